Source: an optimization exercise on an open RTL-to-GDS flow (aim: small area). Production flows keep margins and buffers that such runs may drop.
At most, simulation tests tie the RTL to the original design; equivalence was not proved.
The runs stand in the order in which they began. Some may have run side by side, so a run need not build on the results above it, and the first need not be the original design.
Not every run is shown, and edits may drop behaviour that the tests do not exercise.
Function not checked in runs 4, 5, 10 and 11: the RTL went through the layout flow alone.

[design/flow/config.mk]
export PLATFORM = sky130hd
export DESIGN_NAME = pid_controller_clamped_unit
export DESIGN_NICKNAME = pid_controller_clamped_unit
export VERILOG_FILES = /design/flow/design.v
export SDC_FILE = /design/flow/constraint.sdc
export NUM_CORES = 4
export LEC_CHECK = 0
export CAP_MARGIN = 20
export CORE_MARGIN = 2
export CORE_UTILIZATION = 40
export SLEW_MARGIN = 20
[design/flow/constraint.sdc]
create_clock -name core_clock -period 11.0 [get_ports {clk_i}]
set_input_delay 2.2000 -clock core_clock [delete_from_list [all_inputs] [get_ports {clk_i}]]
set_output_delay 2.2000 -clock core_clock [all_outputs]
set_load 0.01 [all_outputs]
[design/flow/design.v]
`default_nettype none
package pcc_pkg;
  localparam int unsigned DataW = 16;
  localparam int unsigned IntegW = 24;
  localparam int unsigned CfgIdxW = 3;
endpackage
`default_nettype wire
`default_nettype none
module pid_controller_clamped_unit #(
  parameter int unsigned UPDATE_RATE_HZ = 30
) (
  input  wire                               clk_i,
  input  wire                               rst_ni,
  input  wire                               cfg_valid_i,
  output logic                              cfg_ready_o,
  input  wire  [pcc_pkg::CfgIdxW-1:0]       cfg_index_i,
  input  wire  [pcc_pkg::DataW-1:0]         cfg_data_i,
  input  wire                               in_valid_i,
  output logic                              in_ready_o,
  input  wire                               time_passed_i,
  input  wire  signed [pcc_pkg::DataW-1:0]  setpoint_i,
  input  wire  signed [pcc_pkg::DataW-1:0]  measured_i,
  output logic                              out_valid_o,
  input  wire                               out_ready_i,
  output logic signed [pcc_pkg::DataW-1:0]  drive_o
);
  localparam logic [2:0] PhIdle = 3'd0;
  localparam logic [2:0] Ph1    = 3'd1;
  localparam logic [2:0] Ph2    = 3'd2;
  localparam logic [2:0] Ph3    = 3'd3;
  localparam logic [2:0] Ph4    = 3'd4;
  logic signed [15:0] kp_q, ki_q, kd_q, mn_q, mx_q;
  logic signed [23:0] integ_q;
  logic signed [15:0] prev_q;
  logic               out_valid_q;
  logic        [15:0] drive_q;
  logic [2:0] ph_q, ph_d;
  logic [5:0] n_q, n_d;
  logic        br_e_q, br_d_q, br_30_q;   
  logic [4:0]  dl_q;                      
  logic [17:0] acc_q;                     
  logic        pd_q;                      
  logic [3:0]  r_q;                       
  logic        br_q_q;                    
  logic        cy_q;                      
  logic        br_l_q, br_h_q;            
  logic        lt_q, gt_q, inv_q;         
  logic [23:0] scr_q;                     
  logic hold, first, jfirst, last;
  logic accept;
  assign cfg_ready_o = 1'b1;
  assign out_valid_o = out_valid_q;
  assign drive_o     = drive_q;
  assign hold        = !time_passed_i;
  always_ff @(posedge clk_i or negedge rst_ni) begin
    if (!rst_ni) begin
      kp_q <= '0;
      ki_q <= '0;
      kd_q <= '0;
      mn_q <= '0;
      mx_q <= '0;
    end else if (cfg_valid_i) begin
      case (cfg_index_i)
        3'd0: kp_q <= cfg_data_i;
        3'd1: ki_q <= cfg_data_i;
        3'd2: kd_q <= cfg_data_i;
        3'd3: mn_q <= cfg_data_i;
        3'd4: mx_q <= cfg_data_i;
        default: ;
      endcase
    end
  end
  always_comb begin
    ph_d = ph_q;
    n_d  = n_q + 6'd1;
    last = 1'b0;
    unique case (ph_q)
      Ph1: if (n_q == 6'd32) begin ph_d = Ph2; n_d = '0; end
      Ph2: if (n_q == 6'd28) begin ph_d = Ph3; n_d = '0; end
      Ph3: if (n_q == 6'd37) begin ph_d = Ph4; n_d = 6'd9; end
      Ph4: if (n_q == 6'd24) begin ph_d = PhIdle; last = 1'b1; end
      default: begin
        ph_d = hold ? Ph4 : Ph1;
        n_d  = hold ? 6'd9 : 6'd0;
      end
    endcase
    if (ph_q == PhIdle && (!in_valid_i || out_valid_q)) begin
      ph_d = PhIdle;
    end
    if (!in_valid_i) begin
      ph_d = PhIdle;
    end
  end
  always_ff @(posedge clk_i or negedge rst_ni) begin
    if (!rst_ni) begin
      ph_q <= PhIdle;
      n_q  <= '0;
    end else begin
      ph_q <= ph_d;
      n_q  <= n_d;
    end
  end
  assign in_ready_o = last;
  assign accept     = last && in_valid_i;
  assign first      = (n_q == 6'd0);
  assign jfirst     = (n_q == 6'd1);
  logic [3:0] ie;
  logic       sp_b, pv_b, prev_b;
  logic       e_b, dlt_b, d30_b;
  logic       a_b, b_b;
  assign ie     = (n_q[5:4] != 2'b00) ? 4'd15 : n_q[3:0];
  assign sp_b   = setpoint_i[ie];
  assign pv_b   = measured_i[ie];
  assign prev_b = prev_q[ie];
  logic br_e_in, br_d_in, br_30_in;
  assign br_e_in  = br_e_q  && !first;
  assign br_d_in  = br_d_q  && !first;
  assign br_30_in = br_30_q && !first;
  assign e_b   = sp_b ^ pv_b ^ br_e_in;
  assign dlt_b = pv_b ^ prev_b ^ br_d_in;
  assign a_b   = dl_q[4];
  assign b_b   = dl_q[0];
  assign d30_b = a_b ^ b_b ^ br_30_in;
  always_ff @(posedge clk_i) begin
    br_e_q  <= (!sp_b && pv_b) || (!(sp_b ^ pv_b) && br_e_in);
    br_d_q  <= (!pv_b && prev_b) || (!(pv_b ^ prev_b) && br_d_in);
    br_30_q <= (!a_b && b_b) || (!(a_b ^ b_b) && br_30_in);
    dl_q    <= {dl_q[3:0], dlt_b && (ph_q == Ph3)};
  end
  logic        mact, sgn;
  logic [15:0] k1, op_a, op_b;
  logic [18:0] acc_in, sum;
  logic        x_b;
  assign mact   = (n_q <= 6'd21);
  assign sgn    = (n_q == 6'd21);
  assign k1     = (ph_q == Ph3) ? kp_q : ki_q;
  assign op_a   = (mact && e_b) ? k1 : 16'd0;
  assign op_b   = (mact && d30_b && (ph_q == Ph3)) ? kd_q : 16'd0;
  assign acc_in = first ? 19'd0 : {acc_q[17], acc_q};
  assign sum    = acc_in
                + {{3{op_a[15] ^ sgn}}, op_a ^ {16{sgn}}}
                + {{3{op_b[15] ^ !sgn}}, op_b ^ {16{!sgn}}}
                + 19'd1;
  assign x_b    = sum[0];
  always_ff @(posedge clk_i) begin
    acc_q <= sum[18:1];
    pd_q  <= x_b;
  end
  logic [5:0] j;
  logic [4:0] ii;
  logic [5:0] mj;
  logic [3:0] im;
  logic       i_b, lo_b, hi_b;
  assign j    = n_q - 6'd1;
  assign ii   = (j > 6'd23) ? 5'd23 : j[4:0];
  assign i_b  = integ_q[ii];
  assign mj   = n_q - 6'd9;
  assign im   = (mj[5:4] != 2'b00) ? 4'd15 : mj[3:0];
  assign lo_b = (n_q >= 6'd9) && mn_q[im];
  assign hi_b = (n_q >= 6'd9) && mx_q[im];
  logic [3:0] r_add, r_inc, r_dec;
  assign r_inc = (r_q == 4'd14) ? 4'd0 : r_q + 4'd1;
  assign r_dec = (r_q == 4'd0) ? 4'd14 : r_q - 4'd1;
  assign r_add = !x_b ? r_q : (n_q == 6'd32) ? r_dec : r_inc;
  logic br_q_in, q_b;
  assign br_q_in = br_q_q && !jfirst;
  assign q_b     = r_q[0] ^ x_b ^ br_q_in;
  logic i2_b;
  always_comb begin
    if (j > 6'd23)  i2_b = scr_q[23];
    else if (lt_q)  i2_b = inv_q ? hi_b : lo_b;
    else if (gt_q)  i2_b = hi_b;
    else            i2_b = scr_q[0];
  end
  logic u_b, w_b, cy_in, v_b;
  assign u_b   = (ph_q == Ph3) ? pd_q : q_b;
  assign w_b   = (ph_q == Ph3) ? i2_b : i_b;
  assign cy_in = cy_q && !jfirst;
  assign v_b   = u_b ^ w_b ^ cy_in;
  logic c_b, br_l_in, br_h_in, l_b, h_b;
  assign c_b     = (ph_q == Ph1) ? lo_b : v_b;
  assign br_l_in = br_l_q && !jfirst;
  assign br_h_in = br_h_q && !jfirst;
  assign l_b     = c_b ^ lo_b ^ br_l_in;    
  assign h_b     = hi_b ^ c_b ^ br_h_in;    
  always_ff @(posedge clk_i) begin
    br_q_q <= (!r_q[0] && x_b) || (!(r_q[0] ^ x_b) && br_q_in);
    cy_q   <= (u_b && w_b) || ((u_b ^ w_b) && cy_in);
    br_l_q <= (!c_b && lo_b) || (!(c_b ^ lo_b) && br_l_in);
    br_h_q <= (!hi_b && c_b) || (!(hi_b ^ c_b) && br_h_in);
    unique case (ph_q)
      Ph1: begin
        if (first) r_q <= '0;
        else       r_q <= {r_add[0], r_add[3:1]};
        if (n_q == 6'd28) inv_q <= h_b;
      end
      Ph2: begin
        if (!first) r_q <= {q_b, r_q[3:1]};
        if (!first && j <= 6'd23) scr_q <= {v_b, scr_q[23:1]};
        if (n_q == 6'd28) begin
          lt_q <= l_b;
          gt_q <= h_b;
        end
      end
      Ph3: begin
        if (!first && j <= 6'd23) scr_q <= {i2_b, scr_q[23:1]};
        if (j >= 6'd8 && j <= 6'd23) drive_q <= {v_b, drive_q[15:1]};
        if (n_q == 6'd37) begin
          lt_q <= l_b;
          gt_q <= h_b;
        end
      end
      Ph4: begin
        drive_q <= {hold ? 1'b0 : gt_q ? hi_b : lt_q ? lo_b : drive_q[0],
                    drive_q[15:1]};
      end
      default: ;
    endcase
  end
  always_ff @(posedge clk_i or negedge rst_ni) begin
    if (!rst_ni) begin
      integ_q <= '0;
      prev_q  <= '0;
    end else if (accept && !hold) begin
      integ_q <= scr_q;
      prev_q  <= measured_i;
    end
  end
  always_ff @(posedge clk_i or negedge rst_ni) begin
    if (!rst_ni) begin
      out_valid_q <= 1'b0;
    end else if (accept) begin
      out_valid_q <= 1'b1;
    end else if (out_ready_i) begin
      out_valid_q <= 1'b0;
    end
  end
endmodule
`default_nettype wire
[design/flow/run.sh]
#!/bin/bash
# synth_recipe.tcl (not shown) runs the flow's synth.tcl, then flattens the netlist and writes it again
# the make line also repeats each setting of config.mk as NAME=value (left out here)
make -C /OpenROAD-flow-scripts/flow DESIGN_CONFIG=/design/flow/config.mk WORK_HOME=/design/flow/orfs CLKGATE_MAP_FILE= SYNTH_SCRIPT=/design/flow/synth_recipe.tcl finish
==> results of run 1 <==
-- cells by family (layout without fill, tap and decap cells) --
kind of cell / after synthesis / after routing / synth area share [%]
AOI/OAI and AO/OA: 174 / 174 / 10.3
xor gates and xnor gates: 57 / 57 / 4.67
adders and majority gates: 51 / 51 / 7.34
buffers and inverters: 91 / 170 / 3.54
DFF: 208 / 208 / 47.0
muxes: 145 / 145 / 15.9
other: 1 / 1 / 0.0334
and+or+nand+nor: 261 / 261 / 11.2
-- routing by layer --
metal | GRT usage [%] | up-vias | wire length, µm
li1 | - | 3647 | -
met1 | 25.5 | 3856 | 12200
met2 | 28.4 | 140 | 11600
met3 | 2.37 | 33 | 960
met4 | 3.72 | 0 | 380
met5 | 0 | - | 0
-- cells in the mapped netlist, types with 6 or more instances --
| library cell | instances | area share (%) |
|---|---|---|
| a21oi_1 | 55 | 2.4 |
| a31oi_1 | 7 | 0.39 |
| and2_1 | 10 | 0.56 |
| buf_2 | 18 | 0.80 |
| clkbuf_1 | 22 | 0.73 |
| dfrtp_1 | 130 | 29 |
| dfxtp_1 | 31 | 5.5 |
| edfxtp_1 | 47 | 13 |
| fa_1 | 25 | 4.5 |
| ha_1 | 26 | 2.9 |
| inv_1 | 39 | 1.3 |
| mux2_2 | 125 | 13 |
| mux4_2 | 14 | 2.8 |
| nand2_1 | 108 | 3.6 |
| nand2b_1 | 7 | 0.39 |
| nand3_1 | 25 | 1.1 |
| nor2_1 | 39 | 1.3 |
| nor2b_1 | 18 | 1.0 |
| nor3_1 | 16 | 0.71 |
| o211ai_1 | 9 | 0.60 |
| o21ai_0 | 35 | 1.6 |
| o31ai_1 | 6 | 0.40 |
| or3_1 | 11 | 0.61 |
| xnor2_1 | 31 | 2.4 |
| xor2_1 | 24 | 1.9 |
-- cell usage in the layout (no fill, tap or decap), types with 18 or more instances in the layout --
cell / count
clkbuf_16: 23
dfxtp_1: 31
ha_1: 26
nand2_1: 108
dfrtp_1: 130
nand3_1: 24
o21ai_0: 35
clkdlybuf4s50_1: 73
edfxtp_1: 47
xnor2_1: 31
xor2_1: 24
mux2_2: 125
a21oi_1: 55
nor2b_1: 18
nor2_1: 39
inv_1: 39
fa_1: 25
-- critical path, delay by kind of cell --
| family | cells | cell delay [ns] |
|---|---|---|
| AND/OR/NAND/NOR | 4 | 1.01 |
| multiplexers | 2 | 0.77 |
| AO/OA/AOI/OAI | 3 | 0.50 |
| XOR/XNOR | 1 | 0.09 |
| adder cells (fa/ha/maj) | 5 | 2.48 |
| buffers and inverters | 3 | 0.57 |
-- sequential cells by signal, indices dropped and copies added, names as in the netlist, 3 cells and up --
name     flops
ph_q         3
n_q          6
integ_q     24
drive_q     16
scr_q       24
dl_q         5
kp_q        16
acc_q       18
r_q          4
mx_q        16
ki_q        16
kd_q        16
prev_q      16
mn_q        16
-- per-stage QoR --
stage	hold slack, ns	utilization [%]	instances	cell area, µm²
2_1_floorplan	0.310	-	988	11200
3_3_place_gp	0.310	44.5	1403	12300
3_5_place_dp	0.320	44.6	1404	12400
4_1_cts	0.329	47.6	1445	13200
5_1_grt	0.340	47.6	1445	13200
6_report	0.327	47.6	1445	13200
-- final cells by class --
cell class	instances	area (µm²)
Fill cell	2506	14500
Clock inverter	12	185
Sequential cell	208	5290
Clock buffer	29	648
Tap cell	378	473
Inverter	41	154
Multi-Input combinational cell	689	5580
Timing Repair Buffer	88	867
-- worst paths after layout --
kind | slack, ns | cells after the start | endpoint
worst max-delay path | 3.62 | 18 | gt_q
worst min-delay path | 0.33 | 0 | dl_q[2]
worst max register to register | 4.33 | 23 | gt_q
worst min register to register | 0.33 | 0 | dl_q[2]
max in group asynchronous | 8.06 | 2 | kp_q[4]
min in group asynchronous | 1.71 | 1 | integ_q[9]
==> run summary, run 1 <==
First-pass GRT wire length: 41.4 mm
Final WS setup: 3.62 ns
Final ANT Viol Nets: 0
Critical path's slowest cell: fa_1
Crit path kind: input pin to flop
# rows: 61
Post-synth EDFFs: 47
Vias in the first global route: 7682
Setup Buffers After CTS: 0
Critical Path Source Type: input pin
RD Place Congestion: 0.831
Total CTS buffers: 23
Fraction of layout instances using a drive strength above 1: 20.4%
CP max FO: 16
Post-cts sizing count: 0
Core Footprint: 27700 µm²
Initial antenna violation count: 0
TritonRoute pass-1 iters: 4
Die width: 172 µm
Vias: 7676
Slew Limit Fails: 0
Hold WC Path Type: flop to flop
CTS Buffer Depth: 3
Initial DRC count: 659
NumNets Final: 1159
P&R area growth vs syn: 17.3%
Root Driver: clkbuf_16
RSZ-0062 raised after global routing: no
PortBufs: 74
Hold Path Origin: dl_q[1]
Post-detail-place hpwl: 17.4 mm
Final Critical Period: 7.38 ns
Fin crit share: 67.1%
Sequential share of the synthesized area: 47.0%
H-tree levels: 1
Final WL: 25.1 mm
Reg2reg start: n_q[0]
Global route overflow: 0
Worst slack, placed: 3.12 ns
Total GRT Usage: 17.7%
Number of setup violations in the final report: 0
Post-Syn Nets: 1096
DRC viols: 0
Status: timing/DRC/antenna clean
Largest net degree at the start of global routing: 79
Max Freq: 0.136 GHz
Clock Latency Late Sink: 0.51 ns
Final Hold Violating Endpoints: 0
CP max stage delay: 0.56 ns
Hold_buf cts: 0
MaxCap Viol Count: 0
Initial Util: 40.6%
YS warnings: 1
Wire per inst: 17.4 µm
Crit path required time: 11.26 ns
Synth Area per Inst: 11.4 µm²
Cells along the critical path: clkdlybuf4s50_1 -> or3_1 -> mux4_2 -> a31oi_1 -> a31oi_1 -> fa_1 -> or2_2 -> a21oi_1 -> xor2_1 -> ha_1 -> inv_1 -> fa_1 -> nand2_1 -> nand2_1 -> fa_1 -> mux2_4 -> fa_1 -> inv_1
TritonCTS clock tree: done
Mapped Area: 11200 µm²
WP data arrival: 7.63 ns
Async SR Flop Fraction: 62.5%
Ports: 76
Most frequent CP cell: fa_1
Cells after synthesis: 988
Synth unique cells: 79
ANT cells: 0
Crit. Startpoint: measured_i[10]
Die Height: 172 µm
Worst slew margin: 33.4%
Setup TNS: 0 ns
Clock sink total: 208
Die Footprint: 29500 µm²
Via density: 5.31
Worst-path clk slew: 0.06 ns
Worst slew pin tran: 0.999 ns
Ys flop type: dfrtp_1
Final Skew: 0.0189 ns
FF+latch count, synth: 208
Critical Path Sink Type: flop
Power of run 1 is not shown: the default activity estimate is doubtful for this run.
==> run 2, diff against run 1 <==
--- a/design/flow/design.v
+++ b/design/flow/design.v
@@ -31,6 +31,8 @@
   localparam logic [2:0] Ph4    = 3'd4;
   logic signed [15:0] kp_q, ki_q, kd_q, mn_q, mx_q;
+  logic        [4:0]  cv_q;     
   logic signed [23:0] integ_q;
   logic signed [15:0] prev_q;
+  logic               sv_q;     
   logic               out_valid_q;
   logic        [15:0] drive_q;
@@ -55,10 +57,18 @@
   always_ff @(posedge clk_i or negedge rst_ni) begin
     if (!rst_ni) begin
-      kp_q <= '0;
-      ki_q <= '0;
-      kd_q <= '0;
-      mn_q <= '0;
-      mx_q <= '0;
+      cv_q <= '0;
     end else if (cfg_valid_i) begin
+      case (cfg_index_i)
+        3'd0: cv_q[0] <= 1'b1;
+        3'd1: cv_q[1] <= 1'b1;
+        3'd2: cv_q[2] <= 1'b1;
+        3'd3: cv_q[3] <= 1'b1;
+        3'd4: cv_q[4] <= 1'b1;
+        default: ;
+      endcase
+    end
+  end
+  always_ff @(posedge clk_i) begin
+    if (cfg_valid_i) begin
       case (cfg_index_i)
         3'd0: kp_q <= cfg_data_i;
@@ -95,9 +105,10 @@
     if (!rst_ni) begin
       ph_q <= PhIdle;
-      n_q  <= '0;
     end else begin
       ph_q <= ph_d;
-      n_q  <= n_d;
-    end
+    end
+  end
+  always_ff @(posedge clk_i) begin
+    n_q <= n_d;
   end
   assign in_ready_o = last;
@@ -112,5 +123,5 @@
   assign sp_b   = setpoint_i[ie];
   assign pv_b   = measured_i[ie];
-  assign prev_b = prev_q[ie];
+  assign prev_b = sv_q && prev_q[ie];
   logic br_e_in, br_d_in, br_30_in;
   assign br_e_in  = br_e_q  && !first;
@@ -130,4 +141,5 @@
   logic        mact, sgn;
   logic [15:0] k1, op_a, op_b;
+  logic        k1v;
   logic [18:0] acc_in, sum;
   logic        x_b;
@@ -135,6 +147,7 @@
   assign sgn    = (n_q == 6'd21);
   assign k1     = (ph_q == Ph3) ? kp_q : ki_q;
-  assign op_a   = (mact && e_b) ? k1 : 16'd0;
-  assign op_b   = (mact && d30_b && (ph_q == Ph3)) ? kd_q : 16'd0;
+  assign k1v    = (ph_q == Ph3) ? cv_q[0] : cv_q[1];
+  assign op_a   = (mact && e_b && k1v) ? k1 : 16'd0;
+  assign op_b   = (mact && d30_b && cv_q[2] && (ph_q == Ph3)) ? kd_q : 16'd0;
   assign acc_in = first ? 19'd0 : {acc_q[17], acc_q};
   assign sum    = acc_in
@@ -154,9 +167,9 @@
   assign j    = n_q - 6'd1;
   assign ii   = (j > 6'd23) ? 5'd23 : j[4:0];
-  assign i_b  = integ_q[ii];
+  assign i_b  = sv_q && integ_q[ii];
   assign mj   = n_q - 6'd9;
   assign im   = (mj[5:4] != 2'b00) ? 4'd15 : mj[3:0];
-  assign lo_b = (n_q >= 6'd9) && mn_q[im];
-  assign hi_b = (n_q >= 6'd9) && mx_q[im];
+  assign lo_b = (n_q >= 6'd9) && cv_q[3] && mn_q[im];
+  assign hi_b = (n_q >= 6'd9) && cv_q[4] && mx_q[im];
   logic [3:0] r_add, r_inc, r_dec;
   assign r_inc = (r_q == 4'd14) ? 4'd0 : r_q + 4'd1;
@@ -220,7 +233,11 @@
   always_ff @(posedge clk_i or negedge rst_ni) begin
     if (!rst_ni) begin
-      integ_q <= '0;
-      prev_q  <= '0;
+      sv_q <= 1'b0;
     end else if (accept && !hold) begin
+      sv_q <= 1'b1;
+    end
+  end
+  always_ff @(posedge clk_i) begin
+    if (accept && !hold) begin
       integ_q <= scr_q;
       prev_q  <= measured_i;
==> run summary, run 2 <==
Cell with the most instances after synthesis: edfxtp_1
First-pass GRT wire length: 35.4 mm (-15%)
Synth top cells by count: edfxtp_1, nand2_1, a21oi_1, nor2_1, inv_1
Wire per inst: 16.9 µm (-2.9%)
Commonest non-fill, non-tap cell in the layout: edfxtp_1
Clock Latency Late Sink: 0.52 ns (about the same)
Number of setup violations in the final report: 0 (unchanged)
Reg2reg path depth: 23 (unchanged)
Core Footprint: 25800 µm² (-7.0%)
Hold Path Stages: 0 (unchanged)
NumNets Final: 1042 (-10%)
Mapped Area: 10400 µm² (-7.5%)
Reg2reg start: n_q[0]
Final ANT Viol Nets: 0 (unchanged)
Crit path kind: input pin to flop
CTS Buffer Depth: 3 (unchanged)
Hold_buf cts: 0 (unchanged)
Post-detail-place hpwl: 14.6 mm (-16%)
Hold WC Path Type: flop to flop
Critical path's slowest cell: a2111oi_0
Layout Utilization: 48.1% (+0.45 points)
Hold path endpoint: dl_q[3]
Fillers: 2273 (-9.3%)
FF+latch count, synth: 214 (+2.9%)
Post-synth EDFFs: 167 (+260%)
Final Skew: 0.00772 ns (-0.0111 ns)
Sequential share of the synthesized area: 57.8% (+11 points)
CP top delay family: compound AO/OA/AOI/OAI gates
Cells after synthesis: 856 (-13%)
Most frequent cells in the layout: edfxtp_1, nand2_1, clkdlybuf4s50_1
Vias in the first global route: 6631 (-14%)
Largest net degree at the start of global routing: 43 (-46%)
Async SR Flop Fraction: 4.67% (-58 points)
Fin crit share: 71.1% (+4.0 points)
Die Height: 165 µm (-3.8%)
Final WL: 21.7 mm (-13%)
# rows: 59 (-3.3%)
DRC viols: 0 (unchanged)
Max Freq: 0.128 GHz (-5.7%)
Die Footprint: 27300 µm² (-7.4%)
Cells along the critical path: clkdlybuf4s50_1 -> mux4_2 -> and2_1 -> o32a_1 -> fa_1 -> a211o_1 -> a21oi_1 -> xnor2_1 -> fa_1 -> inv_1 -> fa_1 -> a21oi_1 -> o21ai_1 -> a2111oi_0 -> o21a_1 -> o31ai_1 -> o41ai_1 -> o21bai_1 -> a21oi_1 -> xnor2_1
Hold Path Origin: dl_q[2]
Hold Slack: 0.326 ns (-0.000930 ns)
Total GRT Usage: 16.5% (-1.1 points)
Share of the synthesized area in the top cell type: 48.2% (+19 points)
TritonRoute pass-1 iters: 5 (+1)
YS warnings: 1 (unchanged)
Worst path depth: 20 (+2)
TritonCTS clock tree: done
Post-cts sizing count: 0 (unchanged)
Status: timing/DRC/antenna clean
Final Hold Violating Endpoints: 0 (unchanged)
Global route overflow: 0 (unchanged)
Synth area leaders: edfxtp_1, dfxtp_1, fa_1
Synth Area per Inst: 12.1 µm² (+6.7%)
MaxCap Viol Count: 0 (unchanged)
Initial antenna violation count: 0 (unchanged)
H-tree levels: 1 (unchanged)
PortBufs: 74 (unchanged)
Area occupied by multi-input gates: 4090 µm² (-27%)
Top Registers: integ_q (24), scr_q (24), acc_q (18)
Clock sink total: 214 (+2.9%)
Vias: 6665 (-13%)
Dominant cell type by area after synthesis: edfxtp_1
Fraction of layout instances using a drive strength above 1: 9.02% (-11 points)
Register Area: 6010 µm² (+14%)
Ports: 76 (unchanged)
Total CTS buffers: 25 (+8.7%)
Root Driver: clkbuf_16
Initial DRC count: 580 (-12%)
Post-Syn Nets: 964 (-12%)
Slew Limit Fails: 0 (unchanged)
P&R area growth vs syn: 19.1%
CP max stage delay: 0.62 ns (+0.06 ns)
Worst slew margin: 34.4% (+1.0 points)
CP max FO: 16 (unchanged)
ANT cells: 0 (unchanged)
Ys flop type: edfxtp_1
Critical Path Source Type: input pin
Die width: 165 µm (-3.8%)
Setup TNS: 0 ns (unchanged)
Synth unique cells: 68 (-14%)
Worst slew pin tran: 0.984 ns (-0.0150 ns)
Crit path required time: 11.45 ns (+0.19 ns)
Crit path buf inv count: 2 (-1)
RSZ-0062 raised after global routing: no
FF-to-FF End: acc_q[17]
Critical Path Sink Type: flop
RD Place Congestion: 0.812 (-2.3%)
Worst-path clk slew: 0.06 ns (about the same)
WP data arrival: 8.27 ns (+0.64 ns)
Initial Util: 40.3% (-0.23 points)
Via density: 5.17 (-2.6%)
R2R setup slack: 3.91 ns (-0.42 ns)
Final Critical Period: 7.82 ns (+0.443 ns)
Setup Buffers After CTS: 0 (unchanged)
-- run 2: worst max-delay path by stage --
stage | endpoint | slack (ns) | startpoint
after floorplan | acc_q[17] | 3.76 | measured_i[7]
after global placement | acc_q[17] | 2.78 | measured_i[7]
after detailed placement | acc_q[17] | 2.67 | measured_i[7]
after CTS | acc_q[17] | 3.16 | measured_i[7]
after global routing | acc_q[17] | 2.64 | measured_i[6]
final | acc_q[17] | 3.18 | measured_i[7]
-- run 2: layout make-up --
class                      count  area share (%)
inverter                      42            1.27
sequential                   214            48.5
timing repair buffer          86            6.71
clock inverter                16            1.73
clock buffer                  30            5.36
multi-input combinational    565            33.0
tap                          335            3.38
-- run 2: logic make-up after synthesis --
family | Yosys count | synth area share, %
other | 1 | 0.0361
AND/OR/NAND/NOR | 268 | 12.1
buffers and inverters | 77 | 3.02
AO/OA/AOI/OAI | 155 | 9.64
XOR/XNOR | 59 | 5.22
multiplexers | 31 | 4.25
adder cells (fa/ha/maj) | 51 | 7.94
flip-flops | 214 | 57.8
-- run 2: layer usage --
layer / routed length [µm] / global-route usage [%] / vias up
li1: - / - / 3235
met1: 10200 / 23.4 / 3256
met2: 10300 / 27.0 / 150
met3: 966 / 2.52 / 24
met4: 330 / 3.56 / 0
met5: 0 / 0 / -
-- run 2: metrics by stage --
step	setup slack (ns)	instances	instance area, µm²
floorplan	3.76	856	10400
global placement	2.78	1242	11500
detailed placement	2.67	1242	11500
CTS	3.16	1288	12400
global route	2.64	1288	12400
finish	3.18	1288	12400
Power of run 2 is not shown: the default activity estimate is doubtful for this run.
==> run 3, diff against run 2 <==
--- a/design/flow/config.mk
+++ b/design/flow/config.mk
@@ -6,6 +6,8 @@
 export NUM_CORES = 4
 export LEC_CHECK = 0
+export ABC_AREA = 1
 export CAP_MARGIN = 20
 export CORE_MARGIN = 2
 export CORE_UTILIZATION = 40
+export CTS_BUF_LIST = sky130_fd_sc_hd__clkbuf_2 sky130_fd_sc_hd__clkbuf_4
 export SLEW_MARGIN = 20
==> run summary, run 3 <==
Initial DRC count: 397 (-32%)
Top Registers: integ_q (24), scr_q (24), acc_q (18)
FF+latch count, synth: 214 (unchanged)
Dominant cell type by area after synthesis: edfxtp_1
Worst slew margin: 40.3% (+5.9 points)
Worst slew pin tran: 0.892 ns (-0.0922 ns)
Ys flop type: edfxtp_1
NumNets Final: 1215 (+17%)
Critical path's slowest cell: a2111oi_4
Synth area leaders: edfxtp_1, nand2_1, dfxtp_1
Post-detail-place hpwl: 16.0 mm (+9.7%)
Total CTS buffers: 59 (+140%)
Largest net degree at the start of global routing: 42 (-2.3%)
Synth unique cells: 52 (-24%)
Post-cts sizing count: 0 (unchanged)
Sequential share of the synthesized area: 57.9% (+0.091 points)
Fin crit share: 69.1% (-2.0 points)
PortBufs: 74 (unchanged)
Most frequent cells in the layout: nand2_1, edfxtp_1, inv_1
CP max stage delay: 0.78 ns (+0.16 ns)
Final WS setup: 3.40 ns (+0.215 ns)
Die Height: 165 µm (about the same)
Hold_buf cts: 0 (unchanged)
Commonest non-fill, non-tap cell in the layout: nand2_1
CP max FO: 16 (unchanged)
Wire per inst: 15.8 µm (-6.7%)
Final WL: 23.5 mm (+7.9%)
Root Driver: clkbuf_4
Post-synth EDFFs: 167 (unchanged)
Worst-path clk slew: 0.07 ns (about the same)
Max Freq: 0.132 GHz (+2.8%)
Mapped Area: 10400 µm² (-0.16%)
Async SR Flop Fraction: 4.67% (unchanged)
Status: timing/DRC/antenna clean
Share of the synthesized area in the top cell type: 48.3% (+0.076 points)
Reg2reg start: n_q[4]
Global route overflow: 0 (unchanged)
Crit path required time: 11.40 ns (-0.05 ns)
R2R setup slack: 3.40 ns (-0.51 ns)
Reg2reg path depth: 23 (unchanged)
Total GRT Usage: 17.8% (+1.3 points)
Vias in the first global route: 7184 (+8.3%)
Final Hold Violating Endpoints: 0 (unchanged)
Die width: 165 µm (about the same)
H-tree levels: 2 (+1)
DRC viols: 0 (unchanged)
Initial Util: 41.0% (+0.63 points)
First-pass GRT wire length: 37.8 mm (+7.0%)
TritonCTS clock tree: done
MaxCap Viol Count: 0 (unchanged)
Vias: 7285 (+9.3%)
Slew Limit Fails: 0 (unchanged)
CTS Buffer Depth: 3 (unchanged)
Clock Latency Late Sink: 0.70 ns (+0.18 ns)
Cells after synthesis: 985 (+15%)
Worst slack, placed: 2.80 ns (+0.133 ns)
Critical Path Sink Type: flop
Crit path kind: flop to flop
Synth Area per Inst: 10.5 µm² (-13%)
Fraction of layout instances using a drive strength above 1: 12.8% (+3.8 points)
Ports: 76 (unchanged)
Final Critical Period: 7.60 ns (-0.215 ns)
Die Footprint: 27300 µm² (-0.15%)
Final ANT Viol Nets: 0 (unchanged)
Initial antenna violation count: 1 (+1)
Most frequent CP cell: inv_1
Via density: 4.89 (-5.5%)
Cells along the critical path: inv_2 -> nand2_2 -> nor2_1 -> clkinv_1 -> a21oi_1 -> a221oi_1 -> or3_1 -> nand2_1 -> inv_1 -> fa_1 -> a2111oi_4 -> nand2_1 -> xnor2_1 -> ha_1 -> inv_1 -> fa_1 -> inv_1 -> o21ai_0 -> fa_1 -> o21ai_0 -> inv_1 -> fa_1 -> inv_1
Final Skew: 0.0666 ns (+0.0588 ns)
Critical Path Source Type: flop
WP data arrival: 8.01 ns (-0.26 ns)
Post-Syn Nets: 1093 (+13%)
Hold WC Path Type: flop to flop
# rows: 58 (-1.7%)
Cell with the most instances after synthesis: nand2_1
Setup TNS: 0 ns (unchanged)
Critical Path End: gt_q
RD Place Congestion: 0.883 (+8.8%)
YS warnings: 1 (unchanged)
TritonRoute pass-1 iters: 5 (unchanged)
FF-to-FF End: gt_q
Clock sink total: 214 (unchanged)
P&R area growth vs syn: 18.5%
RSZ-0062 raised after global routing: no
Core Footprint: 25300 µm² (-1.7%)
Setup Buffers After CTS: 0 (unchanged)
Synth top cells by count: nand2_1, edfxtp_1, inv_1, nand3_1, nor2_1
Crit. Startpoint: n_q[4]
Number of setup violations in the final report: 0 (unchanged)
-- run 3: changes by cell type after synthesis, moves of 15 or more --
cell / delta
nand2_1: +115
inv_1: +63
nand3_1: +56
a21oi_1: -20
and2_1: -17
nor2b_1: -17
clkbuf_1: -15
mux2i_1: -15
nor2_1: +15
-- run 3: stage by stage --
| stage | area, µm² | hold slack, ns | util, % | instances |
|---|---|---|---|---|
| floorplan | 10400 | 0.310 | - | 985 |
| global placement | 11500 | 0.310 | 45.4 | 1376 |
| detailed placement | 11500 | 0.315 | 45.4 | 1376 |
| CTS | 12300 | 0.328 | 48.5 | 1488 |
| global route | 12300 | 0.342 | 48.5 | 1489 |
| finish | 12300 | 0.326 | 48.5 | 1489 |
-- run 3: worst max-delay path, delay by kind of cell, from the launching register on --
family	cells	cell delay, ns
fa+ha+maj	5	2.41
compound gates	5	1.77
simple gates	5	1.53
flops	1	0.39
xor+xnor	1	0.17
buf+inv	7	1.07
-- run 3: cell type report --
cell class                      count  area [µm²]
Sequential cell                   214        6010
Fill cell                        2301       13000
Multi-Input combinational cell    630        3820
Tap cell                          330         413
Clock buffer                       93         698
Inverter                          116         435
Clock inverter                     19        86.3
Antenna cell                        1        2.50
Timing Repair Buffer               86         831
-- run 3: worst min-delay path by stage --
stage	startpoint	to	slack, ns	depth (start not counted)
5_1_grt	dl_q[1]	dl_q[2]	0.34	0
6_report	dl_q[3]	dl_q[4]	0.33	0
3_5_place_dp	dl_q[2]	dl_q[3]	0.32	0
3_3_place_gp	dl_q[1]	dl_q[2]	0.31	0
4_1_cts	dl_q[2]	dl_q[3]	0.33	0
2_1_floorplan	dl_q[1]	dl_q[2]	0.31	0
-- run 3: cell families after synthesis --
group                      after synthesis  synth area share [%]
AOI/OAI and AO/OA                      119                  7.15
xor gates and xnor gates                55                  4.64
adders and majority gates               51                  7.96
buffers and inverters                  141                  5.49
DFF                                    214                  57.9
muxes                                    4                 0.386
other                                    1                0.0361
and+or+nand+nor                        400                  16.5
-- run 3: per-layer routing --
metal / track usage (%) / wire length [µm] / vias to the layer above
met3: 4.45 / 1280 / 52
met2: 26.7 / 10500 / 180
li1: - / - / 3633
met5: 0 / 0 / -
met4: 6.72 / 637 / 0
met1: 24.9 / 11000 / 3420
Power of run 3 is not shown: the default activity estimate is doubtful for this run.
==> run 4, diff against run 3 <==
--- a/design/flow/design.v
+++ b/design/flow/design.v
@@ -116,12 +116,14 @@
   assign first      = (n_q == 6'd0);
   assign jfirst     = (n_q == 6'd1);
-  logic [3:0] ie;
-  logic       sp_b, pv_b, prev_b;
-  logic       e_b, dlt_b, d30_b;
-  logic       a_b, b_b;
-  assign ie     = (n_q[5:4] != 2'b00) ? 4'd15 : n_q[3:0];
-  assign sp_b   = setpoint_i[ie];
-  assign pv_b   = measured_i[ie];
-  assign prev_b = sv_q && prev_q[ie];
+  logic [63:0] sp_x, pv_x, prev_x;
+  logic        sp_b, pv_b, prev_b;
+  logic        e_b, dlt_b, d30_b;
+  logic        a_b, b_b;
+  assign sp_x   = {{48{setpoint_i[15]}}, setpoint_i};
+  assign pv_x   = {{48{measured_i[15]}}, measured_i};
+  assign prev_x = {{48{prev_q[15]}}, prev_q};
+  assign sp_b   = sp_x[n_q];
+  assign pv_b   = pv_x[n_q];
+  assign prev_b = sv_q && prev_x[n_q];
   logic br_e_in, br_d_in, br_30_in;
   assign br_e_in  = br_e_q  && !first;
@@ -130,6 +132,6 @@
   assign e_b   = sp_b ^ pv_b ^ br_e_in;
   assign dlt_b = pv_b ^ prev_b ^ br_d_in;
-  assign a_b   = dl_q[4];
-  assign b_b   = dl_q[0];
+  assign a_b   = dl_q[0];
+  assign b_b   = dl_q[4];
   assign d30_b = a_b ^ b_b ^ br_30_in;
   always_ff @(posedge clk_i) begin
@@ -139,20 +141,14 @@
     dl_q    <= {dl_q[3:0], dlt_b && (ph_q == Ph3)};
   end
-  logic        mact, sgn;
   logic [15:0] k1, op_a, op_b;
   logic        k1v;
   logic [18:0] acc_in, sum;
   logic        x_b;
-  assign mact   = (n_q <= 6'd21);
-  assign sgn    = (n_q == 6'd21);
   assign k1     = (ph_q == Ph3) ? kp_q : ki_q;
   assign k1v    = (ph_q == Ph3) ? cv_q[0] : cv_q[1];
-  assign op_a   = (mact && e_b && k1v) ? k1 : 16'd0;
-  assign op_b   = (mact && d30_b && cv_q[2] && (ph_q == Ph3)) ? kd_q : 16'd0;
+  assign op_a   = (e_b && k1v) ? k1 : 16'd0;
+  assign op_b   = (d30_b && cv_q[2] && (ph_q == Ph3)) ? kd_q : 16'd0;
   assign acc_in = first ? 19'd0 : {acc_q[17], acc_q};
-  assign sum    = acc_in
-                + {{3{op_a[15] ^ sgn}}, op_a ^ {16{sgn}}}
-                + {{3{op_b[15] ^ !sgn}}, op_b ^ {16{!sgn}}}
-                + 19'd1;
+  assign sum    = acc_in + {{3{op_a[15]}}, op_a} + {{3{op_b[15]}}, op_b};
   assign x_b    = sum[0];
   always_ff @(posedge clk_i) begin
@@ -160,16 +156,12 @@
     pd_q  <= x_b;
   end
-  logic [5:0] j;
-  logic [4:0] ii;
-  logic [5:0] mj;
-  logic [3:0] im;
-  logic       i_b, lo_b, hi_b;
-  assign j    = n_q - 6'd1;
-  assign ii   = (j > 6'd23) ? 5'd23 : j[4:0];
-  assign i_b  = sv_q && integ_q[ii];
-  assign mj   = n_q - 6'd9;
-  assign im   = (mj[5:4] != 2'b00) ? 4'd15 : mj[3:0];
-  assign lo_b = (n_q >= 6'd9) && cv_q[3] && mn_q[im];
-  assign hi_b = (n_q >= 6'd9) && cv_q[4] && mx_q[im];
+  logic [63:0] i_x, lo_x, hi_x;
+  logic        i_b, lo_b, hi_b;
+  assign i_x  = {{39{integ_q[23]}}, integ_q, 1'b0};
+  assign lo_x = {{39{mn_q[15]}}, mn_q, 9'd0};
+  assign hi_x = {{39{mx_q[15]}}, mx_q, 9'd0};
+  assign i_b  = sv_q && i_x[n_q];
+  assign lo_b = cv_q[3] && lo_x[n_q];
+  assign hi_b = cv_q[4] && hi_x[n_q];
   logic [3:0] r_add, r_inc, r_dec;
   assign r_inc = (r_q == 4'd14) ? 4'd0 : r_q + 4'd1;
@@ -181,5 +173,5 @@
   logic i2_b;
   always_comb begin
-    if (j > 6'd23)  i2_b = scr_q[23];
+    if (n_q > 6'd24) i2_b = scr_q[23];
     else if (lt_q)  i2_b = inv_q ? hi_b : lo_b;
     else if (gt_q)  i2_b = hi_b;
@@ -210,5 +202,5 @@
       Ph2: begin
         if (!first) r_q <= {q_b, r_q[3:1]};
-        if (!first && j <= 6'd23) scr_q <= {v_b, scr_q[23:1]};
+        if (!first && n_q <= 6'd24) scr_q <= {v_b, scr_q[23:1]};
         if (n_q == 6'd28) begin
           lt_q <= l_b;
@@ -217,6 +209,6 @@
       end
       Ph3: begin
-        if (!first && j <= 6'd23) scr_q <= {i2_b, scr_q[23:1]};
-        if (j >= 6'd8 && j <= 6'd23) drive_q <= {v_b, drive_q[15:1]};
+        if (!first && n_q <= 6'd24) scr_q <= {i2_b, scr_q[23:1]};
+        if (n_q >= 6'd9 && n_q <= 6'd24) drive_q <= {v_b, drive_q[15:1]};
         if (n_q == 6'd37) begin
           lt_q <= l_b;
--- a/design/flow/config.mk
+++ b/design/flow/config.mk
@@ -6,8 +6,9 @@
 export NUM_CORES = 4
 export LEC_CHECK = 0
-export ABC_AREA = 1
 export CAP_MARGIN = 20
 export CORE_MARGIN = 2
-export CORE_UTILIZATION = 40
-export CTS_BUF_LIST = sky130_fd_sc_hd__clkbuf_2 sky130_fd_sc_hd__clkbuf_4
+export CORE_UTILIZATION = 60
+export CTS_BUF_LIST = sky130_fd_sc_hd__clkbuf_8
+export CTS_CLUSTER_DIAMETER = 60
+export CTS_CLUSTER_SIZE = 16
 export SLEW_MARGIN = 20
==> run summary, run 4 <==
Status: timing/DRC/antenna clean
FF-to-FF End: gt_q
Die width: 133 µm (-20%)
Critical path's slowest cell: fa_1
MaxCap Viol Count: 0 (unchanged)
Reg2reg start: n_q[0]
Share of the synthesized area in compound gates (AO/OA/AOI/OAI): 8.09% (+0.94 points)
Total CTS buffers: 18 (-69%)
Final WL: 19.6 mm (-16%)
Dominant cell type by area after synthesis: edfxtp_1
Initial Util: 60.6% (+20 points)
Worst-path clk slew: 0.09 ns (+0.02 ns)
Root Driver: clkbuf_8
WP data arrival: 8.00 ns (about the same)
CTS Buffer Depth: 3 (unchanged)
Xor/xnor share of the synthesized area: 1.76% (-2.9 points)
Cells after synthesis: 749 (-24%)
Setup Buffers After CTS: 0 (unchanged)
Synth top cells by count: edfxtp_1, nand2_1, inv_1, dfxtp_1, a21oi_1
RSZ-0062 raised after global routing: no
Synth unique cells: 64 (+23%)
Die Height: 133 µm (-20%)
Cell with the most instances after synthesis: edfxtp_1
Final ANT Viol Nets: 0 (unchanged)
P&R area growth vs syn: 13.0%
Number of setup violations in the final report: 0 (unchanged)
Async SR Flop Fraction: 4.67% (unchanged)
Initial antenna violation count: 0 (-1)
Initial DRC count: 469 (+18%)
Crit path buf inv count: 2 (-5)
Final Skew: 0.0381 ns (-0.0284 ns)
Final Critical Period: 7.75 ns (+0.146 ns)
Core Footprint: 16400 µm² (-35%)
Share of the synthesized area in the top cell type: 50.4% (+2.1 points)
Worst slew margin: 32.9% (-7.4 points)
Vias: 6111 (-16%)
Fin crit share: 70.5% (+1.3 points)
Post-detail-place hpwl: 13.8 mm (-14%)
Fraction of layout instances using a drive strength above 1: 8.22% (-4.6 points)
ANT cells: 0 (-1)
Reg2reg path depth: 16 (-30%)
Hold Slack: 0.336 ns (+0.00987 ns)
Cells along the critical path: clkdlybuf4s50_1 -> mux4_2 -> mux4_2 -> mux2_2 -> fa_1 -> nor2_1 -> nand2_1 -> fa_1 -> fa_1 -> nand2_1 -> nand2_1 -> fa_1 -> nand2_1 -> o21ai_0 -> fa_1 -> inv_1
Max Freq: 0.129 GHz (-1.9%)
Adder-Cell Fraction of Synth Area: 8.25% (+0.29 points)
Fillers: 1186 (-48%)
H-tree levels: 1 (-1)
CP top delay family: adder cells
Total GRT Usage: 22.8% (+5.0 points)
Clock Latency Late Sink: 0.52 ns (-0.18 ns)
Most frequent cells in the layout: edfxtp_1, nand2_1, clkdlybuf4s50_1
Post-synthesis mux area share: 7.31% (+6.9 points)
NumNets Final: 934 (-23%)
Via density: 5.77 (+18%)
PortBufs: 74 (unchanged)
Die Footprint: 17600 µm² (-35%)
Slew Limit Fails: 0 (unchanged)
Largest net degree at the start of global routing: 42 (unchanged)
DRC viols: 0 (unchanged)
R2R setup slack: 4.45 ns (+1.05 ns)
Global route overflow: 0 (unchanged)
Layout Utilization: 68.5% (+20 points)
Synth Area per Inst: 13.3 µm² (+26%)
Final Hold Violating Endpoints: 0 (unchanged)
Hold_buf cts: 0 (unchanged)
Critical Path End: gt_q
FF+latch count, synth: 214 (unchanged)
YS warnings: 1 (unchanged)
Crit. Startpoint: measured_i[15]
Mapped Area: 9950 µm² (-4.1%)
Worst path depth: 16 (-30%)
TritonRoute pass-1 iters: 6 (+1)
Wire per inst: 18.6 µm (+18%)
Crit path required time: 11.25 ns (-0.15 ns)
Post-synth EDFFs: 167 (unchanged)
Post-cts sizing count: 0 (unchanged)
Setup TNS: 0 ns (unchanged)
Top Registers: integ_q (24), scr_q (24), acc_q (18)
Sequential share of the synthesized area: 60.4% (+2.5 points)
CP max FO: 9 (-7)
Worst slew pin tran: 1.00 ns (+0.111 ns)
RD Place Congestion: 0.879 (-0.43%)
CP max stage delay: 0.70 ns (-0.08 ns)
Clock sink total: 214 (unchanged)
Most frequent CP cell: fa_1
First-pass GRT wire length: 31.7 mm (-16%)
Largest family of logic cells by synthesized area: simple AND/OR/NAND/NOR gates
Critical Path Sink Type: flop
Vias in the first global route: 6103 (-15%)
Simple-Gate Fraction of Synth Area: 11.1% (-5.4 points)
Post-Syn Nets: 856 (-22%)
Commonest non-fill, non-tap cell in the layout: edfxtp_1
Synth area leaders: edfxtp_1, dfxtp_1, fa_1
TritonCTS clock tree: done
Critical Path Source Type: input pin
Crit path kind: input pin to flop
Ys flop type: edfxtp_1
Ports: 76 (unchanged)
# rows: 47 (-19%)
Hold WC Path Type: flop to flop
==> run 4: kinds of logic (layout without fill, tap and decap cells) <==
kind of cell	after synthesis	in the layout
AND/OR/NAND/NOR	233	233
flip-flops	214	214
AO/OA/AOI/OAI	120	120
buffers and inverters	71	161
adder cells (fa/ha/maj)	50	50
multiplexers	40	40
XOR/XNOR	20	20
other	1	1
==> run 4: final cells by class <==
type / instances / area, µm² / share of cell area (%)
tap: 220 / 275 / 2.45
clock buffer: 19 / 262 / 2.33
inverter: 44 / 165 / 1.47
sequential: 214 / 6010 / 53.4
clock inverter: 13 / 63.8 / 0.567
timing repair buffer: 85 / 823 / 7.32
multi-input combinational: 464 / 3650 / 32.4
==> run 4: worst min-delay path by stage <==
stage                    to     from  cells after the start
global placement    dl_q[4]  dl_q[3]                      0
CTS                 dl_q[2]  dl_q[1]                      0
global route        dl_q[2]  dl_q[1]                      0
finish              dl_q[2]  dl_q[1]                      0
detailed placement  dl_q[2]  dl_q[1]                      0
floorplan           dl_q[2]  dl_q[1]                      0
==> run 4: layer usage <==
metal  global-route usage [%]  vias to the layer above  routed length, µm
met3                     3.41                       22               1130
li1                         -                     2886                  -
met4                     4.84                        0                332
met1                     33.8                     3022               8960
met5                        0                        -                  0
met2                     36.4                      181               9230
==> run 4: per-stage QoR <==
stage                     cells  instance area [µm²]  setup WS, ns
after floorplan             749                 9950          3.86
after global placement     1027                10900          2.88
after detailed placement   1027                10900          2.74
after CTS                  1059                11200          3.26
after global routing       1059                11200          3.04
final                      1059                11200          3.25
Power of run 4 is not shown: the default activity estimate is doubtful for this run.
==> run 5, diff against run 4 <==
--- a/design/flow/config.mk
+++ b/design/flow/config.mk
@@ -9,6 +9,6 @@
 export CORE_MARGIN = 2
 export CORE_UTILIZATION = 60
-export CTS_BUF_LIST = sky130_fd_sc_hd__clkbuf_8
-export CTS_CLUSTER_DIAMETER = 60
-export CTS_CLUSTER_SIZE = 16
+export CTS_BUF_LIST = sky130_fd_sc_hd__clkbuf_16
+export CTS_CLUSTER_DIAMETER = 80
+export CTS_CLUSTER_SIZE = 30
 export SLEW_MARGIN = 20
==> run summary, run 5 <==
Number of setup violations in the final report: 0 (unchanged)
Crit path buf inv count: 2 (unchanged)
Met2 usage: 36.5% (+0.12 points)
Cell with the most instances after synthesis: edfxtp_1
Hold WC Path Type: flop to flop
Grt peak-use layer: met2
Dominant cell type by area after synthesis: edfxtp_1
Synth Area per Inst: 13.3 µm² (unchanged)
Fraction of layout instances using a drive strength above 1: 7.62% (-0.61 points)
Final Hold Violating Endpoints: 0 (unchanged)
H-tree levels: 1 (unchanged)
Critical Path Sink Type: flop
Post-detail-place hpwl: 13.8 mm (unchanged)
DRC viols: 0 (unchanged)
Clock Latency Late Sink: 0.48 ns (-0.04 ns)
Mapped Area: 9950 µm² (unchanged)
Setup Buffers After CTS: 0 (unchanged)
Cells after synthesis: 749 (unchanged)
Ports: 76 (unchanged)
NumNets Final: 928 (-0.64%)
Worst slew margin: 32.3% (-0.61 points)
Status: timing/DRC/antenna clean
Async SR Flop Fraction: 4.67% (unchanged)
Clock sink total: 214 (unchanged)
Fillers: 1178 (-0.67%)
Initial Util: 60.6% (unchanged)
RSZ-0062 raised after global routing: no
GRT met1 Usage: 33.9% (+0.13 points)
Worst-path clk slew: 0.10 ns (about the same)
Ys flop type: edfxtp_1
CP max stage delay: 0.70 ns (about the same)
Die Footprint: 17600 µm² (unchanged)
Vias: 6162 (+0.83%)
YS warnings: 1 (unchanged)
Synth area leaders: edfxtp_1, dfxtp_1, fa_1
Final ANT Viol Nets: 0 (unchanged)
Share of the synthesized area in compound gates (AO/OA/AOI/OAI): 8.09% (unchanged)
Synth unique cells: 64 (unchanged)
Final Skew: 0.0380 ns (-0.000127 ns)
Commonest non-fill, non-tap cell in the layout: edfxtp_1
Die Height: 133 µm (unchanged)
Largest family of logic cells by synthesized area: simple AND/OR/NAND/NOR gates
TritonRoute pass-1 iters: 5 (-1)
Fin crit share: 70.5% (+0.076 points)
Reg2reg start: n_q[0]
Hold_buf cts: 0 (unchanged)
Critical Path End: gt_q
Share of the synthesized area in the top cell type: 50.4% (unchanged)
Total CTS buffers: 12 (-6)
MaxCap Viol Count: 0 (unchanged)
CP top delay family: adder cells
First-pass GRT wire length: 31.6 mm (-0.31%)
Crit. Startpoint: measured_i[15]
TritonCTS clock tree: done
Sequential share of the synthesized area: 60.4% (unchanged)
Largest net degree at the start of global routing: 42 (unchanged)
Post-Layout Inst Area: 11300 µm² (+0.50%)
Post-cts sizing count: 0 (unchanged)
Reg2reg path depth: 16 (unchanged)
Initial antenna violation count: 0 (unchanged)
Worst slew pin tran: 1.01 ns (+0.00909 ns)
Critical Path Source Type: input pin
CP max FO: 9 (unchanged)
Cells along the critical path: clkdlybuf4s50_1 -> mux4_2 -> mux4_2 -> mux2_2 -> fa_1 -> nor2_1 -> nand2_1 -> fa_1 -> fa_1 -> nand2_1 -> nand2_1 -> fa_1 -> nand2_1 -> o21ai_0 -> fa_1 -> inv_1
Max Freq: 0.129 GHz (-0.11%)
# rows: 47 (unchanged)
Initial DRC count: 448 (-4.5%)
Post-Syn Nets: 856 (unchanged)
Synth top cells by count: edfxtp_1, nand2_1, inv_1, dfxtp_1, a21oi_1
WP data arrival: 7.98 ns (-0.02 ns)
P&R area growth vs syn: 13.6%
CTS Buffer Depth: 3 (unchanged)
Most frequent cells in the layout: edfxtp_1, nand2_1, clkdlybuf4s50_1
RD Place Congestion: 0.879 (unchanged)
FF+latch count, synth: 214 (unchanged)
Post-synth EDFFs: 167 (unchanged)
Total GRT Usage: 22.6% (-0.15 points)
Critical path's slowest cell: fa_1
FF-to-FF End: gt_q
R2R setup slack: 4.49 ns (+0.04 ns)
Setup TNS: 0 ns (unchanged)
Wire per inst: 18.6 µm (+0.26%)
Slew Limit Fails: 0 (unchanged)
Global route overflow: 0 (unchanged)
Crit path kind: input pin to flop
Simple-Gate Fraction of Synth Area: 11.1% (unchanged)
PortBufs: 74 (unchanged)
Via density: 5.89 (+2.0%)
Worst path depth: 16 (unchanged)
Final WL: 19.5 mm (-0.88%)
Placed cell area: 10900 µm² (unchanged)
Core Footprint: 16400 µm² (unchanged)
Most frequent CP cell: fa_1
Crit path required time: 11.22 ns (-0.03 ns)
Post-synthesis mux area share: 7.31% (unchanged)
Vias in the first global route: 6017 (-1.4%)
Xor/xnor share of the synthesized area: 1.76% (unchanged)
Root Driver: clkbuf_16
M3 GR Usage: 2.53% (-0.88 points)
Die width: 133 µm (unchanged)
ANT cells: 0 (unchanged)
Top Registers: integ_q (24), scr_q (24), acc_q (18)
Final Critical Period: 7.76 ns (+0.00835 ns)
Adder-Cell Fraction of Synth Area: 8.25% (unchanged)
[run 5: worst register-to-register path, stage by stage (launching register included)]
cell,delay (ns)
dfxtp_2,0.32
buf_4,0.50
mux4_1,0.64
mux4_2,0.46
mux2_2,0.32
fa_1,0.51
nor2_1,0.62
nand2_1,0.18
fa_1,0.70
fa_1,0.48
nand2_1,0.07
nand2_1,0.08
fa_1,0.54
nand2_1,0.08
o21ai_0,0.17
fa_1,0.55
inv_1,0.05
[run 5: final cells by class]
| type | instances | area (µm²) | share of cell area [%] |
|---|---|---|---|
| clock buffer | 13 | 325 | 2.88 |
| tap | 220 | 275 | 2.44 |
| multi-input combinational | 464 | 3650 | 32.3 |
| clock inverter | 7 | 56.3 | 0.498 |
| inverter | 44 | 165 | 1.46 |
| sequential | 214 | 6010 | 53.2 |
| timing repair buffer | 85 | 823 | 7.29 |
[run 5: routing by layer]
metal	up-vias	routed length, µm	part of all wire (%)
met1	3061	8820	45
met4	0	314	1.6
met3	22	1060	5.4
met2	195	9290	48
li1	2884	-	-
met5	-	0	0
[run 5: how the worst min path moves through the flow]
stage / startpoint / endpoint / cells after the start
5_1_grt: dl_q[1] / dl_q[2] / 0
3_3_place_gp: dl_q[3] / dl_q[4] / 0
2_1_floorplan: dl_q[1] / dl_q[2] / 0
3_5_place_dp: dl_q[1] / dl_q[2] / 0
4_1_cts: dl_q[1] / dl_q[2] / 0
6_report: dl_q[1] / dl_q[2] / 0
[run 5: cells by family (layout without fill, tap and decap cells)]
kind of cell               after synthesis  in the layout
adders and majority gates               50             50
other                                    1              1
xor gates and xnor gates                20             20
DFF                                    214            214
buffers and inverters                   71            149
and+or+nand+nor                        233            233
muxes                                   40             40
AOI/OAI and AO/OA                      120            120
[run 5: stage by stage]
stage / util (%) / hold slack [ns] / setup WS (ns) / std cells
floorplan: - / 0.310 / 3.86 / 749
global placement: 66.6 / 0.315 / 2.88 / 1027
detailed placement: 66.6 / 0.313 / 2.74 / 1027
CTS: 68.9 / 0.339 / 3.23 / 1047
global route: 68.9 / 0.344 / 3.01 / 1047
finish: 68.9 / 0.339 / 3.24 / 1047
Power of run 5 is not shown: the default activity estimate is doubtful for this run.
==> run 6, diff against run 5 <==
--- a/design/flow/design.v
+++ b/design/flow/design.v
@@ -49,4 +49,5 @@
   logic        lt_q, gt_q, inv_q;         
   logic [23:0] scr_q;                     
+  logic        sgn_q;                     
   logic hold, first, jfirst, last;
   logic accept;
@@ -87,6 +88,6 @@
     unique case (ph_q)
       Ph1: if (n_q == 6'd32) begin ph_d = Ph2; n_d = '0; end
-      Ph2: if (n_q == 6'd28) begin ph_d = Ph3; n_d = '0; end
-      Ph3: if (n_q == 6'd37) begin ph_d = Ph4; n_d = 6'd9; end
+      Ph2: if (n_q == 6'd47) begin ph_d = Ph3; n_d = '0; end
+      Ph3: if (n_q == 6'd57) begin ph_d = Ph4; n_d = 6'd9; end
       Ph4: if (n_q == 6'd24) begin ph_d = PhIdle; last = 1'b1; end
       default: begin
@@ -173,5 +174,5 @@
   logic i2_b;
   always_comb begin
-    if (n_q > 6'd24) i2_b = scr_q[23];
+    if (n_q > 6'd24) i2_b = sgn_q;
     else if (lt_q)  i2_b = inv_q ? hi_b : lo_b;
     else if (gt_q)  i2_b = hi_b;
@@ -202,5 +203,4 @@
       Ph2: begin
         if (!first) r_q <= {q_b, r_q[3:1]};
-        if (!first && n_q <= 6'd24) scr_q <= {v_b, scr_q[23:1]};
         if (n_q == 6'd28) begin
           lt_q <= l_b;
@@ -209,5 +209,5 @@
       end
       Ph3: begin
-        if (!first && n_q <= 6'd24) scr_q <= {i2_b, scr_q[23:1]};
+        if (n_q == 6'd24) sgn_q <= i2_b;
         if (n_q >= 6'd9 && n_q <= 6'd24) drive_q <= {v_b, drive_q[15:1]};
         if (n_q == 6'd37) begin
@@ -223,4 +223,15 @@
     endcase
   end
+  logic scr_in;
+  always_comb begin
+    scr_in = scr_q[0];
+    if (!first && n_q <= 6'd24) begin
+      if (ph_q == Ph2) scr_in = v_b;
+      if (ph_q == Ph3) scr_in = i2_b;
+    end
+  end
+  always_ff @(posedge clk_i) begin
+    scr_q <= {scr_in, scr_q[23:1]};
+  end
   always_ff @(posedge clk_i or negedge rst_ni) begin
     if (!rst_ni) begin
--- a/design/flow/config.mk
+++ b/design/flow/config.mk
@@ -9,6 +9,6 @@
 export CORE_MARGIN = 2
 export CORE_UTILIZATION = 60
-export CTS_BUF_LIST = sky130_fd_sc_hd__clkbuf_16
-export CTS_CLUSTER_DIAMETER = 80
-export CTS_CLUSTER_SIZE = 30
+export CTS_BUF_LIST = sky130_fd_sc_hd__clkbuf_8
+export CTS_CLUSTER_DIAMETER = 60
+export CTS_CLUSTER_SIZE = 16
 export SLEW_MARGIN = 20
==> run summary, run 6 <==
Most frequent CP cell: fa_1
Cell with the most instances after synthesis: edfxtp_1
Ports: 76 (unchanged)
Metal-1 WL: 8.45 mm (-4.2%)
Ys flop type: edfxtp_1
Hold Path Origin: dl_q[2]
Hold WC Path Type: flop to flop
NumNets Final: 912 (-1.7%)
Final Critical Period: 8.06 ns (+0.299 ns)
Core Footprint: 15900 µm² (-3.2%)
Setup Buffers After CTS: 0 (unchanged)
H-tree levels: 1 (unchanged)
Number of setup violations in the final report: 0 (unchanged)
FF+latch count, synth: 215 (+0.47%)
Final WL: 18.9 mm (-3.1%)
Commonest non-fill, non-tap cell in the layout: edfxtp_1
Synth top cells by count: edfxtp_1, nand2_1, dfxtp_1, inv_1, a21oi_1
Hold Slack: 0.330 ns (-0.00916 ns)
Synth area leaders: edfxtp_1, dfxtp_1, fa_1
Synth unique cells: 61 (-4.7%)
Mapped Area: 9740 µm² (-2.2%)
Worst-path clk slew: 0.10 ns (about the same)
Worst slew pin tran: 0.940 ns (-0.0725 ns)
Worst slew margin: 37.1% (+4.9 points)
Wire per inst: 18.3 µm (-1.7%)
WP data arrival: 8.30 ns (+0.32 ns)
Fraction of layout instances using a drive strength above 1: 10.5% (+2.9 points)
PortBufs: 74 (unchanged)
Metal3 WL: 866 µm (-18%)
Total CTS buffers: 18 (+6)
First-pass GRT wire length: 30.9 mm (-2.3%)
Final ANT Viol Nets: 0 (unchanged)
Fin crit share: 73.2% (+2.7 points)
Clock Latency Late Sink: 0.53 ns (+0.05 ns)
Crit path kind: input pin to flop
DRC viols: 0 (unchanged)
CP max FO: 13 (+4)
Post-Syn Nets: 832 (-2.8%)
CP max stage delay: 0.77 ns (+0.07 ns)
Die width: 131 µm (-1.1%)
RD Place Congestion: 0.852 (-3.1%)
Met2 wire length: 9.16 mm (-1.4%)
Total GRT Usage: 22.3% (-0.28 points)
Initial DRC count: 398 (-11%)
Critical Path Sink Type: flop
Post-cts sizing count: 0 (unchanged)
Final Skew: 0.0362 ns (-0.00184 ns)
Setup TNS: 0 ns (unchanged)
TritonCTS clock tree: done
Crit. Startpoint: measured_i[15]
TritonRoute pass-1 iters: 4 (-1)
Cells after synthesis: 724 (-3.3%)
# rows: 46 (-2.1%)
Critical Path Source Type: input pin
Most frequent cells in the layout: edfxtp_1, clkdlybuf4s50_1, nand2_1
Reg2reg start: n_q[1]
Post-detail-place hpwl: 13.5 mm (-2.1%)
YS warnings: 1 (unchanged)
Post-Layout Inst Area: 11100 µm² (-2.1%)
Async SR Flop Fraction: 4.65% (-0.022 points)
Die Height: 131 µm (-1.1%)
Share of the synthesized area in the top cell type: 44.4% (-6.0 points)
Critical path's slowest cell: nor2_1
Initial antenna violation count: 0 (unchanged)
Placed cell area: 10700 µm² (-1.8%)
Die Footprint: 17300 µm² (-2.1%)
Synth Area per Inst: 13.4 µm² (+1.2%)
Initial Util: 61.3% (+0.64 points)
Status: timing/DRC/antenna clean
ANT cells: 0 (unchanged)
Top Registers: integ_q (24), scr_q (24), acc_q (18)
Root Driver: clkbuf_8
CTS Buffer Depth: 3 (unchanged)
Clock sink total: 215 (+0.47%)
Max Freq: 0.124 GHz (-3.7%)
P&R area growth vs syn: 13.6% (about the same)
Slew Limit Fails: 0 (unchanged)
Final Hold Violating Endpoints: 0 (unchanged)
Hold_buf cts: 0 (unchanged)
Crit path required time: 11.24 ns (+0.02 ns)
Global route overflow: 0 (unchanged)
Vias: 5928 (-3.8%)
Largest net degree at the start of global routing: 42 (unchanged)
Dominant cell type by area after synthesis: edfxtp_1
Sequential share of the synthesized area: 59.5% (-0.83 points)
Vias in the first global route: 6101 (+1.4%)
Worst slack, placed: 2.43 ns (-0.319 ns)
Post-synth EDFFs: 144 (-14%)
Via density: 5.74 (-2.4%)
Cells along the critical path: clkdlybuf4s50_1 -> mux4_2 -> mux4_2 -> mux2_2 -> fa_1 -> nor2_1 -> nand2_1 -> fa_1 -> fa_1 -> mux2_2 -> fa_1 -> mux2i_1 -> inv_1 -> fa_1
RSZ-0062 raised after global routing: no
Highest metal used: met4
Final WS setup: 2.94 ns (-0.299 ns)
MaxCap Viol Count: 0 (unchanged)
[run 6: cell types whose count changed in the layout (fill, tap and decap cells not counted), sizes merged, moves of 5 or more]
cell,previous run,this run
nand2,111,72
and2,25,14
nor2,28,23
edfxtp,167,144
mux2i,13,18
and3,2,11
clkbuf,13,18
mux2,4,19
o211ai,9,4
inv,48,62
dfxtp,37,61
[run 6: area by class of cell]
cell class	count	area [µm²]
repair buffers	84	823
well taps	216	270
multi-input cells	434	3650
clock inverters	14	77.6
inverters	51	191
clock buffers	18	248
flip-flops and latches	215	5800
fillers	1173	4820
[run 6: worst max-delay path: cells and delay by family]
kind | cells | cell delay, ns
adder cells (fa/ha/maj) | 5 | 2.75
AND/OR/NAND/NOR | 2 | 0.96
buffers and inverters | 2 | 0.56
multiplexers | 5 | 1.82
[run 6: layer usage]
metal | up-vias | global-route usage, %
met3 | 28 | 3.24
met4 | 0 | 5.86
met5 | - | 0
met1 | 2952 | 31.3
met2 | 145 | 37.2
li1 | 2803 | -
[run 6: path summary, 6_finish.rpt]
check / end / cells past startpoint / slack, ns
setup reg to reg: lt_q / 14 / 3.95
hold reg to reg: dl_q[3] / 0 / 0.33
hold / removal: dl_q[3] / 0 / 0.33
min in group asynchronous: cv_q[1] / 1 / 2.05
max in group asynchronous: ph_q[0] / 1 / 8.51
setup / recovery: lt_q / 14 / 2.94
[run 6: stage by stage]
step	utilization (%)	instances
finish	69.6	1032
global route	69.6	1032
CTS	69.5	1031
detailed placement	67.5	999
global placement	67.5	999
floorplan	-	724
[run 6: logic make-up (layout without fill, tap and decap cells)]
family | count (synthesis) | in the layout | synth area share, %
AOI/OAI and AO/OA | 108 | 108 | 7.31
xor gates and xnor gates | 19 | 19 | 1.71
adders and majority gates | 51 | 51 | 8.56
buffers and inverters | 75 | 167 | 3.11
DFF | 215 | 215 | 59.5
muxes | 61 | 61 | 9.79
other | 1 | 1 | 0.0385
and+or+nand+nor | 194 | 194 | 9.95
Power of run 6 is not shown: the default activity estimate is doubtful for this run.
==> run 7, diff against run 6 <==
==> design/flow/flow/run.sh (new file) <==
#!/bin/bash
# The standard layout with two changes: the port buffers are the smallest
# buffer cell, and the clock tree is built without dummy loads.
set -euo pipefail
export BUFFER_PORTS_ARGS="-buffer_cell sky130_fd_sc_hd__buf_1"
export CTS_ARGS="-sink_clustering_enable -repair_clock_nets -buf_list sky130_fd_sc_hd__clkbuf_8 -sink_clustering_size 16 -sink_clustering_max_diameter 60 -dont_use_dummy_load"
bash standard.sh > standard.log 2>&1
==> design/flow/standard.sh (new file) <==
#!/bin/bash
# synth_recipe.tcl (not shown) runs the flow's synth.tcl, then flattens the netlist and writes it again
# the make line also repeats each setting of config.mk as NAME=value (left out here)
make -C /OpenROAD-flow-scripts/flow DESIGN_CONFIG=/design/flow/config.mk WORK_HOME=/design/flow/orfs CLKGATE_MAP_FILE= SYNTH_SCRIPT=/design/flow/synth_recipe.tcl "${@:-finish}"
removed: design/flow/run.sh
==> run summary, run 7 <==
Status: timing/DRC/antenna clean
Fin cells: 1018 (-1.4%)
Final ANT Viol Nets: 0 (unchanged)
ANT cells: 0 (unchanged)
Placed cell area: 10300 µm² (-4.3%)
Final Hold Violating Endpoints: 0 (unchanged)
Cell with the most instances after synthesis: edfxtp_1
Hold_buf cts: 0 (unchanged)
Final Critical Period: 7.68 ns (-0.374 ns)
Fraction of layout instances using a drive strength above 1: 10.1% (-0.44 points)
Ys flop type: edfxtp_1
Die Footprint: 17300 µm² (unchanged)
YS warnings: 1 (unchanged)
Post-Layout Inst Area: 10500 µm² (-4.8%)
Post-cts sizing count: 0 (unchanged)
Initial antenna violation count: 0 (unchanged)
MaxCap Viol Count: 0 (unchanged)
Number of setup violations in the final report: 0 (unchanged)
Sequential share of the synthesized area: 59.5% (unchanged)
Dominant cell type by area after synthesis: edfxtp_1
Wire per inst: 18.3 µm (+0.29%)
Most frequent cells in the layout: edfxtp_1, buf_1, nand2_1
H-tree levels: 1 (unchanged)
Worst-path clk slew: 0.09 ns (about the same)
Reg2reg path depth: 14 (unchanged)
Cells after synthesis: 724 (unchanged)
Synth unique cells: 61 (unchanged)
WP data arrival: 7.90 ns (-0.40 ns)
Synth area leaders: edfxtp_1, dfxtp_1, fa_1
RD Place Congestion: 0.860 (+0.93%)
Total CTS buffers: 18 (unchanged)
Share of the synthesized area in the top cell type: 44.4% (unchanged)
TritonCTS clock tree: done
Crit. Startpoint: measured_i[15]
TritonRoute pass-1 iters: 5 (+1)
Critical Path Sink Type: flop
Clock sink total: 215 (unchanged)
CP max FO: 13 (unchanged)
Mapped Area: 9740 µm² (unchanged)
Post-synth EDFFs: 144 (unchanged)
RSZ-0062 raised after global routing: no
NumNets Final: 912 (unchanged)
Die width: 131 µm (unchanged)
Crit path kind: input pin to flop
Vias in the first global route: 6027 (-1.2%)
Max Freq: 0.130 GHz (+4.9%)
Async SR Flop Fraction: 4.65% (unchanged)
FF-to-FF End: lt_q
Setup TNS: 0 ns (unchanged)
Initial Util: 61.3% (unchanged)
Die Height: 131 µm (unchanged)
Largest net degree at the start of global routing: 42 (unchanged)
Fin crit share: 69.9% (-3.4 points)
Global route overflow: 0 (unchanged)
Reg2reg start: n_q[1]
Placed cells: 999 (unchanged)
Crit path required time: 11.22 ns (-0.02 ns)
Critical Path End: lt_q
Commonest non-fill, non-tap cell in the layout: edfxtp_1
Final WS setup: 3.32 ns (+0.374 ns)
Slew Limit Fails: 0 (unchanged)
Via density: 5.82 (+1.3%)
CTS Buffer Depth: 3 (unchanged)
Final Skew: 0.0555 ns (+0.0194 ns)
Post-Syn Nets: 832 (unchanged)
Synth top cells by count: edfxtp_1, nand2_1, dfxtp_1, inv_1, a21oi_1
FF+latch count, synth: 215 (unchanged)
PortBufs: 74 (unchanged)
Core Footprint: 15900 µm² (unchanged)
Synth Area per Inst: 13.4 µm² (unchanged)
Root Driver: clkbuf_8
Initial DRC count: 528 (+33%)
Critical Path Source Type: input pin
Hold WC Path Type: flop to flop
P&R area growth vs syn: 8.12%
Ports: 76 (unchanged)
Worst slew margin: 33.4% (-3.7 points)
Clock Latency Late Sink: 0.51 ns (-0.02 ns)
Worst slew pin tran: 0.998 ns (+0.0579 ns)
Post-detail-place hpwl: 13.2 mm (-2.3%)
Setup Buffers After CTS: 0 (unchanged)
DRC viols: 0 (unchanged)
Vias: 5921 (-0.12%)
Top Registers: integ_q (24), scr_q (24), acc_q (18)
First-pass GRT wire length: 30.6 mm (-1.1%)
# rows: 46 (unchanged)
Worst slack, placed: 2.74 ns (+0.317 ns)
R2R setup slack: 3.98 ns (+0.03 ns)
Final WL: 18.7 mm (-1.1%)
Total GRT Usage: 22.1% (-0.19 points)
-- run 7: cell count changes in the layout (fill, tap and decap cells not counted), sizes merged --
cell	previous run	this run
clkinv	1	0
inv	62	51
buf	10	84
clkdlybuf4s50	74	0
clkinvlp	2	0
-- run 7: cell type report --
class | instances | area, µm²
Fill cell | 1190 | 5360
Tap cell | 216 | 270
Clock buffer | 18 | 248
Timing Repair Buffer | 84 | 365
Inverter | 51 | 191
Multi-Input combinational cell | 434 | 3650
Sequential cell | 215 | 5800
-- run 7: cells by family (layout without fill, tap and decap cells) --
group | after synthesis | in the layout | synth area share [%]
AOI/OAI and AO/OA | 108 | 108 | 7.31
adders and majority gates | 51 | 51 | 8.56
buffers and inverters | 75 | 153 | 3.11
other | 1 | 1 | 0.0385
and+or+nand+nor | 194 | 194 | 9.95
DFF | 215 | 215 | 59.5
muxes | 61 | 61 | 9.79
xor gates and xnor gates | 19 | 19 | 1.71
-- run 7: worst min path at each step --
| stage | start | endpoint | slack [ns] | cells past startpoint |
|---|---|---|---|---|
| 2_1_floorplan | dl_q[1] | dl_q[2] | 0.31 | 0 |
| 3_3_place_gp | dl_q[1] | dl_q[2] | 0.31 | 0 |
| 3_5_place_dp | dl_q[3] | dl_q[4] | 0.31 | 0 |
| 4_1_cts | dl_q[1] | dl_q[2] | 0.34 | 0 |
| 5_1_grt | dl_q[1] | dl_q[2] | 0.35 | 0 |
| 6_report | dl_q[1] | dl_q[2] | 0.34 | 0 |
-- run 7: per-stage QoR --
stage                     hold WS, ns  util, %
after floorplan                 0.310        -
after detailed placement        0.314     64.6
after global routing            0.351     66.3
after global placement          0.312     64.6
after CTS                       0.341     66.1
final                           0.338     66.3
-- run 7: per-layer routing --
metal	wire length, µm	GRT usage (%)	part of all wire (%)
met3	827	3.43	4.4
met5	0	0	0
met2	9080	36.3	49
met1	8470	32.0	45
met4	288	4.71	1.5
-- run 7: critical path: stages --
cell     delay (ns)
buf_1          0.10
mux4_2         0.46
mux4_2         0.47
mux2_2         0.32
fa_1           0.56
nor2_1         0.76
nand2_1        0.18
fa_1           0.71
fa_1           0.47
mux2_2         0.30
fa_1           0.52
mux2i_1        0.27
inv_1          0.10
fa_1           0.47
Power of run 7 is not shown: the default activity estimate is doubtful for this run.
==> run 8, diff against run 7 <==
--- a/design/flow/design.v
+++ b/design/flow/design.v
@@ -157,12 +157,15 @@
     pd_q  <= x_b;
   end
-  logic [63:0] i_x, lo_x, hi_x;
+  logic [63:0] i_x;
   logic        i_b, lo_b, hi_b;
   assign i_x  = {{39{integ_q[23]}}, integ_q, 1'b0};
-  assign lo_x = {{39{mn_q[15]}}, mn_q, 9'd0};
-  assign hi_x = {{39{mx_q[15]}}, mx_q, 9'd0};
   assign i_b  = sv_q && i_x[n_q];
-  assign lo_b = cv_q[3] && lo_x[n_q];
-  assign hi_b = cv_q[4] && hi_x[n_q];
+  logic [3:0] mi;
+  logic       m_in, m_top;
+  assign mi    = n_q[3:0] + 4'd7;
+  assign m_in  = (n_q >= 6'd9) && (n_q <= 6'd24);
+  assign m_top = (n_q > 6'd24);
+  assign lo_b = cv_q[3] && ((m_in && mn_q[mi]) || (m_top && mn_q[15]));
+  assign hi_b = cv_q[4] && ((m_in && mx_q[mi]) || (m_top && mx_q[15]));
   logic [3:0] r_add, r_inc, r_dec;
   assign r_inc = (r_q == 4'd14) ? 4'd0 : r_q + 4'd1;
==> design/flow/flow/run.sh (replaced) <==
#!/bin/bash
# The standard layout with three changes:
#  - synthesis maps with an area-oriented ABC script (flow/abc_area.script in
#    place of ORFS's abc_speed.script; everything else in the scripts folder
#    is ORFS's own, copied unchanged);
#  - the port buffers are the smallest buffer cell;
#  - the clock tree is built from clkbuf_8 without dummy loads.
set -euo pipefail
here=$PWD
rm -rf "$here/scripts_area"
cp -r "$FLOW_HOME/scripts" "$here/scripts_area"
cp "$here/flow/abc_area.script" "$here/scripts_area/abc_speed.script"
export BUFFER_PORTS_ARGS="-buffer_cell sky130_fd_sc_hd__buf_1"
export CTS_ARGS="-sink_clustering_enable -repair_clock_nets -buf_list sky130_fd_sc_hd__clkbuf_8 -sink_clustering_size 16 -sink_clustering_max_diameter 60 -dont_use_dummy_load"
bash standard.sh "SCRIPTS_DIR=$here/scripts_area" finish > standard.log 2>&1
==> design/flow/flow/abc_area.script (new file) <==
&get -n
&st
&dch -f
&nf -a
&st
&syn2
&dch -f
&nf -a
&put
==> run summary, run 8 <==
Number of setup violations in the final report: 0 (unchanged)
WP data arrival: 8.00 ns (+0.10 ns)
Initial Util: 61.1% (-0.16 points)
Total CTS buffers: 18 (unchanged)
Ys flop type: edfxtp_1
Die width: 128 µm (-2.6%)
RSZ-0062 raised after global routing: no
First-pass GRT wire length: 28.5 mm (-6.7%)
Worst slew margin: 39.3% (+5.9 points)
NumNets Final: 874 (-4.2%)
Synth top cells by count: edfxtp_1, nand2_1, dfxtp_1, clkinv_1, nor2_1
Final Hold Violating Endpoints: 0 (unchanged)
Fin crit share: 69.1% (-0.75 points)
Final WL: 17.6 mm (-5.9%)
Cells after synthesis: 664 (-8.3%)
Ports: 76 (unchanged)
Via density: 5.75 (-1.1%)
Setup TNS: 0 ns (unchanged)
ANT cells: 0 (unchanged)
Slew Limit Fails: 0 (unchanged)
YS warnings: 1 (unchanged)
Max Freq: 0.132 GHz (+1.1%)
Cell with the most instances after synthesis: edfxtp_1
PortBufs: 74 (unchanged)
Critical Path Sink Type: flop
Dominant cell type by area after synthesis: edfxtp_1
Sequential share of the synthesized area: 62.8% (+3.3 points)
TritonCTS clock tree: done
Most frequent cells in the layout: edfxtp_1, nand2_1, buf_1
Critical Path Source Type: input pin
Post-Syn Nets: 772 (-7.2%)
RD Place Congestion: 0.862 (+0.20%)
Fraction of layout instances using a drive strength above 1: 7.20% (-2.9 points)
Grt peak-use layer: met2
Met2 usage: 36.0% (-0.24 points)
Status: timing/DRC/antenna clean
Post-synth EDFFs: 144 (unchanged)
Total GRT Usage: 22.5% (+0.38 points)
Placed cell area: 9820 µm² (-4.3%)
Final Skew: 0.0790 ns (+0.0234 ns)
Global route overflow: 0 (unchanged)
CP max FO: 14 (+1)
Share of the synthesized area in the top cell type: 46.9% (+2.5 points)
P&R area growth vs syn: 9.13%
Post-cts sizing count: 0 (unchanged)
Synth area leaders: edfxtp_1, dfxtp_1, fa_1
Setup Buffers After CTS: 0 (unchanged)
Post-detail-place hpwl: 12.5 mm (-4.9%)
TritonRoute pass-1 iters: 5 (unchanged)
CTS Buffer Depth: 3 (unchanged)
Wire per inst: 18.4 µm (+0.62%)
Post-Layout Inst Area: 10100 µm² (-4.4%)
DRC viols: 0 (unchanged)
Hold WC Path Type: flop to flop
Synth unique cells: 46 (-25%)
Largest net degree at the start of global routing: 42 (unchanged)
Crit path kind: input pin to flop
H-tree levels: 1 (unchanged)
Register Area: 5800 µm² (unchanged)
Commonest non-fill, non-tap cell in the layout: edfxtp_1
Vias: 5474 (-7.5%)
Crit path required time: 11.40 ns (+0.18 ns)
Area occupied by multi-input gates: 3230 µm² (-12%)
Initial antenna violation count: 0 (unchanged)
Final ANT Viol Nets: 0 (unchanged)
Die Height: 128 µm (-2.6%)
M3 GR Usage: 3.71% (+0.28 points)
MaxCap Viol Count: 0 (unchanged)
Final Critical Period: 7.60 ns (-0.0821 ns)
Synth Area per Inst: 13.9 µm² (+3.3%)
Clock sink total: 215 (unchanged)
Mapped Area: 9220 µm² (-5.3%)
Core Footprint: 15100 µm² (-5.0%)
Async SR Flop Fraction: 4.65% (unchanged)
# rows: 45 (-2.2%)
Hold_buf cts: 0 (unchanged)
Initial DRC count: 378 (-28%)
Worst-path clk slew: 0.10 ns (about the same)
FF+latch count, synth: 215 (unchanged)
Vias in the first global route: 5612 (-6.9%)
Worst slew pin tran: 0.911 ns (-0.0865 ns)
Clock Latency Late Sink: 0.52 ns (about the same)
Die Footprint: 16400 µm² (-5.1%)
Top Registers: integ_q (24), scr_q (24), acc_q (18)
GRT met1 Usage: 32.9% (+0.89 points)
Fillers: 1119 (-6.0%)
Root Driver: clkbuf_8
## run 8: metrics by stage
step | setup WS (ns) | hold WS [ns] | instances | util (%)
floorplan | 3.43 | 0.310 | 664 | -
global placement | 3.09 | 0.314 | 934 | 65.0
detailed placement | 2.98 | 0.326 | 934 | 65.1
CTS | 3.46 | 0.342 | 952 | 66.7
global route | 3.02 | 0.350 | 952 | 66.7
finish | 3.40 | 0.336 | 952 | 66.7
## run 8: layer usage
layer	part of all wire, %	vias up
met1	46	2702
li1	-	2597
met4	2.0	0
met2	48	145
met3	4.7	30
met5	0	-
## run 8: worst paths after layout
check | start | to | slack (ns) | cells past startpoint
worst max-delay path | measured_i[3] | acc_q[17] | 3.40 | 26
worst min-delay path | dl_q[3] | dl_q[4] | 0.34 | 0
worst max register to register | n_q[1] | acc_q[17] | 3.75 | 26
worst min register to register | dl_q[3] | dl_q[4] | 0.34 | 0
max in group asynchronous | rst_ni | sv_q | 8.91 | 1
min in group asynchronous | rst_ni | cv_q[4] | 1.69 | 1
## run 8: cell type report
class	count	share of cell area (%)
Clock buffer	18	2.46
Timing Repair Buffer	83	3.43
Inverter	56	2.09
Tap cell	188	2.34
Multi-Input combinational cell	392	32.1
Sequential cell	215	57.6
## run 8: worst max-delay path, stage by stage
cell and delay, ns:
buf_1 0.09, mux4_2 0.46, o22ai_1 0.21, o21ai_0 0.12, o21a_1 0.20, fa_1 0.54
nor2_1 0.14, buf_4 0.22, nand2_1 0.10, fa_1 0.60, clkinv_1 0.09, ha_1 0.30
a21o_1 0.19, a21oi_1 0.22, o21ai_0 0.18, a31oi_1 0.30, o21bai_1 0.11, a21oi_1 0.28
o21ai_0 0.20, a21o_1 0.22, a21o_1 0.19, a21o_1 0.18, a21o_1 0.19, a21o_1 0.17
a21oi_1 0.16, xnor2_1 0.13
## run 8: cell families (layout without fill, tap and decap cells)
group                    count (synthesis)  after routing  share of synthesized area, %
AO/OA/AOI/OAI                          103            103                          7.26
multiplexers                            44             44                          7.99
XOR/XNOR                                23             23                          2.18
other                                    1              1                        0.0407
buffers and inverters                   57            157                          2.36
adder cells (fa/ha/maj)                 51             51                          9.03
AND/OR/NAND/NOR                        170            170                          8.30
flip-flops                             215            215                          62.8
Power of run 8 is not shown: the default activity estimate is doubtful for this run.
==> run 9, diff against run 8 <==
--- a/design/flow/config.mk
+++ b/design/flow/config.mk
@@ -6,5 +6,5 @@
 export NUM_CORES = 4
 export LEC_CHECK = 0
-export CAP_MARGIN = 20
+export CAP_MARGIN = 0
 export CORE_MARGIN = 2
 export CORE_UTILIZATION = 60
@@ -12,3 +12,4 @@
 export CTS_CLUSTER_DIAMETER = 60
 export CTS_CLUSTER_SIZE = 16
-export SLEW_MARGIN = 20
+export GPL_TIMING_DRIVEN = 0
+export SLEW_MARGIN = 0
==> run summary, run 9 <==
Hold WC Path Type: flop to flop
Total GRT Usage: 21.7% (-0.80 points)
Crit path required time: 11.39 ns (about the same)
Critical Path Sink Type: flop
Fraction of layout instances using a drive strength above 1: 7.09% (-0.11 points)
Clock Latency Late Sink: 0.51 ns (about the same)
Max Freq: 0.119 GHz (-9.3%)
Worst-path clk slew: 0.10 ns (about the same)
TritonRoute pass-1 iters: 5 (unchanged)
RSZ-0062 raised after global routing: no
Cell with the most instances after synthesis: edfxtp_1
Number of setup violations in the final report: 0 (unchanged)
Global route overflow: 0 (unchanged)
Post-cts sizing count: 0 (unchanged)
DRC viols: 0 (unchanged)
Vias: 5400 (-1.4%)
Final Hold Violating Endpoints: 0 (unchanged)
R2R setup slack: 2.85 ns (-0.90 ns)
Synth unique cells: 46 (unchanged)
Die Footprint: 16400 µm² (unchanged)
TritonCTS clock tree: done
Most frequent cells in the layout: edfxtp_1, nand2_1, buf_1
Most frequent CP cell: a21o_1
ANT cells: 0 (unchanged)
Reg2reg path depth: 24 (-7.7%)
Final ANT Viol Nets: 0 (unchanged)
Critical Path End: acc_q[17]
Worst path depth: 25 (-3.8%)
First-pass GRT wire length: 27.8 mm (-2.6%)
Share of the synthesized area in the top cell type: 46.9% (unchanged)
Critical Path Source Type: input pin
Post-synth EDFFs: 144 (unchanged)
Slew Limit Fails: 0 (unchanged)
Worst slew pin tran: 1.35 ns (+0.439 ns)
Xor/xnor share of the synthesized area: 2.18% (unchanged)
Largest net degree at the start of global routing: 42 (unchanged)
Status: timing/DRC/antenna clean
# rows: 45 (unchanged)
Setup Buffers After CTS: 0 (unchanged)
Mapped Area: 9220 µm² (unchanged)
Post-Syn Nets: 772 (unchanged)
Synth top cells by count: edfxtp_1, nand2_1, dfxtp_1, clkinv_1, nor2_1
Worst slew margin: 9.80% (-29 points)
Cells after synthesis: 664 (unchanged)
Final Skew: 0.0468 ns (-0.0322 ns)
FF+latch count, synth: 215 (unchanged)
Critical path's slowest cell: nor2_1
Largest family of logic cells by synthesized area: adder cells
Hold_buf cts: 0 (unchanged)
Clock sink total: 215 (unchanged)
Setup TNS: 0 ns (unchanged)
Worst slack, placed: 2.14 ns (-0.840 ns)
WP data arrival: 8.76 ns (+0.76 ns)
CP max stage delay: 0.91 ns (+0.31 ns)
Crit path kind: input pin to flop
Ys flop type: edfxtp_1
Crit path buf inv count: 2 (-1)
Final WS setup: 2.62 ns (-0.775 ns)
Post-synthesis mux area share: 7.99% (unchanged)
CP max FO: 14 (unchanged)
Simple-Gate Fraction of Synth Area: 8.30% (unchanged)
Share of the synthesized area in compound gates (AO/OA/AOI/OAI): 7.26% (unchanged)
Sequential share of the synthesized area: 62.8% (unchanged)
CP top delay family: compound AO/OA/AOI/OAI gates
NumNets Final: 872 (-0.23%)
Initial antenna violation count: 1 (+1)
Commonest non-fill, non-tap cell in the layout: edfxtp_1
Die Height: 128 µm (unchanged)
Synth area leaders: edfxtp_1, dfxtp_1, fa_1
Total CTS buffers: 18 (unchanged)
Top Registers: integ_q (24), scr_q (24), acc_q (18)
YS warnings: 1 (unchanged)
Placed cells: 932 (-0.21%)
Crit. Startpoint: measured_i[15]
Reg2reg start: n_q[1]
Die width: 128 µm (unchanged)
H-tree levels: 1 (unchanged)
Ports: 76 (unchanged)
Wire per inst: 17.6 µm (-4.5%)
P&R area growth vs syn: 9.45%
Async SR Flop Fraction: 4.65% (unchanged)
Initial Util: 61.1% (unchanged)
Vias in the first global route: 5549 (-1.1%)
FF-to-FF End: acc_q[17]
CTS Buffer Depth: 3 (unchanged)
Fin crit share: 76.1% (+7.0 points)
Layout Utilization: 66.9% (+0.20 points)
MaxCap Viol Count: 0 (unchanged)
RD Place Congestion: 0.854 (-0.89%)
Fin cells: 950 (-0.21%)
Dominant cell type by area after synthesis: edfxtp_1
Post-detail-place hpwl: 12.2 mm (-2.9%)
Via density: 5.68 (-1.1%)
Adder-Cell Fraction of Synth Area: 9.03% (unchanged)
Synth Area per Inst: 13.9 µm² (unchanged)
Core Footprint: 15100 µm² (unchanged)
Final WL: 16.7 mm (-4.7%)
Initial DRC count: 285 (-25%)
PortBufs: 74 (unchanged)
Root Driver: clkbuf_8
Final Critical Period: 8.38 ns (+0.775 ns)
==> run 9: worst min-delay path by stage <==
stage / start / end / depth (start not counted)
floorplan: dl_q[1] / dl_q[2] / 0
global placement: dl_q[3] / dl_q[4] / 0
detailed placement: dl_q[1] / dl_q[2] / 0
CTS: dl_q[1] / dl_q[2] / 0
global route: dl_q[1] / dl_q[2] / 0
finish: dl_q[3] / dl_q[4] / 0
==> run 9: routing by layer <==
metal | vias up | share of wire (%) | wire length, µm | track usage (%)
met5 | - | 0.060 | 10 | 0
met1 | 2687 | 47 | 7790 | 30.8
met4 | 2 | 1.5 | 248 | 4.40
met2 | 97 | 48 | 8050 | 36.4
li1 | 2589 | - | - | -
met3 | 25 | 3.8 | 629 | 3.46
==> run 9: metrics by stage <==
| step | hold WS (ns) | area, µm² |
|---|---|---|
| 6_report | 0.339 | 10100 |
| 5_1_grt | 0.355 | 10100 |
| 4_1_cts | 0.338 | 10100 |
| 3_5_place_dp | 0.314 | 9850 |
| 3_3_place_gp | 0.317 | 9740 |
| 2_1_floorplan | 0.310 | 9220 |
==> run 9: logic make-up (layout without fill, tap and decap cells) <==
group	count (synthesis)	after routing
buf+inv	57	155
other cells	1	1
flops	215	215
mux	44	44
simple gates	170	170
fa+ha+maj	51	51
xor+xnor	23	23
compound gates	103	103
==> run 9: layout make-up <==
type | instances | area [µm²]
clock buffer | 18 | 248
timing repair buffer | 80 | 367
tap | 188 | 235
sequential | 215 | 5800
buffer | 1 | 7.51
multi-input combinational | 392 | 3230
inverter | 56 | 210
fill | 1114 | 4990
Power of run 9 is not shown: the default activity estimate is doubtful for this run.
==> run 10, diff against run 9 <==
--- a/design/flow/design.v
+++ b/design/flow/design.v
@@ -32,5 +32,4 @@
   logic signed [15:0] kp_q, ki_q, kd_q, mn_q, mx_q;
   logic        [4:0]  cv_q;     
-  logic signed [23:0] integ_q;
   logic signed [15:0] prev_q;
   logic               sv_q;     
@@ -41,5 +40,5 @@
   logic        br_e_q, br_d_q, br_30_q;   
   logic [4:0]  dl_q;                      
-  logic [17:0] acc_q;                     
+  logic [16:0] acc_q;                     
   logic        pd_q;                      
   logic [3:0]  r_q;                       
@@ -48,5 +47,7 @@
   logic        br_l_q, br_h_q;            
   logic        lt_q, gt_q, inv_q;         
-  logic [23:0] scr_q;                     
+  logic [23:0] ra_q, rb_q;                
+  logic        p_q;                       
+  logic [4:0]  g_q;                       
   logic        sgn_q;                     
   logic hold, first, jfirst, last;
@@ -87,7 +88,7 @@
     last = 1'b0;
     unique case (ph_q)
-      Ph1: if (n_q == 6'd32) begin ph_d = Ph2; n_d = '0; end
+      Ph1: if (n_q >= 6'd32 && g_q == 5'd22) begin ph_d = Ph2; n_d = '0; end
       Ph2: if (n_q == 6'd47) begin ph_d = Ph3; n_d = '0; end
-      Ph3: if (n_q == 6'd57) begin ph_d = Ph4; n_d = 6'd9; end
+      Ph3: if (n_q == 6'd37) begin ph_d = Ph4; n_d = 6'd9; end
       Ph4: if (n_q == 6'd24) begin ph_d = PhIdle; last = 1'b1; end
       default: begin
@@ -144,5 +145,5 @@
   logic [15:0] k1, op_a, op_b;
   logic        k1v;
-  logic [18:0] acc_in, sum;
+  logic [17:0] acc_in, sum;   
   logic        x_b;
   assign k1     = (ph_q == Ph3) ? kp_q : ki_q;
@@ -150,15 +151,13 @@
   assign op_a   = (e_b && k1v) ? k1 : 16'd0;
   assign op_b   = (d30_b && cv_q[2] && (ph_q == Ph3)) ? kd_q : 16'd0;
-  assign acc_in = first ? 19'd0 : {acc_q[17], acc_q};
-  assign sum    = acc_in + {{3{op_a[15]}}, op_a} + {{3{op_b[15]}}, op_b};
+  assign acc_in = first ? 18'd0 : {acc_q[16], acc_q};
+  assign sum    = acc_in + {{2{op_a[15]}}, op_a} + {{2{op_b[15]}}, op_b};
   assign x_b    = sum[0];
   always_ff @(posedge clk_i) begin
-    acc_q <= sum[18:1];
+    acc_q <= sum[17:1];
     pd_q  <= x_b;
   end
-  logic [63:0] i_x;
   logic        i_b, lo_b, hi_b;
-  assign i_x  = {{39{integ_q[23]}}, integ_q, 1'b0};
-  assign i_b  = sv_q && i_x[n_q];
+  assign i_b  = sv_q && ((n_q > 6'd24) ? sgn_q : (p_q ? rb_q[0] : ra_q[0]));
   logic [3:0] mi;
   logic       m_in, m_top;
@@ -180,5 +179,5 @@
     else if (lt_q)  i2_b = inv_q ? hi_b : lo_b;
     else if (gt_q)  i2_b = hi_b;
-    else            i2_b = scr_q[0];
+    else            i2_b = p_q ? ra_q[0] : rb_q[0];
   end
   logic u_b, w_b, cy_in, v_b;
@@ -201,9 +200,10 @@
       Ph1: begin
         if (first) r_q <= '0;
-        else       r_q <= {r_add[0], r_add[3:1]};
+        else if (n_q <= 6'd32) r_q <= {r_add[0], r_add[3:1]};
         if (n_q == 6'd28) inv_q <= h_b;
       end
       Ph2: begin
         if (!first) r_q <= {q_b, r_q[3:1]};
+        if (n_q == 6'd24) sgn_q <= i_b;
         if (n_q == 6'd28) begin
           lt_q <= l_b;
@@ -226,14 +226,19 @@
     endcase
   end
-  logic scr_in;
-  always_comb begin
-    scr_in = scr_q[0];
-    if (!first && n_q <= 6'd24) begin
-      if (ph_q == Ph2) scr_in = v_b;
-      if (ph_q == Ph3) scr_in = i2_b;
-    end
-  end
-  always_ff @(posedge clk_i) begin
-    scr_q <= {scr_in, scr_q[23:1]};
+  logic w_en, wr_b, ra_in, rb_in;
+  assign w_en  = !first && (n_q <= 6'd24) && ((ph_q == Ph2) || (ph_q == Ph3));
+  assign wr_b  = (ph_q == Ph3) ? i2_b : v_b;
+  assign ra_in = (w_en &&  p_q) ? wr_b : ra_q[0];
+  assign rb_in = (w_en && !p_q) ? wr_b : rb_q[0];
+  always_ff @(posedge clk_i) begin
+    ra_q <= {ra_in, ra_q[23:1]};
+    rb_q <= {rb_in, rb_q[23:1]};
+  end
+  always_ff @(posedge clk_i or negedge rst_ni) begin
+    if (!rst_ni) begin
+      g_q <= '0;
+    end else begin
+      g_q <= (g_q == 5'd23) ? 5'd0 : g_q + 5'd1;
+    end
   end
   always_ff @(posedge clk_i or negedge rst_ni) begin
@@ -246,6 +251,6 @@
   always_ff @(posedge clk_i) begin
     if (accept && !hold) begin
-      integ_q <= scr_q;
-      prev_q  <= measured_i;
+      p_q    <= !p_q;
+      prev_q <= measured_i;
     end
   end
--- a/design/flow/config.mk
+++ b/design/flow/config.mk
@@ -6,5 +6,5 @@
 export NUM_CORES = 4
 export LEC_CHECK = 0
-export CAP_MARGIN = 0
+export CAP_MARGIN = 20
 export CORE_MARGIN = 2
 export CORE_UTILIZATION = 60
@@ -12,4 +12,3 @@
 export CTS_CLUSTER_DIAMETER = 60
 export CTS_CLUSTER_SIZE = 16
-export GPL_TIMING_DRIVEN = 0
-export SLEW_MARGIN = 0
+export SLEW_MARGIN = 20
==> run summary, run 10 <==
TritonRoute pass-1 iters: 4 (-1)
Most frequent CP cell: o21ai_0
Hold Path Stages: 0 (unchanged)
Mapped Area: 9090 µm² (-1.4%)
NumNets Final: 924 (+6.0%)
Setup Buffers After CTS: 0 (unchanged)
Critical path's slowest cell: fa_1
Post-cts sizing count: 0 (unchanged)
Critical Path Sink Type: flop
PortBufs: 74 (unchanged)
H-tree levels: 1 (unchanged)
Cells after synthesis: 716 (+7.8%)
Sequential share of the synthesized area: 62.6% (-0.25 points)
CP max stage delay: 0.49 ns (-0.42 ns)
Worst slew margin: 35.1% (+25 points)
# rows: 44 (-2.2%)
Ports: 76 (unchanged)
FF+latch count, synth: 220 (+2.3%)
Total CTS buffers: 17 (-1)
Critical Path Source Type: input pin
Met2 usage: 36.9% (+0.51 points)
Hold WC Path Type: flop to flop
Post-detail-place hpwl: 12.2 mm (about the same)
Cell with the most instances after synthesis: nand2_1
P&R area growth vs syn: 8.92%
R2R setup slack: 3.92 ns (+1.07 ns)
MaxCap Viol Count: 0 (unchanged)
Via density: 5.61 (-1.3%)
Post-Syn Nets: 824 (+6.7%)
Post-Layout Inst Area: 9900 µm² (-1.9%)
Crit path kind: input pin to flop
Dominant cell type by area after synthesis: edfxtp_1
Grt peak-use layer: met2
Setup TNS: 0 ns (unchanged)
TritonCTS clock tree: done
Final Skew: 0.0325 ns (-0.0143 ns)
Initial Util: 62.1% (+0.96 points)
Fin crit share: 72.0% (-4.1 points)
Root Driver: clkbuf_8
M3 GR Usage: 3.27% (-0.20 points)
Top Registers: ra_q (24), rb_q (24), acc_q (17)
First-pass GRT wire length: 28.4 mm (+2.4%)
Most frequent cells in the layout: nand2_1, edfxtp_1, dfxtp_1
Die width: 127 µm (-0.70%)
Status: timing/DRC/antenna clean
Core Footprint: 14600 µm² (-3.0%)
Initial DRC count: 435 (+53%)
Worst-path clk slew: 0.09 ns (about the same)
CP max FO: 12 (-2)
Hold Slack: 0.328 ns (-0.0107 ns)
Fraction of layout instances using a drive strength above 1: 5.77% (-1.3 points)
Final WL: 17.3 mm (+3.4%)
Largest net degree at the start of global routing: 28 (-33%)
Slew Limit Fails: 0 (unchanged)
Max Freq: 0.126 GHz (+5.7%)
Vias: 5601 (+3.7%)
Worst slew pin tran: 0.973 ns (-0.377 ns)
Final Critical Period: 7.92 ns (-0.453 ns)
Async SR Flop Fraction: 6.82% (+2.2 points)
Synth top cells by count: nand2_1, edfxtp_1, dfxtp_1, clkinv_1, nor2_1
Number of setup violations in the final report: 0 (unchanged)
Layout Utilization: 67.6% (+0.72 points)
YS warnings: 1 (unchanged)
Hold Path Origin: ra_q[9]
Share of the synthesized area in the top cell type: 40.0% (-6.9 points)
Clock Latency Late Sink: 0.51 ns (about the same)
GRT met1 Usage: 32.6% (+1.8 points)
Wire per inst: 17.3 µm (-1.6%)
WP data arrival: 8.32 ns (-0.44 ns)
Global route overflow: 0 (unchanged)
Final ANT Viol Nets: 0 (unchanged)
ANT cells: 0 (unchanged)
Vias in the first global route: 5599 (+0.90%)
Crit path required time: 11.40 ns (about the same)
RSZ-0062 raised after global routing: no
DRC viols: 0 (unchanged)
FF-to-FF End: acc_q[16]
Commonest non-fill, non-tap cell in the layout: nand2_1
Fillers: 1105 (-0.81%)
Die Height: 127 µm (-0.70%)
Total GRT Usage: 22.3% (+0.63 points)
Ys flop type: edfxtp_1
Clock sink total: 220 (+2.3%)
Initial antenna violation count: 0 (-1)
CTS Buffer Depth: 3 (unchanged)
Placed cell area: 9670 µm² (-1.8%)
Synth Area per Inst: 12.7 µm² (-8.6%)
Hold_buf cts: 0 (unchanged)
Synth unique cells: 42 (-8.7%)
Reg2reg path depth: 29 (+21%)
Hold path endpoint: ra_q[8]
Die Footprint: 16200 µm² (-1.4%)
Final Hold Violating Endpoints: 0 (unchanged)
Synth area leaders: edfxtp_1, dfxtp_1, fa_1
RD Place Congestion: 0.824 (-3.6%)
Reg2reg start: n_q[1]
Post-synth EDFFs: 121 (-16%)
-- run 10: metrics by stage --
stage / setup slack, ns / instances
2_1_floorplan: 3.55 / 716
3_3_place_gp: 2.83 / 981
3_5_place_dp: 2.58 / 981
4_1_cts: 3.13 / 998
5_1_grt: 2.33 / 998
6_report: 3.08 / 998
-- run 10: how the worst max path moves through the flow --
| stage | slack [ns] | start | cells after the start | end |
|---|---|---|---|---|
| after CTS | 3.13 | measured_i[15] | 30 | acc_q[16] |
| after floorplan | 3.55 | measured_i[11] | 29 | acc_q[16] |
| final | 3.08 | measured_i[15] | 30 | acc_q[16] |
| after detailed placement | 2.58 | measured_i[15] | 30 | acc_q[16] |
| after global placement | 2.83 | measured_i[11] | 30 | acc_q[16] |
| after global routing | 2.33 | measured_i[15] | 30 | acc_q[16] |
-- run 10: critical path, delay by kind of cell --
family	cells	cell delay, ns
buf+inv	3	0.27
mux	1	0.24
compound gates	16	3.34
fa+ha+maj	4	1.54
simple gates	5	0.58
xor+xnor	1	0.13
-- run 10: layout make-up --
cell class | count | area (µm²) | share of cell area [%]
repair buffers | 82 | 338 | 3.41
well taps | 184 | 230 | 2.32
multi-input cells | 438 | 3200 | 32.3
inverters | 57 | 214 | 2.16
flip-flops and latches | 220 | 5690 | 57.5
clock buffers | 17 | 234 | 2.36
-- run 10: metal layers --
layer  vias up  part of all wire [%]
li1       2671                     -
met1      2753                    46
met2       154                    46
met3        23                   6.0
met4         0                   1.6
met5         -                     0
-- run 10: cell families after synthesis --
group	count (synthesis)	share of synthesized area, %
AO/OA/AOI/OAI	92	6.11
XOR/XNOR	21	2.02
adder cells (fa/ha/maj)	51	9.08
buffers and inverters	58	2.44
flip-flops	220	62.6
multiplexers	30	6.10
other	1	0.0412
AND/OR/NAND/NOR	243	11.6
Power of run 10 is not shown: the default activity estimate is doubtful for this run.
==> run 11, diff against run 10 <==
--- a/design/flow/design.v
+++ b/design/flow/design.v
@@ -152,5 +152,17 @@
   assign op_b   = (d30_b && cv_q[2] && (ph_q == Ph3)) ? kd_q : 16'd0;
   assign acc_in = first ? 18'd0 : {acc_q[16], acc_q};
-  assign sum    = acc_in + {{2{op_a[15]}}, op_a} + {{2{op_b[15]}}, op_b};
+  logic [17:0] ea, eb, cs_s, cs_c;
+  logic [18:0] rc;
+  assign ea   = {{2{op_a[15]}}, op_a};
+  assign eb   = {{2{op_b[15]}}, op_b};
+  assign cs_s = acc_in ^ ea ^ eb;
+  assign cs_c = (acc_in & ea) | (acc_in & eb) | (ea & eb);
+  assign rc[0] = 1'b0;
+  for (genvar i = 0; i < 18; i++) begin : g_rip
+    logic cb;
+    assign cb        = (i == 0) ? 1'b0 : cs_c[i-1];
+    assign sum[i]    = cs_s[i] ^ cb ^ rc[i];
+    assign rc[i+1]   = (cs_s[i] & cb) | (cs_s[i] & rc[i]) | (cb & rc[i]);
+  end
   assign x_b    = sum[0];
   always_ff @(posedge clk_i) begin
==> run summary, run 11 <==
Setup Buffers After CTS: 0 (unchanged)
Final WL: 15.5 mm (-10%)
Die width: 125 µm (-1.9%)
Root Driver: clkbuf_8
Cell with the most instances after synthesis: edfxtp_1
FF-to-FF End: acc_q[16]
RSZ-0062 raised after global routing: no
Worst-path clk slew: 0.09 ns (about the same)
NumNets Final: 823 (-11%)
Crit. Startpoint: measured_i[12]
Critical Path Sink Type: flop
Fraction of layout instances using a drive strength above 1: 7.28% (+1.5 points)
Clock Latency Late Sink: 0.50 ns (about the same)
Max Freq: 0.0944 GHz (-25%)
Hold Path Stages: 0 (unchanged)
Final Skew: 0.0135 ns (-0.0190 ns)
TritonCTS clock tree: done
Most frequent cells in the layout: edfxtp_1, dfxtp_1, nand2_1
Mapped Area: 8730 µm² (-3.9%)
Initial DRC count: 311 (-29%)
Post-synthesis mux area share: 5.53% (-0.57 points)
# rows: 44 (unchanged)
MaxCap Viol Count: 0 (unchanged)
Post-cts sizing count: 0 (unchanged)
Ys flop type: edfxtp_1
Crit path kind: input pin to flop
Most frequent CP cell: fa_1
TritonRoute pass-1 iters: 5 (+1)
Hold WC Path Type: flop to flop
Status: timing/DRC/antenna clean
Synth area leaders: edfxtp_1, dfxtp_1, fa_1
Total GRT Usage: 20.8% (-1.5 points)
CTS Buffer Depth: 3 (unchanged)
Post-synth EDFFs: 121 (unchanged)
Die Footprint: 15500 µm² (-3.8%)
Die Height: 125 µm (-1.9%)
R2R setup slack: 1.11 ns (-2.81 ns)
Fin cells: 898 (-10%)
Crit path required time: 11.39 ns (about the same)
Adder-Cell Fraction of Synth Area: 10.5% (+1.4 points)
Final Critical Period: 10.59 ns (+2.67 ns)
PortBufs: 74 (unchanged)
Fillers: 1060 (-4.1%)
Crit path buf inv count: 2 (-1)
Critical Path End: acc_q[16]
Worst path depth: 28 (-6.7%)
YS warnings: 1 (unchanged)
Share of the synthesized area in compound gates (AO/OA/AOI/OAI): 5.54% (-0.57 points)
Placed cells: 881 (-10%)
Async SR Flop Fraction: 6.82% (unchanged)
Initial antenna violation count: 0 (unchanged)
Global route overflow: 0 (unchanged)
Wire per inst: 17.2 µm (-0.47%)
Commonest non-fill, non-tap cell in the layout: edfxtp_1
CP max stage delay: 0.48 ns (about the same)
WP data arrival: 10.99 ns (+2.67 ns)
FF+latch count, synth: 220 (unchanged)
Xor/xnor share of the synthesized area: 1.30% (-0.72 points)
Sequential share of the synthesized area: 65.2% (+2.6 points)
CP max FO: 4 (-8)
Synth unique cells: 44 (+4.8%)
Worst slew margin: 41.6% (+6.5 points)
P&R area growth vs syn: 9.57%
Simple-Gate Fraction of Synth Area: 10.9% (-0.71 points)
Vias: 5007 (-11%)
Worst slew pin tran: 0.876 ns (-0.0964 ns)
Slew Limit Fails: 0 (unchanged)
DRC viols: 0 (unchanged)
Hold Slack: 0.331 ns (+0.00324 ns)
Final Hold Violating Endpoints: 0 (unchanged)
Largest family of logic cells by synthesized area: simple AND/OR/NAND/NOR gates
Initial Util: 60.8% (-1.3 points)
Reg2reg path depth: 28 (-3.4%)
CP top delay family: adder cells
Share of the synthesized area in the top cell type: 41.6% (+1.6 points)
Vias in the first global route: 5234 (-6.5%)
Largest net degree at the start of global routing: 28 (unchanged)
Post-Syn Nets: 719 (-13%)
Post-detail-place hpwl: 10.8 mm (-11%)
Clock sink total: 220 (unchanged)
Dominant cell type by area after synthesis: edfxtp_1
Reg2reg start: n_q[0]
Top Registers: ra_q (24), rb_q (24), acc_q (17)
Core Footprint: 14400 µm² (-1.9%)
Cells after synthesis: 612 (-15%)
Critical Path Source Type: input pin
Via density: 5.58 (-0.65%)
Final ANT Viol Nets: 0 (unchanged)
Ports: 76 (unchanged)
First-pass GRT wire length: 25.9 mm (-9.0%)
Fin crit share: 96.3% (+24 points)
Hold_buf cts: 0 (unchanged)
ANT cells: 0 (unchanged)
RD Place Congestion: 0.809 (-1.7%)
Synth top cells by count: edfxtp_1, dfxtp_1, nand2_1, nor2_1, fa_1
Number of setup violations in the final report: 0 (unchanged)
H-tree levels: 1 (unchanged)
Total CTS buffers: 17 (unchanged)
Critical path's slowest cell: fa_1
Synth Area per Inst: 14.3 µm² (+12%)
-- run 11: cell count changes in the layout (fill, tap and decap cells not counted), sizes merged, moves of 10 or more --
cell    previous run  this run
nand2            131        78
nand3             10        20
clkinv            57        21
and2              14        35
ha                26        11
o21ai             26        16
fa                25        39
-- run 11: per-stage QoR --
step / util, % / setup WS (ns) / cell area [µm²] / setup TNS (ns)
after global placement: 65.0 / 0.0109 / 9340 / 0
after global routing: 66.6 / 0.0402 / 9570 / 0
after CTS: 66.6 / 0.341 / 9570 / 0
final: 66.6 / 0.406 / 9570 / 0
after detailed placement: 65.0 / -0.184 / 9340 / -0.314
after floorplan: - / 0.118 / 8730 / 0
-- run 11: how the worst min path moves through the flow --
stage,start,end,slack [ns]
2_1_floorplan,dl_q[1],dl_q[2],0.31
3_3_place_gp,dl_q[3],dl_q[4],0.31
6_report,rb_q[22],rb_q[21],0.33
3_5_place_dp,dl_q[3],dl_q[4],0.31
5_1_grt,dl_q[3],dl_q[4],0.33
4_1_cts,dl_q[3],dl_q[4],0.33
-- run 11: kinds of logic after synthesis --
logic type	after synthesis
buffers and inverters	22
AO/OA/AOI/OAI	78
adder cells (fa/ha/maj)	50
other	1
multiplexers	23
XOR/XNOR	13
AND/OR/NAND/NOR	205
flip-flops	220
-- run 11: final cells by class --
| class | count | area (µm²) | share of cell area [%] |
|---|---|---|---|
| timing repair buffer | 86 | 368 | 3.84 |
| tap | 184 | 230 | 2.41 |
| inverter | 21 | 78.8 | 0.824 |
| clock buffer | 17 | 234 | 2.45 |
| multi-input combinational | 370 | 2970 | 31.0 |
| sequential | 220 | 5690 | 59.5 |
-- run 11: worst register-to-register path: cells and delay by family, from the launching register on --
family / cells / cell delay [ns]
XOR/XNOR: 1 / 0.13
adder cells (fa/ha/maj): 19 / 7.34
buffers and inverters: 3 / 0.73
AND/OR/NAND/NOR: 3 / 0.46
AO/OA/AOI/OAI: 2 / 0.27
flip-flops: 1 / 0.89
-- run 11: metal layers --
metal / up-vias / global-route usage (%) / part of all wire, %
met1: 2477 / 29.1 / 44
met4: 0 / 5.62 / 2.5
met5: - / 0 / 0
met2: 134 / 34.9 / 49
li1: 2373 / - / -
met3: 23 / 2.92 / 4.3
Power of run 11 is not shown: the default activity estimate is doubtful for this run.
==> run 12, diff against run 11 <==
--- a/design/flow/design.v
+++ b/design/flow/design.v
@@ -37,5 +37,7 @@
   logic        [15:0] drive_q;
   logic [2:0] ph_q, ph_d;
-  logic [5:0] n_q, n_d;
+  logic [4:0] g_q;                       
+  logic       rd_q;                       
+  logic [5:0] n_q;                        
   logic        br_e_q, br_d_q, br_30_q;   
   logic [4:0]  dl_q;                      
@@ -49,5 +51,4 @@
   logic [23:0] ra_q, rb_q;                
   logic        p_q;                       
-  logic [4:0]  g_q;                       
   logic        sgn_q;                     
   logic hold, first, jfirst, last;
@@ -85,33 +86,29 @@
   always_comb begin
     ph_d = ph_q;
-    n_d  = n_q + 6'd1;
     last = 1'b0;
     unique case (ph_q)
-      Ph1: if (n_q >= 6'd32 && g_q == 5'd22) begin ph_d = Ph2; n_d = '0; end
-      Ph2: if (n_q == 6'd47) begin ph_d = Ph3; n_d = '0; end
-      Ph3: if (n_q == 6'd37) begin ph_d = Ph4; n_d = 6'd9; end
-      Ph4: if (n_q == 6'd24) begin ph_d = PhIdle; last = 1'b1; end
-      default: begin
-        ph_d = hold ? Ph4 : Ph1;
-        n_d  = hold ? 6'd9 : 6'd0;
-      end
+      Ph1: if (rd_q && g_q == 5'd23) ph_d = Ph2;
+      Ph2: if (rd_q && g_q == 5'd23) ph_d = Ph3;
+      Ph3: if (rd_q && g_q == 5'd23) ph_d = Ph4;
+      Ph4: if (rd_q && g_q == 5'd0) begin ph_d = PhIdle; last = 1'b1; end
+      default: if (g_q == 5'd23) ph_d = hold ? Ph4 : Ph1;
     endcase
-    if (ph_q == PhIdle && (!in_valid_i || out_valid_q)) begin
+    if (!in_valid_i || (ph_q == PhIdle && out_valid_q)) begin
       ph_d = PhIdle;
     end
-    if (!in_valid_i) begin
-      ph_d = PhIdle;
-    end
   end
   always_ff @(posedge clk_i or negedge rst_ni) begin
     if (!rst_ni) begin
       ph_q <= PhIdle;
+      rd_q <= 1'b0;
+      g_q  <= '0;
     end else begin
       ph_q <= ph_d;
-    end
-  end
-  always_ff @(posedge clk_i) begin
-    n_q <= n_d;
-  end
+      if (ph_q == PhIdle || ph_d == PhIdle) rd_q <= 1'b0;
+      else if (g_q == 5'd23) rd_q <= !rd_q;
+      g_q  <= (g_q == 5'd23) ? 5'd0 : g_q + 5'd1;
+    end
+  end
+  assign n_q = {1'b0, g_q} + (rd_q ? 6'd24 : 6'd0);
   assign in_ready_o = last;
   assign accept     = last && in_valid_i;
@@ -231,5 +228,5 @@
         end
       end
-      Ph4: begin
+      Ph4: if (n_q >= 6'd9) begin
         drive_q <= {hold ? 1'b0 : gt_q ? hi_b : lt_q ? lo_b : drive_q[0],
                     drive_q[15:1]};
@@ -249,11 +246,4 @@
   always_ff @(posedge clk_i or negedge rst_ni) begin
     if (!rst_ni) begin
-      g_q <= '0;
-    end else begin
-      g_q <= (g_q == 5'd23) ? 5'd0 : g_q + 5'd1;
-    end
-  end
-  always_ff @(posedge clk_i or negedge rst_ni) begin
-    if (!rst_ni) begin
       sv_q <= 1'b0;
     end else if (accept && !hold) begin
==> run summary, run 12 <==
Via density: 5.67 (+1.7%)
Critical path's slowest cell: fa_1
Fin crit share: 97.2% (+0.91 points)
RD Place Congestion: 0.835 (+3.2%)
Commonest non-fill, non-tap cell in the layout: edfxtp_1
Total GRT Usage: 22.1% (+1.2 points)
Status: timing/DRC/antenna clean
Simple-Gate Fraction of Synth Area: 10.3% (-0.57 points)
Largest net degree at the start of global routing: 24 (-14%)
TritonCTS clock tree: done
Clock Latency Late Sink: 0.50 ns (about the same)
Ports: 76 (unchanged)
Most frequent CP cell: fa_1
H-tree levels: 1 (unchanged)
Post-synthesis mux area share: 6.10% (+0.57 points)
Hold WC Path Type: flop to flop
Worst slew margin: 37.0% (-4.6 points)
Worst path depth: 28 (unchanged)
CP top delay family: adder cells
Worst-path clk slew: 0.10 ns (about the same)
Cells after synthesis: 576 (-5.9%)
Die width: 123 µm (-1.0%)
Critical Path Sink Type: flop
Total CTS buffers: 17 (unchanged)
TritonRoute pass-1 iters: 5 (unchanged)
Vias in the first global route: 5134 (-1.9%)
Clock sink total: 215 (-2.3%)
Crit path required time: 11.38 ns (about the same)
P&R area growth vs syn: 10.4%
Final Critical Period: 10.69 ns (+0.100 ns)
Initial antenna violation count: 0 (unchanged)
Final WL: 15.7 mm (+1.6%)
Xor/xnor share of the synthesized area: 0.614% (-0.69 points)
Crit path kind: input pin to flop
Layout Utilization: 68.0% (+1.4 points)
Synth Area per Inst: 14.8 µm² (+4.0%)
Wire per inst: 18.2 µm (+5.4%)
Worst slack, placed: -0.400 ns (-0.216 ns)
Mapped Area: 8550 µm² (-2.1%)
Global route overflow: 0 (unchanged)
Post-Syn Nets: 683 (-5.0%)
CTS Buffer Depth: 3 (unchanged)
FF+latch count, synth: 215 (-2.3%)
Cell with the most instances after synthesis: edfxtp_1
Async SR Flop Fraction: 7.44% (+0.62 points)
YS warnings: 1 (unchanged)
DRC viols: 0 (unchanged)
NumNets Final: 794 (-3.5%)
Reg2reg path depth: 27 (-3.6%)
Sequential share of the synthesized area: 65.4% (+0.27 points)
Die Height: 123 µm (-1.0%)
CP max FO: 4 (unchanged)
Share of the synthesized area in the top cell type: 42.5% (+0.88 points)
Fillers: 1002 (-5.5%)
Synth area leaders: edfxtp_1, dfxtp_1, fa_1
Crit path buf inv count: 1 (-1)
MaxCap Viol Count: 0 (unchanged)
Final WS setup: 0.306 ns (-0.100 ns)
Vias: 4904 (-2.1%)
Number of setup violations in the final report: 0 (unchanged)
Slew Limit Fails: 0 (unchanged)
Setup Buffers After CTS: 0 (unchanged)
Initial Util: 61.6% (+0.83 points)
Critical Path Source Type: input pin
Die Footprint: 15200 µm² (-2.0%)
RSZ-0062 raised after global routing: no
Worst slew pin tran: 0.945 ns (+0.0686 ns)
Largest family of logic cells by synthesized area: adder cells
Initial DRC count: 323 (+3.9%)
Top Registers: ra_q (24), rb_q (24), acc_q (17)
PortBufs: 74 (unchanged)
Synth unique cells: 49 (+11%)
Synth top cells by count: edfxtp_1, dfxtp_1, nand2_1, fa_1, a21oi_1
Ys flop type: edfxtp_1
Post-Layout Inst Area: 9440 µm² (-1.3%)
Final Skew: 0.0204 ns (+0.00690 ns)
ANT cells: 0 (unchanged)
Root Driver: clkbuf_8
Post-synth EDFFs: 121 (unchanged)
Fraction of layout instances using a drive strength above 1: 9.05% (+1.8 points)
WP data arrival: 11.07 ns (+0.08 ns)
# rows: 43 (-2.3%)
Placed cell area: 9190 µm² (-1.5%)
Share of the synthesized area in compound gates (AO/OA/AOI/OAI): 5.94% (+0.40 points)
Post-detail-place hpwl: 11.0 mm (+1.7%)
Max Freq: 0.0935 GHz (-0.94%)
Most frequent cells in the layout: edfxtp_1, dfxtp_1, buf_1
Final ANT Viol Nets: 0 (unchanged)
Dominant cell type by area after synthesis: edfxtp_1
First-pass GRT wire length: 25.8 mm (-0.24%)
Hold Path Stages: 0 (unchanged)
Core Footprint: 13900 µm² (-3.4%)
CP max stage delay: 0.48 ns (about the same)
Adder-Cell Fraction of Synth Area: 10.8% (+0.31 points)
Final Hold Violating Endpoints: 0 (unchanged)
run 12: changes by cell type in the layout (fill, tap and decap cells not counted), moves of 7 or more:
| cell | previous run | this run |
|---|---|---|
| clkinv_1 | 21 | 14 |
| xnor2_1 | 9 | 2 |
| and2_0 | 35 | 20 |
| nand3_1 | 20 | 7 |
| buf_4 | 12 | 19 |
| nor2_1 | 42 | 28 |
| nand2_1 | 78 | 66 |
| nor2b_1 | 4 | 22 |
run 12: cells by family (layout without fill, tap and decap cells):
kind of cell | Yosys count | count (layout)
muxes | 27 | 27
buffers and inverters | 15 | 124
AOI/OAI and AO/OA | 83 | 83
and+or+nand+nor | 179 | 179
xor gates and xnor gates | 6 | 6
other | 1 | 1
adders and majority gates | 50 | 50
DFF | 215 | 215
run 12: worst reg2reg max path, cell delays in order, from the launching register on:
cell and delay (ns):
dfrtp_1 0.97, clkinv_1 0.27, ha_1 0.33, nand3b_1 0.22, nor2_1 0.09, nor2b_1 0.16
fa_1 0.42, nor2_1 0.45, and2_0 0.26, fa_1 0.44, ha_1 0.23, fa_1 0.37
fa_1 0.39, fa_1 0.39, fa_1 0.39, fa_1 0.39, fa_1 0.40, fa_1 0.40
fa_1 0.41, fa_1 0.40, fa_1 0.40, fa_1 0.40, fa_1 0.39, fa_1 0.39
fa_1 0.41, fa_2 0.37, xnor2_2 0.14, xnor2_1 0.12
run 12: routing by layer:
metal | wire (µm) | track usage, %
met1 | 6690 | 29.1
met2 | 7940 | 38.2
met3 | 685 | 3.23
met4 | 417 | 6.53
met5 | 0 | 0
run 12: final timing paths:
| path | from | slack [ns] | to |
|---|---|---|---|
| worst max register to register | g_q[0] | 0.91 | acc_q[16] |
| worst min register to register | ra_q[4] | 0.33 | ra_q[3] |
| min in group asynchronous | rst_ni | 1.81 | ph_q[1] |
| max in group asynchronous | rst_ni | 8.60 | cv_q[0] |
| worst max-delay path | measured_i[11] | 0.31 | acc_q[16] |
| worst min-delay path | ra_q[4] | 0.33 | ra_q[3] |
run 12: layout make-up:
type	count	area, µm²	area share, %
Multi-Input combinational cell	346	2920	30.9
Inverter	14	52.6	0.556
Tap cell	180	225	2.38
Timing Repair Buffer	93	420	4.45
Clock buffer	17	234	2.48
Sequential cell	215	5600	59.2
run 12: per-stage QoR:
step	TNS, ns	hold WS [ns]	cells
after detailed placement	-0.578	0.312	848
after global routing	0	0.341	865
after global placement	-0.199	0.310	848
final	0	0.331	865
after floorplan	0	0.310	576
after CTS	0	0.337	865
run 12: what timing repair did:
| action | in CTS | in global routing |
|---|---|---|
| hold buffers | 0 | 0 |
| endpoints found under the setup margin | 0 | 1 |
| gates resized for setup | 0 | 5 |
| hold endpoints to repair | 0 | 0 |
Power of run 12 is not shown: the default activity estimate is doubtful for this run.
==> run 13, diff against run 12 <==
--- a/design/flow/design.v
+++ b/design/flow/design.v
@@ -39,5 +39,4 @@
   logic [4:0] g_q;                       
   logic       rd_q;                       
-  logic [5:0] n_q;                        
   logic        br_e_q, br_d_q, br_30_q;   
   logic [4:0]  dl_q;                      
@@ -110,19 +109,27 @@
     end
   end
-  assign n_q = {1'b0, g_q} + (rd_q ? 6'd24 : 6'd0);
+  logic n_hi, n_mid, n_le24, n_gt24, n_ge9, n_24, n_28, n_32, n_le32, n_37;
+  assign n_hi   = rd_q || g_q[4];                      
+  assign n_le24 = !rd_q || (g_q == 5'd0);              
+  assign n_gt24 = !n_le24;                             
+  assign n_ge9  = rd_q || (g_q >= 5'd9);               
+  assign n_mid  = !rd_q && (g_q >= 5'd9);              
+  assign n_24   = rd_q && (g_q == 5'd0);
+  assign n_28   = rd_q && (g_q == 5'd4);
+  assign n_32   = rd_q && (g_q == 5'd8);
+  assign n_le32 = !rd_q || (g_q <= 5'd8);
+  assign n_37   = rd_q && (g_q == 5'd13);
   assign in_ready_o = last;
   assign accept     = last && in_valid_i;
-  assign first      = (n_q == 6'd0);
-  assign jfirst     = (n_q == 6'd1);
-  logic [63:0] sp_x, pv_x, prev_x;
+  assign first      = !rd_q && (g_q == 5'd0);
+  assign jfirst     = !rd_q && (g_q == 5'd1);
+  logic [3:0]  ie;
   logic        sp_b, pv_b, prev_b;
   logic        e_b, dlt_b, d30_b;
   logic        a_b, b_b;
-  assign sp_x   = {{48{setpoint_i[15]}}, setpoint_i};
-  assign pv_x   = {{48{measured_i[15]}}, measured_i};
-  assign prev_x = {{48{prev_q[15]}}, prev_q};
-  assign sp_b   = sp_x[n_q];
-  assign pv_b   = pv_x[n_q];
-  assign prev_b = sv_q && prev_x[n_q];
+  assign ie     = n_hi ? 4'd15 : g_q[3:0];
+  assign sp_b   = setpoint_i[ie];
+  assign pv_b   = measured_i[ie];
+  assign prev_b = sv_q && prev_q[ie];
   logic br_e_in, br_d_in, br_30_in;
   assign br_e_in  = br_e_q  && !first;
@@ -168,10 +175,10 @@
   end
   logic        i_b, lo_b, hi_b;
-  assign i_b  = sv_q && ((n_q > 6'd24) ? sgn_q : (p_q ? rb_q[0] : ra_q[0]));
+  assign i_b  = sv_q && (n_gt24 ? sgn_q : (p_q ? rb_q[0] : ra_q[0]));
   logic [3:0] mi;
   logic       m_in, m_top;
-  assign mi    = n_q[3:0] + 4'd7;
-  assign m_in  = (n_q >= 6'd9) && (n_q <= 6'd24);
-  assign m_top = (n_q > 6'd24);
+  assign mi    = g_q[3:0] + 4'd7;
+  assign m_in  = n_mid;
+  assign m_top = rd_q;                                 
   assign lo_b = cv_q[3] && ((m_in && mn_q[mi]) || (m_top && mn_q[15]));
   assign hi_b = cv_q[4] && ((m_in && mx_q[mi]) || (m_top && mx_q[15]));
@@ -179,5 +186,5 @@
   assign r_inc = (r_q == 4'd14) ? 4'd0 : r_q + 4'd1;
   assign r_dec = (r_q == 4'd0) ? 4'd14 : r_q - 4'd1;
-  assign r_add = !x_b ? r_q : (n_q == 6'd32) ? r_dec : r_inc;
+  assign r_add = !x_b ? r_q : n_32 ? r_dec : r_inc;
   logic br_q_in, q_b;
   assign br_q_in = br_q_q && !jfirst;
@@ -185,5 +192,5 @@
   logic i2_b;
   always_comb begin
-    if (n_q > 6'd24) i2_b = sgn_q;
+    if (n_gt24)      i2_b = sgn_q;
     else if (lt_q)  i2_b = inv_q ? hi_b : lo_b;
     else if (gt_q)  i2_b = hi_b;
@@ -209,11 +216,11 @@
       Ph1: begin
         if (first) r_q <= '0;
-        else if (n_q <= 6'd32) r_q <= {r_add[0], r_add[3:1]};
-        if (n_q == 6'd28) inv_q <= h_b;
+        else if (n_le32) r_q <= {r_add[0], r_add[3:1]};
+        if (n_28) inv_q <= h_b;
       end
       Ph2: begin
         if (!first) r_q <= {q_b, r_q[3:1]};
-        if (n_q == 6'd24) sgn_q <= i_b;
-        if (n_q == 6'd28) begin
+        if (n_24) sgn_q <= i_b;
+        if (n_28) begin
           lt_q <= l_b;
           gt_q <= h_b;
@@ -221,12 +228,12 @@
       end
       Ph3: begin
-        if (n_q == 6'd24) sgn_q <= i2_b;
-        if (n_q >= 6'd9 && n_q <= 6'd24) drive_q <= {v_b, drive_q[15:1]};
-        if (n_q == 6'd37) begin
+        if (n_24) sgn_q <= i2_b;
+        if (n_ge9 && n_le24) drive_q <= {v_b, drive_q[15:1]};
+        if (n_37) begin
           lt_q <= l_b;
           gt_q <= h_b;
         end
       end
-      Ph4: if (n_q >= 6'd9) begin
+      Ph4: if (n_ge9) begin
         drive_q <= {hold ? 1'b0 : gt_q ? hi_b : lt_q ? lo_b : drive_q[0],
                     drive_q[15:1]};
@@ -236,5 +243,5 @@
   end
   logic w_en, wr_b, ra_in, rb_in;
-  assign w_en  = !first && (n_q <= 6'd24) && ((ph_q == Ph2) || (ph_q == Ph3));
+  assign w_en  = !first && n_le24 && ((ph_q == Ph2) || (ph_q == Ph3));
   assign wr_b  = (ph_q == Ph3) ? i2_b : v_b;
   assign ra_in = (w_en &&  p_q) ? wr_b : ra_q[0];
==> run summary, run 13 <==
Status: timing/DRC/antenna clean
Mapped Area: 8580 µm² (+0.29%)
Via density: 5.59 (-1.4%)
Post-synth EDFFs: 121 (unchanged)
CTS Buffer Depth: 3 (unchanged)
Max Freq: 0.0953 GHz (+1.9%)
TritonCTS clock tree: done
Post-synthesis mux area share: 4.61% (-1.5 points)
Initial Util: 61.6% (about the same)
# rows: 43 (unchanged)
TritonRoute pass-1 iters: 4 (-1)
Share of the synthesized area in compound gates (AO/OA/AOI/OAI): 6.24% (+0.30 points)
Global route overflow: 0 (unchanged)
Top Registers: ra_q (24), rb_q (24), acc_q (17)
Final WL: 16.0 mm (+1.5%)
Critical Path Source Type: input pin
Sequential share of the synthesized area: 65.2% (-0.19 points)
Largest family of logic cells by synthesized area: simple AND/OR/NAND/NOR gates
Fillers: 1039 (+3.7%)
Final Critical Period: 10.49 ns (-0.201 ns)
Simple-Gate Fraction of Synth Area: 11.3% (+0.98 points)
Area occupied by multi-input gates: 2920 µm² (+0.17%)
Die width: 124 µm (+0.14%)
Crit path kind: input pin to flop
Cells after synthesis: 600 (+4.2%)
Dominant cell type by area after synthesis: edfxtp_1
Xor/xnor share of the synthesized area: 0.817% (+0.20 points)
Initial antenna violation count: 0 (unchanged)
Die Footprint: 15300 µm² (+0.28%)
Largest net degree at the start of global routing: 27 (+13%)
Clock Latency Late Sink: 0.50 ns (about the same)
Synth top cells by count: edfxtp_1, dfxtp_1, nand2_1, fa_1, a21oi_1
CP max FO: 3 (-1)
Setup Buffers After CTS: 0 (unchanged)
Die Height: 124 µm (+0.14%)
MaxCap Viol Count: 0 (unchanged)
Worst-path clk slew: 0.10 ns (about the same)
Fraction of layout instances using a drive strength above 1: 6.40% (-2.6 points)
Ports: 76 (unchanged)
Total GRT Usage: 22.4% (+0.30 points)
P&R area growth vs syn: 9.86%
Post-Syn Nets: 708 (+3.7%)
Wire per inst: 18.1 µm (-0.55%)
Worst slew margin: 36.2% (-0.79 points)
Synth area leaders: edfxtp_1, dfxtp_1, fa_1
Synth unique cells: 49 (unchanged)
Post-detail-place hpwl: 11.4 mm (+3.5%)
PortBufs: 74 (unchanged)
Initial DRC count: 385 (+19%)
NumNets Final: 813 (+2.4%)
FF+latch count, synth: 215 (unchanged)
Ys flop type: edfxtp_1
RD Place Congestion: 0.842 (+0.90%)
Most frequent cells in the layout: edfxtp_1, dfxtp_1, nand2_1, buf_1, fa_1
Adder-Cell Fraction of Synth Area: 10.9% (+0.027 points)
Root Driver: clkbuf_8
Number of setup violations in the final report: 0 (unchanged)
Total CTS buffers: 17 (unchanged)
YS warnings: 1 (unchanged)
ANT cells: 0 (unchanged)
First-pass GRT wire length: 26.1 mm (+0.99%)
Post-cts sizing count: 0 (unchanged)
Layout Utilization: 67.6% (-0.42 points)
Slew Limit Fails: 0 (unchanged)
Final Hold Violating Endpoints: 0 (unchanged)
Fin crit share: 95.4% (-1.8 points)
Share of the synthesized area in the top cell type: 42.4% (-0.12 points)
Core Footprint: 13900 µm² (+0.39%)
RSZ-0062 raised after global routing: no
H-tree levels: 1 (unchanged)
Async SR Flop Fraction: 7.44% (unchanged)
Synth Area per Inst: 14.3 µm² (-3.7%)
Cell with the most instances after synthesis: edfxtp_1
Final Skew: 0.0393 ns (+0.0189 ns)
DRC viols: 0 (unchanged)
Vias in the first global route: 5113 (-0.41%)
Vias: 4938 (+0.69%)
Worst slew pin tran: 0.953 ns (+0.00830 ns)
Register Area: 5600 µm² (unchanged)
Final ANT Viol Nets: 0 (unchanged)
Hold WC Path Type: flop to flop
WP data arrival: 10.90 ns (-0.17 ns)
Hold_buf cts: 0 (unchanged)
Critical Path Sink Type: flop
Clock sink total: 215 (unchanged)
Commonest non-fill, non-tap cell in the layout: edfxtp_1
Crit path required time: 11.40 ns (+0.02 ns)
-- run 13: cell types whose count changed in the layout (fill, tap and decap cells not counted), moves of 5 or more --
| cell | delta |
|---|---|
| buf_4 | -7 |
| nand2_1 | +8 |
| or3_1 | +5 |
| nand3_1 | +5 |
| mux4_2 | -8 |
| nor3_1 | +5 |
| nor2_1 | -5 |
-- run 13: per-layer routing --
layer,track usage (%),vias up,wire length [µm]
li1,-,2356,-
met1,31.1,2434,7170
met2,37.6,124,7850
met3,3.00,24,627
met4,5.75,0,328
met5,0,-,0
-- run 13: cells by family (layout without fill, tap and decap cells) --
kind of cell | after synthesis | after routing
flip-flops | 215 | 215
AND/OR/NAND/NOR | 197 | 197
AO/OA/AOI/OAI | 85 | 85
adder cells (fa/ha/maj) | 51 | 51
multiplexers | 24 | 24
buffers and inverters | 19 | 122
XOR/XNOR | 8 | 8
other | 1 | 1
-- run 13: final cells by class --
type,instances,area share (%)
tap,180,2.39
sequential,215,59.4
inverter,18,0.717
multi-input combinational,366,31.0
timing repair buffer,87,4.02
clock buffer,17,2.48
-- run 13: worst max-delay path, cell delays in order --
cell	delay [ns]
buf_1	0.09
mux4_2	0.46
a21oi_1	0.15
nand2_1	0.07
o31a_1	0.13
fa_1	0.49
nor2_1	0.11
o21ai_0	0.22
a21oi_1	0.27
fa_1	0.46
ha_1	0.23
fa_1	0.38
fa_1	0.39
fa_1	0.40
fa_1	0.39
fa_1	0.39
fa_1	0.41
fa_1	0.39
fa_1	0.39
fa_1	0.39
fa_1	0.39
fa_1	0.39
fa_1	0.39
fa_1	0.38
fa_1	0.38
fa_1	0.38
xnor2_1	0.13
-- run 13: worst paths after layout --
path                                start   endpoint  slack, ns  cells after the start
min                              ra_q[16]   ra_q[15]       0.33                      0
max                        measured_i[11]  acc_q[16]       0.51                     27
min reg2reg                      ra_q[16]   ra_q[15]       0.33                      0
min in group asynchronous          rst_ni     g_q[1]       1.59                      1
max reg2reg                        g_q[1]  acc_q[16]       1.13                     29
max in group asynchronous          rst_ni    ph_q[0]       8.92                      2
-- run 13: per-stage QoR --
| stage | instances | cell area (µm²) | hold WS [ns] | setup slack, ns | TNS, ns |
|---|---|---|---|---|---|
| final | 883 | 9420 | 0.329 | 0.507 | 0 |
| after global placement | 865 | 9170 | 0.310 | 0.152 | 0 |
| after global routing | 883 | 9420 | 0.339 | 0.137 | 0 |
| after detailed placement | 865 | 9170 | 0.312 | -0.0856 | -0.0930 |
| after floorplan | 600 | 8580 | 0.310 | 0.224 | 0 |
| after CTS | 882 | 9410 | 0.328 | 0.449 | 0 |
Power of run 13 is not shown: the default activity estimate is doubtful for this run.
==> run 14, diff against run 13 <==
--- a/design/flow/flow/run.sh
+++ b/design/flow/flow/run.sh
@@ -12,4 +12,4 @@
 cp "$here/flow/abc_area.script" "$here/scripts_area/abc_speed.script"
 export BUFFER_PORTS_ARGS="-buffer_cell sky130_fd_sc_hd__buf_1"
-export CTS_ARGS="-sink_clustering_enable -repair_clock_nets -buf_list sky130_fd_sc_hd__clkbuf_8 -sink_clustering_size 16 -sink_clustering_max_diameter 60 -dont_use_dummy_load"
+export CTS_ARGS="-sink_clustering_enable -repair_clock_nets -buf_list sky130_fd_sc_hd__clkbuf_4 -sink_clustering_size 10 -sink_clustering_max_diameter 50 -dont_use_dummy_load"
 bash standard.sh "SCRIPTS_DIR=$here/scripts_area" finish > standard.log 2>&1
==> run summary, run 14 <==
Ports: 76 (unchanged)
Sequential share of the synthesized area: 65.2% (unchanged)
CP top delay family: adder cells
Fraction of layout instances using a drive strength above 1: 7.58% (+1.2 points)
Initial DRC count: 430 (+12%)
Post-cts sizing count: 0 (unchanged)
DRC viols: 0 (unchanged)
Total GRT Usage: 22.6% (+0.25 points)
ANT cells: 0 (unchanged)
Final WL: 16.1 mm (+0.80%)
Max Freq: 0.0961 GHz (+0.88%)
Crit path kind: input pin to flop
Top Registers: ra_q (24), rb_q (24), acc_q (17)
CP max stage delay: 0.49 ns (about the same)
Worst-path clk slew: 0.10 ns (about the same)
CTS Buffer Depth: 3 (unchanged)
Post-detail-place hpwl: 11.4 mm (unchanged)
Vias: 4952 (+0.28%)
Root Driver: clkbuf_4
Post-synthesis mux area share: 4.61% (unchanged)
RD Place Congestion: 0.842 (unchanged)
Clock sink total: 215 (unchanged)
Fin crit share: 94.6% (-0.83 points)
Largest family of logic cells by synthesized area: simple AND/OR/NAND/NOR gates
P&R area growth vs syn: 9.41%
Slew Limit Fails: 0 (unchanged)
TritonRoute pass-1 iters: 4 (unchanged)
FF+latch count, synth: 215 (unchanged)
Synth Area per Inst: 14.3 µm² (unchanged)
Hold_buf cts: 0 (unchanged)
Status: timing/DRC/antenna clean
WP data arrival: 10.92 ns (+0.02 ns)
Die Height: 124 µm (unchanged)
Share of the synthesized area in compound gates (AO/OA/AOI/OAI): 6.24% (unchanged)
Worst slew pin tran: 0.949 ns (-0.00424 ns)
Mapped Area: 8580 µm² (unchanged)
Synth area leaders: edfxtp_1, dfxtp_1, fa_1
Initial Util: 61.6% (unchanged)
Cells after synthesis: 600 (unchanged)
Xor/xnor share of the synthesized area: 0.817% (unchanged)
Fin cells: 892 (+1.0%)
Ys flop type: edfxtp_1
Most frequent cells in the layout: edfxtp_1, dfxtp_1, nand2_1, buf_1, fa_1
Post-Syn Nets: 708 (unchanged)
Critical path's slowest cell: fa_1
YS warnings: 1 (unchanged)
Hold WC Path Type: flop to flop
TritonCTS clock tree: done
Final ANT Viol Nets: 0 (unchanged)
Adder-Cell Fraction of Synth Area: 10.9% (unchanged)
Crit path required time: 11.51 ns (+0.11 ns)
Vias in the first global route: 5172 (+1.2%)
Cell with the most instances after synthesis: edfxtp_1
Setup TNS: 0 ns (unchanged)
Core Footprint: 13900 µm² (unchanged)
Worst slew margin: 36.5% (+0.28 points)
RSZ-0062 raised after global routing: no
Placed cells: 865 (unchanged)
Final Critical Period: 10.40 ns (-0.0913 ns)
Commonest non-fill, non-tap cell in the layout: edfxtp_1
Setup Buffers After CTS: 0 (unchanged)
Largest net degree at the start of global routing: 27 (unchanged)
Post-synth EDFFs: 121 (unchanged)
Dominant cell type by area after synthesis: edfxtp_1
Simple-Gate Fraction of Synth Area: 11.3% (unchanged)
Wire per inst: 18.0 µm (-0.22%)
Final Skew: 0.0441 ns (+0.00480 ns)
Share of the synthesized area in the top cell type: 42.4% (unchanged)
MaxCap Viol Count: 0 (unchanged)
R2R setup slack: 1.08 ns (-0.05 ns)
# rows: 43 (unchanged)
Clock Latency Late Sink: 0.64 ns (+0.14 ns)
Die width: 124 µm (unchanged)
Highest metal used: met4
Critical Path Source Type: input pin
Final Hold Violating Endpoints: 0 (unchanged)
Critical Path Sink Type: flop
Number of setup violations in the final report: 0 (unchanged)
Synth unique cells: 49 (unchanged)
NumNets Final: 822 (+1.1%)
Met2 wire length: 7.88 mm (+0.50%)
First-pass GRT wire length: 26.3 mm (+0.98%)
Total CTS buffers: 26 (+9)
Global route overflow: 0 (unchanged)
Async SR Flop Fraction: 7.44% (unchanged)
Synth top cells by count: edfxtp_1, dfxtp_1, nand2_1, fa_1, a21oi_1
H-tree levels: 1 (unchanged)
Initial antenna violation count: 0 (unchanged)
CP max FO: 3 (unchanged)
PortBufs: 74 (unchanged)
Crit path buf inv count: 1 (unchanged)
Most frequent CP cell: fa_1
Metal-1 WL: 7.19 mm (+0.27%)
Via density: 5.55 (-0.73%)
Metal3 WL: 671 µm (+7.0%)
Layout Utilization: 67.3% (-0.28 points)
Die Footprint: 15300 µm² (unchanged)
run 14: final cells by class:
type                    instances  area, µm²
clock buffers                  26        195
fillers                      1048       4550
inverters                      18       67.6
multi-input cells             366       2920
flip-flops and latches        215       5600
well taps                     180        225
repair buffers                 87        379
run 14: final timing paths:
kind,cells past startpoint,startpoint,endpoint
worst max-delay path,27,measured_i[11],acc_q[16]
worst min-delay path,0,rb_q[6],rb_q[5]
worst max register to register,27,rd_q,acc_q[16]
worst min register to register,0,rb_q[6],rb_q[5]
max in group asynchronous,2,rst_ni,ph_q[2]
min in group asynchronous,1,rst_ni,g_q[3]
run 14: routing by layer:
metal	vias up	GRT usage, %
met5	-	0
met4	0	6.25
met3	22	3.60
met2	111	37.8
met1	2436	31.1
li1	2383	-
run 14: cell families (layout without fill, tap and decap cells):
family / Yosys count / count (layout)
and+or+nand+nor: 197 / 197
buffers and inverters: 19 / 131
DFF: 215 / 215
other: 1 / 1
AOI/OAI and AO/OA: 85 / 85
adders and majority gates: 51 / 51
muxes: 24 / 24
xor gates and xnor gates: 8 / 8
run 14: per-stage QoR:
stage          setup slack, ns  hold WS (ns)  area (µm²)
6_report                 0.598         0.324        9380
5_1_grt                  0.272         0.335        9380
4_1_cts                  0.591         0.320        9370
3_5_place_dp           -0.0856         0.312        9170
3_3_place_gp             0.152         0.310        9170
2_1_floorplan            0.224         0.310        8580
run 14: worst register-to-register path, stage by stage, from the launching register on:
cell and delay [ns]:
dfrtp_1 0.57, or3_1 0.58, a21o_1 0.22, a21oi_1 0.19, a211oi_1 0.09, o31a_1 0.34
fa_1 0.49, nor2_1 0.11, o21ai_0 0.23, a21oi_1 0.28, fa_1 0.46, ha_1 0.23
fa_1 0.38, fa_1 0.39, fa_1 0.40, fa_1 0.39, fa_1 0.39, fa_1 0.41
fa_1 0.39, fa_1 0.39, fa_1 0.39, fa_1 0.39, fa_1 0.39, fa_1 0.39
fa_1 0.38, fa_1 0.38, fa_1 0.38, xnor2_1 0.13
Power of run 14 is not shown: the default activity estimate is doubtful for this run.
==> run 15, diff against run 14 <==
--- a/design/flow/flow/run.sh
+++ b/design/flow/flow/run.sh
@@ -12,4 +12,4 @@
 cp "$here/flow/abc_area.script" "$here/scripts_area/abc_speed.script"
 export BUFFER_PORTS_ARGS="-buffer_cell sky130_fd_sc_hd__buf_1"
-export CTS_ARGS="-sink_clustering_enable -repair_clock_nets -buf_list sky130_fd_sc_hd__clkbuf_4 -sink_clustering_size 10 -sink_clustering_max_diameter 50 -dont_use_dummy_load"
+export CTS_ARGS="-sink_clustering_enable -repair_clock_nets -buf_list sky130_fd_sc_hd__clkbuf_8 -sink_clustering_size 16 -sink_clustering_max_diameter 60 -dont_use_dummy_load"
 bash standard.sh "SCRIPTS_DIR=$here/scripts_area" finish > standard.log 2>&1
--- a/design/flow/config.mk
+++ b/design/flow/config.mk
@@ -8,7 +8,8 @@
 export CAP_MARGIN = 20
 export CORE_MARGIN = 2
-export CORE_UTILIZATION = 60
+export CORE_UTILIZATION = 75
 export CTS_BUF_LIST = sky130_fd_sc_hd__clkbuf_8
 export CTS_CLUSTER_DIAMETER = 60
 export CTS_CLUSTER_SIZE = 16
+export PLACE_DENSITY = 0.8
 export SLEW_MARGIN = 20
==> run summary, run 15 <==
Most frequent CP cell: fa_1
Largest net degree at the start of global routing: 27 (unchanged)
Ys flop type: edfxtp_1
PortBufs: 74 (unchanged)
Dominant cell type by area after synthesis: edfxtp_1
Slew Limit Fails: 0 (unchanged)
Worst-path clk slew: 0.09 ns (about the same)
Post-synth EDFFs: 121 (unchanged)
Hold path endpoint: ra_q[22]
Die Height: 111 µm (-10%)
RSZ-0062 raised after global routing: no
Via density: 6.05 (+8.9%)
Clock Latency Late Sink: 0.51 ns (-0.13 ns)
TritonRoute pass-1 iters: 4 (unchanged)
Final Hold Violating Endpoints: 0 (unchanged)
First-pass GRT wire length: 26.9 mm (+2.2%)
FF+latch count, synth: 215 (unchanged)
Initial DRC count: 478 (+11%)
Mapped Area: 8580 µm² (unchanged)
Core Footprint: 11300 µm² (-19%)
Status: timing/DRC/antenna clean
Met2 usage: 47.6% (+9.8 points)
Wire per inst: 19.3 µm (+7.2%)
Synth top cells by count: edfxtp_1, dfxtp_1, nand2_1, fa_1, a21oi_1
Commonest non-fill, non-tap cell in the layout: edfxtp_1
Crit path required time: 11.36 ns (-0.15 ns)
Die Footprint: 12300 µm² (-19%)
Vias in the first global route: 5495 (+6.2%)
Synth Area per Inst: 14.3 µm² (unchanged)
Worst slew margin: 32.6% (-3.9 points)
ANT cells: 0 (unchanged)
Hold Path Stages: 0 (unchanged)
CP max stage delay: 0.48 ns (about the same)
Hold WC Path Type: flop to flop
TritonCTS clock tree: done
Die width: 111 µm (-10%)
Post-Syn Nets: 708 (unchanged)
# rows: 39 (-9.3%)
Global route overflow: 0 (unchanged)
Post-detail-place hpwl: 11.5 mm (+0.69%)
M3 GR Usage: 4.70% (+1.1 points)
FF-to-FF End: acc_q[16]
Initial Util: 76.1% (+15 points)
Crit path kind: input pin to flop
Setup Buffers After CTS: 0 (unchanged)
Hold_buf cts: 0 (unchanged)
Post-cts sizing count: 0 (unchanged)
Most frequent cells in the layout: edfxtp_1, dfxtp_1, nand2_1
DRC viols: 0 (unchanged)
Root Driver: clkbuf_8
Fillers: 622 (-41%)
CP max FO: 4 (+1)
P&R area growth vs syn: 9.19%
Final WL: 16.3 mm (+1.5%)
Critical Path Source Type: input pin
Clock sink total: 215 (unchanged)
Max Freq: 0.0953 GHz (-0.86%)
R2R setup slack: 1.14 ns (+0.06 ns)
Cells after synthesis: 600 (unchanged)
YS warnings: 1 (unchanged)
Fraction of layout instances using a drive strength above 1: 6.42% (-1.2 points)
Final ANT Viol Nets: 0 (unchanged)
MaxCap Viol Count: 0 (unchanged)
Cell with the most instances after synthesis: edfxtp_1
Number of setup violations in the final report: 0 (unchanged)
Worst slew pin tran: 1.00 ns (+0.0540 ns)
Ports: 76 (unchanged)
Reg2reg start: g_q[1]
Share of the synthesized area in the top cell type: 42.4% (unchanged)
Final Critical Period: 10.49 ns (+0.0905 ns)
Initial antenna violation count: 0 (unchanged)
Grt peak-use layer: met2
RD Place Congestion: 0.868 (+3.1%)
CTS Buffer Depth: 3 (unchanged)
Critical path's slowest cell: fa_1
NumNets Final: 811 (-1.3%)
WP data arrival: 10.86 ns (-0.06 ns)
Setup TNS: 0 ns (unchanged)
Hold Path Origin: ra_q[23]
Top Registers: ra_q (24), rb_q (24), acc_q (17)
Total CTS buffers: 17 (-35%)
GRT met1 Usage: 36.6% (+5.5 points)
Vias: 5102 (+3.0%)
Fin crit share: 95.4% (+0.82 points)
Sequential share of the synthesized area: 65.2% (unchanged)
Reg2reg path depth: 29 (+7.4%)
Total GRT Usage: 28.0% (+5.4 points)
Async SR Flop Fraction: 7.44% (unchanged)
Final Skew: 0.0393 ns (-0.00481 ns)
Synth unique cells: 49 (unchanged)
Layout Utilization: 83.1% (+16 points)
H-tree levels: 1 (unchanged)
Critical Path Sink Type: flop
Synth area leaders: edfxtp_1, dfxtp_1, fa_1
## run 15: cell types whose count changed in the layout (fill, tap and decap cells not counted), moves of 2 or more
cell      change
clkbuf_4     -26
clkbuf_8     +17
nor2_1        -2
nor2_2        +2
## run 15: worst max path at each step
stage / from / end / slack (ns) / cells past startpoint
finish: measured_i[11] / acc_q[16] / 0.51 / 27
global route: measured_i[11] / acc_q[16] / 0.17 / 27
CTS: measured_i[11] / acc_q[16] / 0.53 / 27
detailed placement: measured_i[11] / acc_q[16] / 0.06 / 27
global placement: measured_i[11] / acc_q[16] / 0.17 / 27
floorplan: measured_i[11] / acc_q[16] / 0.22 / 26
## run 15: layout make-up
| class | count | area (µm²) | share of cell area (%) |
|---|---|---|---|
| Sequential cell | 215 | 5600 | 59.7 |
| Multi-Input combinational cell | 366 | 2930 | 31.3 |
| Timing Repair Buffer | 85 | 362 | 3.86 |
| Clock buffer | 17 | 234 | 2.50 |
| Tap cell | 143 | 179 | 1.91 |
| Inverter | 18 | 67.6 | 0.721 |
## run 15: critical path, delay by kind of cell
family / cells / cell delay [ns]
compound gates: 4 / 0.75
xor+xnor: 1 / 0.13
fa+ha+maj: 18 / 7.03
buf+inv: 1 / 0.08
mux: 1 / 0.47
simple gates: 2 / 0.19
## run 15: cells by family after synthesis
logic type,Yosys count,share of synthesized area [%]
XOR/XNOR,8,0.817
AND/OR/NAND/NOR,197,11.3
other,1,0.0437
flip-flops,215,65.2
multiplexers,24,4.61
AO/OA/AOI/OAI,85,6.24
buffers and inverters,19,0.875
adder cells (fa/ha/maj),51,10.9
## run 15: stage by stage
stage / hold slack (ns) / cells / instance area [µm²] / setup WS (ns)
CTS: 0.321 / 844 / 9360 / 0.535
global route: 0.323 / 844 / 9370 / 0.175
floorplan: 0.310 / 600 / 8580 / 0.224
detailed placement: 0.312 / 827 / 9130 / 0.0597
global placement: 0.310 / 827 / 9130 / 0.167
finish: 0.321 / 844 / 9370 / 0.507
## run 15: routing by layer
metal / routed length [µm] / part of all wire, %
met3: 998 / 6.1
met2: 8150 / 50
met5: 0 / 0
met1: 6530 / 40
met4: 646 / 4.0
Power of run 15 is not shown: the default activity estimate is doubtful for this run.
==> run 16, diff against run 15 <==
--- a/design/flow/design.v
+++ b/design/flow/design.v
@@ -156,16 +156,18 @@
   assign op_b   = (d30_b && cv_q[2] && (ph_q == Ph3)) ? kd_q : 16'd0;
   assign acc_in = first ? 18'd0 : {acc_q[16], acc_q};
-  logic [17:0] ea, eb, cs_s, cs_c;
-  logic [18:0] rc;
+  logic [17:0] ea, eb, cs_s;
+  logic [16:0] cs_c;
+  logic [16:0] rc;
   assign ea   = {{2{op_a[15]}}, op_a};
   assign eb   = {{2{op_b[15]}}, op_b};
   assign cs_s = acc_in ^ ea ^ eb;
-  assign cs_c = (acc_in & ea) | (acc_in & eb) | (ea & eb);
-  assign rc[0] = 1'b0;
-  for (genvar i = 0; i < 18; i++) begin : g_rip
-    logic cb;
-    assign cb        = (i == 0) ? 1'b0 : cs_c[i-1];
-    assign sum[i]    = cs_s[i] ^ cb ^ rc[i];
-    assign rc[i+1]   = (cs_s[i] & cb) | (cs_s[i] & rc[i]) | (cb & rc[i]);
+  assign cs_c = (acc_in[16:0] & ea[16:0]) | (acc_in[16:0] & eb[16:0]) | (ea[16:0] & eb[16:0]);
+  assign rc[0]  = 1'b0;
+  assign sum[0] = cs_s[0];
+  for (genvar i = 1; i < 18; i++) begin : g_rip
+    assign sum[i] = cs_s[i] ^ cs_c[i-1] ^ rc[i-1];
+    if (i < 17) begin : g_c
+      assign rc[i] = (cs_s[i] & cs_c[i-1]) | (cs_s[i] & rc[i-1]) | (cs_c[i-1] & rc[i-1]);
+    end
   end
   assign x_b    = sum[0];
@@ -258,7 +260,13 @@
     end
   end
+  always_ff @(posedge clk_i or negedge rst_ni) begin
+    if (!rst_ni) begin
+      p_q <= 1'b0;
+    end else if (accept && !hold) begin
+      p_q <= !p_q;
+    end
+  end
   always_ff @(posedge clk_i) begin
     if (accept && !hold) begin
-      p_q    <= !p_q;
       prev_q <= measured_i;
     end
--- a/design/flow/flow/run.sh
+++ b/design/flow/flow/run.sh
@@ -12,4 +12,4 @@
 cp "$here/flow/abc_area.script" "$here/scripts_area/abc_speed.script"
 export BUFFER_PORTS_ARGS="-buffer_cell sky130_fd_sc_hd__buf_1"
-export CTS_ARGS="-sink_clustering_enable -repair_clock_nets -buf_list sky130_fd_sc_hd__clkbuf_8 -sink_clustering_size 16 -sink_clustering_max_diameter 60 -dont_use_dummy_load"
+export CTS_ARGS="-sink_clustering_enable -repair_clock_nets -buf_list sky130_fd_sc_hd__clkbuf_4 -sink_clustering_size 8 -sink_clustering_max_diameter 40 -dont_use_dummy_load"
 bash standard.sh "SCRIPTS_DIR=$here/scripts_area" finish > standard.log 2>&1
--- a/design/flow/config.mk
+++ b/design/flow/config.mk
@@ -8,8 +8,7 @@
 export CAP_MARGIN = 20
 export CORE_MARGIN = 2
-export CORE_UTILIZATION = 75
+export CORE_UTILIZATION = 60
 export CTS_BUF_LIST = sky130_fd_sc_hd__clkbuf_8
 export CTS_CLUSTER_DIAMETER = 60
 export CTS_CLUSTER_SIZE = 16
-export PLACE_DENSITY = 0.8
 export SLEW_MARGIN = 20
==> run summary, run 16 <==
Top Registers: ra_q (24), rb_q (24), acc_q (17)
TritonRoute pass-1 iters: 5 (+1)
Wire per inst: 17.9 µm (-7.4%)
Crit path buf inv count: 2 (+1)
Initial Util: 61.7% (-14 points)
Crit path kind: input pin to flop
Synth unique cells: 47 (-4.1%)
Worst slew pin tran: 0.973 ns (-0.0300 ns)
Final ANT Viol Nets: 0 (unchanged)
Vias: 5165 (+1.2%)
Cells after synthesis: 605 (+0.83%)
Largest net degree at the start of global routing: 29 (+7.4%)
Most frequent cells in the layout: edfxtp_1, dfxtp_1, nand2_1
Critical Path Sink Type: flop
Setup Buffers After CTS: 0 (unchanged)
Clock Latency Late Sink: 0.60 ns (+0.09 ns)
Slew Limit Fails: 0 (unchanged)
Reg2reg start: g_q[1]
Die width: 124 µm (+11%)
Max Freq: 0.0952 GHz (about the same)
Mapped Area: 8590 µm² (+0.18%)
H-tree levels: 2 (+1)
Hold_buf cts: 0 (unchanged)
YS warnings: 1 (unchanged)
Clock sink total: 215 (unchanged)
Vias in the first global route: 5275 (-4.0%)
CP max FO: 4 (unchanged)
Share of the synthesized area in the top cell type: 41.9% (-0.42 points)
CP top delay family: adder cells
Die Height: 124 µm (+11%)
Cell with the most instances after synthesis: edfxtp_1
Root Driver: clkbuf_4
Core Footprint: 13900 µm² (+24%)
Final Skew: 0.0675 ns (+0.0282 ns)
CP max stage delay: 0.47 ns (about the same)
Critical path's slowest cell: fa_1
Via density: 5.68 (-6.0%)
Synth area leaders: edfxtp_1, dfxtp_1, fa_1
First-pass GRT wire length: 26.3 mm (-2.2%)
# rows: 43 (+10%)
Die Footprint: 15300 µm² (+24%)
Post-detail-place hpwl: 11.2 mm (-2.2%)
PortBufs: 74 (unchanged)
RD Place Congestion: 0.830 (-4.5%)
Critical Path Source Type: input pin
Final Hold Violating Endpoints: 0 (unchanged)
Fin crit share: 95.5% (about the same)
Number of setup violations in the final report: 0 (unchanged)
FF+latch count, synth: 215 (unchanged)
Post-cts sizing count: 0 (unchanged)
Worst-path clk slew: 0.08 ns (about the same)
Synth Area per Inst: 14.2 µm² (-0.65%)
Hold Path Origin: ra_q[7]
Initial antenna violation count: 1 (+1)
Dominant cell type by area after synthesis: edfxtp_1
Fraction of layout instances using a drive strength above 1: 8.93% (+2.5 points)
Worst slew margin: 34.9% (+2.3 points)
Sequential share of the synthesized area: 65.1% (-0.17 points)
Post-Syn Nets: 713 (+0.71%)
Final WL: 16.3 mm (-0.29%)
RSZ-0062 raised after global routing: no
DRC viols: 0 (unchanged)
Global route overflow: 0 (unchanged)
Commonest non-fill, non-tap cell in the layout: edfxtp_1
Crit path required time: 11.49 ns (+0.13 ns)
TritonCTS clock tree: done
P&R area growth vs syn: 10.4%
Total GRT Usage: 22.8% (-5.2 points)
Crit. Startpoint: measured_i[11]
NumNets Final: 838 (+3.3%)
Ys flop type: edfxtp_1
Async SR Flop Fraction: 7.91% (+0.47 points)
Hold Slack: 0.320 ns (-0.000939 ns)
Ports: 76 (unchanged)
WP data arrival: 10.99 ns (+0.13 ns)
Total CTS buffers: 36 (+19)
Hold WC Path Type: flop to flop
Most frequent CP cell: fa_1
Status: timing/DRC/antenna clean
Final Critical Period: 10.50 ns (+0.00877 ns)
CTS Buffer Depth: 3 (unchanged)
Synth top cells by count: edfxtp_1, dfxtp_1, nand2_1, fa_1, a21oi_1
Initial DRC count: 302 (-37%)
Post-synth EDFFs: 120 (-0.83%)
MaxCap Viol Count: 0 (unchanged)
## run 16: changes by cell type in the layout (fill, tap and decap cells not counted), sizes merged, moves of 4 or more
cell,change
a211oi,-4
o21ai,+4
nor2b,+4
a31oi,+4
buf,+4
clkbuf,+18
## run 16: worst paths after layout
path	endpoint	slack, ns	cells past startpoint
max	acc_q[16]	0.50	29
min	ra_q[6]	0.32	0
max reg2reg	acc_q[16]	1.00	31
min reg2reg	ra_q[6]	0.32	0
max in group asynchronous	g_q[2]	9.01	2
min in group asynchronous	rd_q	1.52	1
## run 16: cell type report
| class | count | area (µm²) |
|---|---|---|
| repair buffers | 88 | 387 |
| fillers | 1013 | 4450 |
| multi-input cells | 372 | 2950 |
| clock buffers | 36 | 270 |
| inverters | 17 | 63.8 |
| diodes | 1 | 2.50 |
| well taps | 180 | 225 |
| flip-flops and latches | 215 | 5590 |
## run 16: logic make-up after synthesis
kind of cell / synth area share [%]
buffers and inverters: 0.830
AO/OA/AOI/OAI: 6.60
other: 0.0436
multiplexers: 4.65
flip-flops: 65.1
AND/OR/NAND/NOR: 11.3
adder cells (fa/ha/maj): 10.8
XOR/XNOR: 0.714
## run 16: worst register-to-register path, delay by kind of cell, from the launching register on
family                     cells  cell delay, ns
xor gates and xnor gates       2            0.26
buffers and inverters          3            0.69
DFF                            1            0.51
adders and majority gates     20            7.53
and+or+nand+nor                4            0.64
AOI/OAI and AO/OA              2            0.27
## run 16: through the flow
step | utilization (%) | setup WS (ns) | TNS [ns] | area, µm² | cells
2_1_floorplan | - | 0.0797 | 0 | 8590 | 605
3_3_place_gp | 66.0 | -0.0125 | -0.0125 | 9200 | 871
3_5_place_dp | 66.0 | -0.180 | -0.180 | 9200 | 871
4_1_cts | 68.0 | 0.509 | 0 | 9470 | 907
5_1_grt | 68.1 | 0.232 | 0 | 9490 | 909
6_report | 68.1 | 0.499 | 0 | 9490 | 909
## run 16: layer usage
layer  part of all wire, %  global-route usage [%]
met5                     0                       0
met4                   2.0                    7.88
met3                   5.7                    4.35
met2                    49                    38.3
met1                    44                    30.1
Power of run 16 is not shown: the default activity estimate is doubtful for this run.
==> run 17, diff against run 16 <==
--- a/design/flow/flow/run.sh
+++ b/design/flow/flow/run.sh
@@ -12,4 +12,4 @@
 cp "$here/flow/abc_area.script" "$here/scripts_area/abc_speed.script"
 export BUFFER_PORTS_ARGS="-buffer_cell sky130_fd_sc_hd__buf_1"
-export CTS_ARGS="-sink_clustering_enable -repair_clock_nets -buf_list sky130_fd_sc_hd__clkbuf_4 -sink_clustering_size 8 -sink_clustering_max_diameter 40 -dont_use_dummy_load"
+export CTS_ARGS="-sink_clustering_enable -repair_clock_nets -buf_list sky130_fd_sc_hd__clkbuf_8 -sink_clustering_size 16 -sink_clustering_max_diameter 60 -dont_use_dummy_load"
 bash standard.sh "SCRIPTS_DIR=$here/scripts_area" finish > standard.log 2>&1
==> run summary, run 17 <==
Clock sink total: 215 (unchanged)
Final WS setup: 0.424 ns (-0.0749 ns)
Fin crit share: 96.1% (+0.68 points)
H-tree levels: 1 (-1)
Worst slew pin tran: 0.962 ns (-0.0106 ns)
Synth Area per Inst: 14.2 µm² (unchanged)
Met2 usage: 38.0% (-0.24 points)
Crit path required time: 11.40 ns (-0.09 ns)
Vias in the first global route: 5157 (-2.2%)
P&R area growth vs syn: 9.95%
Die Height: 124 µm (unchanged)
Ys flop type: edfxtp_1
Most frequent CP cell: fa_1
Final WL: 16.1 mm (-1.2%)
GRT met1 Usage: 30.1% (about the same)
First-pass GRT wire length: 26.1 mm (-0.97%)
Worst slack, placed: -0.180 ns (unchanged)
YS warnings: 1 (unchanged)
Critical Path Source Type: input pin
Hold WC Path Type: flop to flop
Placed cells: 871 (unchanged)
Post-synth EDFFs: 120 (unchanged)
Hold_buf cts: 0 (unchanged)
Placed cell area: 9200 µm² (unchanged)
TritonCTS clock tree: done
Crit path kind: input pin to flop
Total CTS buffers: 17 (-53%)
Top Registers: ra_q (24), rb_q (24), acc_q (17)
Wire per inst: 18.1 µm (+1.1%)
Layout Utilization: 67.8% (-0.28 points)
Post-Layout Inst Area: 9450 µm² (-0.41%)
Total GRT Usage: 22.2% (-0.58 points)
Worst-path clk slew: 0.09 ns (about the same)
Critical Path Sink Type: flop
Synth unique cells: 47 (unchanged)
CTS Buffer Depth: 3 (unchanged)
Critical path's slowest cell: mux4_2
Share of the synthesized area in the top cell type: 41.9% (unchanged)
Async SR Flop Fraction: 7.91% (unchanged)
Final Hold Violating Endpoints: 0 (unchanged)
Final Skew: 0.0516 ns (-0.0159 ns)
MaxCap Viol Count: 0 (unchanged)
Synth area leaders: edfxtp_1, dfxtp_1, fa_1
Status: timing/DRC/antenna clean
# rows: 43 (unchanged)
Die Footprint: 15300 µm² (unchanged)
Worst slew margin: 35.6% (+0.71 points)
Sequential share of the synthesized area: 65.1% (unchanged)
Post-Syn Nets: 713 (unchanged)
Post-detail-place hpwl: 11.2 mm (unchanged)
M3 GR Usage: 3.25% (-1.1 points)
Max Freq: 0.0946 GHz (-0.71%)
Most frequent cells in the layout: edfxtp_1, dfxtp_1, nand2_1
Setup Buffers After CTS: 0 (unchanged)
Ports: 76 (unchanged)
Largest net degree at the start of global routing: 29 (unchanged)
PortBufs: 74 (unchanged)
Initial antenna violation count: 0 (-1)
Grt peak-use layer: met2
Initial DRC count: 363 (+20%)
Slew Limit Fails: 0 (unchanged)
Clock Latency Late Sink: 0.51 ns (-0.09 ns)
Fraction of layout instances using a drive strength above 1: 6.49% (-2.4 points)
Cell with the most instances after synthesis: edfxtp_1
Synth top cells by count: edfxtp_1, dfxtp_1, nand2_1, fa_1, a21oi_1
RSZ-0062 raised after global routing: no
WP data arrival: 10.98 ns (about the same)
Mapped Area: 8590 µm² (unchanged)
Core Footprint: 13900 µm² (unchanged)
Die width: 124 µm (unchanged)
Dominant cell type by area after synthesis: edfxtp_1
Number of setup violations in the final report: 0 (unchanged)
Commonest non-fill, non-tap cell in the layout: edfxtp_1
CP max FO: 4 (unchanged)
ANT cells: 0 (-1)
Vias: 5052 (-2.2%)
Cells after synthesis: 605 (unchanged)
Fin cells: 889 (-2.2%)
Via density: 5.68 (about the same)
Post-cts sizing count: 0 (unchanged)
Global route overflow: 0 (unchanged)
Root Driver: clkbuf_8
CP max stage delay: 0.47 ns (about the same)
TritonRoute pass-1 iters: 5 (unchanged)
RD Place Congestion: 0.830 (unchanged)
Initial Util: 61.7% (unchanged)
NumNets Final: 819 (-2.3%)
Final Critical Period: 10.58 ns (+0.0749 ns)
FF+latch count, synth: 215 (unchanged)
DRC viols: 0 (unchanged)
Final ANT Viol Nets: 0 (unchanged)
[run 17: changes by cell type in the layout (fill, tap and decap cells not counted)]
cell      change
diode_2       -1
clkbuf_8     +17
clkbuf_4     -36
[run 17: cell families (layout without fill, tap and decap cells)]
| family | Yosys count | in the layout | share of synthesized area [%] |
|---|---|---|---|
| DFF | 215 | 215 | 65.1 |
| and+or+nand+nor | 198 | 198 | 11.3 |
| AOI/OAI and AO/OA | 91 | 91 | 6.60 |
| adders and majority gates | 51 | 51 | 10.8 |
| muxes | 24 | 24 | 4.65 |
| buffers and inverters | 18 | 122 | 0.830 |
| xor gates and xnor gates | 7 | 7 | 0.714 |
| other | 1 | 1 | 0.0436 |
[run 17: per-stage QoR]
stage | hold slack (ns) | TNS, ns
after floorplan | 0.310 | 0
after global placement | 0.310 | -0.0125
after detailed placement | 0.312 | -0.180
after CTS | 0.320 | 0
after global routing | 0.324 | 0
final | 0.329 | 0
[run 17: cell type report]
class | count | area [µm²]
sequential | 215 | 5590
fill | 1004 | 4490
multi-input combinational | 372 | 2950
timing repair buffer | 88 | 387
clock buffer | 17 | 234
tap | 180 | 225
inverter | 17 | 63.8
[run 17: metal layers]
| layer | share of wire [%] | wire length (µm) |
|---|---|---|
| met1 | 44 | 7140 |
| met2 | 48 | 7760 |
| met3 | 5.7 | 915 |
| met4 | 1.7 | 278 |
| met5 | 0 | 0 |
[run 17: worst max-delay path: cells and delay by family]
| kind | cells | cell delay [ns] |
|---|---|---|
| adders and majority gates | 18 | 6.99 |
| and+or+nand+nor | 2 | 0.21 |
| AOI/OAI and AO/OA | 4 | 0.57 |
| muxes | 1 | 0.47 |
| buffers and inverters | 2 | 0.26 |
| xor gates and xnor gates | 2 | 0.26 |
[run 17: path summary, 6_finish.rpt]
kind                                      from   endpoint  slack, ns  cells after the start
worst max-delay path            measured_i[11]  acc_q[16]       0.42                     29
worst max register to register          g_q[1]  acc_q[16]       1.00                     31
min in group asynchronous               rst_ni       rd_q       1.63                      1
worst min-delay path                  rb_q[15]   rb_q[14]       0.33                      0
max in group asynchronous               rst_ni    cv_q[4]       8.92                      2
worst min register to register        rb_q[15]   rb_q[14]       0.33                      0
Power of run 17 is not shown: the default activity estimate is doubtful for this run.
==> run 18, diff against run 17 <==
--- a/design/flow/config.mk
+++ b/design/flow/config.mk
@@ -12,3 +12,4 @@
 export CTS_CLUSTER_DIAMETER = 60
 export CTS_CLUSTER_SIZE = 16
+export GPL_TIMING_DRIVEN = 0
 export SLEW_MARGIN = 20
==> run summary, run 18 <==
Die width: 124 µm (unchanged)
Dominant cell type by area after synthesis: edfxtp_1
Cell with the most instances after synthesis: edfxtp_1
Final Critical Period: 10.59 ns (+0.0178 ns)
Fillers: 1019 (+1.5%)
Worst-path clk slew: 0.11 ns (+0.02 ns)
First-pass GRT wire length: 24.8 mm (-4.7%)
P&R area growth vs syn: 10.6%
Xor/xnor share of the synthesized area: 0.714% (unchanged)
Final ANT Viol Nets: 0 (unchanged)
Final Hold Violating Endpoints: 0 (unchanged)
RD Place Congestion: 0.841 (+1.4%)
Root Driver: clkbuf_8
Hold WC Path Type: flop to flop
Hold_buf cts: 0 (unchanged)
Fraction of layout instances using a drive strength above 1: 7.79% (+1.3 points)
MaxCap Viol Count: 0 (unchanged)
Initial Util: 61.7% (unchanged)
Register Area: 5590 µm² (about the same)
Global route overflow: 0 (unchanged)
Synth area leaders: edfxtp_1, dfxtp_1, fa_1
GRT met1 Usage: 30.4% (+0.26 points)
Most frequent cells in the layout: edfxtp_1, dfxtp_1, nand2_1
ANT cells: 0 (unchanged)
Share of the synthesized area in the top cell type: 41.9% (unchanged)
DRC viols: 0 (unchanged)
Total GRT Usage: 21.2% (-1.0 points)
Final WL: 15.4 mm (-4.6%)
Fin crit share: 96.3% (+0.16 points)
Simple-Gate Fraction of Synth Area: 11.3% (unchanged)
Status: timing/DRC/antenna clean
Initial DRC count: 364 (+0.28%)
Final Skew: 0.0355 ns (-0.0161 ns)
Ports: 76 (unchanged)
Die Footprint: 15300 µm² (unchanged)
Via density: 5.60 (-1.5%)
# rows: 43 (unchanged)
Die Height: 124 µm (unchanged)
Placed cells: 863 (-0.92%)
YS warnings: 1 (unchanged)
Clock sink total: 215 (unchanged)
Cells after synthesis: 605 (unchanged)
Worst slew margin: 28.3% (-7.4 points)
CTS Buffer Depth: 3 (unchanged)
Worst slew pin tran: 1.08 ns (+0.114 ns)
Share of the synthesized area in compound gates (AO/OA/AOI/OAI): 6.60% (unchanged)
Wire per inst: 17.3 µm (-4.2%)
Total CTS buffers: 17 (unchanged)
CP max FO: 3 (-1)
M3 GR Usage: 3.43% (+0.18 points)
WP data arrival: 10.97 ns (about the same)
Critical Path Sink Type: flop
Crit path kind: input pin to flop
TritonCTS clock tree: done
PortBufs: 74 (unchanged)
Mapped Area: 8590 µm² (unchanged)
Core Footprint: 13900 µm² (unchanged)
Area occupied by multi-input gates: 3010 µm² (+2.2%)
Top Registers: ra_q (24), rb_q (24), acc_q (17)
NumNets Final: 816 (-0.37%)
RSZ-0062 raised after global routing: no
Synth unique cells: 47 (unchanged)
Largest family of logic cells by synthesized area: simple AND/OR/NAND/NOR gates
TritonRoute pass-1 iters: 5 (unchanged)
Grt peak-use layer: met2
Post-synthesis mux area share: 4.65% (unchanged)
Initial antenna violation count: 0 (unchanged)
Async SR Flop Fraction: 7.91% (unchanged)
Post-detail-place hpwl: 10.6 mm (-6.1%)
Commonest non-fill, non-tap cell in the layout: edfxtp_1
Critical Path Source Type: input pin
Crit path required time: 11.38 ns (-0.02 ns)
Clock Latency Late Sink: 0.51 ns (about the same)
Number of setup violations in the final report: 0 (unchanged)
Fin cells: 886 (-0.34%)
Ys flop type: edfxtp_1
FF+latch count, synth: 215 (unchanged)
Post-synth EDFFs: 120 (unchanged)
Adder-Cell Fraction of Synth Area: 10.8% (unchanged)
Synth Area per Inst: 14.2 µm² (unchanged)
Sequential share of the synthesized area: 65.1% (unchanged)
Max Freq: 0.0944 GHz (-0.17%)
Met2 usage: 34.5% (-3.6 points)
Post-Syn Nets: 713 (unchanged)
Vias in the first global route: 4961 (-3.8%)
Synth top cells by count: edfxtp_1, dfxtp_1, nand2_1, fa_1, a21oi_1
Vias: 4959 (-1.8%)
Largest net degree at the start of global routing: 30 (+3.4%)
Slew Limit Fails: 0 (unchanged)
H-tree levels: 1 (unchanged)
## run 18: final cells by class
type                    instances  area share (%)
well taps                     180            2.37
inverters                      17           0.672
repair buffers                 83            3.87
multi-input cells             373            31.7
plain buffers                   1          0.0790
flip-flops and latches        215            58.9
clock buffers                  17            2.46
## run 18: cell families (layout without fill, tap and decap cells)
| kind of cell | after synthesis | count (layout) |
|---|---|---|
| compound gates | 91 | 92 |
| xor+xnor | 7 | 7 |
| fa+ha+maj | 51 | 51 |
| buf+inv | 18 | 118 |
| flops | 215 | 215 |
| mux | 24 | 24 |
| other cells | 1 | 1 |
| simple gates | 198 | 198 |
## run 18: worst max-delay path, cell delays in order
cell      delay [ns]
buf_1           0.08
mux4_2          0.48
a21oi_1         0.16
nand2_1         0.07
o31a_1          0.14
fa_1            0.54
nor2_4          0.16
o21ai_4         0.11
a21o_1          0.23
fa_1            0.51
clkinv_1        0.09
fa_1            0.46
fa_1            0.39
fa_1            0.39
fa_1            0.39
fa_1            0.41
fa_1            0.41
fa_1            0.40
fa_1            0.41
fa_1            0.39
fa_1            0.39
fa_1            0.40
fa_1            0.39
fa_1            0.39
fa_2            0.36
fa_2            0.36
xnor2_2         0.14
xnor2_1         0.12
## run 18: routing by layer
layer / wire, µm / part of all wire, % / vias up
li1: - / - / 2367
met1: 7060 / 46 / 2443
met2: 7320 / 48 / 128
met3: 708 / 4.6 / 21
met4: 271 / 1.8 / 0
met5: 0 / 0 / -
## run 18: timing repair
item                       in CTS  in global routing
hold endpoints to repair        0                  0
pin swaps                       0                  2
resized for setup               1                  9
cloned                          0                  1
setup endpoints to repair       1                  2
setup buffers                   0                  4
## run 18: path summary, 6_finish.rpt
check / startpoint / endpoint / slack [ns] / depth (start not counted)
max: measured_i[11] / acc_q[16] / 0.41 / 28
min: ra_q[17] / ra_q[16] / 0.32 / 0
max reg2reg: g_q[0] / acc_q[16] / 0.73 / 28
min reg2reg: ra_q[17] / ra_q[16] / 0.32 / 0
max in group asynchronous: rst_ni / cv_q[3] / 9.02 / 2
min in group asynchronous: rst_ni / ph_q[2] / 1.53 / 1
## run 18: stage by stage
stage | area (µm²) | setup TNS, ns | utilization, % | worst slack (ns) | hold WS (ns)
after global routing | 9500 | 0 | 68.2 | 0.0573 | 0.331
after floorplan | 8590 | 0 | - | 0.0797 | 0.310
after detailed placement | 9170 | -0.611 | 65.8 | -0.407 | 0.312
final | 9500 | 0 | 68.2 | 0.406 | 0.319
after global placement | 9090 | -1.98 | 65.3 | -0.933 | 0.312
after CTS | 9410 | 0 | 67.5 | 0.114 | 0.317
Power of run 18 is not shown: the default activity estimate is doubtful for this run.
==> run 19, diff against run 18 <==
--- a/design/flow/flow/run.sh
+++ b/design/flow/flow/run.sh
@@ -12,4 +12,4 @@
 cp "$here/flow/abc_area.script" "$here/scripts_area/abc_speed.script"
 export BUFFER_PORTS_ARGS="-buffer_cell sky130_fd_sc_hd__buf_1"
-export CTS_ARGS="-sink_clustering_enable -repair_clock_nets -buf_list sky130_fd_sc_hd__clkbuf_8 -sink_clustering_size 16 -sink_clustering_max_diameter 60 -dont_use_dummy_load"
+export CTS_ARGS="-sink_clustering_enable -repair_clock_nets -buf_list sky130_fd_sc_hd__clkbuf_8 -sink_clustering_size 20 -sink_clustering_max_diameter 60 -dont_use_dummy_load"
 bash standard.sh "SCRIPTS_DIR=$here/scripts_area" finish > standard.log 2>&1
--- a/design/flow/config.mk
+++ b/design/flow/config.mk
@@ -12,4 +12,3 @@
 export CTS_CLUSTER_DIAMETER = 60
 export CTS_CLUSTER_SIZE = 16
-export GPL_TIMING_DRIVEN = 0
 export SLEW_MARGIN = 20
==> run summary, run 19 <==
NumNets Final: 817 (+0.12%)
Cell with the most instances after synthesis: edfxtp_1
Worst-path clk slew: 0.12 ns (about the same)
Die Footprint: 15300 µm² (unchanged)
Ys flop type: edfxtp_1
Hold Slack: 0.329 ns (+0.0105 ns)
Critical path's slowest cell: mux4_2
Post-detail-place hpwl: 11.2 mm (+6.5%)
Crit path kind: input pin to flop
Share of the synthesized area in the top cell type: 41.9% (unchanged)
Final ANT Viol Nets: 0 (unchanged)
Hold_buf cts: 0 (unchanged)
FF+latch count, synth: 215 (unchanged)
Synth area leaders: edfxtp_1, dfxtp_1, fa_1
YS warnings: 1 (unchanged)
RSZ-0062 raised after global routing: no
P&R area growth vs syn: 9.63%
Fraction of layout instances using a drive strength above 1: 6.22% (-1.6 points)
Crit path required time: 11.38 ns (about the same)
RD Place Congestion: 0.830 (-1.3%)
Fin crit share: 96.4% (+0.13 points)
Placed cells: 871 (+0.93%)
Final Critical Period: 10.61 ns (+0.0140 ns)
Sequential share of the synthesized area: 65.1% (unchanged)
R2R setup slack: 0.98 ns (+0.25 ns)
Dominant cell type by area after synthesis: edfxtp_1
Initial Util: 61.7% (unchanged)
Initial antenna violation count: 0 (unchanged)
Root Driver: clkbuf_8
Vias in the first global route: 5114 (+3.1%)
Hold Path Stages: 0 (unchanged)
CP max stage delay: 0.47 ns (-0.07 ns)
Synth Area per Inst: 14.2 µm² (unchanged)
Largest net degree at the start of global routing: 29 (-3.3%)
Die width: 124 µm (unchanged)
Clock sink total: 215 (unchanged)
Setup Buffers After CTS: 0 (unchanged)
CTS Buffer Depth: 3 (unchanged)
Wire per inst: 18.0 µm (+3.6%)
Hold Path Origin: ra_q[10]
Post-synth EDFFs: 120 (unchanged)
Ports: 76 (unchanged)
Number of setup violations in the final report: 0 (unchanged)
Vias: 5045 (+1.7%)
Final WL: 15.9 mm (+3.7%)
Post-Layout Inst Area: 9420 µm² (-0.86%)
Cells after synthesis: 605 (unchanged)
Synth top cells by count: edfxtp_1, dfxtp_1, nand2_1, fa_1, a21oi_1
Clock Latency Late Sink: 0.50 ns (about the same)
Mapped Area: 8590 µm² (unchanged)
Worst slew margin: 35.6% (+7.3 points)
Top Registers: ra_q (24), rb_q (24), acc_q (17)
Fin cells: 887 (+0.11%)
Total CTS buffers: 15 (-2)
Via density: 5.69 (+1.6%)
Reg2reg start: g_q[1]
Synth unique cells: 47 (unchanged)
First-pass GRT wire length: 25.8 mm (+3.9%)
TritonRoute pass-1 iters: 4 (-1)
Post-Syn Nets: 713 (unchanged)
DRC viols: 0 (unchanged)
CP max FO: 4 (+1)
Final WS setup: 0.392 ns (-0.0140 ns)
TritonCTS clock tree: done
Slew Limit Fails: 0 (unchanged)
Worst slew pin tran: 0.964 ns (-0.112 ns)
Most frequent cells in the layout: edfxtp_1, dfxtp_1, nand2_1
Final Skew: 0.0348 ns (-0.000769 ns)
Placed cell area: 9200 µm² (+0.31%)
Status: timing/DRC/antenna clean
Worst slack, placed: -0.180 ns (+0.227 ns)
Fillers: 1015 (-0.39%)
Max Freq: 0.0943 GHz (-0.13%)
Most frequent CP cell: fa_1
Async SR Flop Fraction: 7.91% (unchanged)
FF-to-FF End: acc_q[16]
Hold path endpoint: ra_q[9]
Initial DRC count: 373 (+2.5%)
Post-cts sizing count: 0 (-1)
ANT cells: 0 (unchanged)
H-tree levels: 1 (unchanged)
Reg2reg path depth: 31 (+11%)
PortBufs: 74 (unchanged)
# rows: 43 (unchanged)
Critical Path Source Type: input pin
Critical Path Sink Type: flop
Total GRT Usage: 22.0% (+0.79 points)
MaxCap Viol Count: 0 (unchanged)
WP data arrival: 10.99 ns (+0.02 ns)
Global route overflow: 0 (unchanged)
Hold WC Path Type: flop to flop
Core Footprint: 13900 µm² (unchanged)
Commonest non-fill, non-tap cell in the layout: edfxtp_1
Die Height: 124 µm (unchanged)
Final Hold Violating Endpoints: 0 (unchanged)
[run 19: changes by cell type in the layout (fill, tap and decap cells not counted), moves of 2 or more]
cell,previous run,this run
buf_4,5,13
nor2_1,20,24
buf_6,4,1
clkbuf_8,17,15
fa_1,37,39
fa_2,2,0
nor2_2,2,0
nor2_4,2,0
[run 19: cells by family (layout without fill, tap and decap cells)]
kind of cell / count (synthesis) / count (layout) / synth area share [%]
buffers and inverters: 18 / 120 / 0.830
flip-flops: 215 / 215 / 65.1
adder cells (fa/ha/maj): 51 / 51 / 10.8
XOR/XNOR: 7 / 7 / 0.714
other: 1 / 1 / 0.0436
multiplexers: 24 / 24 / 4.65
AO/OA/AOI/OAI: 91 / 91 / 6.60
AND/OR/NAND/NOR: 198 / 198 / 11.3
[run 19: cell type report]
cell class / instances / area, µm² / share of cell area (%)
Multi-Input combinational cell: 372 / 2950 / 31.3
Tap cell: 180 / 225 / 2.39
Clock buffer: 15 / 206 / 2.19
Sequential cell: 215 / 5590 / 59.4
Inverter: 17 / 63.8 / 0.677
Timing Repair Buffer: 88 / 387 / 4.10
[run 19: through the flow]
stage / TNS [ns] / utilization [%]
floorplan: 0 / -
global placement: -0.0125 / 66.0
detailed placement: -0.180 / 66.0
CTS: 0 / 67.5
global route: 0 / 67.6
finish: 0 / 67.6
[run 19: how the worst max path moves through the flow]
stage | from | end | cells after the start
floorplan | measured_i[5] | acc_q[16] | 27
global placement | measured_i[5] | acc_q[16] | 29
detailed placement | measured_i[11] | acc_q[16] | 29
CTS | measured_i[11] | acc_q[16] | 29
global route | measured_i[11] | acc_q[16] | 29
finish | measured_i[11] | acc_q[16] | 29
[run 19: critical path: cells and delay by family]
family / cells / cell delay (ns)
XOR/XNOR: 2 / 0.26
multiplexers: 1 / 0.47
buffers and inverters: 2 / 0.26
adder cells (fa/ha/maj): 18 / 6.99
AND/OR/NAND/NOR: 2 / 0.21
AO/OA/AOI/OAI: 4 / 0.58
[run 19: per-layer routing]
metal | up-vias | wire, µm | track usage [%]
met5 | - | 0 | 0
met4 | 0 | 332 | 5.54
met3 | 23 | 796 | 3.53
met2 | 147 | 7700 | 37.3
met1 | 2504 | 7110 | 30.1
li1 | 2371 | - | -
Power of run 19 is not shown: the default activity estimate is doubtful for this run.
==> run 20, diff against run 19 <==
--- a/design/flow/flow/run.sh
+++ b/design/flow/flow/run.sh
@@ -12,4 +12,4 @@
 cp "$here/flow/abc_area.script" "$here/scripts_area/abc_speed.script"
 export BUFFER_PORTS_ARGS="-buffer_cell sky130_fd_sc_hd__buf_1"
-export CTS_ARGS="-sink_clustering_enable -repair_clock_nets -buf_list sky130_fd_sc_hd__clkbuf_8 -sink_clustering_size 20 -sink_clustering_max_diameter 60 -dont_use_dummy_load"
+export CTS_ARGS="-sink_clustering_enable -repair_clock_nets -buf_list sky130_fd_sc_hd__clkbuf_16 -sink_clustering_size 30 -sink_clustering_max_diameter 80 -dont_use_dummy_load"
 bash standard.sh "SCRIPTS_DIR=$here/scripts_area" finish > standard.log 2>&1
==> run summary, run 20 <==
Total GRT Usage: 21.8% (-0.26 points)
Crit path kind: input pin to flop
CTS Buffer Depth: 3 (unchanged)
Critical path's slowest cell: fa_1
Final WL: 15.7 mm (-1.4%)
Largest net degree at the start of global routing: 31 (+6.9%)
Synth Area per Inst: 14.2 µm² (unchanged)
DRC viols: 0 (unchanged)
Hold WC Path Type: flop to flop
Vias: 5021 (-0.48%)
Final Hold Violating Endpoints: 0 (unchanged)
Cell with the most instances after synthesis: edfxtp_1
Wire per inst: 17.8 µm (-0.98%)
TritonRoute pass-1 iters: 5 (+1)
Post-synth EDFFs: 120 (unchanged)
Synth top cells by count: edfxtp_1, dfxtp_1, nand2_1, fa_1, a21oi_1
Most frequent cells in the layout: edfxtp_1, dfxtp_1, nand2_1
Final WS setup: 0.370 ns (-0.0221 ns)
Fin crit share: 96.6% (+0.20 points)
Root Driver: clkbuf_16
Initial Util: 61.7% (unchanged)
Worst slack, placed: -0.180 ns (unchanged)
Share of the synthesized area in compound gates (AO/OA/AOI/OAI): 6.60% (unchanged)
Most frequent CP cell: fa_1
Ys flop type: edfxtp_1
Hold_buf cts: 0 (unchanged)
Critical Path Source Type: input pin
Final Skew: 0.0283 ns (-0.00647 ns)
Largest family of logic cells by synthesized area: simple AND/OR/NAND/NOR gates
Synth unique cells: 47 (unchanged)
Die Footprint: 15300 µm² (unchanged)
Die width: 124 µm (unchanged)
Global route overflow: 0 (unchanged)
Cells after synthesis: 605 (unchanged)
Fillers: 1002 (-1.3%)
Commonest non-fill, non-tap cell in the layout: edfxtp_1
Core Footprint: 13900 µm² (unchanged)
Post-cts sizing count: 0 (unchanged)
H-tree levels: 1 (unchanged)
Fraction of layout instances using a drive strength above 1: 5.69% (-0.53 points)
Via density: 5.69 (about the same)
Xor/xnor share of the synthesized area: 0.714% (unchanged)
Critical Path Sink Type: flop
CP max stage delay: 0.47 ns (about the same)
Setup Buffers After CTS: 0 (unchanged)
Max Freq: 0.0941 GHz (-0.21%)
Worst slew pin tran: 0.974 ns (+0.00986 ns)
Ports: 76 (unchanged)
Initial DRC count: 378 (+1.3%)
Mapped Area: 8590 µm² (unchanged)
ANT cells: 0 (unchanged)
Post-Syn Nets: 713 (unchanged)
FF+latch count, synth: 215 (unchanged)
Share of the synthesized area in the top cell type: 41.9% (unchanged)
Status: timing/DRC/antenna clean
Slew Limit Fails: 0 (unchanged)
Initial antenna violation count: 0 (unchanged)
PortBufs: 74 (unchanged)
Top Registers: ra_q (24), rb_q (24), acc_q (17)
Final ANT Viol Nets: 0 (unchanged)
Synth area leaders: edfxtp_1, dfxtp_1, fa_1
Hold Slack: 0.301 ns (-0.0280 ns)
Sequential share of the synthesized area: 65.1% (unchanged)
Final Critical Period: 10.63 ns (+0.0221 ns)
Clock Latency Late Sink: 0.46 ns (-0.04 ns)
# rows: 43 (unchanged)
CP max FO: 4 (unchanged)
Worst-path clk slew: 0.10 ns (-0.02 ns)
P&R area growth vs syn: 10.4%
MaxCap Viol Count: 0 (unchanged)
Dominant cell type by area after synthesis: edfxtp_1
Die Height: 124 µm (unchanged)
Post-synthesis mux area share: 4.65% (unchanged)
Crit path required time: 11.35 ns (-0.03 ns)
Async SR Flop Fraction: 7.91% (unchanged)
Clock sink total: 215 (unchanged)
NumNets Final: 813 (-0.49%)
YS warnings: 1 (unchanged)
Adder-Cell Fraction of Synth Area: 10.8% (unchanged)
RSZ-0062 raised after global routing: no
Post-detail-place hpwl: 11.2 mm (unchanged)
Number of setup violations in the final report: 0 (unchanged)
TritonCTS clock tree: done
WP data arrival: 10.98 ns (about the same)
Simple-Gate Fraction of Synth Area: 11.3% (unchanged)
First-pass GRT wire length: 25.7 mm (-0.51%)
RD Place Congestion: 0.830 (unchanged)
Total CTS buffers: 11 (-4)
Vias in the first global route: 5094 (-0.39%)
Worst slew margin: 34.9% (-0.66 points)
==> run 20: cell counts after synthesis <==
No cell type changed its count.
==> run 20: per-stage QoR <==
step / instance area [µm²] / instances / util [%] / setup TNS [ns]
final: 9490 / 883 / 68.1 / 0
after global routing: 9490 / 883 / 68.1 / 0
after CTS: 9480 / 882 / 68.0 / 0
after detailed placement: 9200 / 871 / 66.0 / -0.180
after global placement: 9200 / 871 / 66.0 / -0.0125
after floorplan: 8590 / 605 / - / 0
==> run 20: routing by layer <==
layer | routed length [µm] | share of wire (%) | track usage [%] | vias to the layer above
met5 | 0 | 0 | 0 | -
met4 | 310 | 2.0 | 5.18 | 0
met3 | 851 | 5.4 | 3.07 | 21
met2 | 7620 | 48 | 37.4 | 149
met1 | 6930 | 44 | 29.7 | 2490
li1 | - | - | - | 2361
==> run 20: worst paths after layout <==
kind                           startpoint         to  slack [ns]  cells past startpoint
setup / recovery           measured_i[11]  acc_q[16]        0.37                     29
hold / removal                    dl_q[3]    dl_q[4]        0.30                      0
setup reg to reg                   g_q[1]  acc_q[16]        0.98                     31
hold reg to reg                   dl_q[3]    dl_q[4]        0.30                      0
max in group asynchronous          rst_ni     g_q[2]        8.90                      2
min in group asynchronous          rst_ni     g_q[0]        1.66                      1
==> run 20: area by class of cell <==
class,instances,area [µm²],area share (%)
multi-input cells,372,2950,31.1
well taps,180,225,2.37
repair buffers,88,387,4.07
inverters,17,63.8,0.673
flip-flops and latches,215,5590,58.9
clock buffers,11,275,2.90
==> run 20: logic make-up (layout without fill, tap and decap cells) <==
logic type	count (synthesis)	count (layout)
xor gates and xnor gates	7	7
and+or+nand+nor	198	198
AOI/OAI and AO/OA	91	91
muxes	24	24
adders and majority gates	51	51
DFF	215	215
buffers and inverters	18	116
other	1	1
==> run 20: worst max-delay path, delay by kind of cell <==
kind                       cells  cell delay [ns]
AOI/OAI and AO/OA              4             0.58
xor gates and xnor gates       2             0.26
adders and majority gates     18             6.99
buffers and inverters          2             0.26
and+or+nand+nor                2             0.21
muxes                          1             0.46
Power of run 20 is not shown: the default activity estimate is doubtful for this run.
==> run 21, diff against run 20 <==
--- a/design/flow/flow/run.sh
+++ b/design/flow/flow/run.sh
@@ -12,4 +12,4 @@
 cp "$here/flow/abc_area.script" "$here/scripts_area/abc_speed.script"
 export BUFFER_PORTS_ARGS="-buffer_cell sky130_fd_sc_hd__buf_1"
-export CTS_ARGS="-sink_clustering_enable -repair_clock_nets -buf_list sky130_fd_sc_hd__clkbuf_16 -sink_clustering_size 30 -sink_clustering_max_diameter 80 -dont_use_dummy_load"
+export CTS_ARGS="-sink_clustering_enable -repair_clock_nets -buf_list {sky130_fd_sc_hd__clkbuf_8 sky130_fd_sc_hd__clkbuf_16} -sink_clustering_size 24 -sink_clustering_max_diameter 70 -dont_use_dummy_load"
 bash standard.sh "SCRIPTS_DIR=$here/scripts_area" finish > standard.log 2>&1
==> run summary, run 21 <==
Crit path kind: input pin to flop
Post-synthesis mux area share: 4.65% (unchanged)
Clock sink total: 215 (unchanged)
RD Place Congestion: 0.830 (unchanged)
Die Height: 124 µm (unchanged)
Final Critical Period: 10.63 ns (+0.00251 ns)
Total CTS buffers: 13 (+2)
Post-detail-place hpwl: 11.2 mm (unchanged)
Fin crit share: 96.7% (about the same)
Mapped Area: 8590 µm² (unchanged)
DRC viols: 0 (unchanged)
Share of the synthesized area in compound gates (AO/OA/AOI/OAI): 6.60% (unchanged)
Crit path required time: 11.35 ns (about the same)
ANT cells: 0 (unchanged)
R2R setup slack: 0.97 ns (about the same)
Initial DRC count: 392 (+3.7%)
Cell with the most instances after synthesis: edfxtp_1
Critical Path Sink Type: flop
Largest net degree at the start of global routing: 29 (-6.5%)
Most frequent cells in the layout: edfxtp_1, dfxtp_1, nand2_1
Final ANT Viol Nets: 0 (unchanged)
Core Footprint: 13900 µm² (unchanged)
Initial antenna violation count: 0 (unchanged)
WP data arrival: 10.98 ns (about the same)
Async SR Flop Fraction: 7.91% (unchanged)
TritonCTS clock tree: done
CP max stage delay: 0.47 ns (about the same)
Via density: 5.66 (-0.54%)
Hold_buf cts: 0 (unchanged)
Final WS setup: 0.367 ns (-0.00251 ns)
RSZ-0062 raised after global routing: no
Adder-Cell Fraction of Synth Area: 10.8% (unchanged)
Synth area leaders: edfxtp_1, dfxtp_1, fa_1
Global route overflow: 0 (unchanged)
Initial Util: 61.7% (unchanged)
Slew Limit Fails: 0 (unchanged)
P&R area growth vs syn: 11.0%
CP max FO: 4 (unchanged)
Fillers: 992 (-1.0%)
Top Registers: ra_q (24), rb_q (24), acc_q (17)
Fin cells: 885 (+0.23%)
Total GRT Usage: 22.1% (+0.37 points)
Largest family of logic cells by synthesized area: simple AND/OR/NAND/NOR gates
Max Freq: 0.0940 GHz (about the same)
CTS Buffer Depth: 3 (unchanged)
Vias: 5005 (-0.32%)
MaxCap Viol Count: 0 (unchanged)
Critical path's slowest cell: mux4_2
Most frequent CP cell: fa_1
Final Skew: 0.0484 ns (+0.0201 ns)
Status: timing/DRC/antenna clean
Root Driver: clkbuf_16
Ports: 76 (unchanged)
Simple-Gate Fraction of Synth Area: 11.3% (unchanged)
Post-cts sizing count: 0 (unchanged)
Post-Syn Nets: 713 (unchanged)
Worst slew pin tran: 1.02 ns (+0.0486 ns)
Share of the synthesized area in the top cell type: 41.9% (unchanged)
YS warnings: 1 (unchanged)
Post-synth EDFFs: 120 (unchanged)
Die width: 124 µm (unchanged)
Ys flop type: edfxtp_1
H-tree levels: 1 (unchanged)
First-pass GRT wire length: 25.9 mm (+0.70%)
Setup Buffers After CTS: 0 (unchanged)
Final WL: 16.0 mm (+1.8%)
Die Footprint: 15300 µm² (unchanged)
NumNets Final: 815 (+0.25%)
Clock Latency Late Sink: 0.48 ns (+0.02 ns)
Synth top cells by count: edfxtp_1, dfxtp_1, nand2_1, fa_1, a21oi_1
Final Hold Violating Endpoints: 0 (unchanged)
Worst slack, placed: -0.180 ns (unchanged)
FF+latch count, synth: 215 (unchanged)
Fraction of layout instances using a drive strength above 1: 5.96% (+0.27 points)
Worst-path clk slew: 0.09 ns (about the same)
Sequential share of the synthesized area: 65.1% (unchanged)
Hold WC Path Type: flop to flop
Hold Slack: 0.328 ns (+0.0273 ns)
Wire per inst: 18.1 µm (+1.5%)
Placed cells: 871 (unchanged)
Number of setup violations in the final report: 0 (unchanged)
# rows: 43 (unchanged)
Worst slew margin: 31.6% (-3.3 points)
Register Area: 5590 µm² (unchanged)
Dominant cell type by area after synthesis: edfxtp_1
Xor/xnor share of the synthesized area: 0.714% (unchanged)
PortBufs: 74 (unchanged)
Synth unique cells: 47 (unchanged)
Vias in the first global route: 5127 (+0.65%)
Area occupied by multi-input gates: 2950 µm² (unchanged)
Synth Area per Inst: 14.2 µm² (unchanged)
Critical Path Source Type: input pin
TritonRoute pass-1 iters: 5 (unchanged)
Commonest non-fill, non-tap cell in the layout: edfxtp_1
Cells after synthesis: 605 (unchanged)
run 21: cell counts after synthesis:
No cell type changed its count.
run 21: logic make-up (layout without fill, tap and decap cells):
group,Yosys count,in the layout
other,1,1
and+or+nand+nor,198,198
adders and majority gates,51,51
xor gates and xnor gates,7,7
AOI/OAI and AO/OA,91,91
DFF,215,215
muxes,24,24
buffers and inverters,18,118
run 21: per-layer routing:
metal / vias to the layer above / global-route usage (%) / wire length, µm
met5: - / 0 / 0
met3: 23 / 3.48 / 808
li1: 2365 / - / -
met2: 158 / 37.8 / 7730
met4: 0 / 5.89 / 362
met1: 2459 / 29.9 / 7080
run 21: final timing paths:
check	startpoint	depth (start not counted)	endpoint
worst max register to register	g_q[1]	31	acc_q[16]
worst min register to register	rb_q[15]	0	rb_q[14]
worst max-delay path	measured_i[11]	29	acc_q[16]
max in group asynchronous	rst_ni	2	cv_q[4]
worst min-delay path	rb_q[15]	0	rb_q[14]
min in group asynchronous	rst_ni	1	g_q[0]
run 21: area by class of cell:
cell class	count	area share, %
Inverter	17	0.669
Sequential cell	215	58.6
Clock buffer	13	3.41
Timing Repair Buffer	88	4.05
Tap cell	180	2.36
Multi-Input combinational cell	372	30.9
run 21: per-stage QoR:
step,setup TNS [ns],util [%],area (µm²)
6_report,0,68.4,9540
3_3_place_gp,-0.0125,66.0,9200
5_1_grt,0,68.4,9540
4_1_cts,0,68.4,9530
2_1_floorplan,0,-,8590
3_5_place_dp,-0.180,66.0,9200
run 21: worst max-delay path: cells and delay by family:
family,cells,cell delay [ns]
adder cells (fa/ha/maj),18,6.98
AO/OA/AOI/OAI,4,0.58
multiplexers,1,0.47
buffers and inverters,2,0.26
XOR/XNOR,2,0.26
AND/OR/NAND/NOR,2,0.21
Power of run 21 is not shown: the default activity estimate is doubtful for this run.
==> run 22, diff against run 21 <==
--- a/design/flow/flow/run.sh
+++ b/design/flow/flow/run.sh
@@ -12,4 +12,4 @@
 cp "$here/flow/abc_area.script" "$here/scripts_area/abc_speed.script"
 export BUFFER_PORTS_ARGS="-buffer_cell sky130_fd_sc_hd__buf_1"
-export CTS_ARGS="-sink_clustering_enable -repair_clock_nets -buf_list {sky130_fd_sc_hd__clkbuf_8 sky130_fd_sc_hd__clkbuf_16} -sink_clustering_size 24 -sink_clustering_max_diameter 70 -dont_use_dummy_load"
+export CTS_ARGS="-sink_clustering_enable -repair_clock_nets -buf_list sky130_fd_sc_hd__clkbuf_8 -sink_clustering_size 20 -sink_clustering_max_diameter 60 -dont_use_dummy_load"
 bash standard.sh "SCRIPTS_DIR=$here/scripts_area" finish > standard.log 2>&1
--- a/design/flow/config.mk
+++ b/design/flow/config.mk
@@ -6,9 +6,9 @@
 export NUM_CORES = 4
 export LEC_CHECK = 0
-export CAP_MARGIN = 20
+export CAP_MARGIN = 0
 export CORE_MARGIN = 2
 export CORE_UTILIZATION = 60
 export CTS_BUF_LIST = sky130_fd_sc_hd__clkbuf_8
 export CTS_CLUSTER_DIAMETER = 60
-export CTS_CLUSTER_SIZE = 16
-export SLEW_MARGIN = 20
+export CTS_CLUSTER_SIZE = 20
+export SLEW_MARGIN = 0
==> run summary, run 22 <==
Status: timing/DRC/antenna clean
Slew Limit Fails: 0 (unchanged)
TritonRoute pass-1 iters: 4 (-1)
Vias: 5045 (+0.80%)
Post-detail-place hpwl: 11.2 mm (unchanged)
Ports: 76 (unchanged)
First-pass GRT wire length: 25.8 mm (-0.19%)
Post-cts sizing count: 0 (unchanged)
Synth top cells by count: edfxtp_1, dfxtp_1, nand2_1, fa_1, a21oi_1
Sequential share of the synthesized area: 65.1% (unchanged)
Die width: 124 µm (unchanged)
Reg2reg start: g_q[1]
Total GRT Usage: 22.0% (-0.11 points)
Post-Syn Nets: 713 (unchanged)
Async SR Flop Fraction: 7.91% (unchanged)
Post-Layout Inst Area: 9410 µm² (-1.4%)
NumNets Final: 816 (+0.12%)
Hold Path Origin: ra_q[10]
Share of the synthesized area in the top cell type: 41.9% (unchanged)
Dominant cell type by area after synthesis: edfxtp_1
Register Area: 5590 µm² (unchanged)
DRC viols: 0 (unchanged)
Worst slew margin: 35.5% (+3.9 points)
ANT cells: 0 (unchanged)
Critical Path Sink Type: flop
Core Footprint: 13900 µm² (unchanged)
Initial antenna violation count: 0 (unchanged)
Most frequent cells in the layout: edfxtp_1, dfxtp_1, nand2_1
Fin crit share: 96.4% (-0.28 points)
H-tree levels: 1 (unchanged)
Clock Latency Late Sink: 0.50 ns (+0.02 ns)
Root Driver: clkbuf_8
Worst-path clk slew: 0.12 ns (+0.03 ns)
Hold_buf cts: 0 (unchanged)
Synth unique cells: 47 (unchanged)
Top Registers: ra_q (24), rb_q (24), acc_q (17)
Fraction of layout instances using a drive strength above 1: 6.09% (+0.13 points)
Initial Util: 61.7% (unchanged)
Die Footprint: 15300 µm² (unchanged)
RD Place Congestion: 0.830 (unchanged)
CTS Buffer Depth: 3 (unchanged)
Hold WC Path Type: flop to flop
CP max stage delay: 0.47 ns (about the same)
Final Critical Period: 10.60 ns (-0.0312 ns)
Worst slew pin tran: 0.964 ns (-0.0582 ns)
TritonCTS clock tree: done
Cells after synthesis: 605 (unchanged)
Setup Buffers After CTS: 0 (unchanged)
Max Freq: 0.0943 GHz (+0.29%)
Fin cells: 886 (+0.11%)
Final Skew: 0.0326 ns (-0.0159 ns)
CP max FO: 4 (unchanged)
Final Hold Violating Endpoints: 0 (unchanged)
Clock sink total: 215 (unchanged)
Final WS setup: 0.398 ns (+0.0312 ns)
Placed cell area: 9200 µm² (unchanged)
Mapped Area: 8590 µm² (unchanged)
Total CTS buffers: 15 (+2)
Critical path's slowest cell: mux4_2
Largest net degree at the start of global routing: 29 (unchanged)
Number of setup violations in the final report: 0 (unchanged)
Placed cells: 871 (unchanged)
Commonest non-fill, non-tap cell in the layout: edfxtp_1
Fillers: 1014 (+2.2%)
Crit. Startpoint: measured_i[11]
Post-synth EDFFs: 120 (unchanged)
Synth Area per Inst: 14.2 µm² (unchanged)
Crit path kind: input pin to flop
Via density: 5.69 (+0.69%)
MaxCap Viol Count: 0 (unchanged)
Synth area leaders: edfxtp_1, dfxtp_1, fa_1
Most frequent CP cell: fa_1
Die Height: 124 µm (unchanged)
FF+latch count, synth: 215 (unchanged)
PortBufs: 74 (unchanged)
Wire per inst: 18.0 µm (-0.59%)
WP data arrival: 10.99 ns (about the same)
Crit path required time: 11.38 ns (+0.03 ns)
RSZ-0062 raised after global routing: no
Ys flop type: edfxtp_1
Global route overflow: 0 (unchanged)
Vias in the first global route: 5114 (-0.25%)
Final ANT Viol Nets: 0 (unchanged)
Final WL: 15.9 mm (-0.48%)
Area occupied by multi-input gates: 2950 µm² (unchanged)
Cell with the most instances after synthesis: edfxtp_1
# rows: 43 (unchanged)
Initial DRC count: 415 (+5.9%)
Critical Path Source Type: input pin
YS warnings: 1 (unchanged)
P&R area growth vs syn: 9.49%
Worst slack, placed: -0.180 ns (unchanged)
[run 22: cell counts after synthesis]
No cell type changed its count.
[run 22: cell families after synthesis]
family | Yosys count | synth area share (%)
AO/OA/AOI/OAI | 91 | 6.60
buffers and inverters | 18 | 0.830
multiplexers | 24 | 4.65
adder cells (fa/ha/maj) | 51 | 10.8
other | 1 | 0.0436
AND/OR/NAND/NOR | 198 | 11.3
flip-flops | 215 | 65.1
XOR/XNOR | 7 | 0.714
[run 22: through the flow]
step,util [%],hold slack (ns),TNS [ns]
detailed placement,66.0,0.312,-0.180
global route,67.5,0.337,0
floorplan,-,0.310,0
global placement,66.0,0.310,-0.0125
finish,67.5,0.329,0
CTS,67.5,0.330,0
[run 22: path summary, 6_finish.rpt]
path | cells after the start | end | slack (ns)
max in group asynchronous | 1 | cv_q[4] | 8.58
min in group asynchronous | 1 | g_q[4] | 1.82
max | 29 | acc_q[16] | 0.40
min reg2reg | 0 | ra_q[9] | 0.33
max reg2reg | 31 | acc_q[16] | 0.98
min | 0 | ra_q[9] | 0.33
[run 22: final cells by class]
| type | instances | share of cell area (%) |
|---|---|---|
| well taps | 180 | 2.39 |
| inverters | 17 | 0.678 |
| clock buffers | 15 | 2.19 |
| multi-input cells | 372 | 31.3 |
| repair buffers | 87 | 3.99 |
| flip-flops and latches | 215 | 59.4 |
[run 22: layer usage]
layer  share of wire (%)  global-route usage, %  vias to the layer above
li1                    -                      -                     2366
met1                  44                   30.1                     2500
met2                  48                   37.3                      156
met3                 5.4                   3.53                       23
met4                 2.1                   5.54                        0
met5                   0                      0                        -
[run 22: worst max-delay path: cells and delay by family]
kind / cells / cell delay, ns
AND/OR/NAND/NOR: 2 / 0.21
AO/OA/AOI/OAI: 4 / 0.58
buffers and inverters: 2 / 0.26
XOR/XNOR: 2 / 0.26
multiplexers: 1 / 0.47
adder cells (fa/ha/maj): 18 / 6.99
Power of run 22 is not shown: the default activity estimate is doubtful for this run.
==> run 23, diff against run 22 <==
--- a/design/flow/design.v
+++ b/design/flow/design.v
@@ -77,6 +77,6 @@
         3'd1: ki_q <= cfg_data_i;
         3'd2: kd_q <= cfg_data_i;
-        3'd3: mn_q <= cfg_data_i;
-        3'd4: mx_q <= cfg_data_i;
+        3'd3: mn_q <= {cfg_data_i[6:0], cfg_data_i[15:7]};
+        3'd4: mx_q <= {cfg_data_i[6:0], cfg_data_i[15:7]};
         default: ;
       endcase
@@ -180,9 +180,9 @@
   logic [3:0] mi;
   logic       m_in, m_top;
-  assign mi    = g_q[3:0] + 4'd7;
+  assign mi    = g_q[3:0];
   assign m_in  = n_mid;
   assign m_top = rd_q;                                 
-  assign lo_b = cv_q[3] && ((m_in && mn_q[mi]) || (m_top && mn_q[15]));
-  assign hi_b = cv_q[4] && ((m_in && mx_q[mi]) || (m_top && mx_q[15]));
+  assign lo_b = cv_q[3] && ((m_in && mn_q[mi]) || (m_top && mn_q[8]));
+  assign hi_b = cv_q[4] && ((m_in && mx_q[mi]) || (m_top && mx_q[8]));
   logic [3:0] r_add, r_inc, r_dec;
   assign r_inc = (r_q == 4'd14) ? 4'd0 : r_q + 4'd1;
--- a/design/flow/config.mk
+++ b/design/flow/config.mk
@@ -6,9 +6,9 @@
 export NUM_CORES = 4
 export LEC_CHECK = 0
-export CAP_MARGIN = 0
+export CAP_MARGIN = 20
 export CORE_MARGIN = 2
 export CORE_UTILIZATION = 60
 export CTS_BUF_LIST = sky130_fd_sc_hd__clkbuf_8
 export CTS_CLUSTER_DIAMETER = 60
-export CTS_CLUSTER_SIZE = 20
-export SLEW_MARGIN = 0
+export CTS_CLUSTER_SIZE = 16
+export SLEW_MARGIN = 20
==> run summary, run 23 <==
Status: timing/DRC/antenna clean
Wire per inst: 18.8 µm (+4.6%)
Worst slew pin tran: 0.977 ns (+0.0127 ns)
Core Footprint: 13900 µm² (unchanged)
NumNets Final: 826 (+1.2%)
Most frequent cells in the layout: edfxtp_1, dfxtp_1, buf_1
Reg2reg start: rd_q
Crit path required time: 11.44 ns (+0.06 ns)
Final Critical Period: 10.47 ns (-0.132 ns)
Critical Path Source Type: input pin
Fin crit share: 95.2% (-1.2 points)
Hold WC Path Type: flop to flop
Post-synth EDFFs: 120 (unchanged)
Placed cell area: 9160 µm² (-0.44%)
Top Registers: ra_q (24), rb_q (24), acc_q (17)
Final ANT Viol Nets: 0 (unchanged)
Post-cts sizing count: 0 (unchanged)
PortBufs: 74 (unchanged)
TritonRoute pass-1 iters: 5 (+1)
Slew Limit Fails: 0 (unchanged)
Die Footprint: 15200 µm² (-0.36%)
Worst-path clk slew: 0.12 ns (about the same)
CTS Buffer Depth: 3 (unchanged)
Die width: 123 µm (-0.18%)
Setup Buffers After CTS: 0 (unchanged)
Post-Syn Nets: 724 (+1.5%)
Critical path's slowest cell: fa_1
P&R area growth vs syn: 9.46% (about the same)
Post-detail-place hpwl: 11.9 mm (+6.2%)
Ys flop type: edfxtp_1
Die Height: 123 µm (-0.18%)
Final Hold Violating Endpoints: 0 (unchanged)
CP max stage delay: 0.48 ns (about the same)
Total CTS buffers: 15 (unchanged)
TritonCTS clock tree: done
Dominant cell type by area after synthesis: edfxtp_1
Mapped Area: 8560 µm² (-0.38%)
R2R setup slack: 0.89 ns (-0.09 ns)
Setup TNS: 0 ns (unchanged)
Cell with the most instances after synthesis: edfxtp_1
WP data arrival: 10.91 ns (-0.08 ns)
Sequential share of the synthesized area: 65.3% (+0.25 points)
Cells after synthesis: 617 (+2.0%)
Total GRT Usage: 23.0% (+1.0 points)
Most frequent CP cell: fa_1
Async SR Flop Fraction: 7.91% (unchanged)
Clock sink total: 215 (unchanged)
Commonest non-fill, non-tap cell in the layout: edfxtp_1
Hold Slack: 0.322 ns (-0.00685 ns)
ANT cells: 0 (unchanged)
Clock Latency Late Sink: 0.51 ns (about the same)
Initial DRC count: 432 (+4.1%)
Fraction of layout instances using a drive strength above 1: 5.30% (-0.79 points)
Global route overflow: 0 (unchanged)
Critical Path Sink Type: flop
Vias in the first global route: 5159 (+0.88%)
Initial Util: 61.4% (-0.23 points)
Synth area leaders: edfxtp_1, dfxtp_1, fa_1
Hold_buf cts: 0 (unchanged)
FF+latch count, synth: 215 (unchanged)
Worst slew margin: 34.8% (-0.71 points)
Largest net degree at the start of global routing: 25 (-14%)
Post-Layout Inst Area: 9370 µm² (-0.41%)
Final WL: 16.8 mm (+5.9%)
Synth Area per Inst: 13.9 µm² (-2.3%)
# rows: 43 (unchanged)
Max Freq: 0.0955 GHz (+1.3%)
Via density: 5.73 (+0.56%)
H-tree levels: 1 (unchanged)
Final WS setup: 0.530 ns (+0.132 ns)
Crit path kind: input pin to flop
RSZ-0062 raised after global routing: no
Hold Path Origin: rb_q[3]
DRC viols: 0 (unchanged)
Worst slack, placed: -0.0120 ns (+0.168 ns)
Fillers: 1046 (+3.2%)
CP max FO: 3 (-1)
RD Place Congestion: 0.817 (-1.5%)
Ports: 76 (unchanged)
Synth unique cells: 45 (-4.3%)
Final Skew: 0.0409 ns (+0.00832 ns)
Synth top cells by count: edfxtp_1, dfxtp_1, nand2_1, fa_1, a21oi_1
YS warnings: 1 (unchanged)
Share of the synthesized area in the top cell type: 42.1% (+0.16 points)
Number of setup violations in the final report: 0 (unchanged)
Initial antenna violation count: 2 (+2)
MaxCap Viol Count: 0 (unchanged)
Vias: 5136 (+1.8%)
First-pass GRT wire length: 26.6 mm (+3.0%)
Root Driver: clkbuf_8
Crit. Startpoint: measured_i[12]
run 23: layout make-up:
class                           instances  area, µm²  area share (%)
Sequential cell                       215       5590            59.7
Multi-Input combinational cell        382       2910            31.0
Timing Repair Buffer                   86        369            3.94
Tap cell                              180        225            2.40
Clock buffer                           15        206            2.20
Inverter                               19       71.3           0.761
run 23: through the flow:
step	util [%]	cells
after floorplan	-	617
after global placement	65.7	882
after detailed placement	65.7	882
after CTS	67.2	897
after global routing	67.2	897
final	67.2	897
run 23: routing by layer:
layer | global-route usage, % | up-vias | wire length, µm
met4 | 7.24 | 0 | 360
met3 | 3.41 | 30 | 1080
met5 | 0 | - | 0
met1 | 32.2 | 2527 | 7300
met2 | 37.6 | 166 | 8100
li1 | - | 2413 | -
run 23: worst max-delay path, delay by kind of cell:
family,cells,cell delay (ns)
adders and majority gates,18,7.05
and+or+nand+nor,2,0.25
buffers and inverters,1,0.08
AOI/OAI and AO/OA,5,0.95
xor gates and xnor gates,2,0.34
run 23: cells by family after synthesis:
group                      share of synthesized area, %
and+or+nand+nor                                    11.5
muxes                                              2.97
DFF                                                65.3
xor gates and xnor gates                          0.614
adders and majority gates                          10.7
buffers and inverters                             0.921
other                                            0.0438
AOI/OAI and AO/OA                                  7.86
run 23: final timing paths:
path | end | depth (start not counted)
worst max-delay path | acc_q[16] | 28
worst min-delay path | rb_q[2] | 0
worst max register to register | acc_q[16] | 30
worst min register to register | rb_q[2] | 0
max in group asynchronous | g_q[3] | 1
min in group asynchronous | cv_q[4] | 1
Power of run 23 is not shown: the default activity estimate is doubtful for this run.
==> run 24, diff against run 23 <==
--- a/design/flow/flow/run.sh
+++ b/design/flow/flow/run.sh
@@ -12,4 +12,4 @@
 cp "$here/flow/abc_area.script" "$here/scripts_area/abc_speed.script"
 export BUFFER_PORTS_ARGS="-buffer_cell sky130_fd_sc_hd__buf_1"
-export CTS_ARGS="-sink_clustering_enable -repair_clock_nets -buf_list sky130_fd_sc_hd__clkbuf_8 -sink_clustering_size 20 -sink_clustering_max_diameter 60 -dont_use_dummy_load"
+export CTS_ARGS="-sink_clustering_enable -repair_clock_nets -buf_list sky130_fd_sc_hd__clkbuf_8 -sink_clustering_size 16 -sink_clustering_max_diameter 60 -dont_use_dummy_load"
 bash standard.sh "SCRIPTS_DIR=$here/scripts_area" finish > standard.log 2>&1
==> run summary, run 24 <==
Ports: 76 (unchanged)
Largest net degree at the start of global routing: 25 (unchanged)
Setup Buffers After CTS: 0 (unchanged)
Clock sink total: 215 (unchanged)
DRC viols: 0 (unchanged)
Cell with the most instances after synthesis: edfxtp_1
Crit path kind: input pin to flop
YS warnings: 1 (unchanged)
Area occupied by multi-input gates: 2910 µm² (unchanged)
Critical Path Sink Type: flop
Top Registers: ra_q (24), rb_q (24), acc_q (17)
Critical path's slowest cell: fa_1
Mapped Area: 8560 µm² (unchanged)
Synth area leaders: edfxtp_1, dfxtp_1, fa_1
Final Hold Violating Endpoints: 0 (unchanged)
Post-Syn Nets: 724 (unchanged)
Async SR Flop Fraction: 7.91% (unchanged)
Total CTS buffers: 17 (+2)
Vias: 5132 (-0.078%)
TritonCTS clock tree: done
Most frequent cells in the layout: edfxtp_1, dfxtp_1, buf_1
PortBufs: 74 (unchanged)
Fraction of layout instances using a drive strength above 1: 5.56% (+0.26 points)
First-pass GRT wire length: 26.6 mm (about the same)
Final Critical Period: 10.48 ns (+0.0122 ns)
Synth Area per Inst: 13.9 µm² (unchanged)
Via density: 5.71 (-0.30%)
Critical Path Source Type: input pin
Status: timing/DRC/antenna clean
Vias in the first global route: 5152 (-0.14%)
Fin crit share: 95.3% (+0.11 points)
Number of setup violations in the final report: 0 (unchanged)
Post-cts sizing count: 0 (unchanged)
Post-detail-place hpwl: 11.9 mm (unchanged)
Worst slew margin: 34.1% (-0.72 points)
Clock Latency Late Sink: 0.50 ns (about the same)
Final ANT Viol Nets: 0 (unchanged)
CP max stage delay: 0.48 ns (about the same)
Crit path required time: 11.43 ns (about the same)
Commonest non-fill, non-tap cell in the layout: edfxtp_1
Initial Util: 61.4% (unchanged)
Die Height: 123 µm (unchanged)
RSZ-0062 raised after global routing: no
Max Freq: 0.0954 GHz (-0.12%)
Die Footprint: 15200 µm² (unchanged)
Die width: 123 µm (unchanged)
Final Skew: 0.0238 ns (-0.0171 ns)
Total GRT Usage: 22.9% (-0.12 points)
Most frequent CP cell: fa_1
Root Driver: clkbuf_8
Synth unique cells: 45 (unchanged)
H-tree levels: 1 (unchanged)
Share of the synthesized area in the top cell type: 42.1% (unchanged)
Core Footprint: 13900 µm² (unchanged)
Fillers: 1037 (-0.86%)
Global route overflow: 0 (unchanged)
Hold WC Path Type: flop to flop
CP top delay family: adder cells
P&R area growth vs syn: 9.78%
CTS Buffer Depth: 3 (unchanged)
# rows: 43 (unchanged)
MaxCap Viol Count: 0 (unchanged)
Hold_buf cts: 0 (unchanged)
Initial antenna violation count: 2 (unchanged)
TritonRoute pass-1 iters: 5 (unchanged)
Synth top cells by count: edfxtp_1, dfxtp_1, nand2_1, fa_1, a21oi_1
CP max FO: 3 (unchanged)
FF+latch count, synth: 215 (unchanged)
Cells after synthesis: 617 (unchanged)
NumNets Final: 828 (+0.24%)
RD Place Congestion: 0.817 (unchanged)
Setup TNS: 0 ns (unchanged)
Ys flop type: edfxtp_1
WP data arrival: 10.91 ns (about the same)
Dominant cell type by area after synthesis: edfxtp_1
Sequential share of the synthesized area: 65.3% (unchanged)
Crit path buf inv count: 1 (unchanged)
Worst-path clk slew: 0.09 ns (-0.03 ns)
ANT cells: 0 (unchanged)
Post-synth EDFFs: 120 (unchanged)
Wire per inst: 18.7 µm (-0.23%)
Initial DRC count: 394 (-8.8%)
Final WL: 16.8 mm (about the same)
Slew Limit Fails: 0 (unchanged)
Worst slew pin tran: 0.987 ns (+0.0108 ns)
Register Area: 5590 µm² (unchanged)
run 24: worst paths after layout:
kind / startpoint / end / slack, ns / depth (start not counted)
max in group asynchronous: rst_ni / rd_q / 9.01 / 1
max: measured_i[12] / acc_q[16] / 0.52 / 28
max reg2reg: g_q[0] / acc_q[16] / 0.90 / 30
min reg2reg: rb_q[8] / rb_q[7] / 0.33 / 0
min in group asynchronous: rst_ni / cv_q[1] / 1.64 / 1
min: rb_q[8] / rb_q[7] / 0.33 / 0
run 24: worst register-to-register path, delay by kind of cell (launching register included):
kind	cells	cell delay, ns
and+or+nand+nor	4	0.76
adders and majority gates	18	7.02
xor gates and xnor gates	2	0.34
DFF	1	0.74
buffers and inverters	1	0.36
AOI/OAI and AO/OA	5	0.80
run 24: cell families after synthesis:
kind of cell               share of synthesized area [%]
buffers and inverters                              0.921
and+or+nand+nor                                     11.5
xor gates and xnor gates                           0.614
other                                             0.0438
adders and majority gates                           10.7
muxes                                               2.97
DFF                                                 65.3
AOI/OAI and AO/OA                                   7.86
run 24: area by class of cell:
type / instances / share of cell area (%)
clock buffers: 17 / 2.49
inverters: 19 / 0.759
multi-input cells: 382 / 30.9
flip-flops and latches: 215 / 59.5
well taps: 180 / 2.40
repair buffers: 86 / 3.93
run 24: stage by stage:
step	std cells	setup WS, ns	utilization, %	hold slack, ns	cell area, µm²
after floorplan	617	0.164	-	0.310	8560
after global placement	882	0.228	65.7	0.311	9160
after detailed placement	882	-0.0120	65.7	0.312	9160
after CTS	899	0.509	67.4	0.335	9400
after global routing	899	0.187	67.4	0.337	9400
final	899	0.518	67.4	0.331	9400
run 24: layer usage:
layer  wire length, µm  vias up  track usage (%)
met5                 0        -                0
met3               931       26             3.97
met4               310        0             5.33
met1              7430     2549             32.4
met2              8170      148             37.5
li1                  -     2409                -
Power of run 24 is not shown: the default activity estimate is doubtful for this run.
==> run 25, diff against run 24 <==
--- a/design/flow/design.v
+++ b/design/flow/design.v
@@ -109,5 +109,5 @@
     end
   end
-  logic n_hi, n_mid, n_le24, n_gt24, n_ge9, n_24, n_28, n_32, n_le32, n_37;
+  logic n_hi, n_mid, n_le24, n_gt24, n_ge9, n_24, n_28, n_le36, n_37;
   assign n_hi   = rd_q || g_q[4];                      
   assign n_le24 = !rd_q || (g_q == 5'd0);              
@@ -117,6 +117,5 @@
   assign n_24   = rd_q && (g_q == 5'd0);
   assign n_28   = rd_q && (g_q == 5'd4);
-  assign n_32   = rd_q && (g_q == 5'd8);
-  assign n_le32 = !rd_q || (g_q <= 5'd8);
+  assign n_le36 = !rd_q || (g_q <= 5'd12);
   assign n_37   = rd_q && (g_q == 5'd13);
   assign in_ready_o = last;
@@ -185,11 +184,8 @@
   assign lo_b = cv_q[3] && ((m_in && mn_q[mi]) || (m_top && mn_q[8]));
   assign hi_b = cv_q[4] && ((m_in && mx_q[mi]) || (m_top && mx_q[8]));
-  logic [3:0] r_add, r_inc, r_dec;
-  assign r_inc = (r_q == 4'd14) ? 4'd0 : r_q + 4'd1;
-  assign r_dec = (r_q == 4'd0) ? 4'd14 : r_q - 4'd1;
-  assign r_add = !x_b ? r_q : n_32 ? r_dec : r_inc;
-  logic br_q_in, q_b;
+  logic br_q_in, q_b, qa_b;
   assign br_q_in = br_q_q && !jfirst;
   assign q_b     = r_q[0] ^ x_b ^ br_q_in;
+  assign qa_b    = r_q[0] ^ (ph_q == Ph2);    
   logic i2_b;
   always_comb begin
@@ -211,5 +207,5 @@
   assign h_b     = hi_b ^ c_b ^ br_h_in;    
   always_ff @(posedge clk_i) begin
-    br_q_q <= (!r_q[0] && x_b) || (!(r_q[0] ^ x_b) && br_q_in);
+    br_q_q <= (qa_b && x_b) || (qa_b && br_q_in) || (x_b && br_q_in);
     cy_q   <= (u_b && w_b) || ((u_b ^ w_b) && cy_in);
     br_l_q <= (!c_b && lo_b) || (!(c_b ^ lo_b) && br_l_in);
@@ -217,6 +213,6 @@
     unique case (ph_q)
       Ph1: begin
-        if (first) r_q <= '0;
-        else if (n_le32) r_q <= {r_add[0], r_add[3:1]};
+        if (first || (n_37 && r_q == 4'd15)) r_q <= '0;
+        else if (n_le36) r_q <= {q_b, r_q[3:1]};
         if (n_28) inv_q <= h_b;
       end
==> run summary, run 25 <==
Post-Layout Inst Area: 9300 µm² (-1.1%)
Fin crit share: 96.4% (+1.1 points)
Final Skew: 0.0239 ns (+0.0000829 ns)
Cells after synthesis: 589 (-4.5%)
Root Driver: clkbuf_8
Hold Slack: 0.332 ns (+0.000176 ns)
WP data arrival: 11.00 ns (+0.09 ns)
RD Place Congestion: 0.896 (+9.7%)
Fillers: 1030 (-0.68%)
Vias in the first global route: 4883 (-5.2%)
Cell with the most instances after synthesis: edfxtp_1
ANT cells: 0 (unchanged)
Crit path required time: 11.40 ns (-0.03 ns)
Ports: 76 (unchanged)
Share of the synthesized area in the top cell type: 43.0% (+0.93 points)
Synth unique cells: 44 (-2.2%)
Total GRT Usage: 21.2% (-1.7 points)
TritonRoute pass-1 iters: 7 (+2)
Synth area leaders: edfxtp_1, dfxtp_1, fa_1
Die Footprint: 14900 µm² (-2.1%)
FF+latch count, synth: 215 (unchanged)
Total CTS buffers: 17 (unchanged)
Worst slew margin: 36.4% (+2.3 points)
CP top delay family: adder cells
Vias: 4857 (-5.4%)
Final ANT Viol Nets: 0 (unchanged)
Max Freq: 0.0943 GHz (-1.1%)
Synth Area per Inst: 14.2 µm² (+2.5%)
Hold WC Path Type: flop to flop
Most frequent CP cell: fa_1
Status: timing/DRC/antenna clean
Initial Util: 60.8% (-0.62 points)
Async SR Flop Fraction: 7.91% (unchanged)
Top Registers: ra_q (24), rb_q (24), acc_q (17)
Post-Syn Nets: 691 (-4.6%)
Critical path's slowest cell: fa_1
Mapped Area: 8370 µm² (-2.2%)
Layout Utilization: 67.5% (about the same)
Post-synth EDFFs: 120 (unchanged)
Dominant cell type by area after synthesis: edfxtp_1
# rows: 43 (unchanged)
H-tree levels: 1 (unchanged)
DRC viols: 0 (unchanged)
Most frequent cells in the layout: edfxtp_1, nand2_1, dfxtp_1
Worst slack, placed: -0.455 ns (-0.443 ns)
Clock sink total: 215 (unchanged)
MaxCap Viol Count: 0 (unchanged)
Worst slew pin tran: 0.947 ns (-0.0402 ns)
Ys flop type: edfxtp_1
Number of setup violations in the final report: 0 (unchanged)
Placed cell area: 9010 µm² (-1.7%)
Critical Path Source Type: input pin
Largest net degree at the start of global routing: 23 (-8.0%)
Critical Path Sink Type: flop
Crit path kind: input pin to flop
Area occupied by multi-input gates: 2780 µm² (-4.4%)
Commonest non-fill, non-tap cell in the layout: edfxtp_1
Post-detail-place hpwl: 10.5 mm (-12%)
Final WL: 15.2 mm (-9.5%)
Final Critical Period: 10.60 ns (+0.120 ns)
Die width: 122 µm (-1.1%)
CP max FO: 5 (+2)
Sequential share of the synthesized area: 66.8% (+1.4 points)
PortBufs: 74 (unchanged)
Wire per inst: 17.4 µm (-7.1%)
Initial antenna violation count: 0 (-2)
Via density: 5.54 (-2.9%)
Initial DRC count: 278 (-29%)
Clock Latency Late Sink: 0.50 ns (about the same)
Fraction of layout instances using a drive strength above 1: 8.19% (+2.6 points)
Synth top cells by count: edfxtp_1, dfxtp_1, nand2_1, fa_1, nor2_1
First-pass GRT wire length: 24.4 mm (-8.4%)
Slew Limit Fails: 0 (unchanged)
RSZ-0062 raised after global routing: no
Final Hold Violating Endpoints: 0 (unchanged)
CP max stage delay: 0.54 ns (+0.06 ns)
Crit path buf inv count: 1 (unchanged)
Final WS setup: 0.397 ns (-0.120 ns)
Core Footprint: 13800 µm² (-1.2%)
Worst-path clk slew: 0.10 ns (about the same)
TritonCTS clock tree: done
P&R area growth vs syn: 11.0%
NumNets Final: 800 (-3.4%)
Die Height: 122 µm (-1.1%)
Global route overflow: 0 (unchanged)
Register Area: 5590 µm² (unchanged)
CTS Buffer Depth: 3 (unchanged)
YS warnings: 1 (unchanged)
-- run 25: metrics by stage --
stage	instances	TNS (ns)
after floorplan	589	0
after global placement	856	-0.422
after detailed placement	856	-0.686
after CTS	873	0
after global routing	876	0
final	876	0
-- run 25: timing repair --
item | in CTS | in global routing
gates resized for setup | 0 | 8
hold buffers | 0 | 0
setup buffers | 0 | 1
endpoints found under the setup margin | 0 | 2
-- run 25: cell type report --
| type | count | share of cell area, % |
|---|---|---|
| repair buffers | 90 | 4.32 |
| well taps | 180 | 2.42 |
| clock buffers | 17 | 2.52 |
| flip-flops and latches | 215 | 60.1 |
| multi-input cells | 356 | 29.9 |
| inverters | 18 | 0.727 |
-- run 25: cells by family after synthesis --
kind of cell    after synthesis  synth area share (%)
simple gates                206                  11.9
compound gates               72                  5.32
mux                          22                  4.02
other cells                   1                0.0448
buf+inv                      19                 0.896
xor+xnor                      8                 0.837
flops                       215                  66.8
fa+ha+maj                    46                  10.2
-- run 25: worst reg2reg max path: cells and delay by family (launching register included) --
family,cells,cell delay (ns)
buffers and inverters,3,0.70
flip-flops,1,0.54
XOR/XNOR,2,0.26
AND/OR/NAND/NOR,5,0.85
adder cells (fa/ha/maj),20,7.55
-- run 25: path summary, 6_finish.rpt --
kind / startpoint / endpoint / slack [ns] / cells after the start
max: measured_i[11] / acc_q[16] / 0.40 / 28
min: rb_q[4] / rb_q[3] / 0.33 / 0
max reg2reg: g_q[0] / acc_q[16] / 1.01 / 30
min reg2reg: rb_q[4] / rb_q[3] / 0.33 / 0
max in group asynchronous: rst_ni / g_q[4] / 8.86 / 2
min in group asynchronous: rst_ni / p_q / 1.64 / 1
-- run 25: per-layer routing --
| metal | up-vias | GRT usage (%) | routed length, µm |
|---|---|---|---|
| li1 | 2294 | - | - |
| met1 | 2412 | 30.2 | 6900 |
| met2 | 131 | 34.8 | 7390 |
| met3 | 20 | 3.04 | 628 |
| met4 | 0 | 5.60 | 320 |
| met5 | - | 0 | 0 |
Power of run 25 is not shown: the default activity estimate is doubtful for this run.
==> run 26, diff against run 25 <==
--- a/design/flow/design.v
+++ b/design/flow/design.v
@@ -40,5 +40,6 @@
   logic       rd_q;                       
   logic        br_e_q, br_d_q, br_30_q;   
-  logic [4:0]  dl_q;                      
+  logic        e_q;                       
+  logic [5:0]  dl_q;                      
   logic [16:0] acc_q;                     
   logic        pd_q;                      
@@ -109,6 +110,5 @@
     end
   end
-  logic n_hi, n_mid, n_le24, n_gt24, n_ge9, n_24, n_28, n_le36, n_37;
-  assign n_hi   = rd_q || g_q[4];                      
+  logic n_mid, n_le24, n_gt24, n_ge9, n_24, n_28, n_le36, n_37;
   assign n_le24 = !rd_q || (g_q == 5'd0);              
   assign n_gt24 = !n_le24;                             
@@ -123,20 +123,22 @@
   assign first      = !rd_q && (g_q == 5'd0);
   assign jfirst     = !rd_q && (g_q == 5'd1);
+  logic        pre0;
   logic [3:0]  ie;
   logic        sp_b, pv_b, prev_b;
   logic        e_b, dlt_b, d30_b;
   logic        a_b, b_b;
-  assign ie     = n_hi ? 4'd15 : g_q[3:0];
+  assign pre0   = (g_q == 5'd23) && (rd_q || (ph_q == PhIdle));
+  assign ie     = pre0 ? 4'd0 : (rd_q || (g_q >= 5'd15)) ? 4'd15 : 4'(g_q + 5'd1);
   assign sp_b   = setpoint_i[ie];
   assign pv_b   = measured_i[ie];
   assign prev_b = sv_q && prev_q[ie];
   logic br_e_in, br_d_in, br_30_in;
-  assign br_e_in  = br_e_q  && !first;
-  assign br_d_in  = br_d_q  && !first;
+  assign br_e_in  = br_e_q  && !pre0;
+  assign br_d_in  = br_d_q  && !pre0;
   assign br_30_in = br_30_q && !first;
   assign e_b   = sp_b ^ pv_b ^ br_e_in;
   assign dlt_b = pv_b ^ prev_b ^ br_d_in;
-  assign a_b   = dl_q[0];
-  assign b_b   = dl_q[4];
+  assign a_b   = dl_q[1];
+  assign b_b   = dl_q[5];
   assign d30_b = a_b ^ b_b ^ br_30_in;
   always_ff @(posedge clk_i) begin
@@ -144,5 +146,6 @@
     br_d_q  <= (!pv_b && prev_b) || (!(pv_b ^ prev_b) && br_d_in);
     br_30_q <= (!a_b && b_b) || (!(a_b ^ b_b) && br_30_in);
-    dl_q    <= {dl_q[3:0], dlt_b && (ph_q == Ph3)};
+    e_q     <= e_b;
+    dl_q    <= {dl_q[4:0], dlt_b && (ph_d == Ph3)};
   end
   logic [15:0] k1, op_a, op_b;
@@ -152,5 +155,5 @@
   assign k1     = (ph_q == Ph3) ? kp_q : ki_q;
   assign k1v    = (ph_q == Ph3) ? cv_q[0] : cv_q[1];
-  assign op_a   = (e_b && k1v) ? k1 : 16'd0;
+  assign op_a   = (e_q && k1v) ? k1 : 16'd0;
   assign op_b   = (d30_b && cv_q[2] && (ph_q == Ph3)) ? kd_q : 16'd0;
   assign acc_in = first ? 18'd0 : {acc_q[16], acc_q};
==> run summary, run 26 <==
Final Skew: 0.0632 ns (+0.0393 ns)
RSZ-0062 raised after global routing: no
Largest net degree at the start of global routing: 25 (+8.7%)
PortBufs: 74 (unchanged)
TritonRoute pass-1 iters: 5 (-2)
Worst slew margin: 37.8% (+1.4 points)
P&R area growth vs syn: 9.66%
Critical path's slowest cell: dfrtp_1
Total GRT Usage: 22.4% (+1.2 points)
Worst slew pin tran: 0.933 ns (-0.0142 ns)
Crit path kind: flop to flop
Top Registers: ra_q (24), rb_q (24), acc_q (17)
Hold_buf cts: 0 (unchanged)
TritonCTS clock tree: done
Slew Limit Fails: 0 (unchanged)
Share of the synthesized area in the top cell type: 42.8% (-0.21 points)
Commonest non-fill, non-tap cell in the layout: edfxtp_1
FF+latch count, synth: 217 (+0.93%)
Synth Area per Inst: 14.5 µm² (+1.7%)
Post-cts sizing count: 0 (unchanged)
Final Hold Violating Endpoints: 0 (unchanged)
Cell with the most instances after synthesis: edfxtp_1
Hold WC Path Type: flop to flop
ANT cells: 0 (unchanged)
Fillers: 1027 (-0.29%)
Async SR Flop Fraction: 7.83% (-0.073 points)
Number of setup violations in the final report: 0 (unchanged)
Die Height: 122 µm (+0.24%)
RD Place Congestion: 0.849 (-5.3%)
Final WL: 15.8 mm (+3.8%)
Vias: 4854 (-0.062%)
Synth area leaders: edfxtp_1, dfxtp_1, fa_1
Initial antenna violation count: 0 (unchanged)
Most frequent CP cell: fa_1
Clock Latency Late Sink: 0.52 ns (+0.02 ns)
Setup TNS: 0 ns (unchanged)
Ports: 76 (unchanged)
Setup Buffers After CTS: 0 (unchanged)
Hold Path Origin: dl_q[3]
Reg2reg start: g_q[0]
CP max FO: 21 (+16)
Core Footprint: 13800 µm² (unchanged)
Sequential share of the synthesized area: 66.9% (+0.15 points)
H-tree levels: 1 (unchanged)
Crit. Startpoint: g_q[0]
MaxCap Viol Count: 0 (unchanged)
Final Critical Period: 9.83 ns (-0.773 ns)
Initial DRC count: 276 (-0.72%)
Vias in the first global route: 4953 (+1.4%)
Cells after synthesis: 582 (-1.2%)
Critical Path Sink Type: flop
Die Footprint: 15000 µm² (+0.48%)
Most frequent cells in the layout: edfxtp_1, nand2_1, dfxtp_1
Clock sink total: 217 (+0.93%)
Initial Util: 61.1% (+0.30 points)
DRC viols: 0 (unchanged)
Max Freq: 0.102 GHz (+7.9%)
First-pass GRT wire length: 25.6 mm (+4.9%)
Critical Path Source Type: flop
CTS Buffer Depth: 3 (unchanged)
Post-synth EDFFs: 120 (unchanged)
Total CTS buffers: 17 (unchanged)
Synth top cells by count: edfxtp_1, dfxtp_1, nand2_1, fa_1, nor2b_1
# rows: 43 (unchanged)
Hold Slack: 0.331 ns (-0.000450 ns)
Fraction of layout instances using a drive strength above 1: 5.28% (-2.9 points)
Via density: 5.63 (+1.6%)
CP max stage delay: 0.79 ns (+0.25 ns)
Die width: 122 µm (+0.24%)
WP data arrival: 10.23 ns (-0.77 ns)
Fin crit share: 89.4% (-7.0 points)
Ys flop type: edfxtp_1
Dominant cell type by area after synthesis: edfxtp_1
Global route overflow: 0 (unchanged)
Root Driver: clkbuf_8
Post-detail-place hpwl: 11.4 mm (+8.8%)
NumNets Final: 787 (-1.6%)
Wire per inst: 18.3 µm (+5.4%)
Worst-path clk slew: 0.10 ns (about the same)
Crit path required time: 11.40 ns (about the same)
Final ANT Viol Nets: 0 (unchanged)
Status: timing/DRC/antenna clean
Mapped Area: 8420 µm² (+0.49%)
Synth unique cells: 48 (+9.1%)
Post-Syn Nets: 685 (-0.87%)
YS warnings: 1 (unchanged)
run 26: kinds of logic after synthesis:
group	count (synthesis)	share of synthesized area [%]
flops	217	66.9
simple gates	191	11.4
compound gates	93	7.29
fa+ha+maj	47	10.3
buf+inv	14	0.669
mux	11	2.51
xor+xnor	8	0.833
other cells	1	0.0446
run 26: final timing paths:
kind | slack [ns] | cells after the start | to
worst min-delay path | 0.33 | 0 | dl_q[4]
worst min register to register | 0.33 | 0 | dl_q[4]
min in group asynchronous | 1.52 | 1 | sv_q
worst max register to register | 1.17 | 29 | acc_q[16]
worst max-delay path | 1.17 | 29 | acc_q[16]
max in group asynchronous | 8.99 | 2 | g_q[0]
run 26: stage by stage:
step	instances	utilization (%)	worst slack, ns	area [µm²]
after global routing	862	67.0	0.536	9230
after floorplan	582	-	1.40	8420
after CTS	861	66.9	1.08	9210
after global placement	844	65.2	1.29	8980
after detailed placement	844	65.2	1.11	8980
final	862	67.0	1.17	9230
run 26: cell type report:
| type | instances | area (µm²) | area share [%] |
|---|---|---|---|
| inverter | 13 | 48.8 | 0.529 |
| tap | 180 | 225 | 2.44 |
| timing repair buffer | 84 | 357 | 3.86 |
| sequential | 217 | 5630 | 61.0 |
| multi-input combinational | 351 | 2730 | 29.6 |
| clock buffer | 17 | 234 | 2.54 |
run 26: worst max-delay path: cells and delay by family, from the launching register on:
kind,cells,cell delay [ns]
AND/OR/NAND/NOR,4,0.64
buffers and inverters,3,0.65
XOR/XNOR,2,0.32
flip-flops,1,0.79
adder cells (fa/ha/maj),20,7.34
run 26: layer usage:
layer,global-route usage (%),part of all wire [%],up-vias
met1,29.0,42,2397
li1,-,-,2299
met2,40.3,52,135
met4,5.10,1.9,0
met3,3.35,4.7,23
met5,0,0,-
Power of run 26 is not shown: the default activity estimate is doubtful for this run.
==> run 27, diff against run 26 <==
--- a/design/flow/config.mk
+++ b/design/flow/config.mk
@@ -8,7 +8,8 @@
 export CAP_MARGIN = 20
 export CORE_MARGIN = 2
-export CORE_UTILIZATION = 60
+export CORE_UTILIZATION = 75
 export CTS_BUF_LIST = sky130_fd_sc_hd__clkbuf_8
 export CTS_CLUSTER_DIAMETER = 60
 export CTS_CLUSTER_SIZE = 16
+export PLACE_DENSITY = 0.8
 export SLEW_MARGIN = 20
==> run summary, run 27 <==
Synth unique cells: 48 (unchanged)
Critical Path Source Type: flop
WP data arrival: 10.83 ns (+0.60 ns)
Clock Latency Late Sink: 0.50 ns (-0.02 ns)
Core Footprint: 10900 µm² (-21%)
Final ANT Viol Nets: 0 (unchanged)
Via density: 6.16 (+9.3%)
Top Registers: ra_q (24), rb_q (24), acc_q (17)
Post-detail-place hpwl: 11.8 mm (+3.4%)
FF+latch count, synth: 217 (unchanged)
Cell with the most instances after synthesis: edfxtp_1
Most frequent cells in the layout: edfxtp_1, nand2_1, dfxtp_1
Die Height: 110 µm (-10%)
Ys flop type: edfxtp_1
DRC viols: 0 (unchanged)
Post-synthesis mux area share: 2.51% (unchanged)
NumNets Final: 785 (-0.25%)
Post-synth EDFFs: 120 (unchanged)
Initial DRC count: 385 (+39%)
Post-Syn Nets: 685 (unchanged)
Simple-Gate Fraction of Synth Area: 11.4% (unchanged)
Largest family of logic cells by synthesized area: simple AND/OR/NAND/NOR gates
YS warnings: 1 (unchanged)
Most frequent CP cell: fa_1
Fraction of layout instances using a drive strength above 1: 5.15% (-0.13 points)
Share of the synthesized area in the top cell type: 42.8% (unchanged)
Post-cts sizing count: 0 (unchanged)
CTS Buffer Depth: 3 (unchanged)
RSZ-0062 raised after global routing: no
Vias in the first global route: 5118 (+3.3%)
Global route overflow: 0 (unchanged)
Number of setup violations in the final report: 0 (unchanged)
H-tree levels: 1 (unchanged)
Sequential share of the synthesized area: 66.9% (unchanged)
Critical Path Sink Type: flop
Hold WC Path Type: flop to flop
CP max stage delay: 0.82 ns (+0.03 ns)
Mapped Area: 8420 µm² (unchanged)
Hold Path Stages: 0 (unchanged)
# rows: 38 (-12%)
Largest net degree at the start of global routing: 25 (unchanged)
First-pass GRT wire length: 25.6 mm (+0.27%)
Ports: 76 (unchanged)
TritonRoute pass-1 iters: 5 (unchanged)
Total GRT Usage: 28.6% (+6.2 points)
Synth area leaders: edfxtp_1, dfxtp_1, fa_1
Share of the synthesized area in compound gates (AO/OA/AOI/OAI): 7.29% (unchanged)
Final Skew: 0.0346 ns (-0.0286 ns)
Vias: 5048 (+4.0%)
Worst-path clk slew: 0.09 ns (about the same)
Critical path's slowest cell: dfrtp_1
MaxCap Viol Count: 0 (unchanged)
Hold path endpoint: ra_q[14]
Hold_buf cts: 0 (unchanged)
Xor/xnor share of the synthesized area: 0.833% (unchanged)
Setup Buffers After CTS: 0 (unchanged)
Total CTS buffers: 17 (unchanged)
Die Footprint: 12100 µm² (-19%)
Root Driver: clkbuf_8
Commonest non-fill, non-tap cell in the layout: edfxtp_1
Adder-Cell Fraction of Synth Area: 10.3% (unchanged)
Reg2reg path depth: 28 (-3.4%)
Initial antenna violation count: 0 (unchanged)
Max Freq: 0.0962 GHz (-5.4%)
FF-to-FF End: acc_q[16]
Worst slew pin tran: 0.919 ns (-0.0143 ns)
R2R setup slack: 0.60 ns (-0.57 ns)
Final WL: 16.4 mm (+3.6%)
RD Place Congestion: 0.912 (+7.4%)
PortBufs: 74 (unchanged)
Crit path required time: 11.44 ns (+0.04 ns)
Crit path buf inv count: 2 (-1)
Synth top cells by count: edfxtp_1, dfxtp_1, nand2_1, fa_1, nor2b_1
CP top delay family: adder cells
ANT cells: 0 (unchanged)
Final Critical Period: 10.40 ns (+0.566 ns)
Die width: 110 µm (-10%)
Setup TNS: 0 ns (unchanged)
Clock sink total: 217 (unchanged)
Status: timing/DRC/antenna clean
CP max FO: 21 (unchanged)
Initial Util: 77.3% (+16 points)
Dominant cell type by area after synthesis: edfxtp_1
Cells after synthesis: 582 (unchanged)
TritonCTS clock tree: done
Reg2reg start: g_q[0]
Wire per inst: 20.0 µm (+8.9%)
Crit path kind: flop to flop
Async SR Flop Fraction: 7.83% (unchanged)
Worst slew margin: 38.8% (+0.96 points)
Crit. Startpoint: g_q[0]
Final Hold Violating Endpoints: 0 (unchanged)
P&R area growth vs syn: 8.91%
Synth Area per Inst: 14.5 µm² (unchanged)
Slew Limit Fails: 0 (unchanged)
Fin crit share: 94.5% (+5.1 points)
Hold Path Origin: ra_q[15]
run 27: cell types whose count changed in the layout (fill, tap and decap cells not counted):
| cell | change |
|---|---|
| clkbuf_2 | +1 |
| buf_1 | -1 |
| buf_4 | -2 |
run 27: how the worst max path moves through the flow:
stage	to	slack (ns)	depth (start not counted)
after floorplan	acc_q[16]	1.40	27
after global placement	acc_q[16]	0.99	28
after detailed placement	acc_q[16]	0.54	28
after CTS	acc_q[16]	0.53	28
after global routing	acc_q[16]	0.03	28
final	acc_q[16]	0.60	28
run 27: cell families (layout without fill, tap and decap cells):
| kind of cell | after synthesis | count (layout) |
|---|---|---|
| adder cells (fa/ha/maj) | 47 | 47 |
| AND/OR/NAND/NOR | 191 | 191 |
| multiplexers | 11 | 11 |
| XOR/XNOR | 8 | 8 |
| buffers and inverters | 14 | 112 |
| other | 1 | 1 |
| AO/OA/AOI/OAI | 93 | 93 |
| flip-flops | 217 | 217 |
run 27: worst reg2reg max path: cells and delay by family (launching register included):
kind,cells,cell delay (ns)
XOR/XNOR,2,0.33
buffers and inverters,2,0.45
flip-flops,1,0.82
adder cells (fa/ha/maj),20,7.44
AND/OR/NAND/NOR,4,1.29
run 27: area by class of cell:
type                       count  area [µm²]
tap                          140         175
fill                         525        1720
multi-input combinational    351        2730
clock buffer                  17         234
inverter                      13        48.8
sequential                   217        5630
timing repair buffer          82         343
run 27: metal layers:
metal | up-vias | wire length, µm | track usage, %
li1 | 2300 | - | -
met1 | 2469 | 6400 | 36.3
met2 | 236 | 8440 | 51.1
met3 | 43 | 984 | 3.97
met4 | 0 | 553 | 9.22
met5 | - | 0 | 0
run 27: per-stage QoR:
stage	setup slack [ns]	area, µm²	util, %	hold WS [ns]	std cells
finish	0.605	9170	84.2	0.328	820
detailed placement	0.536	8920	82.0	0.312	803
global route	0.0341	9170	84.2	0.335	820
CTS	0.526	9160	84.1	0.334	820
floorplan	1.40	8420	-	0.310	582
global placement	0.995	8910	81.9	0.313	802
Power of run 27 is not shown: the default activity estimate is doubtful for this run.
==> run 28, diff against run 27 <==
--- a/design/flow/flow/run.sh
+++ b/design/flow/flow/run.sh
@@ -12,4 +12,4 @@
 cp "$here/flow/abc_area.script" "$here/scripts_area/abc_speed.script"
 export BUFFER_PORTS_ARGS="-buffer_cell sky130_fd_sc_hd__buf_1"
-export CTS_ARGS="-sink_clustering_enable -repair_clock_nets -buf_list sky130_fd_sc_hd__clkbuf_8 -sink_clustering_size 16 -sink_clustering_max_diameter 60 -dont_use_dummy_load"
+export CTS_ARGS="-sink_clustering_enable -repair_clock_nets -buf_list sky130_fd_sc_hd__clkbuf_8 -sink_clustering_size 18 -sink_clustering_max_diameter 60 -dont_use_dummy_load"
 bash standard.sh "SCRIPTS_DIR=$here/scripts_area" finish > standard.log 2>&1
--- a/design/flow/config.mk
+++ b/design/flow/config.mk
@@ -8,8 +8,7 @@
 export CAP_MARGIN = 20
 export CORE_MARGIN = 2
-export CORE_UTILIZATION = 75
+export CORE_UTILIZATION = 60
 export CTS_BUF_LIST = sky130_fd_sc_hd__clkbuf_8
 export CTS_CLUSTER_DIAMETER = 60
-export CTS_CLUSTER_SIZE = 16
-export PLACE_DENSITY = 0.8
+export CTS_CLUSTER_SIZE = 18
 export SLEW_MARGIN = 20
==> run summary, run 28 <==
Initial Util: 61.1% (-16 points)
Worst slew pin tran: 0.938 ns (+0.0190 ns)
Total CTS buffers: 16 (-1)
WP data arrival: 10.26 ns (-0.57 ns)
Final WL: 15.8 mm (-3.5%)
Hold WC Path Type: flop to flop
RSZ-0062 raised after global routing: no
Number of setup violations in the final report: 0 (unchanged)
PortBufs: 74 (unchanged)
Top Registers: ra_q (24), rb_q (24), acc_q (17)
Fin crit share: 89.5% (-5.0 points)
Synth unique cells: 48 (unchanged)
Synth top cells by count: edfxtp_1, dfxtp_1, nand2_1, fa_1, nor2b_1
Share of the synthesized area in compound gates (AO/OA/AOI/OAI): 7.29% (unchanged)
FF+latch count, synth: 217 (unchanged)
Met2 usage: 40.2% (-11 points)
Clock Latency Late Sink: 0.50 ns (about the same)
Max Freq: 0.102 GHz (+5.6%)
Clock sink total: 217 (unchanged)
Hold_buf cts: 0 (unchanged)
Vias in the first global route: 4957 (-3.1%)
Worst slack, placed: 1.11 ns (+0.575 ns)
M3 GR Usage: 2.79% (-1.2 points)
Initial DRC count: 275 (-29%)
Final WS setup: 1.16 ns (+0.552 ns)
Adder-Cell Fraction of Synth Area: 10.3% (unchanged)
FF-to-FF End: acc_q[16]
TritonRoute pass-1 iters: 5 (unchanged)
Post-synth EDFFs: 120 (unchanged)
Post-Syn Nets: 685 (unchanged)
Xor/xnor share of the synthesized area: 0.833% (unchanged)
Global route overflow: 0 (unchanged)
Setup Buffers After CTS: 0 (unchanged)
Grt peak-use layer: met2
Synth Area per Inst: 14.5 µm² (unchanged)
Hold Path Origin: ra_q[23]
DRC viols: 0 (unchanged)
P&R area growth vs syn: 9.50%
# rows: 43 (+13%)
Post-cts sizing count: 0 (unchanged)
Cell with the most instances after synthesis: edfxtp_1
Post-detail-place hpwl: 11.4 mm (-3.3%)
ANT cells: 0 (unchanged)
Most frequent cells in the layout: edfxtp_1, nand2_1, dfxtp_1
CP max FO: 21 (unchanged)
GRT met1 Usage: 28.9% (-7.4 points)
Final ANT Viol Nets: 0 (unchanged)
TritonCTS clock tree: done
Core Footprint: 13800 µm² (+27%)
Crit path required time: 11.42 ns (-0.02 ns)
Reg2reg path depth: 29 (+3.6%)
Via density: 5.64 (-8.4%)
Root Driver: clkbuf_8
Hold Path Stages: 0 (unchanged)
Hold path endpoint: ra_q[22]
CP max stage delay: 0.80 ns (-0.02 ns)
Worst-path clk slew: 0.11 ns (+0.02 ns)
Crit path buf inv count: 3 (+1)
Layout Utilization: 66.9% (-17 points)
Ys flop type: edfxtp_1
H-tree levels: 1 (unchanged)
Largest family of logic cells by synthesized area: simple AND/OR/NAND/NOR gates
Final Skew: 0.0311 ns (-0.00350 ns)
R2R setup slack: 1.16 ns (+0.55 ns)
Die Footprint: 15000 µm² (+24%)
YS warnings: 1 (unchanged)
Fillers: 1021 (+94%)
First-pass GRT wire length: 25.5 mm (-0.35%)
Die width: 122 µm (+11%)
Initial antenna violation count: 0 (unchanged)
Simple-Gate Fraction of Synth Area: 11.4% (unchanged)
CP top delay family: adder cells
Status: timing/DRC/antenna clean
Synth area leaders: edfxtp_1, dfxtp_1, fa_1
Largest net degree at the start of global routing: 25 (unchanged)
Dominant cell type by area after synthesis: edfxtp_1
Mapped Area: 8420 µm² (unchanged)
Critical Path Source Type: flop
Crit path kind: flop to flop
Cells after synthesis: 582 (unchanged)
Async SR Flop Fraction: 7.83% (unchanged)
CTS Buffer Depth: 3 (unchanged)
Post-synthesis mux area share: 2.51% (unchanged)
RD Place Congestion: 0.849 (-6.9%)
Final Critical Period: 9.84 ns (-0.552 ns)
Share of the synthesized area in the top cell type: 42.8% (unchanged)
Final Hold Violating Endpoints: 0 (unchanged)
MaxCap Viol Count: 0 (unchanged)
Critical Path Sink Type: flop
Ports: 76 (unchanged)
NumNets Final: 786 (+0.13%)
Total GRT Usage: 22.4% (-6.2 points)
Fraction of layout instances using a drive strength above 1: 5.14% (-0.0076 points)
Commonest non-fill, non-tap cell in the layout: edfxtp_1
Setup TNS: 0 ns (unchanged)
Critical path's slowest cell: dfrtp_1
Slew Limit Fails: 0 (unchanged)
Wire per inst: 18.4 µm (-8.1%)
Most frequent CP cell: fa_1
Sequential share of the synthesized area: 66.9% (unchanged)
Reg2reg start: g_q[0]
Vias: 4855 (-3.8%)
Worst slew margin: 37.5% (-1.3 points)
Die Height: 122 µm (+11%)
==> run 28: cell counts after synthesis <==
No cell type changed its count.
==> run 28: routing by layer <==
metal / share of wire, % / wire length, µm
met1: 41 / 6450
met2: 52 / 8270
met3: 4.7 / 742
met4: 2.1 / 339
met5: 0 / 0
==> run 28: worst reg2reg max path, delay by kind of cell, from the launching register on <==
family	cells	cell delay, ns
flops	1	0.80
buf+inv	3	0.65
xor+xnor	2	0.32
fa+ha+maj	20	7.36
simple gates	4	0.65
==> run 28: worst max-delay path by stage <==
stage                     slack, ns  depth (start not counted)   start        end
final                          1.16                         29  g_q[0]  acc_q[16]
after CTS                      1.08                         29  g_q[0]  acc_q[16]
after floorplan                1.40                         27  g_q[0]  acc_q[16]
after detailed placement       1.11                         29  g_q[0]  acc_q[16]
after global routing           0.53                         29  g_q[0]  acc_q[16]
after global placement         1.29                         29  g_q[0]  acc_q[16]
==> run 28: cell families after synthesis <==
kind of cell    Yosys count
compound gates           93
buf+inv                  14
fa+ha+maj                47
xor+xnor                  8
flops                   217
mux                      11
simple gates            191
other cells               1
==> run 28: through the flow <==
step | instance area (µm²) | hold slack, ns | instances
finish | 9220 | 0.325 | 861
floorplan | 8420 | 0.310 | 582
global placement | 8980 | 0.313 | 844
detailed placement | 8980 | 0.312 | 844
CTS | 9200 | 0.335 | 860
global route | 9220 | 0.339 | 861
==> run 28: area by class of cell <==
type                    instances  area (µm²)  area share (%)
repair buffers                 84         357            3.87
inverters                      13        48.8           0.530
clock buffers                  16         220            2.39
flip-flops and latches        217        5630            61.1
well taps                     180         225            2.44
multi-input cells             351        2730            29.7
Power of run 28 is not shown: the default activity estimate is doubtful for this run.
==> run 29, diff against run 28 <==
==> design/flow/flow/abc_area.script (replaced) <==
&get -n
&st
&deepsyn -T 60
&dch -f
&nf -a
&put
==> run summary, run 29 <==
Status: timing/DRC/antenna clean
Initial DRC count: 363 (+32%)
Commonest non-fill, non-tap cell in the layout: edfxtp_1
Most frequent cells in the layout: edfxtp_1, dfxtp_1, buf_1
Fraction of layout instances using a drive strength above 1: 4.11% (-1.0 points)
Initial Util: 61.9% (+0.81 points)
Final Skew: 0.0441 ns (+0.0130 ns)
Via density: 5.71 (+1.3%)
Layout Utilization: 67.8% (+0.85 points)
Total CTS buffers: 16 (unchanged)
Reg2reg path depth: 28 (-3.4%)
Dominant cell type by area after synthesis: edfxtp_1
Synth unique cells: 52 (+8.3%)
Final Critical Period: 9.95 ns (+0.108 ns)
MaxCap Viol Count: 0 (unchanged)
Hold Path Origin: ra_q[15]
Ys flop type: edfxtp_1
Crit path required time: 11.39 ns (-0.03 ns)
H-tree levels: 1 (unchanged)
Critical Path Sink Type: flop
YS warnings: 1 (unchanged)
Global route overflow: 0 (unchanged)
Slew Limit Fails: 0 (unchanged)
Die width: 121 µm (-0.87%)
Post-Syn Nets: 664 (-3.1%)
Critical path's slowest cell: ha_1
Fillers: 961 (-5.9%)
Ports: 76 (unchanged)
Final WS setup: 1.05 ns (-0.108 ns)
Total GRT Usage: 21.6% (-0.77 points)
Synth area leaders: edfxtp_1, dfxtp_1, fa_1
Die Footprint: 14700 µm² (-1.7%)
Register Area: 5630 µm² (unchanged)
PortBufs: 74 (unchanged)
Vias: 4759 (-2.0%)
Mapped Area: 8260 µm² (-1.8%)
Final ANT Viol Nets: 0 (unchanged)
Die Height: 121 µm (-0.87%)
TritonCTS clock tree: done
Area occupied by multi-input gates: 2560 µm² (-6.3%)
Hold_buf cts: 0 (unchanged)
FF+latch count, synth: 217 (unchanged)
Core Footprint: 13300 µm² (-3.1%)
Worst slew margin: 36.6% (-0.92 points)
Setup TNS: 0 ns (unchanged)
Cells after synthesis: 561 (-3.6%)
Setup Buffers After CTS: 0 (unchanged)
RSZ-0062 raised after global routing: no
DRC viols: 0 (unchanged)
Crit path kind: flop to flop
Cell with the most instances after synthesis: edfxtp_1
WP data arrival: 10.34 ns (+0.08 ns)
Worst-path clk slew: 0.11 ns (about the same)
Vias in the first global route: 4726 (-4.7%)
Synth Area per Inst: 14.7 µm² (+1.9%)
Clock Latency Late Sink: 0.51 ns (about the same)
CTS Buffer Depth: 3 (unchanged)
CP max stage delay: 0.71 ns (-0.09 ns)
Hold WC Path Type: flop to flop
Reg2reg start: g_q[0]
Initial antenna violation count: 0 (unchanged)
NumNets Final: 762 (-3.1%)
Wire per inst: 18.4 µm (about the same)
Worst slack, placed: 0.921 ns (-0.190 ns)
Largest net degree at the start of global routing: 22 (-12%)
ANT cells: 0 (unchanged)
Root Driver: clkbuf_8
Post-detail-place hpwl: 11.0 mm (-4.1%)
Final Hold Violating Endpoints: 0 (unchanged)
Worst slew pin tran: 0.944 ns (+0.00646 ns)
Top Registers: ra_q (24), rb_q (24), acc_q (17)
Sequential share of the synthesized area: 68.1% (+1.2 points)
Clock sink total: 217 (unchanged)
Fin crit share: 90.5% (+0.98 points)
CP max FO: 21 (unchanged)
Post-cts sizing count: 0 (unchanged)
First-pass GRT wire length: 24.5 mm (-4.0%)
Share of the synthesized area in the top cell type: 43.6% (+0.78 points)
Number of setup violations in the final report: 0 (unchanged)
Most frequent CP cell: fa_1
P&R area growth vs syn: 9.43% (about the same)
# rows: 42 (-2.3%)
Final WL: 15.3 mm (-3.2%)
Max Freq: 0.100 GHz (-1.1%)
Critical Path Source Type: flop
TritonRoute pass-1 iters: 5 (unchanged)
Synth top cells by count: edfxtp_1, dfxtp_1, fa_1, nor2_1, and2_0
RD Place Congestion: 0.855 (+0.68%)
Async SR Flop Fraction: 7.83% (unchanged)
Post-synth EDFFs: 120 (unchanged)
Hold Path Stages: 0 (unchanged)
Crit. Startpoint: g_q[0]
## run 29: area by class of cell
cell class                      count  share of cell area, %
Clock buffer                       16                   2.43
Inverter                           21                  0.872
Multi-Input combinational cell    322                   28.3
Sequential cell                   217                   62.3
Tap cell                          176                   2.43
Timing Repair Buffer               81                   3.67
## run 29: metrics by stage
stage | hold slack [ns] | area, µm² | cells
2_1_floorplan | 0.310 | 8260 | 561
4_1_cts | 0.325 | 9040 | 833
3_5_place_dp | 0.312 | 8820 | 817
5_1_grt | 0.337 | 9040 | 833
3_3_place_gp | 0.309 | 8820 | 817
6_report | 0.325 | 9040 | 833
## run 29: cell families (layout without fill, tap and decap cells)
group                      Yosys count  after routing  share of synthesized area (%)
AOI/OAI and AO/OA                   98             98                           8.72
xor gates and xnor gates             6              6                          0.636
buffers and inverters               22            118                           1.04
DFF                                217            217                           68.1
adders and majority gates           46             46                           10.4
and+or+nand+nor                    170            170                           10.9
muxes                                1              1                          0.136
other                                1              1                         0.0454
## run 29: worst max-delay path: cells and delay by family, from the launching register on
kind,cells,cell delay [ns]
simple gates,5,1.01
buf+inv,2,0.35
xor+xnor,1,0.13
flops,1,0.52
fa+ha+maj,20,7.85
## run 29: worst paths after layout
check,endpoint,slack [ns]
setup / recovery,acc_q[16],1.05
hold / removal,ra_q[14],0.32
setup reg to reg,acc_q[16],1.05
hold reg to reg,ra_q[14],0.32
max in group asynchronous,p_q,9.02
min in group asynchronous,cv_q[4],1.62
## run 29: routing by layer
metal | up-vias | wire (µm) | global-route usage (%)
met5 | - | 0 | 0
met4 | 0 | 319 | 5.46
met3 | 22 | 983 | 3.29
met2 | 176 | 7180 | 34.8
met1 | 2322 | 6810 | 31.4
li1 | 2239 | - | -
Power of run 29 is not shown: the default activity estimate is doubtful for this run.
==> run 30, diff against run 29 <==
==> design/flow/flow/abc_area.script (replaced) <==
&get -n
&st
&deepsyn -T 180
&dch -f
&nf -a
&put
==> run summary, run 30 <==
Most frequent cells in the layout: edfxtp_1, dfxtp_1, buf_1
RSZ-0062 raised after global routing: no
Critical Path Source Type: flop
Critical Path Sink Type: flop
Sequential share of the synthesized area: 68.3% (+0.17 points)
CP top delay family: adder cells
Mapped Area: 8240 µm² (-0.24%)
First-pass GRT wire length: 23.7 mm (-3.5%)
GRT met1 Usage: 29.8% (-1.6 points)
Layout Utilization: 67.8% (unchanged)
Hold Path Origin: ra_q[7]
Dominant cell type by area after synthesis: edfxtp_1
Total CTS buffers: 16 (unchanged)
Final ANT Viol Nets: 0 (unchanged)
Final Critical Period: 9.96 ns (+0.00462 ns)
Final Skew: 0.0446 ns (+0.000557 ns)
Hold WC Path Type: flop to flop
Hold Path Stages: 0 (unchanged)
Post-Syn Nets: 656 (-1.2%)
TritonCTS clock tree: done
Synth area leaders: edfxtp_1, dfxtp_1, fa_1
DRC viols: 0 (unchanged)
Die width: 121 µm (-0.12%)
P&R area growth vs syn: 9.70%
Number of setup violations in the final report: 0 (unchanged)
H-tree levels: 1 (unchanged)
Wire per inst: 17.8 µm (-2.9%)
Fin crit share: 90.5% (about the same)
Via density: 5.67 (-0.81%)
Slew Limit Fails: 0 (unchanged)
R2R setup slack: 1.04 ns (about the same)
Top Registers: ra_q (24), rb_q (24), acc_q (17)
Vias: 4681 (-1.6%)
Largest net degree at the start of global routing: 22 (unchanged)
Clock Latency Late Sink: 0.51 ns (about the same)
Worst slew pin tran: 0.977 ns (+0.0329 ns)
NumNets Final: 755 (-0.92%)
Ys flop type: edfxtp_1
CP max FO: 21 (unchanged)
Clock sink total: 217 (unchanged)
Global route overflow: 0 (unchanged)
FF-to-FF End: acc_q[16]
CTS Buffer Depth: 3 (unchanged)
Async SR Flop Fraction: 7.83% (unchanged)
Reg2reg path depth: 28 (unchanged)
Hold_buf cts: 0 (unchanged)
Fillers: 984 (+2.4%)
Met2 usage: 34.1% (-0.74 points)
Final Hold Violating Endpoints: 0 (unchanged)
Critical path's slowest cell: ha_1
Initial antenna violation count: 0 (unchanged)
Reg2reg start: g_q[0]
CP max stage delay: 0.77 ns (+0.06 ns)
Post-detail-place hpwl: 10.5 mm (-4.4%)
Commonest non-fill, non-tap cell in the layout: edfxtp_1
Cells after synthesis: 553 (-1.4%)
Synth Area per Inst: 14.9 µm² (+1.2%)
Core Footprint: 13300 µm² (unchanged)
Setup Buffers After CTS: 0 (unchanged)
Most frequent CP cell: fa_1
Cell with the most instances after synthesis: edfxtp_1
Crit path buf inv count: 2 (unchanged)
WP data arrival: 10.32 ns (-0.02 ns)
ANT cells: 0 (unchanged)
Post-synth EDFFs: 120 (unchanged)
Crit path required time: 11.37 ns (-0.02 ns)
M3 GR Usage: 3.05% (-0.23 points)
Share of the synthesized area in the top cell type: 43.7% (+0.11 points)
Status: timing/DRC/antenna clean
# rows: 42 (unchanged)
Synth unique cells: 47 (-9.6%)
MaxCap Viol Count: 0 (unchanged)
Root Driver: clkbuf_8
FF+latch count, synth: 217 (unchanged)
TritonRoute pass-1 iters: 5 (unchanged)
Vias in the first global route: 4593 (-2.8%)
Crit path kind: flop to flop
Final WL: 14.7 mm (-3.7%)
Initial DRC count: 370 (+1.9%)
Post-cts sizing count: 0 (unchanged)
Die Footprint: 14700 µm² (-0.23%)
Fraction of layout instances using a drive strength above 1: 4.31% (+0.20 points)
Synth top cells by count: edfxtp_1, dfxtp_1, fa_1, nor2_1, nand2_1
Initial Util: 61.8% (-0.15 points)
PortBufs: 74 (unchanged)
RD Place Congestion: 0.842 (-1.5%)
YS warnings: 1 (unchanged)
Grt peak-use layer: met2
Setup TNS: 0 ns (unchanged)
Ports: 76 (unchanged)
Worst slew margin: 34.7% (-1.9 points)
Max Freq: 0.100 GHz (about the same)
Die Height: 121 µm (-0.12%)
Total GRT Usage: 20.7% (-0.89 points)
Worst-path clk slew: 0.10 ns (about the same)
Hold path endpoint: ra_q[6]
[run 30: cell type report]
cell class              count  area (µm²)  area share [%]
clock buffers              16         220            2.43
inverters                  15        56.3           0.623
multi-input cells         320        2570            28.4
flip-flops and latches    217        5630            62.3
well taps                 176         220            2.43
repair buffers             82         345            3.82
[run 30: metal layers]
layer | part of all wire (%) | up-vias
met4 | 1.9 | 0
met1 | 45 | 2307
met3 | 5.0 | 18
met2 | 48 | 139
li1 | - | 2217
met5 | 0 | -
[run 30: cells by family (layout without fill, tap and decap cells)]
group                      Yosys count  count (layout)  share of synthesized area, %
and+or+nand+nor                    164             164                          10.5
other                                1               1                        0.0455
AOI/OAI and AO/OA                   99              99                          8.86
adders and majority gates           47              47                          10.6
xor gates and xnor gates             7               7                         0.744
buffers and inverters               16             113                         0.774
muxes                                2               2                         0.243
DFF                                217             217                          68.3
[run 30: worst max path at each step]
stage	from	endpoint	slack [ns]	cells after the start
final	g_q[0]	acc_q[16]	1.04	28
after global routing	g_q[0]	acc_q[16]	0.51	28
after CTS	g_q[0]	acc_q[16]	0.92	28
after detailed placement	g_q[0]	acc_q[16]	0.94	28
after global placement	g_q[0]	acc_q[16]	1.27	28
after floorplan	g_q[0]	acc_q[16]	1.36	27
[run 30: metrics by stage]
stage	instance area [µm²]	hold slack (ns)	cells	worst slack, ns
floorplan	8240	0.310	553	1.36
finish	9040	0.333	826	1.04
global placement	8810	0.310	809	1.27
global route	9040	0.341	826	0.505
CTS	9030	0.333	825	0.916
detailed placement	8810	0.312	809	0.942
Power of run 30 is not shown: the default activity estimate is doubtful for this run.

re-timing with driven ports:
How much do the figures lean on ideal ports? The routed layouts below were timed once more, with nothing changed but the port constraints. Step 1: set_driving_cell puts a clkbuf_16 on clk_i and a buf_2 on each other input, an assumption about the parent block. Step 2 times the ports against the registers' clock, not the clock port: input delays grow and output delays shrink by t, the midpoint of the rising clock arrivals with the driver on. Three values: ideal ports, drivers, drivers and shift; two values: the first two.
run	shift t [ns]	setup slack, ns	hold slack, ns	latest minus earliest clock arrival (ns)	slew at the worst register clock pin (ns)
run 1	0.550	3.623 / 3.649 / 3.098	0.327 / 0.327 / 0.327	0.021 / 0.021	0.06 / 0.06
run 2	0.560	3.180 / 3.206 / 2.646	0.326 / 0.326 / 0.326	0.008 / 0.008	0.06 / 0.06
run 3	0.705	3.395 / 3.395 / 2.764	0.326 / 0.326 / 0.326	0.067 / 0.067	0.07 / 0.07
run 4	0.540	3.250 / 3.263 / 2.723	0.336 / 0.336 / 0.336	0.038 / 0.038	0.11 / 0.11
run 5	0.510	3.241 / 3.260 / 2.751	0.339 / 0.339 / 0.339	0.039 / 0.039	0.12 / 0.12
run 6	0.550	2.943 / 2.954 / 2.403	0.330 / 0.330 / 0.330	0.038 / 0.037	0.10 / 0.10
run 7	0.526	3.316 / 3.333 / 2.807	0.338 / 0.338 / 0.338	0.056 / 0.056	0.10 / 0.10
run 8	0.520	3.399 / 3.414 / 2.893	0.336 / 0.336 / 0.336	0.079 / 0.079	0.10 / 0.10
run 9	0.518	2.624 / 2.637 / 2.119	0.339 / 0.339 / 0.339	0.047 / 0.047	0.10 / 0.10
run 10	0.533	3.077 / 3.086 / 2.553	0.328 / 0.328 / 0.328	0.034 / 0.034	0.10 / 0.10
run 11	0.532	0.406 / 0.423 / -0.109	0.331 / 0.331 / 0.331	0.014 / 0.014	0.10 / 0.10
run 12	0.522	0.306 / 0.317 / -0.205	0.331 / 0.331 / 0.331	0.020 / 0.021	0.10 / 0.10
run 13	0.516	0.507 / 0.522 / 0.006	0.329 / 0.329 / 0.329	0.040 / 0.040	0.10 / 0.10
run 14	0.649	0.598 / 0.611 / -0.038	0.324 / 0.324 / 0.324	0.044 / 0.045	0.12 / 0.12
run 15	0.522	0.507 / 0.522 / -0.001	0.321 / 0.321 / 0.321	0.039 / 0.039	0.10 / 0.10
run 16	0.601	0.499 / 0.515 / -0.086	0.320 / 0.320 / 0.320	0.074 / 0.074	0.09 / 0.09
run 17	0.524	0.424 / 0.443 / -0.081	0.329 / 0.329 / 0.329	0.052 / 0.052	0.10 / 0.10
run 18	0.536	0.406 / 0.427 / -0.110	0.319 / 0.319 / 0.319	0.036 / 0.035	0.11 / 0.11
run 19	0.522	0.392 / 0.407 / -0.114	0.329 / 0.329 / 0.329	0.035 / 0.035	0.12 / 0.12
run 20	0.480	0.370 / 0.389 / -0.090	0.301 / 0.301 / 0.301	0.028 / 0.029	0.11 / 0.11
run 21	0.497	0.367 / 0.386 / -0.111	0.328 / 0.328 / 0.328	0.049 / 0.050	0.09 / 0.09
run 22	0.520	0.398 / 0.414 / -0.106	0.329 / 0.329 / 0.329	0.033 / 0.032	0.12 / 0.12
run 23	0.528	0.530 / 0.545 / 0.018	0.322 / 0.322 / 0.322	0.043 / 0.043	0.12 / 0.12
run 24	0.526	0.518 / 0.534 / 0.008	0.331 / 0.331 / 0.331	0.024 / 0.024	0.10 / 0.10
run 25	0.523	0.397 / 0.417 / -0.106	0.332 / 0.332 / 0.332	0.025 / 0.024	0.10 / 0.10
run 26	0.525	1.171 / 1.171 / 1.171	0.331 / 0.331 / 0.331	0.063 / 0.064	0.10 / 0.10
run 27	0.524	0.605 / 0.605 / 0.605	0.328 / 0.328 / 0.328	0.035 / 0.035	0.10 / 0.10
run 28	0.519	1.157 / 1.157 / 1.157	0.325 / 0.325 / 0.325	0.031 / 0.032	0.11 / 0.11
run 29	0.532	1.049 / 1.049 / 1.049	0.325 / 0.325 / 0.325	0.045 / 0.044	0.11 / 0.11
run 30	0.524	1.044 / 1.044 / 1.044	0.333 / 0.333 / 0.333	0.045 / 0.045	0.11 / 0.11
With both steps, setup timing fails in 12 of these runs, where it was met with ideal ports. For run 14, which loses most, drivers alone change the setup slack by +0.013 ns; drivers and shift together by -0.636 ns.
